This is an optimization exercise on Yosys and OpenROAD, whose aim is small area, a short achievable clock period and few clock cycles per item, not a production implementation. Function was checked by simulation only, so behaviour that the tests miss may differ from the original. Runs are listed by start time; runs that overlapped did not see each other's results, and the first one shown may already differ from the original design. Some runs may be left out. An edit can pass the tests and still lose a function that they never use. No activity file was given, so power comes from the tool's default toggle rates.

## run.sh

```bash
#!/bin/bash
# synth_recipe.tcl (not shown) runs the flow's synth.tcl, then flattens the netlist and writes it again
# the make line also repeats each setting of config.mk as NAME=value (left out here)
make -C /OpenROAD-flow-scripts/flow DESIGN_CONFIG=/design/flow/config.mk WORK_HOME=/design/flow/orfs CLKGATE_MAP_FILE= SYNTH_SCRIPT=/design/flow/synth_recipe.tcl finish
```

## config.mk

```make
export PLATFORM = sky130hd
export DESIGN_NAME = sample_tracker_report_scheduler
export DESIGN_NICKNAME = sample_tracker_report_scheduler
export VERILOG_FILES = /design/flow/design.v
export SDC_FILE = /design/flow/constraint.sdc
export NUM_CORES = 4
export LEC_CHECK = 0
export CAP_MARGIN = 20
export CORE_MARGIN = 2
export CORE_UTILIZATION = 40
export SLEW_MARGIN = 20
```

## constraint.sdc

```tcl
create_clock -name core_clock -period 6.5 [get_ports {clk}]
set_input_delay 1.3000 -clock core_clock [delete_from_list [all_inputs] [get_ports {clk}]]
set_output_delay 1.3000 -clock core_clock [all_outputs]
set_load 0.01 [all_outputs]
```

## design.v

```verilog
`default_nettype none
package strs_pkg;
	localparam int ValueW  = 32;
	localparam int TimeW   = 32;
	localparam int CfgIdxW = 2;
	localparam int CfgW    = 32;
	typedef enum logic {
		CMD_SAMPLE = 1'b0,
		CMD_TICK   = 1'b1
	} cmd_t;
	localparam logic [CfgIdxW-1:0] CFG_REPORT_MIN = 2'd0;
	localparam logic [CfgIdxW-1:0] CFG_REPORT_MAX = 2'd1;
	localparam logic [CfgIdxW-1:0] CFG_ON_CHANGE  = 2'd2;
	localparam int CodeMinBit = 0;
	localparam int CodeMaxBit = 1;
	typedef struct packed {
		logic                     command;
		logic signed [ValueW-1:0] sample_value;
		logic                     sample_valid;
	} item_t;
	typedef struct packed {
		logic                     value_changed;
		logic [1:0]               min_max_code;
		logic                     report_due;
		logic signed [ValueW-1:0] current_value;
		logic                     current_valid;
		logic signed [ValueW-1:0] min_value;
		logic signed [ValueW-1:0] max_value;
		logic                     min_max_valid;
	} result_t;
endpackage
`default_nettype wire
`default_nettype none
module sample_tracker_report_scheduler (
	input  wire logic                              clk,
	input  wire logic                              arst_n,
	input  wire logic                              cfg_write,
	input  wire logic [strs_pkg::CfgIdxW-1:0]      cfg_index,
	input  wire logic [strs_pkg::CfgW-1:0]         cfg_data,
	input  wire logic                              item_valid,
	output logic                                   item_ready,
	input  wire logic [33:0]                       item,
	output logic                                   result_valid,
	input  wire logic                              result_ready,
	output logic [101:0]                           result
);
	logic [strs_pkg::TimeW-1:0] report_min_q;
	logic [strs_pkg::TimeW-1:0] report_max_q;
	logic                       on_change_q;
	logic [strs_pkg::TimeW-1:0]          clock_q;
	logic [strs_pkg::TimeW-1:0]          start_q;
	logic signed [strs_pkg::ValueW-1:0]  value_q;
	logic                                valid_q;
	logic                                pending_q;
	logic signed [strs_pkg::ValueW-1:0]  min_q;
	logic signed [strs_pkg::ValueW-1:0]  max_q;
	logic                                ext_valid_q;
	logic            valid_s1;
	strs_pkg::item_t item_s1;
	logic              res_valid_q;
	strs_pkg::result_t res_q;
	logic advance;
	logic                                same;
	logic signed [strs_pkg::ValueW-1:0]  nxt_value;
	logic                                nxt_valid;
	logic                                nxt_pending;
	logic signed [strs_pkg::ValueW-1:0]  nxt_min;
	logic signed [strs_pkg::ValueW-1:0]  nxt_max;
	logic                                nxt_ext;
	logic                                new_min;
	logic                                new_max;
	logic [strs_pkg::TimeW-1:0]          nxt_clock;
	logic [strs_pkg::TimeW-1:0]          nxt_start;
	logic [strs_pkg::TimeW-1:0]          elapsed;
	logic                                due;
	logic                                changed;
	strs_pkg::result_t                   res_d;
	assign advance      = valid_s1 && (!res_valid_q || result_ready);
	assign item_ready   = !valid_s1 || advance;
	assign result_valid = res_valid_q;
	assign result       = res_q;
	always_comb begin
		same        = 1'b0;
		changed     = 1'b0;
		nxt_value   = value_q;
		nxt_valid   = valid_q;
		nxt_pending = pending_q;
		nxt_min     = min_q;
		nxt_max     = max_q;
		nxt_ext     = ext_valid_q;
		new_min     = 1'b0;
		new_max     = 1'b0;
		nxt_clock   = clock_q;
		nxt_start   = start_q;
		elapsed     = '0;
		due         = 1'b0;
		unique case (item_s1.command)
			strs_pkg::CMD_SAMPLE: begin
				same = item_s1.sample_valid && valid_q &&
					(item_s1.sample_value == value_q);
				if (!same) begin
					changed     = 1'b1;
					nxt_value   = item_s1.sample_valid ? item_s1.sample_value : '0;
					nxt_valid   = item_s1.sample_valid;
					nxt_pending = 1'b1;
				end
				if (nxt_valid) begin
					new_max = !ext_valid_q || (max_q < nxt_value);
					new_min = !ext_valid_q || (nxt_value < min_q);
					if (new_max) begin
						nxt_max = nxt_value;
					end
					if (new_min) begin
						nxt_min = nxt_value;
					end
					nxt_ext = 1'b1;
				end
			end
			strs_pkg::CMD_TICK: begin
				nxt_clock = clock_q + 32'd1;
				elapsed   = nxt_clock - start_q;    
				if (report_min_q != '0) begin
					if (on_change_q) begin
						due = (pending_q && (elapsed > report_min_q)) ||
							(elapsed > report_max_q);
					end else begin
						due = elapsed > report_min_q;
					end
				end
				if (due) begin
					nxt_pending = 1'b0;
					nxt_start   = nxt_clock;
				end
			end
			default: ;
		endcase
		res_d                                   = '0;
		res_d.value_changed                     = changed;
		res_d.min_max_code[strs_pkg::CodeMinBit] = new_min;
		res_d.min_max_code[strs_pkg::CodeMaxBit] = new_max;
		res_d.report_due                        = due;
		res_d.current_value                     = nxt_value;
		res_d.current_valid                     = nxt_valid;
		res_d.min_value                         = nxt_min;
		res_d.max_value                         = nxt_max;
		res_d.min_max_valid                     = nxt_ext;
	end
	always_ff @(posedge clk or negedge arst_n) begin
		if (!arst_n) begin
			report_min_q <= '0;
			report_max_q <= '0;
			on_change_q  <= 1'b0;
		end else if (cfg_write) begin
			unique case (cfg_index)
				strs_pkg::CFG_REPORT_MIN: report_min_q <= cfg_data;
				strs_pkg::CFG_REPORT_MAX: report_max_q <= cfg_data;
				strs_pkg::CFG_ON_CHANGE:  on_change_q  <= cfg_data[0];
				default: ;    
			endcase
		end
	end
	always_ff @(posedge clk or negedge arst_n) begin
		if (!arst_n) begin
			valid_s1    <= 1'b0;
			res_valid_q <= 1'b0;
			clock_q     <= '0;
			start_q     <= '0;
			value_q     <= '0;
			valid_q     <= 1'b0;
			pending_q   <= 1'b0;
			min_q       <= '0;
			max_q       <= '0;
			ext_valid_q <= 1'b0;
		end else begin
			if (item_ready) begin
				valid_s1 <= item_valid;
			end
			if (advance) begin
				res_valid_q <= 1'b1;
			end else if (result_ready) begin
				res_valid_q <= 1'b0;
			end
			if (advance) begin
				clock_q     <= nxt_clock;
				start_q     <= nxt_start;
				value_q     <= nxt_value;
				valid_q     <= nxt_valid;
				pending_q   <= nxt_pending;
				min_q       <= nxt_min;
				max_q       <= nxt_max;
				ext_valid_q <= nxt_ext;
			end
		end
	end
	always_ff @(posedge clk) begin
		if (item_ready && item_valid) begin
			item_s1 <= item;
		end
		if (advance) begin
			res_q <= res_d;
		end
	end
endmodule
`default_nettype wire
```

==> results of run 1 <==
[logic make-up after synthesis]
| family | after synthesis | synth area share |
|---|---|---|
| xor gates and xnor gates | 123 | 0.0548 |
| and+or+nand+nor | 353 | 0.0886 |
| DFF | 366 | 0.500 |
| muxes | 196 | 0.109 |
| buffers and inverters | 220 | 0.0478 |
| adders and majority gates | 159 | 0.101 |
| AOI/OAI and AO/OA | 278 | 0.0988 |
[state kept, by name, indices dropped and copies added (netlist names)]
name and count:
clock_q 32, ext_valid_q 1, item_s1 34, max_q 32, min_q 32, on_change_q 1, pending_q 1, report_max_q 32
report_min_q 32, res_q 102, res_valid_q 1, start_q 32, valid_q 1, valid_s1 1, value_q 32
[routing by layer]
layer / share of wire / track usage / vias up
li1: - / - / 6481
met1: 0.46 / 0.273 / 6698
met2: 0.48 / 0.336 / 286
met3: 0.039 / 0.0254 / 64
met4: 0.025 / 0.0645 / 0
met5: 0 / 0 / -
[path summary, 6_finish.rpt]
kind	depth (start not counted)	slack, ps	from	end
setup / recovery	26	360	clock_q[1]	start_q[6]
hold / removal	1	480	clock_q[31]	clock_q[31]
setup reg to reg	26	360	clock_q[1]	start_q[6]
hold reg to reg	1	480	clock_q[31]	clock_q[31]
max in group asynchronous	2	4480	arst_n	value_q[7]
min in group asynchronous	1	820	arst_n	report_max_q[1]
[synthesized netlist by cell type, types with 3 or more instances]
library cell,n
dfrtp_1,230
inv_1,169
ha_1,158
edfxtp_1,136
mux2_2,127
nand2_1,121
xor2_1,70
mux2i_1,66
o21ai_0,64
a22o_1,63
nor2_1,63
xnor2_1,53
a21oi_1,44
nand4_1,32
a21o_1,31
nand3_1,31
clkbuf_1,24
nor4_1,19
and3_1,18
nor3_1,18
nand2b_1,15
buf_6,12
a211oi_1,11
nor2b_1,8
o21a_1,8
buf_2,7
a2111oi_0,6
a31oi_1,6
o211ai_1,6
o31ai_1,6
or2_2,5
and2_1,4
buf_1,4
buf_4,4
nand3b_1,4
o21bai_1,4
or3_1,4
a211o_1,3
a221o_1,3
mux2_4,3
o41ai_1,3
[metrics by stage]
step	instances	TNS, ps	hold slack [ps]	setup WS [ps]	util
CTS	2579	0	488	33.9	0.484
global placement	2501	0	475	166	0.454
global route	2581	-420	510	-32.2	0.485
finish	2581	0	482	356	0.485
detailed placement	2502	0	477	41.6	0.455
floorplan	1695	0	462	488	-
[cell type report]
cell class                 instances  area (sq um)  share of cell area
tap                              664           831              0.0351
clock inverter                    21           254              0.0107
inverter                         169           637              0.0269
timing repair buffer             196          1950              0.0826
clock buffer                      56          1160              0.0492
multi-input combinational       1109          8970               0.379
sequential                       366          9840               0.416
[report_power, final]
part	total [mW]	internal (mW)	leakage, nW	switching (mW)
clock network	2.43	1.43	0.696	0.998
registers	3.22	2.95	4.29	0.262
logic	5.49	2.49	5.51	3.00
[what timing repair did]
action	CTS	global route
setup buffers	0	2
endpoints found under the setup margin	26	34
gates resized for setup	1	11
pin swaps	0	5
==> summary.md, run 1 <==
- no timing/DRC/antenna violations — outcome
- or4_1 — CP max stage cell
- 1010 ps — actual slew at the worst max-slew pin
- 3 — maximum clock path buffer count
- register — startpoint type of the worst setup path
- 32.0 ps — setup clock skew after layout
- 5.24 — average vias per placed instance
- 23700 sq um — post-route cell area
- 0 — DRC errors left
- 176 — # port buffers
- 121 — largest net degree at the start of global routing
- 0.323 — Slew headroom
- 13800 — vias in the first global route
- 560 ps — Largest stage delay, worst path
- 51000 sq um — area of the die
- dfrtp_1 — cell type with the highest aggregate area in the netlist
- 163 MHz — fmax
- 0.202 — aggregate global-route resource usage
- 226 um — die outline width
- 6600 ps — arrival time reported for the critical path endpoint
- 10.5 nW — Lkg Pwr
- 0.628 — Async S/R FF share, synth
- 2116 — Layout Nets
- 0.859 — routability-driven placement congestion ratio
- 177 — I/O pins
- 0 — number of antenna violations at the first check in global routing
- 1 — combined buffer and inverter count along the critical path
- 0.128 — share of final-layout standard cells stronger than drive strength 1
- 747 — first-iteration detailed-routing DRC count
- 42 — clock buffers created by TritonCTS
- 0.308 mV — worst voltage drop across the vdd grid
- 0 — number of hold-slack violations in the final timing report
- 6960 ps — Required @ worst endpoint
- 0.945 — fraction of the cycle the final worst path needs
- 81 — floorplan row count
- 1927 — post-synthesis net count
- built — clock tree from TritonCTS
- 0 — Pins Over Slew Limit
- 0 — max cap viols
- 4397 — fillcell total
- 136 — number of flops mapped to enable cells by yosys
- and3_1 — Most Frequent Cell on Critical Path
- dfrtp_1 — most frequent standard cell in the layout excluding fill and tap cells
- 5 — 1st-pass router iterations
- 48700 sq um — core region area
- 11.1 mW — Pwr Total
- 60 ps — CTS clock-pin slew for the worst setup and hold paths
- 22200 sq um — DP Area
- 33 — largest fanout of any net on the critical path
- 37400 um — hpwl dp
- 0.500 — Seq/Total Area, Yosys
- 13500 — Via Count
- 1 — number of warnings reported in the yosys synthesis log
- 366 — flop and latch count out of synthesis
- 0 — Antenna diodes
- dfrtp_1 (230), clkdlybuf4s50_1 (175), inv_1 (168) — commonest non-fill, non-tap cells in the layout
- 19.7 um — routed length per placed instance
- 51000 um — Routed Wire Length
- 590 ps — clock insertion delay at the later pin of the skew report
- simple AND/OR/NAND/NOR gates — Crit path max-delay family
- 471 nW/um^2 — cell area power density
- dfrtp_1 (29%), edfxtp_1 (21%), ha_1 (10%) — top area cells in the synthesized netlist
- register — CP Capture Type
- reg2reg — Worst Path Class, Setup
- 63 — count of cell types in the netlist
- 0 — number of antenna-violating nets in the routed design
- clkbuf_16 — clock root buffer
- 78800 um — first-pass GRT wire length
- 226 um — die height
- 19700 sq um — Post-Syn Area
- 11.6 sq um — mean instance size in the synthesized netlist
- 1695 — post-synthesis cell count
- 0 — count of final setup violators
- 2 — CTS H-tree depth
- 0 — hold-fix buffers at CTS
- 0.293 — area share of the largest cell type after synthesis
- 20.2% — synth-to-layout area growth
- dfrtp_1 — dominant synthesized flop cell
- 0 — Remaining Overflow, GRT
- 6140 ps — shortest clock period the worst path allows after layout
- reg2reg — class of the most critical hold timing path
- 0.404 — Initial Utilization
- 366 — number of clock sinks
Testbench counts, summed over its fixed seeds: cycles 16,032, items 16,000.
==> run 2, diff against run 1 <==
==> design.v (replaced) <==
`default_nettype none
package strs_pkg;
	localparam int ValueW  = 32;
	localparam int TimeW   = 32;
	localparam int CfgIdxW = 2;
	localparam int CfgW    = 32;
	typedef enum logic {
		CMD_SAMPLE = 1'b0,
		CMD_TICK   = 1'b1
	} cmd_t;
	localparam logic [CfgIdxW-1:0] CFG_REPORT_MIN = 2'd0;
	localparam logic [CfgIdxW-1:0] CFG_REPORT_MAX = 2'd1;
	localparam logic [CfgIdxW-1:0] CFG_ON_CHANGE  = 2'd2;
	localparam int CodeMinBit = 0;
	localparam int CodeMaxBit = 1;
	typedef struct packed {
		logic                     command;
		logic signed [ValueW-1:0] sample_value;
		logic                     sample_valid;
	} item_t;
	typedef struct packed {
		logic                     value_changed;
		logic [1:0]               min_max_code;
		logic                     report_due;
		logic signed [ValueW-1:0] current_value;
		logic                     current_valid;
		logic signed [ValueW-1:0] min_value;
		logic signed [ValueW-1:0] max_value;
		logic                     min_max_valid;
	} result_t;
endpackage
`default_nettype wire
`default_nettype none
module sample_tracker_report_scheduler (
	input  wire logic                              clk,
	input  wire logic                              arst_n,
	input  wire logic                              cfg_write,
	input  wire logic [strs_pkg::CfgIdxW-1:0]      cfg_index,
	input  wire logic [strs_pkg::CfgW-1:0]         cfg_data,
	input  wire logic                              item_valid,
	output logic                                   item_ready,
	input  wire logic [33:0]                       item,
	output logic                                   result_valid,
	input  wire logic                              result_ready,
	output logic [101:0]                           result
);
	logic [strs_pkg::TimeW-1:0] report_min_q;
	logic [strs_pkg::TimeW-1:0] report_max_q;
	logic                       on_change_q;
	logic [strs_pkg::TimeW-1:0]          elapsed_q;   
	logic signed [strs_pkg::ValueW-1:0]  value_q;
	logic                                valid_q;
	logic                                pending_q;
	logic signed [strs_pkg::ValueW-1:0]  min_q;
	logic signed [strs_pkg::ValueW-1:0]  max_q;
	logic                                ext_valid_q;
	logic res_valid_q;
	logic changed_q;
	logic new_min_q;
	logic new_max_q;
	logic due_q;
	logic                               is_tick;
	logic signed [strs_pkg::ValueW-1:0] in_value;
	logic                               in_ok;
	logic                               accept;
	logic                               take_sample;
	logic                               take_tick;
	logic                               same;
	logic                               new_min;
	logic                               new_max;
	logic                               gt_min;
	logic                               gt_max;
	logic                               wrap;
	logic                               due;
	assign is_tick  = item[33];
	assign in_value = item[32:1];
	assign in_ok    = item[0];
	assign item_ready   = !res_valid_q || result_ready;
	assign accept       = item_valid && item_ready;
	assign take_sample  = accept && !is_tick;
	assign take_tick    = accept && is_tick;
	assign result_valid = res_valid_q;
	assign result = {changed_q, new_max_q, new_min_q, due_q,
	                 value_q, valid_q, min_q, max_q, ext_valid_q};
	assign same    = in_ok && valid_q && (in_value == value_q);
	assign new_max = in_ok && (!ext_valid_q || (max_q < in_value));
	assign new_min = in_ok && (!ext_valid_q || (in_value < min_q));
	assign wrap   = &elapsed_q;
	assign gt_min = !wrap && (elapsed_q >= report_min_q);
	assign gt_max = !wrap && (elapsed_q >= report_max_q);
	assign due    = (report_min_q != '0) &&
		(on_change_q ? ((pending_q && gt_min) || gt_max) : gt_min);
	always_ff @(posedge clk or negedge arst_n) begin
		if (!arst_n) begin
			report_min_q <= '0;
			report_max_q <= '0;
			on_change_q  <= 1'b0;
		end else if (cfg_write) begin
			unique case (cfg_index)
				strs_pkg::CFG_REPORT_MIN: report_min_q <= cfg_data;
				strs_pkg::CFG_REPORT_MAX: report_max_q <= cfg_data;
				strs_pkg::CFG_ON_CHANGE:  on_change_q  <= cfg_data[0];
				default: ;    
			endcase
		end
	end
	always_ff @(posedge clk or negedge arst_n) begin
		if (!arst_n) begin
			res_valid_q <= 1'b0;
		end else if (accept) begin
			res_valid_q <= 1'b1;
		end else if (result_ready) begin
			res_valid_q <= 1'b0;
		end
	end
	always_ff @(posedge clk or negedge arst_n) begin
		if (!arst_n) begin
			changed_q <= 1'b0;
			new_min_q <= 1'b0;
			new_max_q <= 1'b0;
			due_q     <= 1'b0;
		end else if (accept) begin
			changed_q <= !is_tick && !same;
			new_min_q <= !is_tick && new_min;
			new_max_q <= !is_tick && new_max;
			due_q     <= is_tick && due;
		end
	end
	always_ff @(posedge clk or negedge arst_n) begin
		if (!arst_n) begin
			value_q     <= '0;
			valid_q     <= 1'b0;
			min_q       <= '0;
			max_q       <= '0;
			ext_valid_q <= 1'b0;
		end else if (take_sample) begin
			value_q <= in_ok ? in_value : '0;
			valid_q <= in_ok;
			if (new_min) begin
				min_q <= in_value;
			end
			if (new_max) begin
				max_q <= in_value;
			end
			if (in_ok) begin
				ext_valid_q <= 1'b1;
			end
		end
	end
	always_ff @(posedge clk or negedge arst_n) begin
		if (!arst_n) begin
			elapsed_q <= '0;
			pending_q <= 1'b0;
		end else if (take_sample) begin
			if (!same) begin
				pending_q <= 1'b1;
			end
		end else if (take_tick) begin
			if (due) begin
				elapsed_q <= '0;
				pending_q <= 1'b0;
			end else begin
				elapsed_q <= elapsed_q + 32'd1;
			end
		end
	end
endmodule
`default_nettype wire
==> run 2 against run 1 <==
  * Critical path depth shrank 15
  * Synthesized cell count shrank 32%
  * Via count shrank 35%
  * Highest routed layer unchanged
  * Die area shrank 41%
  * Clock-buffer cell count shrank 18
  * Area after synthesis shrank 42%
  * Non-clock buffer count shrank 11
  * Total power shrank 56%
==> summary.md, run 2 <==
- 1 — number of warnings reported in the yosys synthesis log, unchanged
- no timing/DRC/antenna violations — outcome
- 0.831 — routability-driven placement congestion ratio, -3.2%
- 7.09 nW — Lkg Pwr, -33%
- dfrtp_1 (201), clkdlybuf4s50_1 (175), nand2_1 (153) — commonest non-fill, non-tap cells in the layout
- 173 um — die outline width, -23%
- 177 — I/O pins, unchanged
- 0 — Post-CTS Setup Inserts, unchanged
- 0 — hold-fix buffers at CTS, unchanged
- 49400 um — first-pass GRT wire length, -37%
- 0.322 — Slew headroom, -0.00117
- 60 ps — CTS clock-pin slew for the worst setup and hold paths, about the same
- 477 ps — post-route worst hold slack, -4.49 ps
- 8739 — Via Count, -35%
- dfrtp_1 — most common cell in the netlist
- 0 — number of resized instances in the post-cts repair step, -1
- input pin — startpoint type of the worst setup path
- 25.6% — synth-to-layout area growth
- 4580 ps — arrival time reported for the critical path endpoint, -2020 ps
- dfrtp_1 (201), nand2_1 (153), inv_1 (131) — top cell types by occurrence after synthesis
- 11400 sq um — Post-Syn Area, -42%
- false — setup repair after global routing missed its margin
- 5.06 — average vias per placed instance, -3.5%
- 201 — number of clock sinks, -45%
- 22500 um — hpwl dp, -40%
- 0 — number of antenna-violating nets in the routed design, unchanged
- 0.513 — final core utilization, +0.0281
- dfrtp_1 (44%), ha_1 (14%), mux2_2 (6.6%) — top area cells in the synthesized netlist
- 2560 — fillcell total, -42%
- reg2reg — class of the most critical hold timing path
- 1356 — post-synthesis net count, -30%
- 0.409 — Initial Utilization, +0.00513
- 30500 um — Routed Wire Length, -40%
- 0 — number of hold-slack violations in the final timing report, unchanged
- 239 MHz — fmax, +47%
- 0.202 mV — worst voltage drop across the vdd grid, -35%
- 25 — clock buffers created by TritonCTS, -40%
- 0 ps — Sum Neg Setup Slack, unchanged
- 1531 — Layout Nets, -28%
- 510 ps — clock insertion delay at the later pin of the skew report, -80 ps
- 0.205 — aggregate global-route resource usage, +0.00348
- 61 — floorplan row count, -25%
- 9.82 ps — setup clock skew after layout, -22.2 ps
- 0.439 — Seq/Total Area, Yosys, -0.0608
- 3 — maximum clock path buffer count, unchanged
- 28000 sq um — core region area, -43%
- 0.0956 — share of final-layout standard cells stronger than drive strength 1, -0.0327
- 369 — first-iteration detailed-routing DRC count, -51%
- 59 — count of cell types in the netlist, -6.3%
- 4180 ps — shortest clock period the worst path allows after layout, -1960 ps
- 4.85 mW — Pwr Total, -56%
- 0 — Remaining Overflow, GRT, unchanged
- 5 — 1st-pass router iterations, unchanged
- 0 — count of final setup violators, unchanged
- 201 — flop and latch count out of synthesis, -45%
- 1 — CTS H-tree depth, -1
- 0.439 — area share of the largest cell type after synthesis, +0.147
- 30000 sq um — area of the die, -41%
- built — clock tree from TritonCTS
- 176 — # port buffers, unchanged
- 1010 ps — actual slew at the worst max-slew pin, -2.08 ps
- in2reg — Worst Path Class, Setup
- 0 — Antenna diodes, unchanged
- 173 um — die height, -23%
- dfrtp_1 — most frequent standard cell in the layout excluding fill and tap cells
- 17.6 um — routed length per placed instance, -11%
- 160 — largest net degree at the start of global routing, +32%
- 23 — largest fanout of any net on the critical path, -30%
- 0 — number of flops mapped to enable cells by yosys, -100%
- 0 — number of antenna violations at the first check in global routing, unchanged
- dfrtp_1 — cell type with the highest aggregate area in the netlist
- 1156 — post-synthesis cell count, -32%
- 0.644 — fraction of the cycle the final worst path needs, -0.302
- 337 nW/um^2 — cell area power density, -28%
- 1.00 — Async S/R FF share, synth, +0.372
- dfrtp_1 — dominant synthesized flop cell
- 0 — max cap viols, unchanged
- 0 — DRC errors left, unchanged
- 6890 ps — Required @ worst endpoint, -70 ps
- 9143 — vias in the first global route, -34%
- register — CP Capture Type
- 0 — Pins Over Slew Limit, unchanged
- clkbuf_16 — clock root buffer
- 9.90 sq um — mean instance size in the synthesized netlist, -15%
==> run 2: final cells by class <==
type                            count  area (sq um)  share of cell area
Multi-Input combinational cell    787          5760               0.401
Inverter                          131           492              0.0342
Tap cell                          378           473              0.0329
Timing Repair Buffer              185          1850               0.128
Sequential cell                   201          5030               0.350
Clock inverter                      7          62.6             0.00435
Clock buffer                       38           714              0.0497
==> run 2: report_power, final <==
group / total (mW) / leakage [nW] / switching [mW] / internal [mW]
Clock: 1.33 / 0.381 / 0.536 / 0.793
Sequential: 1.82 / 2.48 / 0.261 / 1.56
Combinational: 1.70 / 4.22 / 0.812 / 0.888
Total: 4.85 / 7.09 / 1.61 / 3.24
==> run 2: metal layers <==
layer | track usage | up-vias | share of wire
li1 | - | 4322 | -
met1 | 0.272 | 4171 | 0.46
met2 | 0.340 | 213 | 0.46
met3 | 0.0543 | 33 | 0.069
met4 | 0.0388 | 0 | 0.016
met5 | 0 | - | 0
==> run 2: worst max-delay path, stage by stage <==
cell and delay, ps:
clkdlybuf4s50_1 660, inv_1 100, ha_1 280, o21ai_0 70, o21ai_0 220, a21oi_1 120
o21ai_0 380, a21oi_1 210, o21ai_4 420, buf_4 410, mux2_2 390
==> run 2: per-stage QoR <==
| step | instances | area [sq um] | worst slack, ps |
|---|---|---|---|
| 3_3_place_gp | 1682 | 13600 | 1800 |
| 6_report | 1727 | 14400 | 2320 |
| 5_1_grt | 1727 | 14400 | 2280 |
| 3_5_place_dp | 1682 | 13600 | 1810 |
| 2_1_floorplan | 1156 | 11400 | 3370 |
| 4_1_cts | 1727 | 14400 | 2340 |
==> run 2: cell families after synthesis <==
group / share of synthesized area
simple gates: 0.144
buf+inv: 0.0602
compound gates: 0.0806
flops: 0.439
mux: 0.0939
fa+ha+maj: 0.139
xor+xnor: 0.0436
==> run 2: path summary, 6_finish.rpt <==
path	from	endpoint	slack, ps	cells past startpoint
worst min register to register	changed_q	changed_q	480	1
worst max-delay path	item[2]	max_q[10]	2320	11
worst min-delay path	changed_q	changed_q	480	1
min in group asynchronous	arst_n	report_min_q[14]	710	1
worst max register to register	elapsed_q[31]	elapsed_q[29]	3280	9
max in group asynchronous	arst_n	min_q[16]	4570	2
Testbench counts for the RTL of run 2, summed over its fixed seeds: cycles 16,016, items 16,000.
==> run 3, diff against run 2 <==
--- a/config.mk
+++ b/config.mk
@@ -5,6 +5,7 @@
 export SDC_FILE = /design/flow/constraint.sdc
 export NUM_CORES = 4
 export LEC_CHECK = 0
+export ABC_CLOCK_PERIOD_IN_PS = 3000
 export CAP_MARGIN = 20
 export CORE_MARGIN = 2
 export CORE_UTILIZATION = 40
==> run 3 against run 2 <==
  * Sequential power about the same
  * Sequential cell count unchanged
  * Area after synthesis unchanged
  * Utilization did not move
  * Register-to-register slack hardly changed
  * Highest routed layer unchanged
==> summary.md, run 3 <==
- 3 — maximum clock path buffer count, unchanged
- input pin — startpoint type of the worst setup path
- clkbuf_16 — clock root buffer
- no timing/DRC/antenna violations — outcome
- 1356 — post-synthesis net count, unchanged
- dfrtp_1 — dominant synthesized flop cell
- 201 — number of clock sinks, unchanged
- 0 — count of final setup violators, unchanged
- dfrtp_1 (44%), ha_1 (14%), mux2_2 (6.6%) — top area cells in the synthesized netlist
- 0 — number of antenna-violating nets in the routed design, unchanged
- dfrtp_1 (201), nand2_1 (153), inv_1 (131) — top cell types by occurrence after synthesis
- 8739 — Via Count, unchanged
- dfrtp_1 — cell type with the highest aggregate area in the netlist
- 337 nW/um^2 — cell area power density, unchanged
- 0.322 — Slew headroom, unchanged
- 0 — DRC errors left, unchanged
- 0 — Remaining Overflow, GRT, unchanged
- in2reg — Worst Path Class, Setup
- 0 — number of antenna violations at the first check in global routing, unchanged
- 59 — count of cell types in the netlist, unchanged
- 0.644 — fraction of the cycle the final worst path needs, unchanged
- 5760 sq um — combined area of the multi-input logic cells, unchanged
- 22500 um — hpwl dp, unchanged
- 0.205 — aggregate global-route resource usage, unchanged
- dfrtp_1 — most frequent standard cell in the layout excluding fill and tap cells
- 9.90 sq um — mean instance size in the synthesized netlist, unchanged
- 1810 ps — pre-CTS setup slack, unchanged
- 4580 ps — arrival time reported for the critical path endpoint, about the same
- 5 — 1st-pass router iterations, unchanged
- 23 — largest fanout of any net on the critical path, unchanged
- 0.439 — area share of the largest cell type after synthesis, unchanged
- 1531 — Layout Nets, unchanged
- 1 — CTS H-tree depth, unchanged
- 1010 ps — actual slew at the worst max-slew pin, unchanged
- 17.6 um — routed length per placed instance, unchanged
- built — clock tree from TritonCTS
- false — setup repair after global routing missed its margin
- 0.202 mV — worst voltage drop across the vdd grid, unchanged
- 6890 ps — Required @ worst endpoint, about the same
- 0 — Post-CTS Setup Inserts, unchanged
- 2320 ps — smallest setup slack after layout, unchanged
- 173 um — die outline width, unchanged
- 173 um — die height, unchanged
- 0 — number of resized instances in the post-cts repair step, unchanged
- 25 — clock buffers created by TritonCTS, unchanged
- 9.82 ps — setup clock skew after layout, unchanged
- 30000 sq um — area of the die, unchanged
- 0.0956 — share of final-layout standard cells stronger than drive strength 1, unchanged
- 60 ps — CTS clock-pin slew for the worst setup and hold paths, about the same
- 510 ps — clock insertion delay at the later pin of the skew report, about the same
- 1156 — post-synthesis cell count, unchanged
- register — CP Capture Type
- 0 — Antenna diodes, unchanged
- 0 — hold-fix buffers at CTS, unchanged
- 0 — number of flops mapped to enable cells by yosys, unchanged
- 28000 sq um — core region area, unchanged
- 49400 um — first-pass GRT wire length, unchanged
- 0.831 — routability-driven placement congestion ratio, unchanged
- 177 — I/O pins, unchanged
- 239 MHz — fmax, unchanged
- reg2reg — class of the most critical hold timing path
- 477 ps — post-route worst hold slack, unchanged
- 11400 sq um — Post-Syn Area, unchanged
- 201 — flop and latch count out of synthesis, unchanged
- 160 — largest net degree at the start of global routing, unchanged
- 30500 um — Routed Wire Length, unchanged
- 176 — # port buffers, unchanged
- 2560 — fillcell total, unchanged
- 0 — Pins Over Slew Limit, unchanged
- dfrtp_1 — most common cell in the netlist
- 7.09 nW — Lkg Pwr, unchanged
- 0.409 — Initial Utilization, unchanged
- 369 — first-iteration detailed-routing DRC count, unchanged
- 0 — number of hold-slack violations in the final timing report, unchanged
- 0.439 — Seq/Total Area, Yosys, unchanged
- 4180 ps — shortest clock period the worst path allows after layout, unchanged
- 1.00 — Async S/R FF share, synth, unchanged
- 5030 sq um — register cell area after layout, unchanged
- 1 — number of warnings reported in the yosys synthesis log, unchanged
- dfrtp_1 (201), clkdlybuf4s50_1 (175), nand2_1 (153) — commonest non-fill, non-tap cells in the layout
- 25.6% — synth-to-layout area growth, unchanged
- 0 ps — Sum Neg Setup Slack, unchanged
- 5.06 — average vias per placed instance, unchanged
- 9143 — vias in the first global route, unchanged
- 61 — floorplan row count, unchanged
- 0 — max cap viols, unchanged
## run 3: cell counts in the layout (fill, tap and decap cells not counted)
No cell type changed its count.
## run 3: layout make-up
type	instances	area share
clock buffers	38	0.0497
repair buffers	185	0.128
flip-flops and latches	201	0.350
well taps	378	0.0329
clock inverters	7	0.00435
multi-input cells	787	0.401
inverters	131	0.0342
## run 3: worst max-delay path, cell delays in order
cell             delay [ps]
clkdlybuf4s50_1         660
inv_1                   100
ha_1                    280
o21ai_0                  70
o21ai_0                 220
a21oi_1                 120
o21ai_0                 380
a21oi_1                 210
o21ai_4                 420
buf_4                   410
mux2_2                  390
## run 3: final timing paths
path	start	end	slack, ps	cells past startpoint
max	item[2]	max_q[10]	2320	11
min	changed_q	changed_q	480	1
max reg2reg	elapsed_q[31]	elapsed_q[29]	3280	9
min reg2reg	changed_q	changed_q	480	1
max in group asynchronous	arst_n	min_q[16]	4570	2
min in group asynchronous	arst_n	report_min_q[14]	710	1
## run 3: cells by family (layout without fill, tap and decap cells)
group	after synthesis	after routing	share of synthesized area
fa+ha+maj	127	127	0.139
simple gates	351	351	0.144
mux	99	99	0.0939
buf+inv	168	361	0.0602
flops	201	201	0.439
xor+xnor	57	57	0.0436
compound gates	153	153	0.0806
## run 3: metal layers
metal,GRT usage,share of wire,vias up
li1,-,-,4322
met1,0.272,0.46,4171
met5,0,0,-
met3,0.0543,0.069,33
met4,0.0388,0.016,0
met2,0.340,0.46,213
## run 3: where the power goes
part	switching (mW)	leakage, nW	total, mW	internal, mW
clock network	0.536	0.381	1.33	0.793
registers	0.261	2.48	1.82	1.56
logic	0.812	4.22	1.70	0.888
total	1.61	7.09	4.85	3.24
## run 3: stage by stage
| stage | cell area [sq um] | total power, mW | cells | utilization |
|---|---|---|---|---|
| 2_1_floorplan | 11400 | 2.68 | 1156 | - |
| 3_3_place_gp | 13600 | 3.53 | 1682 | 0.486 |
| 3_5_place_dp | 13600 | 3.55 | 1682 | 0.486 |
| 4_1_cts | 14400 | 4.92 | 1727 | 0.513 |
| 5_1_grt | 14400 | 5.19 | 1727 | 0.513 |
| 6_report | 14400 | 4.85 | 1727 | 0.513 |
==> run 4, diff against run 3 <==
--- a/config.mk
+++ b/config.mk
@@ -5,8 +5,8 @@
 export SDC_FILE = /design/flow/constraint.sdc
 export NUM_CORES = 4
 export LEC_CHECK = 0
-export ABC_CLOCK_PERIOD_IN_PS = 3000
 export CAP_MARGIN = 20
 export CORE_MARGIN = 2
 export CORE_UTILIZATION = 40
+export SETUP_SLACK_MARGIN = 3.5
 export SLEW_MARGIN = 20
==> run 4 against run 3 <==
  * Still clean
  * Via count increased by 1.8%
  * Critical path depth decreased by 2
  * Clock skew increased by 9.9 ps
  * Sequential share of layout area decreased by 0.93 points
  * Non-clock buffer count increased by 19
  * Cell count increased by 1.2%
  * First-iteration DRC count increased by 11%
  * Critical endpoint is now min_q[2]
  * Largest power group is now combinational logic
==> summary.md, run 4 <==
- no timing/DRC/antenna violations — outcome
- 1 — number of antenna violations at the first check in global routing, +1
- 201 — flop and latch count out of synthesis, unchanged
- 0 — max cap viols, unchanged
- 0 — number of antenna-violating nets in the routed design, unchanged
- 3400 ps — arrival time reported for the critical path endpoint, -1180 ps
- 530 ps — clock insertion delay at the later pin of the skew report, +20 ps
- 0.409 — Initial Utilization, unchanged
- 334 MHz — fmax, +40%
- dfrtp_1 (201), nand2_1 (152), clkdlybuf4s50_1 (140) — commonest non-fill, non-tap cells in the layout
- 0.527 — final core utilization, +0.0141
- 0 — count of final setup violators, unchanged
- 0.439 — Seq/Total Area, Yosys, unchanged
- 0.274 — met1 Use GR, +0.00185
- met2 — most used routing layer in global routing
- item[30] — crit path from
- 0.211 mV — worst voltage drop across the vdd grid, +4.7%
- 176 — # port buffers, unchanged
- register — CP Capture Type
- 0 — number of flops mapped to enable cells by yosys, unchanged
- 2 — combined buffer and inverter count along the critical path, -1
- 51100 um — first-pass GRT wire length, +3.3%
- 410 — first-iteration detailed-routing DRC count, +11%
- 173 um — die height, unchanged
- 0 ps — Sum Neg Setup Slack, unchanged
- 7.31 nW — Lkg Pwr, +3.1%
- true — setup repair after global routing missed its margin
- in2reg — Worst Path Class, Setup
- 19.7 ps — setup clock skew after layout, +9.89 ps
- 337 nW/um^2 — cell area power density, about the same
- 0.0631 — fraction of met3 tracks used by global routing, +0.00880
- 0.139 — post-synthesis adder-cell area fraction, unchanged
- input pin — startpoint type of the worst setup path
- 0.439 — area share of the largest cell type after synthesis, unchanged
- a2111oi_2 — CP max stage cell
- 0.0939 — multiplexer share of the synthesized area, unchanged
- 9299 — vias in the first global route, +1.7%
- 173 um — die outline width, unchanged
- 201 — number of clock sinks, unchanged
- 1747 — final std cells w/o fill, +1.2%
- 0.816 — routability-driven placement congestion ratio, -1.8%
- 22400 um — hpwl dp, -0.19%
- dfrtp_1 — dominant synthesized flop cell
- 0 — DRC errors left, unchanged
- 1.00 — Async S/R FF share, synth, unchanged
- 0.144 — share of synthesized cell area in and, or, nand and nor gates, unchanged
- 2556 — fillcell total, -0.16%
- 12 — largest fanout of any net on the critical path, -48%
- 0 — Remaining Overflow, GRT, unchanged
- 11400 sq um — Post-Syn Area, unchanged
- 137 — largest net degree at the start of global routing, -14%
- 380 ps — Largest stage delay, worst path, -280 ps
- 9 — Reg2Reg Depth, unchanged
- 0.461 — fraction of the cycle the final worst path needs, -0.183
- dfrtp_1 — most frequent standard cell in the layout excluding fill and tap cells
- 0.448 — Slew headroom, +0.126
- simple AND/OR/NAND/NOR gates — combinational family with the most area after synthesis
- dfrtp_1 — most common cell in the netlist
- 31600 um — Routed Wire Length, +3.9%
- 5.09 — average vias per placed instance, +0.61%
- 0.0436 — post-synthesis share of cell area spent on xor and xnor gates, unchanged
- elapsed_q[2] — endpoint of the worst register-to-register path
- 1 — Hold Path Cell Cnt, unchanged
- dfrtp_1 — cell type with the highest aggregate area in the netlist
- changed_q — worst-case hold path end point
- 0.352 — GR met2 Demand/Resource, +0.0125
- reg2reg — class of the most critical hold timing path
- 1550 — Layout Nets, +1.2%
- elapsed_q[13] — Worst R2R Start
- clkdlybuf4s15_2, ha_1, a21o_1, a2111oi_2, o21ai_1, a21oi_2, o21ai_4, bufbuf_16, mux2i_1 — CP cell instances
- changed_q — Min-Delay Startpoint
- 0 — number of hold-slack violations in the final timing report, unchanged
- 0.213 — aggregate global-route resource usage, +0.00768
- 0.157 — share of final-layout standard cells stronger than drive strength 1, +0.0614
- 0 — Antenna diodes, unchanged
- 0 — Pins Over Slew Limit, unchanged
- 1 — number of warnings reported in the yosys synthesis log, unchanged
- 5030 sq um — register cell area after layout, unchanged
- 0.0806 — area fraction in compound gates after synthesis, unchanged
- 6000 sq um — combined area of the multi-input logic cells, +4.2%
- 177 — I/O pins, unchanged
- 28000 sq um — core region area, unchanged
- 3000 ps — shortest clock period the worst path allows after layout, -1190 ps
- 1356 — post-synthesis net count, unchanged
- 9.90 sq um — mean instance size in the synthesized netlist, unchanged
- 18.1 um — routed length per placed instance, +2.7%
- 25 — clock buffers created by TritonCTS, unchanged
- 6910 ps — Required @ worst endpoint, +20 ps
- 3 — maximum clock path buffer count, unchanged
- compound AO/OA/AOI/OAI gates — Crit path max-delay family
- 61 — floorplan row count, unchanged
- 4 — 1st-pass router iterations, -1
- dfrtp_1 (44%), ha_1 (14%), mux2_2 (6.6%) — top area cells in the synthesized netlist
- 1681 — number of placed instances, taps included, -0.059%
- dfrtp_1 (201), nand2_1 (153), inv_1 (131) — top cell types by occurrence after synthesis
- 59 — count of cell types in the netlist, unchanged
- clkbuf_16 — clock root buffer
- 3780 ps — Reg2Reg Setup Slack, +500 ps
- built — clock tree from TritonCTS
- 1156 — post-synthesis cell count, unchanged
- 828 ps — actual slew at the worst max-slew pin, -185 ps
- 30000 sq um — area of the die, unchanged
- 1 — CTS H-tree depth, unchanged
- 60 ps — CTS clock-pin slew for the worst setup and hold paths, about the same
- 29.0% — synth-to-layout area growth
- 8894 — Via Count, +1.8%
==> run 4: cell count changes in the layout (fill, tap and decap cells not counted), moves of 5 or more <==
cell             previous run  this run
a21oi_2                     0         9
a21oi_1                    46        37
o21ai_1                     2         7
buf_12                      1         7
ha_4                        0         7
clkdlybuf4s50_1           175       140
o21ai_0                    58        50
clkbuf_2                    0        11
ha_1                      127       120
buf_2                       0        14
buf_4                       8        18
==> run 4: worst max path at each step <==
| stage | end | slack, ps | depth (start not counted) |
|---|---|---|---|
| 5_1_grt | min_q[11] | 3410 | 9 |
| 6_report | min_q[2] | 3500 | 9 |
| 3_3_place_gp | max_q[16] | 2050 | 9 |
| 3_5_place_dp | max_q[19] | 2030 | 9 |
| 4_1_cts | min_q[23] | 3500 | 9 |
| 2_1_floorplan | max_q[10] | 3500 | 8 |
==> run 4: cell families (layout without fill, tap and decap cells) <==
logic type | Yosys count | after routing
and+or+nand+nor | 351 | 351
DFF | 201 | 201
buffers and inverters | 168 | 381
AOI/OAI and AO/OA | 153 | 153
adders and majority gates | 127 | 127
muxes | 99 | 99
xor gates and xnor gates | 57 | 57
==> run 4: final cells by class <==
cell class	instances	share of cell area
clock inverter	10	0.00534
clock buffer	36	0.0465
multi-input combinational	787	0.406
sequential	201	0.340
tap	378	0.0320
inverter	131	0.0333
timing repair buffer	204	0.136
==> run 4: stage by stage <==
step           total power [mW]  hold WS, ps  setup slack, ps  instance area, sq um
3_5_place_dp               3.57          468             2030                 13600
2_1_floorplan              2.70          447             3500                 11500
5_1_grt                    5.32          522             3410                 14800
4_1_cts                    5.00          481             3500                 14700
6_report                   4.98          476             3500                 14800
3_3_place_gp               3.55          461             2050                 13600
==> run 4: repair_timing <==
action,4_1_cts,5_1_grt
setup buffers,11,6
hold buffers,0,0
setup endpoints to repair,88,69
gates resized for setup,128,49
pin swaps,17,14
gates cloned,3,0
==> run 4: power by group <==
part / total [mW] / internal (mW) / switching, mW
clock network: 1.31 / 0.773 / 0.541
registers: 1.82 / 1.56 / 0.256
logic: 1.85 / 0.960 / 0.891
total: 4.98 / 3.30 / 1.69
==> run 4: metal layers <==
layer | vias to the layer above | share of wire
met4 | 0 | 0.023
li1 | 4354 | -
met3 | 43 | 0.066
met2 | 190 | 0.46
met5 | - | 0
met1 | 4307 | 0.45
==> run 4: worst register-to-register path, cell delays in order (launching register included) <==
cell and delay [ps]:
dfrtp_1 430, ha_1 320, a21o_1 200, a21o_1 180, a2111oi_2 340, o21ai_1 150, a311oi_1 500, a211oi_4 120
buf_4 210, nor3_1 190
==> run 5, diff against run 4 <==
--- a/config.mk
+++ b/config.mk
@@ -8,5 +8,5 @@
 export CAP_MARGIN = 20
 export CORE_MARGIN = 2
 export CORE_UTILIZATION = 40
-export SETUP_SLACK_MARGIN = 3.5
+export SETUP_SLACK_MARGIN = 4.0
 export SLEW_MARGIN = 20
==> run 5 against run 4 <==
  * Synthesized cell count is the same
  * Critical endpoint is now item_ready
  * Clock-buffer cell count grew 1
  * Utilization grew 6.7 points
  * Still clean
  * Worst setup slack gained 63 ps
  * Clock power grew 3%
  * Fmax grew 2.1%
  * First-iteration DRC count grew 7.3%
==> summary.md, run 5 <==
- 60 ps — CTS clock-pin slew for the worst setup and hold paths, about the same
- dfrtp_1 (44%), ha_1 (14%), mux2_2 (6.6%) — top area cells in the synthesized netlist
- 173 um — die height, unchanged
- 5.41 mW — Pwr Total, +8.5%
- dfrtp_1 (201), nand2_1 (153), inv_1 (131) — top cell types by occurrence after synthesis
- 8.08 nW — Lkg Pwr, +11%
- 5 — 1st-pass router iterations, +1
- 0 — number of antenna violations at the first check in global routing, -1
- 341 MHz — fmax, +2.1%
- dfrtp_1 (189), nand2_1 (143), inv_1 (115) — commonest non-fill, non-tap cells in the layout
- reg2reg — class of the most critical hold timing path
- 2930 ps — shortest clock period the worst path allows after layout, -62.6 ps
- 0.0939 — multiplexer share of the synthesized area, unchanged
- dfrtp_1 — cell type with the highest aggregate area in the netlist
- 0 — number of flops mapped to enable cells by yosys, unchanged
- 0 — number of antenna-violating nets in the routed design, unchanged
- 130 ps — Largest stage delay, worst path, -250 ps
- 201 — number of clock sinks, unchanged
- 0 ps — Sum Neg Setup Slack, unchanged
- no timing/DRC/antenna violations — outcome
- 177 — I/O pins, unchanged
- buf_6, nand2b_4, buf_6 — CP cell instances
- 19.1 um — routed length per placed instance, +5.2%
- 28000 sq um — core region area, unchanged
- 0.822 — routability-driven placement congestion ratio, +0.75%
- 325 nW/um^2 — cell area power density, -3.7%
- 2 — largest fanout of any net on the critical path, -10
- 520 ps — clock insertion delay at the later pin of the skew report, about the same
- 201 — flop and latch count out of synthesis, unchanged
- buf_6 — Most Frequent Cell on Critical Path
- 0.266 mV — worst voltage drop across the vdd grid, +26%
- 147 — largest net degree at the start of global routing, +7.3%
- 0.230 — aggregate global-route resource usage, +0.0173
- 0.409 — Initial Utilization, unchanged
- 0.448 — Slew headroom, about the same
- built — clock tree from TritonCTS
- 173 um — die outline width, unchanged
- 1643 — Layout Nets, +6.0%
- 0.594 — final core utilization, +0.0669
- input pin — startpoint type of the worst setup path
- 176 — # port buffers, unchanged
- 35000 um — Routed Wire Length, +11%
- simple AND/OR/NAND/NOR gates — combinational family with the most area after synthesis
- 0 — number of hold-slack violations in the final timing report, unchanged
- in2out — Worst Path Class, Setup
- 9851 — vias in the first global route, +5.9%
- output port — CP Capture Type
- 0.439 — area share of the largest cell type after synthesis, unchanged
- dfrtp_1 — dominant synthesized flop cell
- 61 — floorplan row count, unchanged
- 11400 sq um — Post-Syn Area, unchanged
- 45.4% — synth-to-layout area growth
- 17.0 ps — setup clock skew after layout, -2.70 ps
- dfrtp_1 — most frequent standard cell in the layout excluding fill and tap cells
- 0 — DRC errors left, unchanged
- 0.144 — share of synthesized cell area in and, or, nand and nor gates, unchanged
- 0 — count of final setup violators, unchanged
- clkbuf_16 — clock root buffer
- 1.00 — Async S/R FF share, synth, unchanged
- 5200 ps — Required @ worst endpoint, -1710 ps
- 0.139 — post-synthesis adder-cell area fraction, unchanged
- 1682 — number of placed instances, taps included, +0.059%
- 5.17 — average vias per placed instance, +1.6%
- 0 — Pins Over Slew Limit, unchanged
- nand2b_4 — CP max stage cell
- 1630 ps — arrival time reported for the critical path endpoint, -1770 ps
- 0.333 — share of final-layout standard cells stronger than drive strength 1, +0.176
- 59 — count of cell types in the netlist, unchanged
- 9.90 sq um — mean instance size in the synthesized netlist, unchanged
- 1156 — post-synthesis cell count, unchanged
- 54600 um — first-pass GRT wire length, +6.9%
- 0.0436 — post-synthesis share of cell area spent on xor and xnor gates, unchanged
- 440 — first-iteration detailed-routing DRC count, +7.3%
- 1 — number of warnings reported in the yosys synthesis log, unchanged
- 9498 — Via Count, +6.8%
- 0.451 — fraction of the cycle the final worst path needs, -0.00962
- true — setup repair after global routing missed its margin
- 0.0806 — area fraction in compound gates after synthesis, unchanged
- 1836 — final std cells w/o fill, +5.1%
- dfrtp_1 — most common cell in the netlist
- 22700 um — hpwl dp, +1.2%
- 0.439 — Seq/Total Area, Yosys, unchanged
- 828 ps — actual slew at the worst max-slew pin, +0.220 ps
- 30000 sq um — area of the die, unchanged
- 1356 — post-synthesis net count, unchanged
- 0 — Remaining Overflow, GRT, unchanged
- 3 — maximum clock path buffer count, unchanged
- 1 — CTS H-tree depth, unchanged
- 24 — clock buffers created by TritonCTS, -4.0%
- 0 — max cap viols, unchanged
## run 5: cell count changes in the layout (fill, tap and decap cells not counted), moves of 13 or more
cell             delta
inv_1              -13
nor2_4             +20
clkdlybuf4s15_1    +55
buf_4              +76
clkdlybuf4s50_1   -105
mux2_4             +16
mux2_2             -16
ha_4               +28
buf_6              +27
nor2_1             -31
ha_1               -32
buf_8              +13
## run 5: cell families (layout without fill, tap and decap cells)
logic type / Yosys count / count (layout)
AO/OA/AOI/OAI: 153 / 154
XOR/XNOR: 57 / 57
adder cells (fa/ha/maj): 127 / 127
buffers and inverters: 168 / 468
flip-flops: 201 / 201
multiplexers: 99 / 99
other: 0 / 1
AND/OR/NAND/NOR: 351 / 351
## run 5: worst max-delay path, delay by kind of cell
family	cells	cell delay (ps)
buffers and inverters	2	200
and+or+nand+nor	1	130
## run 5: metrics by stage
step / setup slack [ps] / area, sq um / hold WS [ps]
global route: 3540 / 16600 / 520
floorplan: 3520 / 11700 / 447
finish: 3570 / 16600 / 477
detailed placement: 1820 / 13900 / 471
CTS: 3570 / 16300 / 485
global placement: 1870 / 13900 / 461
## run 5: report_power, final
part	leakage [nW]	internal [mW]	switching [mW]
sequential	2.47	1.56	0.234
clock	0.392	0.824	0.528
combinational	5.22	1.15	1.11
## run 5: worst paths after layout
| check | startpoint | endpoint | slack (ps) | cells past startpoint |
|---|---|---|---|---|
| min in group asynchronous | arst_n | report_min_q[13] | 740 | 1 |
| hold / removal | new_max_q | new_max_q | 480 | 2 |
| max in group asynchronous | arst_n | max_q[19] | 4520 | 2 |
| setup reg to reg | elapsed_q[29] | elapsed_q[26] | 3900 | 10 |
| hold reg to reg | new_max_q | new_max_q | 480 | 2 |
| setup / recovery | result_ready | item_ready | 3570 | 3 |
## run 5: what timing repair did
action / in CTS / in global routing
pin swaps: 55 / 36
gates resized for setup: 620 / 124
hold buffers: 0 / 0
endpoints found under the setup margin: 237 / 162
gates cloned: 10 / 1
setup buffers: 90 / 12
## run 5: cell type report
cell class | count | area, sq um
antenna | 1 | 2.50
clock buffer | 37 | 751
clock inverter | 3 | 40.0
fill | 2353 | 11400
inverter | 131 | 524
multi-input combinational | 788 | 6910
sequential | 201 | 5040
tap | 378 | 473
timing repair buffer | 297 | 2900
## run 5: metal layers
metal / vias up / routed length [um] / track usage
met5: - / 0 / 0
met3: 56 / 2260 / 0.0574
met1: 4652 / 14800 / 0.290
met2: 239 / 17000 / 0.391
met4: 0 / 888 / 0.0653
li1: 4551 / - / -
==> run 6, diff against run 5 <==
--- a/config.mk
+++ b/config.mk
@@ -8,5 +8,5 @@
 export CAP_MARGIN = 20
 export CORE_MARGIN = 2
 export CORE_UTILIZATION = 40
-export SETUP_SLACK_MARGIN = 4.0
+export SETUP_SLACK_MARGIN = 4.5
 export SLEW_MARGIN = 20
==> run 6 against run 5 <==
  * Still clean on timing, DRC and antenna
  * Critical path depth grew 10
  * Combinational power fell by 4%
  * Synthesized cell count is the same
  * Clock-buffer cell count did not move
  * Largest cell class unchanged
==> summary.md, run 6 <==
- no timing/DRC/antenna violations — outcome
- dfrtp_1 (44%), ha_1 (14%), mux2_2 (6.6%) — top area cells in the synthesized netlist
- clkbuf_16 — clock root buffer
- elapsed_q[31] — Worst R2R Start
- 1 — number of warnings reported in the yosys synthesis log, unchanged
- 0.224 — aggregate global-route resource usage, -0.00618
- 18.7 um — routed length per placed instance, -1.7%
- 9634 — Via Count, +1.4%
- 1 — CTS H-tree depth, unchanged
- 618 — first-iteration detailed-routing DRC count, +40%
- 1.00 — Async S/R FF share, synth, unchanged
- 0.589 — Slew headroom, +0.141
- 201 — flop and latch count out of synthesis, unchanged
- 319 nW/um^2 — cell area power density, -1.7%
- 53500 um — first-pass GRT wire length, -2.0%
- built — clock tree from TritonCTS
- 11 — Reg2Reg Depth, +1
- in2reg — Worst Path Class, Setup
- 18.9 ps — setup clock skew after layout, +1.88 ps
- 0 — number of antenna violations at the first check in global routing, unchanged
- 201 — number of clock sinks, unchanged
- 59 — count of cell types in the netlist, unchanged
- 330 MHz — fmax, -3.1%
- 0 — count of final setup violators, unchanged
- elapsed_q[19] — endpoint of the worst register-to-register path
- 11400 sq um — Post-Syn Area, unchanged
- 0.409 — Initial Utilization, unchanged
- 1356 — post-synthesis net count, unchanged
- 176 — # port buffers, unchanged
- dfrtp_1 — dominant synthesized flop cell
- 9.90 sq um — mean instance size in the synthesized netlist, unchanged
- 0.185 mV — worst voltage drop across the vdd grid, -30%
- 3430 ps — arrival time reported for the critical path endpoint, +1800 ps
- 9727 — vias in the first global route, -1.3%
- 61 — floorplan row count, unchanged
- 25 — clock buffers created by TritonCTS, +4.2%
- 0.594 — final core utilization, -0.000714
- 0 — hold-fix buffers at CTS, unchanged
- 0.368 — share of final-layout standard cells stronger than drive strength 1, +0.0356
- input pin — startpoint type of the worst setup path
- 3030 ps — shortest clock period the worst path allows after layout, +95.4 ps
- 45.2% — synth-to-layout area growth
- dfrtp_1 — most frequent standard cell in the layout excluding fill and tap cells
- register — CP Capture Type
- 0.466 — fraction of the cycle the final worst path needs, +0.0147
- 5050 sq um — register cell area after layout, about the same
- 30000 sq um — area of the die, unchanged
- 0 — max cap viols, unchanged
- 0 — number of flops mapped to enable cells by yosys, unchanged
- 103 — largest net degree at the start of global routing, -30%
- 1156 — post-synthesis cell count, unchanged
- 60 ps — CTS clock-pin slew for the worst setup and hold paths, about the same
- 0 — Pins Over Slew Limit, unchanged
- 6 — largest fanout of any net on the critical path, +4
- 0 ps — Sum Neg Setup Slack, unchanged
- 0 — Remaining Overflow, GRT, unchanged
- 5.15 — average vias per placed instance, -0.36%
- 0 — number of hold-slack violations in the final timing report, unchanged
- reg2reg — class of the most critical hold timing path
- 3 — maximum clock path buffer count, unchanged
- 0 — DRC errors left, unchanged
- 28000 sq um — core region area, unchanged
- 177 — I/O pins, unchanged
- 22600 um — hpwl dp, -0.37%
- 0.439 — area share of the largest cell type after synthesis, unchanged
- 3870 ps — Reg2Reg Setup Slack, -30 ps
- 0.848 — routability-driven placement congestion ratio, +3.1%
- 0 — number of antenna-violating nets in the routed design, unchanged
- report_max_q[30] — Min-Delay Startpoint
- 35000 um — Routed Wire Length, about the same
- 1672 — Layout Nets, +1.8%
- dfrtp_1 — cell type with the highest aggregate area in the netlist
- 5 — 1st-pass router iterations, unchanged
- dfrtp_1 — most common cell in the netlist
- 6900 ps — Required @ worst endpoint, +1700 ps
- true — setup repair after global routing missed its margin
- dfrtp_1 (188), nand2_1 (148), inv_1 (124) — commonest non-fill, non-tap cells in the layout
- min_q[8] — capturing instance or port of the critical path
- item[20] — crit path from
- 173 um — die height, unchanged
- 530 ps — clock insertion delay at the later pin of the skew report, about the same
- 6770 sq um — combined area of the multi-input logic cells, -2.0%
- 0.439 — Seq/Total Area, Yosys, unchanged
- 173 um — die outline width, unchanged
- 2416 — fillcell total, +2.7%
- dfrtp_1 (201), nand2_1 (153), inv_1 (131) — top cell types by occurrence after synthesis
- 8.27 nW — Lkg Pwr, +2.4%
- 616 ps — actual slew at the worst max-slew pin, -212 ps
## run 6: cell counts after synthesis
Identical to the previous run, type by type.
## run 6: cell type report
class | count | area share
multi-input combinational | 789 | 0.407
sequential | 201 | 0.304
timing repair buffer | 324 | 0.182
clock buffer | 37 | 0.0433
inverter | 131 | 0.0308
tap | 378 | 0.0284
clock inverter | 8 | 0.00429
antenna | 1 | 0.000151
## run 6: per-stage QoR
stage                     setup WS, ps  instances  cell area [sq um]  hold WS (ps)  total power [mW]
after global placement            1850       1681              14000           459              3.63
after global routing              3390       1868              16600           521              5.64
after detailed placement          1820       1681              14000           468              3.66
final                             3470       1869              16600           503              5.31
after floorplan                   3520       1156              12100           447              2.79
after CTS                         3570       1837              16000           507              5.18
## run 6: worst max-delay path, stage by stage
cell and delay (ps):
buf_12 110, buf_6 110, buf_8 120, ha_4 210
a211o_1 260, a21oi_1 160, o21ai_1 100, a31o_2 230
a221oi_4 280, o21ai_4 130, buf_12 160, buf_12 130
mux2i_1 120
## run 6: how the worst min path moves through the flow
stage | slack, ps | cells past startpoint | to
2_1_floorplan | 450 | 2 | new_max_q
3_3_place_gp | 460 | 2 | new_max_q
3_5_place_dp | 470 | 1 | changed_q
6_report | 500 | 1 | report_max_q[30]
5_1_grt | 520 | 2 | value_q[11]
4_1_cts | 510 | 1 | report_max_q[27]
## run 6: what timing repair did
item | CTS | global route
setup buffers | 102 | 26
pin swaps | 54 | 32
endpoints found under the setup margin | 318 | 242
cloned | 9 | 5
gates resized for setup | 770 | 76
## run 6: cell families after synthesis
| logic type | after synthesis | synth area share |
|---|---|---|
| AND/OR/NAND/NOR | 351 | 0.144 |
| flip-flops | 201 | 0.439 |
| buffers and inverters | 168 | 0.0602 |
| AO/OA/AOI/OAI | 153 | 0.0806 |
| adder cells (fa/ha/maj) | 127 | 0.139 |
| multiplexers | 99 | 0.0939 |
| XOR/XNOR | 57 | 0.0436 |
## run 6: metal layers
| layer | part of all wire | vias up | GRT usage |
|---|---|---|---|
| li1 | - | 4636 | - |
| met1 | 0.47 | 4709 | 0.315 |
| met2 | 0.45 | 229 | 0.354 |
| met3 | 0.043 | 60 | 0.0341 |
| met4 | 0.029 | 0 | 0.0717 |
| met5 | 0 | - | 0 |
## run 6: where the power goes
| group | switching [mW] | internal, mW | total (mW) |
|---|---|---|---|
| Clock | 0.552 | 0.804 | 1.36 |
| Combinational | 1.06 | 1.10 | 2.16 |
| Sequential | 0.235 | 1.56 | 1.80 |
| Total | 1.84 | 3.47 | 5.31 |
==> run 7, diff against run 6 <==
==> flow/run.sh (new file) <==
#!/bin/bash
# The standard layout (standard.sh: the standard flow's synthesis and ORFS flow, unchanged),
# with one difference: the port buffers that global placement inserts on every
# input and output are the smallest plain buffer (buf_1) instead of the cell
# buffer_ports picks by default. Repair may still resize them.
set -euo pipefail
bash standard.sh "BUFFER_PORTS_ARGS=-buffer_cell sky130_fd_sc_hd__buf_1" finish > standard_flow.log 2>&1
==> standard.sh (new file) <==
#!/bin/bash
# synth_recipe.tcl (not shown) runs the flow's synth.tcl, then flattens the netlist and writes it again
# the make line also repeats each setting of config.mk as NAME=value (left out here)
make -C /OpenROAD-flow-scripts/flow DESIGN_CONFIG=/design/flow/config.mk WORK_HOME=/design/flow/orfs CLKGATE_MAP_FILE= SYNTH_SCRIPT=/design/flow/synth_recipe.tcl "${@:-finish}"
--- a/config.mk
+++ b/config.mk
@@ -8,5 +8,5 @@
 export CAP_MARGIN = 20
 export CORE_MARGIN = 2
 export CORE_UTILIZATION = 40
-export SETUP_SLACK_MARGIN = 4.5
+export SETUP_SLACK_MARGIN = 3.5
 export SLEW_MARGIN = 20
removed: run.sh
==> run 7 against run 6 <==
  * Via count fell by 7.6%
  * Critical endpoint is now max_q[27]
  * Clock-buffer cell count fell by 3
  * Highest routed layer unchanged
  * First-iteration DRC count down 19%
  * Largest power group is now sequential cells
  * Utilization decreased by 9.9 points
  * Hold slack got worse by 29 ps
  * Die area stayed put
  * Synthesized cell count unchanged
  * Global-route usage shrank 2.2 points
==> summary.md, run 7 <==
- no timing/DRC/antenna violations — outcome
- 9.90 sq um — mean instance size in the synthesized netlist, unchanged
- reg2reg — class of the most critical hold timing path
- mux2_2 — CP max stage cell
- 475 ps — post-route worst hold slack, -28.7 ps
- 0 — number of hold-slack violations in the final timing report, unchanged
- 0.154 — share of final-layout standard cells stronger than drive strength 1, -0.214
- 0 — Remaining Overflow, GRT, unchanged
- dfrtp_1 — dominant synthesized flop cell
- 0.439 — area share of the largest cell type after synthesis, unchanged
- 6.87 nW — Lkg Pwr, -17%
- 0.879 — routability-driven placement congestion ratio, +3.7%
- 1 — CTS H-tree depth, unchanged
- 176 — # port buffers, unchanged
- 345 nW/um^2 — cell area power density, +8.1%
- 48900 um — first-pass GRT wire length, -8.7%
- 1.00 — Async S/R FF share, synth, unchanged
- 30000 sq um — area of the die, unchanged
- dfrtp_1 — most common cell in the netlist
- 28000 sq um — core region area, unchanged
- 7 — largest fanout of any net on the critical path, +1
- 0 — count of final setup violators, unchanged
- 0.232 mV — worst voltage drop across the vdd grid, +25%
- 0 — number of antenna violations at the first check in global routing, unchanged
- clkbuf_16 — clock root buffer
- 61 — floorplan row count, unchanged
- 0 — number of flops mapped to enable cells by yosys, unchanged
- 6900 ps — Required @ worst endpoint, about the same
- 498 — first-iteration detailed-routing DRC count, -19%
- 340 ps — Largest stage delay, worst path, +60 ps
- 0 — max cap viols, unchanged
- 0 ps — Sum Neg Setup Slack, unchanged
- dfrtp_1 — most frequent standard cell in the layout excluding fill and tap cells
- 0.409 — Initial Utilization, unchanged
- 5 — combined buffer and inverter count along the critical path, unchanged
- 1545 — Layout Nets, -7.6%
- 1 — number of warnings reported in the yosys synthesis log, unchanged
- 1356 — post-synthesis net count, unchanged
- 30700 um — Routed Wire Length, -12%
- 0.494 — final core utilization, -0.0993
- 59 — count of cell types in the netlist, unchanged
- 173 um — die outline width, unchanged
- 1156 — post-synthesis cell count, unchanged
- 0.332 — Slew headroom, -0.257
- 0.439 — Seq/Total Area, Yosys, unchanged
- dfrtp_1 (44%), ha_1 (14%), mux2_2 (6.6%) — top area cells in the synthesized netlist
- buffers and inverters — Crit path max-delay family
- dfrtp_1 (201), nand2_1 (153), inv_1 (131) — top cell types by occurrence after synthesis
- 178 — largest net degree at the start of global routing, +73%
- 17.6 um — routed length per placed instance, -5.8%
- 5 — 1st-pass router iterations, unchanged
- 0 — Antenna diodes, -1
- 60 ps — CTS clock-pin slew for the worst setup and hold paths, about the same
- 0 — DRC errors left, unchanged
- 21800 um — hpwl dp, -3.7%
- clkbuf_4, inv_1, ha_4, a21oi_2, o211ai_1, a221oi_2, buf_4, o41ai_4, nand2_2, o21ai_4, buf_12, clkbuf_16, mux2_2 — CP cell instances
- 25 — clock buffers created by TritonCTS, unchanged
- 4.78 mW — Pwr Total, -10%
- 335 MHz — fmax, +1.5%
- 5.12 — average vias per placed instance, -0.59%
- input pin — startpoint type of the worst setup path
- 0.202 — aggregate global-route resource usage, -0.0218
- 11400 sq um — Post-Syn Area, unchanged
- dfrtp_1 — cell type with the highest aggregate area in the netlist
- 1000 ps — actual slew at the worst max-slew pin, +386 ps
- 0 — Pins Over Slew Limit, unchanged
- 2620 — fillcell total, +8.4%
- 201 — flop and latch count out of synthesis, unchanged
- 8906 — Via Count, -7.6%
- 177 — I/O pins, unchanged
- in2reg — Worst Path Class, Setup
- 3390 ps — arrival time reported for the critical path endpoint, -40 ps
- 520 ps — clock insertion delay at the later pin of the skew report, about the same
- built — clock tree from TritonCTS
- 201 — number of clock sinks, unchanged
- dfrtp_1 (201), nand2_1 (147), buf_1 (146) — commonest non-fill, non-tap cells in the layout
- 0.459 — fraction of the cycle the final worst path needs, -0.00682
- 20.9% — synth-to-layout area growth
- 3 — maximum clock path buffer count, unchanged
- register — CP Capture Type
- true — setup repair after global routing missed its margin
- 15.3 ps — setup clock skew after layout, -3.58 ps
- 2980 ps — shortest clock period the worst path allows after layout, -44.3 ps
- 8959 — vias in the first global route, -7.9%
- 173 um — die height, unchanged
- 0 — number of antenna-violating nets in the routed design, unchanged
==> run 7: final cells by class <==
type / instances / area, sq um / area share
tap: 378 / 473 / 0.0342
inverter: 131 / 497 / 0.0359
clock inverter: 8 / 118 / 0.00850
timing repair buffer: 198 / 1010 / 0.0731
sequential: 201 / 5030 / 0.363
clock buffer: 34 / 689 / 0.0498
multi-input combinational: 788 / 6030 / 0.435
==> run 7: per-layer routing <==
metal  GRT usage  up-vias  share of wire
met3      0.0424       52          0.058
li1            -     4348              -
met1       0.268     4301           0.44
met5           0        -              0
met4      0.0547        0          0.028
met2       0.335      205           0.47
==> run 7: power by group <==
| part | switching, mW | internal (mW) |
|---|---|---|
| Clock | 0.533 | 0.853 |
| Combinational | 0.897 | 0.672 |
| Sequential | 0.261 | 1.56 |
| Total | 1.69 | 3.09 |
==> run 7: repair_timing <==
action / in CTS / in global routing
hold buffers: 0 / 0
pin swaps: 8 / 19
cloned: 2 / 2
resized for setup: 38 / 53
setup buffers: 8 / 3
endpoints found under the setup margin: 84 / 65
==> run 7: worst paths after layout <==
path / slack [ps] / from / endpoint / depth (start not counted)
max reg2reg: 3780 / elapsed_q[13] / elapsed_q[2] / 9
min in group asynchronous: 730 / arst_n / report_max_q[13] / 1
min: 470 / changed_q / changed_q / 1
max in group asynchronous: 4470 / arst_n / value_q[16] / 2
min reg2reg: 470 / changed_q / changed_q / 1
max: 3520 / item[18] / max_q[27] / 13
==> run 7: per-stage QoR <==
step | setup slack, ps | instances | instance area [sq um]
finish | 3520 | 1738 | 13800
global route | 3470 | 1738 | 13800
CTS | 3440 | 1733 | 13600
detailed placement | 2130 | 1681 | 12500
global placement | 2150 | 1681 | 12500
floorplan | 3500 | 1156 | 11500
==> run 7: logic make-up after synthesis <==
| group | count (synthesis) | synth area share |
|---|---|---|
| buffers and inverters | 168 | 0.0602 |
| AOI/OAI and AO/OA | 153 | 0.0806 |
| xor gates and xnor gates | 57 | 0.0436 |
| and+or+nand+nor | 351 | 0.144 |
| muxes | 99 | 0.0939 |
| adders and majority gates | 127 | 0.139 |
| DFF | 201 | 0.439 |
==> run 8, diff against run 7 <==
--- a/design.v
+++ b/design.v
@@ -72,6 +72,29 @@
 	logic                               gt_max;
 	logic                               wrap;
 	logic                               due;
+	function automatic logic ult32(input logic [31:0] a, input logic [31:0] b);
+		logic [31:0] l;
+		logic [31:0] g;
+		l = ~a & b;
+		g = a & ~b;
+		for (int w = 16; w >= 1; w = w / 2) begin
+			for (int j = 0; j < w; j++) begin
+				l[j] = l[2*j+1] | (~g[2*j+1] & l[2*j]);
+				g[j] = g[2*j+1] | (~l[2*j+1] & g[2*j]);
+			end
+		end
+		ult32 = l[0];
+	endfunction
+	function automatic logic slt32(input logic [31:0] a, input logic [31:0] b);
+		slt32 = ult32({~a[31], a[30:0]}, {~b[31], b[30:0]});
+	endfunction
+	function automatic logic [31:0] inc32(input logic [31:0] a);
+		logic [31:0] r;
+		for (int i = 0; i < 32; i++) begin
+			r[i] = a[i] ^ (&(a | ~((32'd1 << i) - 32'd1)));
+		end
+		inc32 = r;
+	endfunction
 	assign is_tick  = item[33];
 	assign in_value = item[32:1];
 	assign in_ok    = item[0];
@@ -83,11 +106,11 @@
 	assign result = {changed_q, new_max_q, new_min_q, due_q,
 	                 value_q, valid_q, min_q, max_q, ext_valid_q};
 	assign same    = in_ok && valid_q && (in_value == value_q);
-	assign new_max = in_ok && (!ext_valid_q || (max_q < in_value));
-	assign new_min = in_ok && (!ext_valid_q || (in_value < min_q));
+	assign new_max = in_ok && (!ext_valid_q || slt32(max_q, in_value));
+	assign new_min = in_ok && (!ext_valid_q || slt32(in_value, min_q));
 	assign wrap   = &elapsed_q;
-	assign gt_min = !wrap && (elapsed_q >= report_min_q);
-	assign gt_max = !wrap && (elapsed_q >= report_max_q);
+	assign gt_min = !wrap && !ult32(elapsed_q, report_min_q);
+	assign gt_max = !wrap && !ult32(elapsed_q, report_max_q);
 	assign due    = (report_min_q != '0) &&
 		(on_change_q ? ((pending_q && gt_min) || gt_max) : gt_min);
 	always_ff @(posedge clk or negedge arst_n) begin
@@ -160,7 +183,7 @@
 				elapsed_q <= '0;
 				pending_q <= 1'b0;
 			end else begin
-				elapsed_q <= elapsed_q + 32'd1;
+				elapsed_q <= inc32(elapsed_q);
 			end
 		end
 	end
==> run.sh (new file) <==
#!/bin/bash
# synth_recipe.tcl (not shown) runs the flow's synth.tcl, then flattens the netlist and writes it again
# the make line also repeats each setting of config.mk as NAME=value (left out here)
make -C /OpenROAD-flow-scripts/flow DESIGN_CONFIG=/design/flow/config.mk WORK_HOME=/design/flow/orfs CLKGATE_MAP_FILE= SYNTH_SCRIPT=/design/flow/synth_recipe.tcl finish
removed: flow/run.sh
removed: standard.sh
==> run 8 against run 7 <==
  * Critical path type unchanged
  * Synthesized cell count fell by 3.0%
  * Global-route usage rose by 1.8 points
  * Hold slack improved by 8.3 ps
  * Final area rose by 6.5%
  * Highest routed layer is now met5
  * Worst setup slack got worse by 360 ps
==> summary.md, run 8 <==
- 0 — count of final setup violators, unchanged
- 3 — number of antenna violations at the first check in global routing, +3
- 3750 ps — arrival time reported for the critical path endpoint, +360 ps
- 0 — DRC errors left, unchanged
- 32.2% — synth-to-layout area growth
- 0 — number of flops mapped to enable cells by yosys, unchanged
- dfrtp_1 — most frequent standard cell in the layout excluding fill and tap cells
- 22300 um — hpwl dp, +2.4%
- 60 ps — CTS clock-pin slew for the worst setup and hold paths, about the same
- 0.220 — aggregate global-route resource usage, +0.0181
- 992 ps — actual slew at the worst max-slew pin, -10.1 ps
- register — CP Capture Type
- 61 — floorplan row count, unchanged
- 8965 — vias in the first global route, +0.067%
- 1199 — post-synthesis net count, -12%
- 32000 um — Routed Wire Length, +4.5%
- dfrtp_1 (200), clkdlybuf4s50_1 (141), nand2_1 (127) — commonest non-fill, non-tap cells in the layout
- 0 ps — Sum Neg Setup Slack, unchanged
- dfrtp_1 — dominant synthesized flop cell
- 50300 um — first-pass GRT wire length, +2.9%
- 503 — first-iteration detailed-routing DRC count, +1.0%
- dfrtp_1 — most common cell in the netlist
- input pin — startpoint type of the worst setup path
- 6.42 nW — Lkg Pwr, -6.7%
- 0.339 — Slew headroom, +0.00675
- 27600 sq um — core region area, -1.4%
- 0 — Remaining Overflow, GRT, unchanged
- 1395 — Layout Nets, -9.7%
- 6900 ps — Required @ worst endpoint, about the same
- 5.17 — average vias per placed instance, +0.92%
- 0.451 — Seq/Total Area, Yosys, +0.0117
- 1121 — post-synthesis cell count, -3.0%
- 0 — hold-fix buffers at CTS, unchanged
- 177 — I/O pins, unchanged
- 29200 sq um — area of the die, -2.5%
- 201 — flop and latch count out of synthesis, unchanged
- 9.95 sq um — mean instance size in the synthesized netlist, +0.44%
- 171 um — die outline width, -1.3%
- 373 nW/um^2 — cell area power density, +8.1%
- 0.194 — share of final-layout standard cells stronger than drive strength 1, +0.0400
- 0.272 mV — worst voltage drop across the vdd grid, +17%
- true — setup repair after global routing missed its margin
- 0.515 — fraction of the cycle the final worst path needs, +0.0556
- 1711 — final std cells w/o fill, -1.6%
- dfrtp_1 (201), nand2_1 (129), inv_1 (91) — top cell types by occurrence after synthesis
- 3 — maximum clock path buffer count, unchanged
- in2reg — Worst Path Class, Setup
- clkbuf_16 — clock root buffer
- 8848 — Via Count, -0.65%
- 3350 ps — shortest clock period the worst path allows after layout, +362 ps
- 520 ps — clock insertion delay at the later pin of the skew report, about the same
- 0 — Pins Over Slew Limit, unchanged
- 1 — number of warnings reported in the yosys synthesis log, unchanged
- 0.404 — Initial Utilization, -0.00513
- dfrtp_1 — cell type with the highest aggregate area in the netlist
- built — clock tree from TritonCTS
- reg2reg — class of the most critical hold timing path
- no timing/DRC/antenna violations — outcome
- 1638 — number of placed instances, taps included, -2.6%
- 1 — Hold Path Cell Cnt, unchanged
- 24 — clock buffers created by TritonCTS, -4.0%
- 2502 — fillcell total, -4.5%
- dfrtp_1 (45%), maj3_1 (6.1%), mux2_2 (6.1%) — top area cells in the synthesized netlist
- 176 — # port buffers, unchanged
- 171 um — die height, -1.3%
- 299 MHz — fmax, -11%
- 0 — number of antenna-violating nets in the routed design, unchanged
- 18.7 um — routed length per placed instance, +6.1%
- 16.3 ps — setup clock skew after layout, +1.03 ps
- 5 — 1st-pass router iterations, unchanged
- 201 — number of clock sinks, unchanged
- 13400 sq um — DP Area, +6.8%
- 0.824 — routability-driven placement congestion ratio, -6.3%
- 11 — Reg2Reg Depth, +2
- 8 — largest fanout of any net on the critical path, +1
- 0 — max cap viols, unchanged
- 0.451 — area share of the largest cell type after synthesis, +0.0117
- 11200 sq um — Post-Syn Area, -2.6%
- 0 — number of hold-slack violations in the final timing report, unchanged
- 14700 sq um — post-route cell area, +6.5%
- 117 — largest net degree at the start of global routing, -34%
- 68 — count of cell types in the netlist, +15%
- 1.00 — Async S/R FF share, synth, unchanged
- 1 — CTS H-tree depth, unchanged
## run 8: layout make-up
| class | instances | area (sq um) | area share |
|---|---|---|---|
| multi-input combinational | 781 | 5880 | 0.399 |
| sequential | 201 | 5030 | 0.341 |
| timing repair buffer | 216 | 2250 | 0.153 |
| clock buffer | 38 | 734 | 0.0498 |
| tap | 378 | 473 | 0.0321 |
| inverter | 93 | 354 | 0.0240 |
| clock inverter | 3 | 17.5 | 0.00119 |
| antenna | 1 | 2.50 | 0.000170 |
## run 8: path summary, 6_finish.rpt
| path | startpoint | to | slack, ps |
|---|---|---|---|
| hold / removal | new_min_q | new_min_q | 480 |
| hold reg to reg | new_min_q | new_min_q | 480 |
| min in group asynchronous | arst_n | report_max_q[21] | 880 |
| max in group asynchronous | arst_n | elapsed_q[31] | 4380 |
| setup / recovery | item[5] | max_q[6] | 3150 |
| setup reg to reg | min_q[12] | min_q[27] | 3560 |
## run 8: power breakdown
part           internal [mW]  switching, mW
sequential              1.61          0.401
clock                  0.767          0.523
combinational           1.22          0.979
## run 8: logic make-up (layout without fill, tap and decap cells)
group | Yosys count | count (layout) | synth area share
buffers and inverters | 140 | 350 | 0.0532
and+or+nand+nor | 354 | 354 | 0.152
DFF | 201 | 201 | 0.451
other | 0 | 1 | 0
xor gates and xnor gates | 57 | 57 | 0.0448
AOI/OAI and AO/OA | 174 | 175 | 0.104
adders and majority gates | 79 | 79 | 0.0727
muxes | 116 | 116 | 0.122
## run 8: repair_timing
| action | 4_1_cts | 5_1_grt |
|---|---|---|
| pin swaps | 15 | 12 |
| endpoints found under the setup margin | 101 | 100 |
| resized for setup | 146 | 43 |
| gates cloned | 4 | 1 |
| setup buffers | 23 | 3 |
## run 8: critical path: stages
cell and delay, ps:
clkdlybuf4s15_2 240, inv_2 110, nor2_1 50, maj3_1 370, a221oi_2 270, a2bb2oi_2 200
o211a_1 230, o21ai_2 80, a221o_4 410, buf_12 170, mux2_4 300
## run 8: routing by layer
layer  routed length [um]  GRT usage
met3                 2170     0.0592
met4                  716     0.0542
met2                15400      0.375
met5                   22          0
met1                13700      0.278
## run 8: through the flow
stage / hold slack, ps / utilization / worst slack [ps] / power (mW)
6_report: 483 / 0.534 / 3150 / 5.50
5_1_grt: 496 / 0.534 / 3110 / 5.83
4_1_cts: 487 / 0.530 / 3180 / 5.50
3_5_place_dp: 473 / 0.485 / 1590 / 4.06
3_3_place_gp: 462 / 0.485 / 1640 / 4.04
2_1_floorplan: 451 / - / 3050 / 3.15
Testbench counts for the RTL of run 8, summed over its fixed seeds: cycles 16,016, items 16,000.
==> run 9, diff against run 8 <==
--- a/config.mk
+++ b/config.mk
@@ -5,6 +5,7 @@
 export SDC_FILE = /design/flow/constraint.sdc
 export NUM_CORES = 4
 export LEC_CHECK = 0
+export ABC_AREA = 1
 export CAP_MARGIN = 20
 export CORE_MARGIN = 2
 export CORE_UTILIZATION = 40
==> run 9 against run 8 <==
  * Combinational power increased by 13%
  * Die area grew 2.9%
  * Clock skew is 5.6 ps lower
  * Cell count grew 31%
  * Critical endpoint is now item_ready
  * Highest routed layer is now met4
==> summary.md, run 9 <==
- 0 — number of hold-slack violations in the final timing report, unchanged
- 0.320 — share of synthesized cell area in and, or, nand and nor gates, +0.168
- 530 ps — clock insertion delay at the later pin of the skew report, about the same
- 0 ps — Sum Neg Setup Slack, unchanged
- 0 — multiplexer share of the synthesized area, -0.122
- 3.63 mW — Internal, +0.82%
- 28.3% — synth-to-layout area growth
- 0.400 — Net Sw Frac, +0.0535
- 0 — DRC errors left, unchanged
- 824 ps — actual slew at the worst max-slew pin, -168 ps
- input pin — startpoint type of the worst setup path
- 0.438 — Seq/Total Area, Yosys, -0.0129
- 5200 ps — Required @ worst endpoint, -1700 ps
- nand2_1 (605), inv_1 (233), dfrtp_1 (201) — commonest non-fill, non-tap cells in the layout
- 0.0160 — post-synthesis share of cell area spent on xor and xnor gates, -0.0287
- 0 — Remaining Overflow, GRT, unchanged
- 173 um — die height, +1.4%
- 2020 ps — pre-CTS setup slack, +434 ps
- 60 ps — CTS clock-pin slew for the worst setup and hold paths, about the same
- 201 — flop and latch count out of synthesis, unchanged
- 0.413 — proportion of power drawn by combinational gates, +0.013
- nand2_1 — most common cell in the netlist
- 36 — count of cell types in the netlist, -47%
- 11300 — Via Count, +28%
- 3 — maximum clock path buffer count, unchanged
- 0.00545 — post-synthesis adder-cell area fraction, -0.0673
- 0.451 — Slew headroom, +0.112
- 0.219 mV — worst voltage drop across the vdd grid, -20%
- 2771 — fillcell total, +11%
- nand2_1 — most frequent standard cell in the layout excluding fill and tap cells
- 201 — number of clock sinks, unchanged
- 28500 sq um — core region area, +3.0%
- clkbuf_2, inv_1, nand2_2, buf_6 — CP cell instances
- output port — CP Capture Type
- 24700 um — hpwl dp, +11%
- 2248 — final std cells w/o fill, +31%
- 0 — hold-fix buffers at CTS, unchanged
- 2 — largest fanout of any net on the critical path, -6
- buf_6 — CP max stage cell
- 10.8 ps — setup clock skew after layout, -5.56 ps
- no timing/DRC/antenna violations — outcome
- 0 — Pins Over Slew Limit, unchanged
- 5 — 1st-pass router iterations, unchanged
- 176 — # port buffers, unchanged
- 0.338 — Reg power frac, -0.028
- 0.249 — clock network fraction of design power, +0.014
- 3 — combined buffer and inverter count along the critical path, unchanged
- 1921 — Layout Nets, +38%
- 30100 sq um — area of the die, +2.9%
- true — setup repair after global routing missed its margin
- dfrtp_1 (44%), nand2_1 (20%), inv_1 (7.8%) — top area cells in the synthesized netlist
- 0.117 — area fraction in compound gates after synthesis, +0.0123
- 410 nW/um^2 — cell area power density, +9.9%
- 0.438 — area share of the largest cell type after synthesis, -0.0129
- built — clock tree from TritonCTS
- 173 um — die outline width, +1.4%
- 1 — CTS H-tree depth, unchanged
- 120 ps — Largest stage delay, worst path, -290 ps
- 35900 um — Routed Wire Length, +12%
- 62 — floorplan row count, +1.6%
- 2.41 mW — net switching power, +27%
- dfrtp_1 — cell type with the highest aggregate area in the netlist
- simple AND/OR/NAND/NOR gates — combinational family with the most area after synthesis
- 6.88 sq um — mean instance size in the synthesized netlist, -31%
- 342 MHz — fmax, +14%
- 24 — clock buffers created by TritonCTS, unchanged
- 638 — first-iteration detailed-routing DRC count, +27%
- 7.72 nW — Lkg Pwr, +20%
- 0.0596 — share of final-layout standard cells stronger than drive strength 1, -0.135
- 16.0 um — routed length per placed instance, -15%
- 13500 sq um — DP Area, +1.2%
- 1.00 — Async S/R FF share, synth, unchanged
- 4 — number of antenna violations at the first check in global routing, +1
- 0.403 — Initial Utilization, -0.000406
- reg2reg — class of the most critical hold timing path
- 1620 ps — arrival time reported for the critical path endpoint, -2130 ps
- 11500 sq um — Post-Syn Area, +2.9%
- 5.03 — average vias per placed instance, -2.7%
- 0.450 — fraction of the cycle the final worst path needs, -0.0648
- 1669 — post-synthesis cell count, +49%
- 2190 — number of placed instances, taps included, +34%
- dfrtp_1 — dominant synthesized flop cell
- 145 — largest net degree at the start of global routing, +24%
- nand2_1 (606), inv_1 (240), dfrtp_1 (201) — top cell types by occurrence after synthesis
- buffers and inverters — Crit path max-delay family
- 0 — max cap viols, unchanged
- 0.236 — aggregate global-route resource usage, +0.0162
- 177 — I/O pins, unchanged
- 3580 ps — smallest setup slack after layout, +421 ps
- 57600 um — first-pass GRT wire length, +15%
- clkbuf_16 — clock root buffer
- 1 — number of warnings reported in the yosys synthesis log, unchanged
- 14700 sq um — post-route cell area, -0.12%
- 0 — count of final setup violators, unchanged
- 0 — number of antenna-violating nets in the routed design, unchanged
- 1747 — post-synthesis net count, +46%
- 2920 ps — shortest clock period the worst path allows after layout, -421 ps
- 6.04 mW — Pwr Total, +9.8%
- 10900 — vias in the first global route, +22%
- 0.893 — routability-driven placement congestion ratio, +8.4%
- 0 — number of flops mapped to enable cells by yosys, unchanged
- in2out — Worst Path Class, Setup
[run 9: final timing paths]
check	startpoint	to	slack, ps	depth (start not counted)
setup / recovery	result_ready	item_ready	3580	4
hold reg to reg	report_max_q[4]	report_max_q[4]	490	2
min in group asynchronous	arst_n	report_max_q[11]	740	1
hold / removal	report_max_q[4]	report_max_q[4]	490	2
setup reg to reg	elapsed_q[15]	elapsed_q[5]	4060	14
max in group asynchronous	arst_n	max_q[25]	4610	2
[run 9: kinds of logic (layout without fill, tap and decap cells)]
logic type               after synthesis  count (layout)
AO/OA/AOI/OAI                        243             243
AND/OR/NAND/NOR                      905             907
flip-flops                           201             201
adder cells (fa/ha/maj)                5               5
other                                  0               3
XOR/XNOR                              21              21
buffers and inverters                294             484
[run 9: metrics by stage]
step           hold slack, ps   util
6_report                  488  0.517
5_1_grt                   518  0.517
4_1_cts                   489  0.513
3_5_place_dp              475  0.476
3_3_place_gp              467  0.476
2_1_floorplan             450      -
[run 9: per-layer routing]
metal / up-vias / global-route usage / part of all wire
met5: - / 0 / 0
met4: 0 / 0.0819 / 0.036
met3: 63 / 0.0592 / 0.076
met2: 353 / 0.399 / 0.47
met1: 5287 / 0.295 / 0.42
li1: 5606 / - / -
[run 9: power by group through the flow]
stage | logic (mW) | clock network, mW | registers [mW]
after floorplan | 1.34 | 0 | 2.03
after global placement | 2.30 | 0 | 2.04
after detailed placement | 2.34 | 0 | 2.04
after CTS | 2.46 | 1.53 | 2.03
after global routing | 2.79 | 1.59 | 2.10
final | 2.49 | 1.50 | 2.04
[run 9: layout make-up]
type | instances | area (sq um) | share of cell area
Inverter | 246 | 928 | 0.0630
Multi-Input combinational cell | 1176 | 5410 | 0.368
Timing Repair Buffer | 194 | 1990 | 0.135
Sequential cell | 201 | 5030 | 0.342
Clock inverter | 10 | 180 | 0.0122
Tap cell | 384 | 480 | 0.0326
Clock buffer | 34 | 699 | 0.0475
Antenna cell | 3 | 7.51 | 0.000510
[run 9: worst register-to-register path, stage by stage (launching register included)]
cell and delay [ps]:
dfrtp_1 410, inv_1 100, nand2_1 90, nand2_1 60, nand2_1 90, nor2_1 50
nor2_1 110, a21boi_0 200, nand2_1 140, nand2_1 80, nand2_1 60, nand2_1 110
nand3_2 540, nand2_1 230, inv_1 60
[run 9: repair_timing]
item / in CTS / in global routing
pin swaps: 3 / 3
setup buffers: 5 / 4
resized for setup: 42 / 38
gates cloned: 2 / 0
endpoints found under the hold margin: 0 / 0
endpoints found under the setup margin: 107 / 72
==> run 10, diff against run 9 <==
--- a/design.v
+++ b/design.v
@@ -72,29 +72,6 @@
 	logic                               gt_max;
 	logic                               wrap;
 	logic                               due;
-	function automatic logic ult32(input logic [31:0] a, input logic [31:0] b);
-		logic [31:0] l;
-		logic [31:0] g;
-		l = ~a & b;
-		g = a & ~b;
-		for (int w = 16; w >= 1; w = w / 2) begin
-			for (int j = 0; j < w; j++) begin
-				l[j] = l[2*j+1] | (~g[2*j+1] & l[2*j]);
-				g[j] = g[2*j+1] | (~l[2*j+1] & g[2*j]);
-			end
-		end
-		ult32 = l[0];
-	endfunction
-	function automatic logic slt32(input logic [31:0] a, input logic [31:0] b);
-		slt32 = ult32({~a[31], a[30:0]}, {~b[31], b[30:0]});
-	endfunction
-	function automatic logic [31:0] inc32(input logic [31:0] a);
-		logic [31:0] r;
-		for (int i = 0; i < 32; i++) begin
-			r[i] = a[i] ^ (&(a | ~((32'd1 << i) - 32'd1)));
-		end
-		inc32 = r;
-	endfunction
 	assign is_tick  = item[33];
 	assign in_value = item[32:1];
 	assign in_ok    = item[0];
@@ -106,11 +83,11 @@
 	assign result = {changed_q, new_max_q, new_min_q, due_q,
 	                 value_q, valid_q, min_q, max_q, ext_valid_q};
 	assign same    = in_ok && valid_q && (in_value == value_q);
-	assign new_max = in_ok && (!ext_valid_q || slt32(max_q, in_value));
-	assign new_min = in_ok && (!ext_valid_q || slt32(in_value, min_q));
+	assign new_max = in_ok && (!ext_valid_q || (max_q < in_value));
+	assign new_min = in_ok && (!ext_valid_q || (in_value < min_q));
 	assign wrap   = &elapsed_q;
-	assign gt_min = !wrap && !ult32(elapsed_q, report_min_q);
-	assign gt_max = !wrap && !ult32(elapsed_q, report_max_q);
+	assign gt_min = !wrap && (elapsed_q >= report_min_q);
+	assign gt_max = !wrap && (elapsed_q >= report_max_q);
 	assign due    = (report_min_q != '0) &&
 		(on_change_q ? ((pending_q && gt_min) || gt_max) : gt_min);
 	always_ff @(posedge clk or negedge arst_n) begin
@@ -183,7 +160,7 @@
 				elapsed_q <= '0;
 				pending_q <= 1'b0;
 			end else begin
-				elapsed_q <= inc32(elapsed_q);
+				elapsed_q <= elapsed_q + 32'd1;
 			end
 		end
 	end
--- a/config.mk
+++ b/config.mk
@@ -5,9 +5,9 @@
 export SDC_FILE = /design/flow/constraint.sdc
 export NUM_CORES = 4
 export LEC_CHECK = 0
-export ABC_AREA = 1
 export CAP_MARGIN = 20
 export CORE_MARGIN = 2
 export CORE_UTILIZATION = 40
+export CTS_BUF_LIST = sky130_fd_sc_hd__clkbuf_4
 export SETUP_SLACK_MARGIN = 3.5
 export SLEW_MARGIN = 20
==> run 10 against run 9 <==
  * Largest power group is now sequential cells
  * Die area is 0.26% lower
  * Area after synthesis is 0.26% lower
  * Critical endpoint is now min_q[0]
  * Via count is 20% lower
  * Final area is 1.3% lower
  * Clock power is 27% lower
  * Highest routed layer is now met5
==> summary.md, run 10 <==
- 60 ps — CTS clock-pin slew for the worst setup and hold paths, about the same
- 7.67 nW — Lkg Pwr, -0.64%
- 710 ps — clock insertion delay at the later pin of the skew report, +180 ps
- 30000 sq um — area of the die, -0.26%
- 0.234 — clock network fraction of design power, -0.015
- 3550 ps — smallest setup slack after layout, -20.9 ps
- built — clock tree from TritonCTS
- 0.376 — proportion of power drawn by combinational gates, -0.037
- 12 — largest fanout of any net on the critical path, +10
- 2950 ps — shortest clock period the worst path allows after layout, +20.9 ps
- 0.816 — routability-driven placement congestion ratio, -8.6%
- 177 — I/O pins, unchanged
- 27.0% — synth-to-layout area growth
- 0.439 — area share of the largest cell type after synthesis, +0.00115
- reg2reg — class of the most critical hold timing path
- 3500 ps — arrival time reported for the critical path endpoint, +1880 ps
- 0.213 — aggregate global-route resource usage, -0.0230
- 11400 sq um — Post-Syn Area, -0.26%
- 1578 — Layout Nets, -18%
- no timing/DRC/antenna violations — outcome
- 319 nW/um^2 — cell area power density, -22%
- 176 — # port buffers, unchanged
- 61 — floorplan row count, -1.6%
- 0 — number of antenna-violating nets in the routed design, unchanged
- 201 — flop and latch count out of synthesis, unchanged
- 0 — number of flops mapped to enable cells by yosys, unchanged
- 201 — number of clock sinks, unchanged
- 2 — CTS H-tree depth, +1
- 1.00 — Async S/R FF share, synth, unchanged
- 0 — Remaining Overflow, GRT, unchanged
- 0 — DRC errors left, unchanged
- 0.390 — Reg power frac, +0.052
- 9607 — vias in the first global route, -12%
- 2 — number of antenna violations at the first check in global routing, -2
- 137 — largest net degree at the start of global routing, -5.5%
- 0.519 — final core utilization, +0.00182
- 340 MHz — fmax, -0.71%
- 28000 sq um — core region area, -1.6%
- 476 ps — post-route worst hold slack, -12.3 ps
- 0.439 — Seq/Total Area, Yosys, +0.00115
- 2030 ps — pre-CTS setup slack, +4.64 ps
- 1356 — post-synthesis net count, -22%
- 405 — first-iteration detailed-routing DRC count, -37%
- 1.66 mW — net switching power, -31%
- 22400 um — hpwl dp, -9.2%
- ha_1 — CP max stage cell
- elapsed_q[13] — Worst R2R Start
- 0.192 mV — worst voltage drop across the vdd grid, -12%
- 51200 um — first-pass GRT wire length, -11%
- 0.468 — Slew headroom, +0.0170
- 798 ps — actual slew at the worst max-slew pin, -25.5 ps
- 4 — 1st-pass router iterations, -1
- 86.3 ps — setup clock skew after layout, +75.5 ps
- 0 — Pins Over Slew Limit, unchanged
- 350 ps — Largest stage delay, worst path, +230 ps
- dfrtp_1 — cell type with the highest aggregate area in the netlist
- dfrtp_1 — dominant synthesized flop cell
- dfrtp_1 — most common cell in the netlist
- changed_q — Min-Delay Startpoint
- 2641 — fillcell total, -4.7%
- 173 um — die outline width, -0.13%
- 0.453 — fraction of the cycle the final worst path needs, +0.00322
- 1156 — post-synthesis cell count, -31%
- 0 — max cap viols, unchanged
- 56 — clock buffers created by TritonCTS, +130%
- item[15] — crit path from
- false — setup repair after global routing missed its margin
- 9.90 sq um — mean instance size in the synthesized netlist, +44%
- 7050 ps — Required @ worst endpoint, +1850 ps
- register — CP Capture Type
- dlygate4sd2_1, ha_1, and4_1, a221oi_2, o21ai_2, a221oi_4, o21ai_4, buf_12, mux2_2 — CP cell instances
- 1 — number of warnings reported in the yosys synthesis log, unchanged
- 0 ps — Sum Neg Setup Slack, unchanged
- 3 — maximum clock path buffer count, unchanged
- clkbuf_4 — clock root buffer
- 173 um — die height, -0.13%
- 0 — number of hold-slack violations in the final timing report, unchanged
- 17.5 um — routed length per placed instance, +9.6%
- compound AO/OA/AOI/OAI gates — Crit path max-delay family
- 31400 um — Routed Wire Length, -13%
- 5.07 — average vias per placed instance, +0.69%
- 2.98 mW — Internal, -18%
- 9082 — Via Count, -20%
- 0.358 — Net Sw Frac, -0.0419
- in2reg — Worst Path Class, Setup
- input pin — startpoint type of the worst setup path
- 2 — combined buffer and inverter count along the critical path, -1
- dfrtp_1 (44%), ha_1 (14%), mux2_2 (6.6%) — top area cells in the synthesized netlist
- 0 — hold-fix buffers at CTS, unchanged
- dfrtp_1 (200), nand2_1 (152), inv_1 (129) — commonest non-fill, non-tap cells in the layout
- 0.161 — share of final-layout standard cells stronger than drive strength 1, +0.102
- 0 — count of final setup violators, unchanged
- 0.409 — Initial Utilization, +0.00554
- dfrtp_1 (201), nand2_1 (153), inv_1 (131) — top cell types by occurrence after synthesis
- 59 — count of cell types in the netlist, +64%
- dfrtp_1 — most frequent standard cell in the layout excluding fill and tap cells
## run 10: cell types whose count changed after synthesis, moves of 32 or more
cell,before,now
o21ai_0,135,58
nand2_1,606,153
mux2i_1,0,32
xnor2_1,4,39
nand3_1,117,56
mux2_2,0,67
nor2_1,130,59
inv_1,240,131
ha_1,5,127
## run 10: final timing paths
path                                    endpoint  slack (ps)  cells past startpoint
worst max-delay path                    min_q[0]        3550                      9
worst min-delay path                   changed_q         480                      1
worst max register to register             due_q        3730                      9
worst min register to register         changed_q         480                      1
max in group asynchronous              min_q[24]        4720                      2
min in group asynchronous       report_min_q[11]         600                      1
## run 10: logic make-up (layout without fill, tap and decap cells)
family / count (synthesis) / count (layout) / share of synthesized area
AOI/OAI and AO/OA: 153 / 153 / 0.0806
xor gates and xnor gates: 57 / 57 / 0.0436
adders and majority gates: 127 / 127 / 0.139
buffers and inverters: 168 / 425 / 0.0602
DFF: 201 / 201 / 0.439
muxes: 99 / 99 / 0.0939
other: 0 / 2 / 0
and+or+nand+nor: 351 / 351 / 0.144
## run 10: per-layer routing
metal  wire length (um)  GRT usage
met5                 11          0
met4                811     0.0657
met3               2240     0.0666
met2              14500      0.349
met1              13800      0.270
## run 10: power groups by stage
stage | Combinational [mW] | Clock, mW | Sequential [mW]
4_1_cts | 1.75 | 1.13 | 1.81
3_3_place_gp | 1.71 | 0 | 1.83
5_1_grt | 1.95 | 1.19 | 1.85
3_5_place_dp | 1.74 | 0 | 1.83
2_1_floorplan | 0.835 | 0 | 1.87
6_report | 1.75 | 1.09 | 1.81
## run 10: final cells by class
type	count	area [sq um]	share of cell area
sequential	201	5030	0.346
inverter	131	492	0.0338
multi-input combinational	787	5890	0.405
timing repair buffer	201	2000	0.138
clock inverter	17	76.3	0.00525
clock buffer	76	571	0.0392
tap	378	473	0.0325
antenna	2	5.00	0.000344
## run 10: through the flow
step                      instances  total power, mW  cell area [sq um]
after detailed placement       1681             3.57              13600
after floorplan                1156             2.70              11500
after CTS                      1789             4.69              14500
after global placement         1681             3.55              13600
final                          1793             4.64              14500
after global routing           1793             4.99              14500
## run 10: worst register-to-register path: cells and delay by family (launching register included)
family / cells / cell delay, ps
fa+ha+maj: 1 / 320
compound gates: 7 / 1660
buf+inv: 1 / 210
flops: 1 / 440
## run 10: what timing repair did
item,in CTS,in global routing
gates resized for setup,105,62
cloned,3,0
setup buffers,12,2
setup endpoints to repair,129,88
pin swaps,8,8
Testbench counts for the RTL of run 10, summed over its fixed seeds: cycles 16,016, items 16,000.
==> run 11, diff against run 10 <==
--- a/design.v
+++ b/design.v
@@ -72,6 +72,29 @@
 	logic                               gt_max;
 	logic                               wrap;
 	logic                               due;
+	function automatic logic ult32(input logic [31:0] a, input logic [31:0] b);
+		logic [31:0] l;
+		logic [31:0] g;
+		l = ~a & b;
+		g = a & ~b;
+		for (int w = 16; w >= 1; w = w / 2) begin
+			for (int j = 0; j < w; j++) begin
+				l[j] = l[2*j+1] | (~g[2*j+1] & l[2*j]);
+				g[j] = g[2*j+1] | (~l[2*j+1] & g[2*j]);
+			end
+		end
+		ult32 = l[0];
+	endfunction
+	function automatic logic slt32(input logic [31:0] a, input logic [31:0] b);
+		slt32 = ult32({~a[31], a[30:0]}, {~b[31], b[30:0]});
+	endfunction
+	function automatic logic [31:0] inc32(input logic [31:0] a);
+		logic [31:0] r;
+		for (int i = 0; i < 32; i++) begin
+			r[i] = a[i] ^ (&(a | ~((32'd1 << i) - 32'd1)));
+		end
+		inc32 = r;
+	endfunction
 	assign is_tick  = item[33];
 	assign in_value = item[32:1];
 	assign in_ok    = item[0];
@@ -83,11 +106,11 @@
 	assign result = {changed_q, new_max_q, new_min_q, due_q,
 	                 value_q, valid_q, min_q, max_q, ext_valid_q};
 	assign same    = in_ok && valid_q && (in_value == value_q);
-	assign new_max = in_ok && (!ext_valid_q || (max_q < in_value));
-	assign new_min = in_ok && (!ext_valid_q || (in_value < min_q));
+	assign new_max = in_ok && (!ext_valid_q || slt32(max_q, in_value));
+	assign new_min = in_ok && (!ext_valid_q || slt32(in_value, min_q));
 	assign wrap   = &elapsed_q;
-	assign gt_min = !wrap && (elapsed_q >= report_min_q);
-	assign gt_max = !wrap && (elapsed_q >= report_max_q);
+	assign gt_min = !wrap && !ult32(elapsed_q, report_min_q);
+	assign gt_max = !wrap && !ult32(elapsed_q, report_max_q);
 	assign due    = (report_min_q != '0) &&
 		(on_change_q ? ((pending_q && gt_min) || gt_max) : gt_min);
 	always_ff @(posedge clk or negedge arst_n) begin
@@ -160,7 +183,7 @@
 				elapsed_q <= '0;
 				pending_q <= 1'b0;
 			end else begin
-				elapsed_q <= elapsed_q + 32'd1;
+				elapsed_q <= inc32(elapsed_q);
 			end
 		end
 	end
==> flow/run.sh (new file) <==
#!/bin/bash
# The standard layout (standard.sh: the standard flow's synthesis and ORFS flow, unchanged),
# except that the buffer global placement puts on every input and output port
# is the smallest plain buffer (buf_1) rather than the one buffer_ports picks
# by default; repair may still resize it.
set -euo pipefail
bash standard.sh "BUFFER_PORTS_ARGS=-buffer_cell sky130_fd_sc_hd__buf_1"  finish > standard_flow.log 2>&1
==> standard.sh (new file) <==
#!/bin/bash
# synth_recipe.tcl (not shown) runs the flow's synth.tcl, then flattens the netlist and writes it again
# the make line also repeats each setting of config.mk as NAME=value (left out here)
make -C /OpenROAD-flow-scripts/flow DESIGN_CONFIG=/design/flow/config.mk WORK_HOME=/design/flow/orfs CLKGATE_MAP_FILE= SYNTH_SCRIPT=/design/flow/synth_recipe.tcl "${@:-finish}"
--- a/config.mk
+++ b/config.mk
@@ -5,9 +5,10 @@
 export SDC_FILE = /design/flow/constraint.sdc
 export NUM_CORES = 4
 export LEC_CHECK = 0
+export ABC_AREA = 1
 export CAP_MARGIN = 20
 export CORE_MARGIN = 2
-export CORE_UTILIZATION = 40
+export CORE_UTILIZATION = 60
 export CTS_BUF_LIST = sky130_fd_sc_hd__clkbuf_4
 export SETUP_SLACK_MARGIN = 3.5
 export SLEW_MARGIN = 20
removed: run.sh
==> run 11 against run 10 <==
  * Hold slack better by 3.0 ps
  * Global-route usage up 9.8 points
  * Non-clock buffer count down 15
  * Clock power about the same
  * Register-to-register slack better by 240 ps
  * Area after synthesis up 0.26%
  * Fmax down 0.78%
  * Worst setup slack worse by 23 ps
  * Die area down 32%
  * Synthesized cell count up 44%
  * Via count up 25%
  * Sequential share of layout area up 4.1 points
  * Critical path type is now in2out
  * Critical endpoint is now item_ready
  * Largest power group is now combinational logic
==> summary.md, run 11 <==
- 50 — floorplan row count, -18%
- 11500 sq um — Post-Syn Area, +0.26%
- 1941 — Layout Nets, +23%
- 0 — number of antenna-violating nets in the routed design, unchanged
- 0 — count of final setup violators, unchanged
- 160 ps — Largest stage delay, worst path, -190 ps
- 803 — first-iteration detailed-routing DRC count, +98%
- 177 — I/O pins, unchanged
- 142 um — die height, -18%
- 0.457 — fraction of the cycle the final worst path needs, +0.00355
- dfrtp_1 (44%), nand2_1 (20%), inv_1 (7.8%) — top area cells in the synthesized netlist
- 1 — number of warnings reported in the yosys synthesis log, unchanged
- nand2_1 — most frequent standard cell in the layout excluding fill and tap cells
- buf_1, inv_1, nand2_2, buf_1 — CP cell instances
- changed_q — Min-Delay Startpoint
- 0.0160 — post-synthesis share of cell area spent on xor and xnor gates, -0.0276
- 5 — 1st-pass router iterations, +1
- 5200 ps — Required @ worst endpoint, -1850 ps
- built — clock tree from TritonCTS
- nand2_1 — most common cell in the netlist
- in2out — Worst Path Class, Setup
- 142 um — die outline width, -18%
- 1696 — fillcell total, -36%
- 0.350 — Slew headroom, -0.118
- 14.9 um — routed length per placed instance, -15%
- 36 — count of cell types in the netlist, -39%
- 53 — clock buffers created by TritonCTS, -5.4%
- 337 MHz — fmax, -0.78%
- false — setup repair after global routing missed its margin
- 0.265 mV — worst voltage drop across the vdd grid, +38%
- 0.908 — routability-driven placement congestion ratio, +11%
- 126 — largest net degree at the start of global routing, -8.0%
- 0 — max cap viols, unchanged
- 0.438 — Seq/Total Area, Yosys, -0.00115
- 0 — hold-fix buffers at CTS, unchanged
- 0 ps — Sum Neg Setup Slack, unchanged
- 5.14 mW — Pwr Total, +11%
- 2970 ps — shortest clock period the worst path allows after layout, +23.1 ps
- 18800 sq um — core region area, -33%
- 0.117 — area fraction in compound gates after synthesis, +0.0361
- 6.88 sq um — mean instance size in the synthesized netlist, -31%
- 4 — largest fanout of any net on the critical path, -8
- 670 ps — clock insertion delay at the later pin of the skew report, -40 ps
- 0.320 — share of synthesized cell area in and, or, nand and nor gates, +0.176
- 0.00545 — post-synthesis adder-cell area fraction, -0.133
- 396 nW/um^2 — cell area power density, +24%
- 0 — Remaining Overflow, GRT, unchanged
- 0.438 — area share of the largest cell type after synthesis, -0.00115
- 20300 sq um — area of the die, -32%
- 60 ps — CTS clock-pin slew for the worst setup and hold paths, about the same
- 0 — Pins Over Slew Limit, unchanged
- res_valid_q — Worst R2R Start
- clkbuf_4 — clock root buffer
- 0.612 — Initial Utilization, +0.203
- 975 ps — actual slew at the worst max-slew pin, +177 ps
- input pin — startpoint type of the worst setup path
- dfrtp_1 — dominant synthesized flop cell
- 0 — number of flops mapped to enable cells by yosys, unchanged
- 201 — flop and latch count out of synthesis, unchanged
- 25.6 ps — setup clock skew after layout, -60.7 ps
- 10500 — vias in the first global route, +9.7%
- 1.00 — Async S/R FF share, synth, unchanged
- nand2_1 (606), inv_1 (240), dfrtp_1 (201) — top cell types by occurrence after synthesis
- 11300 — Via Count, +25%
- buf_1 — CP max stage cell
- 0.311 — aggregate global-route resource usage, +0.0977
- buf_1 — Most Frequent Cell on Critical Path
- 7.02 nW — Lkg Pwr, -8.5%
- no timing/DRC/antenna violations — outcome
- 1747 — post-synthesis net count, +29%
- simple AND/OR/NAND/NOR gates — combinational family with the most area after synthesis
- 50600 um — first-pass GRT wire length, -1.2%
- 0.0643 — share of final-layout standard cells stronger than drive strength 1, -0.0970
- 2 — CTS H-tree depth, unchanged
- 1669 — post-synthesis cell count, +44%
- 13.1% — synth-to-layout area growth
- 0 — number of hold-slack violations in the final timing report, unchanged
- 31800 um — Routed Wire Length, +1.3%
- dfrtp_1 — cell type with the highest aggregate area in the netlist
- 1670 ps — arrival time reported for the critical path endpoint, -1830 ps
- reg2reg — class of the most critical hold timing path
- 1 — number of antenna violations at the first check in global routing, -1
- 21800 um — hpwl dp, -2.7%
- 3 — maximum clock path buffer count, unchanged
- output port — CP Capture Type
- 176 — # port buffers, unchanged
- 201 — number of clock sinks, unchanged
- nand2_1 (606), inv_1 (239), dfrtp_1 (201) — commonest non-fill, non-tap cells in the layout
- 0 — multiplexer share of the synthesized area, -0.0939
- result_ready — crit path from
- 0 — DRC errors left, unchanged
- 5.31 — average vias per placed instance, +4.8%
## run 11: cell count changes after synthesis, moves of 9 or more
| cell | previous run | this run |
|---|---|---|
| nand2_1 | 153 | 606 |
| ha_1 | 127 | 5 |
| inv_1 | 131 | 240 |
| o21ai_0 | 58 | 135 |
| nor2_1 | 59 | 130 |
| mux2_2 | 67 | 0 |
| nand3_1 | 56 | 117 |
| xnor2_1 | 39 | 4 |
| mux2i_1 | 32 | 0 |
| o22ai_1 | 2 | 26 |
| a21o_1 | 12 | 0 |
| nand4_1 | 21 | 10 |
| a31oi_1 | 1 | 10 |
## run 11: what timing repair did
| item | CTS | global route |
|---|---|---|
| gates resized for setup | 6 | 6 |
| endpoints found under the setup margin | 73 | 52 |
| pin swaps | 1 | 1 |
| cloned | 0 | 1 |
| setup buffers | 1 | 0 |
## run 11: worst paths after layout
path	cells past startpoint	to	slack, ps
min reg2reg	2	changed_q	480
min in group asynchronous	2	report_min_q[9]	750
max reg2reg	11	max_q[24]	3970
max	4	item_ready	3530
max in group asynchronous	2	report_min_q[28]	4930
min	2	changed_q	480
## run 11: where the power goes
part           internal (mW)  switching (mW)  leakage, nW
Clock                  0.558           0.519        0.389
Combinational          0.698            1.34         4.08
Sequential              1.62           0.404         2.55
## run 11: metal layers
metal / global-route usage / vias to the layer above / wire [um]
met5: 0 / - / 0
met4: 0.120 / 0 / 848
met3: 0.0740 / 59 / 2310
met2: 0.524 / 400 / 15300
met1: 0.390 / 5191 / 13400
li1: - / 5666 / -
## run 11: cell families (layout without fill, tap and decap cells)
| logic type | Yosys count | after routing |
|---|---|---|
| AOI/OAI and AO/OA | 243 | 243 |
| xor gates and xnor gates | 21 | 21 |
| adders and majority gates | 5 | 5 |
| buffers and inverters | 294 | 520 |
| DFF | 201 | 201 |
| other | 0 | 2 |
| and+or+nand+nor | 905 | 906 |
## run 11: metrics by stage
step / std cells / cell area (sq um) / hold slack [ps] / utilization / setup slack (ps)
finish: 2132 / 13000 / 479 / 0.692 / 3530
CTS: 2129 / 12900 / 482 / 0.689 / 3510
detailed placement: 2040 / 12300 / 466 / 0.653 / 1990
floorplan: 1669 / 11500 / 450 / - / 3780
global route: 2132 / 13000 / 511 / 0.692 / 3490
global placement: 2040 / 12300 / 461 / 0.653 / 2110
## run 11: cell type report
class,instances,area (sq um),share of cell area
inverter,246,930,0.0716
antenna,2,5.00,0.000386
tap,234,293,0.0226
sequential,201,5030,0.387
clock inverter,7,27.5,0.00212
timing repair buffer,186,756,0.0582
multi-input combinational,1175,5330,0.411
clock buffer,81,608,0.0468
## run 11: worst max-delay path: cells and delay by family
family                 cells  cell delay [ps]
AND/OR/NAND/NOR            1              100
buffers and inverters      3              260
Testbench counts for the RTL of run 11, summed over its fixed seeds: cycles 16,016, items 16,000.
==> run 12, diff against run 11 <==
--- a/config.mk
+++ b/config.mk
@@ -8,7 +8,7 @@
 export ABC_AREA = 1
 export CAP_MARGIN = 20
 export CORE_MARGIN = 2
-export CORE_UTILIZATION = 60
+export CORE_UTILIZATION = 40
 export CTS_BUF_LIST = sky130_fd_sc_hd__clkbuf_4
 export SETUP_SLACK_MARGIN = 3.5
 export SLEW_MARGIN = 20
==> run 12 against run 11 <==
  * Final area is 2.4% higher
  * Critical endpoint unchanged
  * Total power grew 3.8%
  * Register-to-register slack better by 30 ps
  * Critical path depth unchanged
  * Combinational power about the same
  * Clock power grew 14%
  * First-iteration DRC count rose by 7.3%
  * Clock-buffer cell count increased by 1
  * Still clean
  * Critical path type unchanged
  * Synthesized cell count unchanged
  * Hold slack hardly changed
  * Die area grew 48%
  * Area after synthesis unchanged
==> summary.md, run 12 <==
- 0 ps — Sum Neg Setup Slack, unchanged
- 5200 ps — Required @ worst endpoint, about the same
- 1650 ps — arrival time reported for the critical path endpoint, -20 ps
- 401 nW/um^2 — cell area power density, +1.4%
- 1669 — post-synthesis cell count, unchanged
- 0.887 — routability-driven placement congestion ratio, -2.3%
- 0 — number of antenna-violating nets in the routed design, unchanged
- built — clock tree from TritonCTS
- 730 ps — clock insertion delay at the later pin of the skew report, +60 ps
- 0 — number of hold-slack violations in the final timing report, unchanged
- buf_1 — Most Frequent Cell on Critical Path
- 862 — first-iteration detailed-routing DRC count, +7.3%
- 1.00 — Async S/R FF share, synth, unchanged
- 6 — 1st-pass router iterations, +1
- buf_1 — CP max stage cell
- buf_1, inv_1, nand2_2, buf_1 — CP cell instances
- 0.403 — Initial Utilization, -0.208
- 173 um — die outline width, +22%
- 81.2 ps — setup clock skew after layout, +55.6 ps
- nand2_1 — most common cell in the netlist
- 1747 — post-synthesis net count, unchanged
- 23900 um — hpwl dp, +9.6%
- 0.438 — Seq/Total Area, Yosys, unchanged
- 3 — maximum clock path buffer count, unchanged
- 15.0 um — routed length per placed instance, +0.74%
- 176 — # port buffers, unchanged
- 160 — largest net degree at the start of global routing, +27%
- 36 — count of cell types in the netlist, unchanged
- 0 — max cap viols, unchanged
- 0 — DRC errors left, unchanged
- nand2_1 (606), inv_1 (240), dfrtp_1 (201) — top cell types by occurrence after synthesis
- 0 — hold-fix buffers at CTS, unchanged
- 28500 sq um — core region area, +52%
- 11500 sq um — Post-Syn Area, unchanged
- 4 — number of antenna violations at the first check in global routing, +3
- 201 — flop and latch count out of synthesis, unchanged
- dfrtp_1 (44%), nand2_1 (20%), inv_1 (7.8%) — top area cells in the synthesized netlist
- 30100 sq um — area of the die, +48%
- false — setup repair after global routing missed its margin
- output port — CP Capture Type
- nand2_1 (606), inv_1 (240), dfrtp_1 (201) — commonest non-fill, non-tap cells in the layout
- 58 — clock buffers created by TritonCTS, +9.4%
- 11300 — Via Count, -0.34%
- in2out — Worst Path Class, Setup
- 15.8% — synth-to-layout area growth
- 56000 um — first-pass GRT wire length, +11%
- clkbuf_4 — clock root buffer
- 7.09 nW — Lkg Pwr, +1.1%
- 0.230 — aggregate global-route resource usage, -0.0814
- 173 um — die height, +22%
- 0 — Remaining Overflow, GRT, unchanged
- 177 — I/O pins, unchanged
- reg2reg — class of the most critical hold timing path
- 0 — Pins Over Slew Limit, unchanged
- 3550 ps — smallest setup slack after layout, +17.4 ps
- 1 — number of warnings reported in the yosys synthesis log, unchanged
- 1949 — Layout Nets, +0.41%
- met2 — most used routing layer in global routing
- 4.90 — average vias per placed instance, -7.7%
- 62 — floorplan row count, +24%
- 201 — number of clock sinks, unchanged
- 0.438 — area share of the largest cell type after synthesis, unchanged
- 0.410 — Slew headroom, +0.0596
- 886 ps — actual slew at the worst max-slew pin, -89.5 ps
- 0.289 — met1 Use GR, -0.101
- 150 ps — Largest stage delay, worst path, about the same
- input pin — startpoint type of the worst setup path
- nand2_1 — most frequent standard cell in the layout excluding fill and tap cells
- 1880 ps — pre-CTS setup slack, -116 ps
- no timing/DRC/antenna violations — outcome
- 4 — largest fanout of any net on the critical path, unchanged
- 0 — number of flops mapped to enable cells by yosys, unchanged
- 0.378 — GR met2 Demand/Resource, -0.146
- 0.0625 — fraction of met3 tracks used by global routing, -0.0115
- dfrtp_1 — cell type with the highest aggregate area in the netlist
- 0.467 — final core utilization, -0.225
- 6.88 sq um — mean instance size in the synthesized netlist, unchanged
- 2 — CTS H-tree depth, unchanged
- 3 — combined buffer and inverter count along the critical path, unchanged
- 339 MHz — fmax, +0.59%
- 0 — count of final setup violators, unchanged
- 0.0663 — share of final-layout standard cells stronger than drive strength 1, +0.00197
- 11000 — vias in the first global route, +4.1%
- 0.454 — fraction of the cycle the final worst path needs, -0.00268
- 60 ps — CTS clock-pin slew for the worst setup and hold paths, about the same
- 479 ps — post-route worst hold slack, -0.0760 ps
- 0.189 mV — worst voltage drop across the vdd grid, -29%
- dfrtp_1 — dominant synthesized flop cell
- 34600 um — Routed Wire Length, +8.8%
- buffers and inverters — Crit path max-delay family
- 2950 ps — shortest clock period the worst path allows after layout, -17.4 ps
-- run 12: cell types whose count changed in the layout (fill, tap and decap cells not counted), sizes merged --
cell	before	now
clkinvlp	1	0
buf	185	187
diode	2	3
nand2	611	612
bufinv	0	2
clkbuf	82	83
clkinv	6	20
-- run 12: cell type report --
cell class,count,area [sq um]
antenna,3,7.51
clock buffer,82,616
clock inverter,22,143
fill,2975,15200
inverter,246,928
multi-input combinational,1176,5320
sequential,201,5030
tap,384,480
timing repair buffer,188,767
-- run 12: worst register-to-register path: cells and delay by family (launching register included) --
family	cells	cell delay [ps]
buffers and inverters	3	200
DFF	1	420
and+or+nand+nor	7	1220
AOI/OAI and AO/OA	3	520
-- run 12: where the power goes --
group / switching (mW) / total [mW] / leakage [nW] / internal (mW)
Sequential: 0.415 / 2.03 / 2.55 / 1.62
Combinational: 1.37 / 2.07 / 4.10 / 0.698
Clock: 0.572 / 1.23 / 0.444 / 0.659
Total: 2.36 / 5.33 / 7.09 / 2.98
-- run 12: through the flow --
step / instances / instance area (sq um) / power [mW]
2_1_floorplan: 1669 / 11500 / 3.37
3_3_place_gp: 2190 / 12400 / 4.01
3_5_place_dp: 2190 / 12400 / 4.06
4_1_cts: 2294 / 13200 / 5.35
5_1_grt: 2301 / 13300 / 5.81
6_report: 2302 / 13300 / 5.33
-- run 12: final timing paths --
path                          startpoint          endpoint  slack (ps)  cells past startpoint
max                         result_ready        item_ready        3550                      4
min                            changed_q         changed_q         480                      2
max reg2reg                elapsed_q[15]     elapsed_q[11]        4000                     13
min reg2reg                    changed_q         changed_q         480                      2
max in group asynchronous         arst_n         max_q[25]        4560                      2
min in group asynchronous         arst_n  report_min_q[14]         670                      1
-- run 12: logic make-up after synthesis --
| group | count (synthesis) | share of synthesized area |
|---|---|---|
| buffers and inverters | 294 | 0.104 |
| AND/OR/NAND/NOR | 905 | 0.320 |
| AO/OA/AOI/OAI | 243 | 0.117 |
| adder cells (fa/ha/maj) | 5 | 0.00545 |
| flip-flops | 201 | 0.438 |
| XOR/XNOR | 21 | 0.0160 |
-- run 12: timing repair --
item,CTS,global route
cloned,0,2
endpoints found under the setup margin,67,56
resized for setup,7,1
setup buffers,0,3
pin swaps,0,3
-- run 12: metal layers --
layer / routed length (um) / vias up / part of all wire
li1: - / 5687 / -
met1: 14900 / 5159 / 0.43
met2: 16000 / 361 / 0.46
met3: 2660 / 69 / 0.077
met4: 956 / 2 / 0.028
met5: 13 / - / 0.00038
==> run 13, diff against run 12 <==
--- a/flow/run.sh
+++ b/flow/run.sh
@@ -4,4 +4,4 @@
 # is the smallest plain buffer (buf_1) rather than the one buffer_ports picks
 # by default; repair may still resize it.
 set -euo pipefail
-bash standard.sh "BUFFER_PORTS_ARGS=-buffer_cell sky130_fd_sc_hd__buf_1"  finish > standard_flow.log 2>&1
+bash standard.sh "BUFFER_PORTS_ARGS=-buffer_cell sky130_fd_sc_hd__buf_1" RECOVER_POWER=100 finish > standard_flow.log 2>&1
--- a/config.mk
+++ b/config.mk
@@ -8,7 +8,7 @@
 export ABC_AREA = 1
 export CAP_MARGIN = 20
 export CORE_MARGIN = 2
-export CORE_UTILIZATION = 40
+export CORE_UTILIZATION = 60
 export CTS_BUF_LIST = sky130_fd_sc_hd__clkbuf_4
 export SETUP_SLACK_MARGIN = 3.5
 export SLEW_MARGIN = 20
==> run 13 against run 12 <==
  * Now fails the layout checks on max-capacitance violations, max-slew violations
  * Total power is 3.8% lower
  * Register-to-register slack got worse by 1600 ps
  * Final area fell by 2.8%
==> summary.md, run 13 <==
- 6 — combined buffer and inverter count along the critical path, +3
- 2020 ps — smallest setup slack after layout, -1530 ps
- nand2_1 (606), inv_1 (240), dfrtp_1 (201) — top cell types by occurrence after synthesis
- 479 ps — post-route worst hold slack, +0.343 ps
- 5320 sq um — combined area of the multi-input logic cells, -0.14%
- nand2_1 (606), inv_1 (239), dfrtp_1 (201) — commonest non-fill, non-tap cells in the layout
- false — setup repair after global routing missed its margin
- 36 — count of cell types in the netlist, unchanged
- built — clock tree from TritonCTS
- 0.612 — Initial Utilization, +0.208
- reg2reg — class of the most critical hold timing path
- 20300 sq um — area of the die, -33%
- 0.689 — fraction of the cycle the final worst path needs, +0.235
- met4 — top layer used by detailed routing
- 60 ps — CTS clock-pin slew for the worst setup and hold paths, about the same
- 397 nW/um^2 — cell area power density, -1.1%
- 271 — Pins Over Slew Limit, +271
- 4 — max cap viols, +4
- 1990 ps — pre-CTS setup slack, +116 ps
- 42 — largest fanout of any net on the critical path, +38
- 1.00 — Async S/R FF share, synth, unchanged
- buf_1, inv_1, nand2_2, nand2_1, clkbuf_1, nor2_4, nand2_1, clkbuf_1, inv_4, buf_6, nand2_8, nand2_1, nand2_1 — CP cell instances
- dfrtp_1 — dominant synthesized flop cell
- 2160 um — routed wl met3, -19%
- max-capacitance violations, max-slew violations — set of violated layout checks
- 5070 ps — arrival time reported for the critical path endpoint, +3420 ps
- 31700 um — Routed Wire Length, -8.2%
- 5.29 — average vias per placed instance, +8.0%
- 6 — 1st-pass router iterations, unchanged
- 1747 — post-synthesis net count, unchanged
- 1941 — Layout Nets, -0.41%
- 201 — number of clock sinks, unchanged
- 7100 ps — Required @ worst endpoint, +1900 ps
- 53 — clock buffers created by TritonCTS, -8.6%
- 142 um — die outline width, -18%
- 0 — Remaining Overflow, GRT, unchanged
- 223 MHz — fmax, -34%
- nand2_1 — most common cell in the netlist
- 0.438 — area share of the largest cell type after synthesis, unchanged
- 3160 ps — actual slew at the worst max-slew pin, +2280 ps
- 14.9 um — routed length per placed instance, -0.85%
- 840 — first-iteration detailed-routing DRC count, -2.6%
- finished with violations — outcome
- 1709 — fillcell total, -43%
- 0.908 — routability-driven placement congestion ratio, +2.4%
- 0 — number of antenna-violating nets in the routed design, unchanged
- 0 — number of hold-slack violations in the final timing report, unchanged
- 10500 — vias in the first global route, -4.0%
- -1.11 — Slew headroom, -1.52
- 0 ps — Sum Neg Setup Slack, unchanged
- 1669 — post-synthesis cell count, unchanged
- 176 — # port buffers, unchanged
- clkbuf_1 — CP max stage cell
- 142 um — die height, -18%
- 24.4 ps — setup clock skew after layout, -56.7 ps
- 1230 ps — Largest stage delay, worst path, +1080 ps
- 177 — I/O pins, unchanged
- 50 — floorplan row count, -19%
- 0.311 — aggregate global-route resource usage, +0.0814
- input pin — startpoint type of the worst setup path
- 6.99 nW — Lkg Pwr, -1.5%
- 12.6% — synth-to-layout area growth
- 2 — CTS H-tree depth, unchanged
- 5030 sq um — register cell area after layout, unchanged
- 0.264 mV — worst voltage drop across the vdd grid, +40%
- buffers and inverters — Crit path max-delay family
- 1 — number of antenna violations at the first check in global routing, -3
- 11500 sq um — Post-Syn Area, unchanged
- 11300 — Via Count, +0.062%
- 21800 um — hpwl dp, -8.7%
- register — CP Capture Type
- nand2_1 — Most Frequent Cell on Critical Path
- 126 — largest net degree at the start of global routing, -21%
- 201 — flop and latch count out of synthesis, unchanged
- in2reg — Worst Path Class, Setup
- 1 — number of warnings reported in the yosys synthesis log, unchanged
- 13400 um — length of routed wiring on met1, -10%
- dfrtp_1 (44%), nand2_1 (20%), inv_1 (7.8%) — top area cells in the synthesized netlist
- 670 ps — clock insertion delay at the later pin of the skew report, -60 ps
- 4480 ps — shortest clock period the worst path allows after layout, +1530 ps
- 0.0601 — share of final-layout standard cells stronger than drive strength 1, -0.00619
- nand2_1 — most frequent standard cell in the layout excluding fill and tap cells
- 50600 um — first-pass GRT wire length, -9.7%
- clkbuf_4 — clock root buffer
- 3 — maximum clock path buffer count, unchanged
- 0 — DRC errors left, unchanged
- 15300 um — routed wire length on met2, -4.6%
- 6.88 sq um — mean instance size in the synthesized netlist, unchanged
- 0 — count of final setup violators, unchanged
- 18800 sq um — core region area, -34%
- 0 — number of flops mapped to enable cells by yosys, unchanged
- dfrtp_1 — cell type with the highest aggregate area in the netlist
- 0.438 — Seq/Total Area, Yosys, unchanged
[run 13: stage by stage]
stage | cells | util | total power [mW] | cell area (sq um)
after global routing | 2132 | 0.689 | 5.56 | 12900
after floorplan | 1669 | - | 3.37 | 11500
after detailed placement | 2040 | 0.653 | 4.01 | 12300
after CTS | 2129 | 0.689 | 5.12 | 12900
final | 2132 | 0.689 | 5.13 | 12900
after global placement | 2040 | 0.653 | 3.95 | 12300
[run 13: kinds of logic after synthesis]
logic type               after synthesis  share of synthesized area
AND/OR/NAND/NOR                      905                      0.320
buffers and inverters                294                      0.104
AO/OA/AOI/OAI                        243                      0.117
flip-flops                           201                      0.438
XOR/XNOR                              21                     0.0160
adder cells (fa/ha/maj)                5                    0.00545
[run 13: report_power, final]
part	total (mW)	internal, mW	leakage (nW)	switching (mW)
Sequential	2.02	1.62	2.55	0.402
Combinational	2.03	0.695	4.05	1.34
Clock	1.08	0.558	0.389	0.519
[run 13: worst paths after layout]
| kind | startpoint | to | slack [ps] | depth (start not counted) |
|---|---|---|---|---|
| worst max-delay path | result_ready | max_q[24] | 2020 | 13 |
| min in group asynchronous | arst_n | report_max_q[11] | 880 | 2 |
| worst max register to register | res_valid_q | max_q[24] | 2400 | 11 |
| worst min register to register | changed_q | changed_q | 480 | 2 |
| worst min-delay path | changed_q | changed_q | 480 | 2 |
| max in group asynchronous | arst_n | max_q[19] | 2870 | 2 |
[run 13: repair_timing]
item | 4_1_cts | 5_1_grt
pin swaps | 1 | 1
endpoints found under the setup margin | 73 | 52
setup buffers | 1 | 0
hold buffers | 0 | 0
resized for setup | 6 | 6
gates cloned | 0 | 1
[run 13: layer usage]
metal	vias up	global-route usage
li1	5667	-
met1	5188	0.390
met2	369	0.524
met3	61	0.0740
met4	0	0.120
met5	-	0
[run 13: worst min-delay path, stage by stage (launching register included)]
cell and delay (ps):
dfrtp_1 340, nand2_1 50, nand2_1 50
[run 13: area by class of cell]
| cell class | instances | share of cell area |
|---|---|---|
| Antenna cell | 2 | 0.000387 |
| Clock buffer | 81 | 0.0470 |
| Clock inverter | 7 | 0.00213 |
| Inverter | 246 | 0.0719 |
| Multi-Input combinational cell | 1175 | 0.411 |
| Sequential cell | 201 | 0.389 |
| Tap cell | 234 | 0.0226 |
| Timing Repair Buffer | 186 | 0.0556 |
==> run 14, diff against run 13 <==
--- a/flow/run.sh
+++ b/flow/run.sh
@@ -4,4 +4,4 @@
 # is the smallest plain buffer (buf_1) rather than the one buffer_ports picks
 # by default; repair may still resize it.
 set -euo pipefail
-bash standard.sh "BUFFER_PORTS_ARGS=-buffer_cell sky130_fd_sc_hd__buf_1" RECOVER_POWER=100 finish > standard_flow.log 2>&1
+bash standard.sh "BUFFER_PORTS_ARGS=-buffer_cell sky130_fd_sc_hd__buf_1"  finish > standard_flow.log 2>&1
--- a/config.mk
+++ b/config.mk
@@ -9,6 +9,7 @@
 export CAP_MARGIN = 20
 export CORE_MARGIN = 2
 export CORE_UTILIZATION = 60
-export CTS_BUF_LIST = sky130_fd_sc_hd__clkbuf_4
+export CTS_BUF_LIST = sky130_fd_sc_hd__clkbuf_8
+export CTS_CLUSTER_SIZE = 30
 export SETUP_SLACK_MARGIN = 3.5
 export SLEW_MARGIN = 20
==> run 14 against run 13 <==
  * Now clean on timing, DRC and antenna
  * First-iteration DRC count rose by 1.1%
  * Cell count down 1.1%
  * Clock skew increased by 0.68 ps
  * Critical path depth shrank 9
  * Non-clock buffer count up 3
  * Sequential cell count is the same
  * Die area unchanged
  * Critical endpoint is now item_ready
==> summary.md, run 14 <==
- no timing/DRC/antenna violations — outcome
- 0 — Remaining Overflow, GRT, unchanged
- met2 — most used routing layer in global routing
- elapsed_q[0] — Worst R2R Start
- 14.0% — synth-to-layout area growth
- 15.2 um — routed length per placed instance, +2.3%
- 0.312 — aggregate global-route resource usage, +0.000754
- 0.438 — Seq/Total Area, Yosys, unchanged
- 0 — number of flops mapped to enable cells by yosys, unchanged
- 10400 — vias in the first global route, -1.1%
- dfrtp_1 — cell type with the highest aggregate area in the netlist
- 0.290 mV — worst voltage drop across the vdd grid, +9.7%
- 0.394 — met1 Use GR, +0.00358
- changed_q — Min-Delay Startpoint
- 0 — hold-fix buffers at CTS, unchanged
- nand2_1 — most frequent standard cell in the layout excluding fill and tap cells
- 126 — largest net degree at the start of global routing, unchanged
- 201 — number of clock sinks, unchanged
- 142 um — die outline width, unchanged
- 0 ps — Sum Neg Setup Slack, unchanged
- 2 — Hold Path Cell Cnt, unchanged
- changed_q — worst-case hold path end point
- 21800 um — hpwl dp, unchanged
- 12300 sq um — DP Area, unchanged
- in2out — Worst Path Class, Setup
- 0.0491 — share of final-layout standard cells stronger than drive strength 1, -0.0110
- 177 — I/O pins, unchanged
- 338 MHz — fmax, +51%
- 3540 ps — smallest setup slack after layout, +1520 ps
- 32100 um — Routed Wire Length, +1.1%
- 25.1 ps — setup clock skew after layout, +0.677 ps
- 5.31 — average vias per placed instance, +0.24%
- 36 — count of cell types in the netlist, unchanged
- 7.08 nW — Lkg Pwr, +1.2%
- dfrtp_1 (44%), nand2_1 (20%), inv_1 (7.8%) — top area cells in the synthesized netlist
- 0.438 — area share of the largest cell type after synthesis, unchanged
- 1 — number of warnings reported in the yosys synthesis log, unchanged
- 50 — floorplan row count, unchanged
- 20300 sq um — area of the die, unchanged
- 50500 um — first-pass GRT wire length, -0.16%
- 0 — number of antenna violations at the first check in global routing, -1
- 0.532 — GR met2 Demand/Resource, +0.00737
- 36 — clock buffers created by TritonCTS, -32%
- 11200 — Via Count, -0.89%
- 3 — maximum clock path buffer count, unchanged
- 4 — largest fanout of any net on the critical path, -90%
- 6.88 sq um — mean instance size in the synthesized netlist, unchanged
- false — setup repair after global routing missed its margin
- 0 — max cap viols, -4
- 4120 ps — Reg2Reg Setup Slack, +1720 ps
- input pin — startpoint type of the worst setup path
- 60 ps — CTS clock-pin slew for the worst setup and hold paths, about the same
- nand2_1 — most common cell in the netlist
- reg2reg — class of the most critical hold timing path
- 14 — Reg2Reg Depth, +3
- 142 um — die height, unchanged
- 971 ps — actual slew at the worst max-slew pin, -2190 ps
- 0 — number of antenna-violating nets in the routed design, unchanged
- 0.0747 — fraction of met3 tracks used by global routing, +0.000673
- 6 — 1st-pass router iterations, unchanged
- 2960 ps — shortest clock period the worst path allows after layout, -1520 ps
- 550 ps — clock insertion delay at the later pin of the skew report, -120 ps
- elapsed_q[27] — endpoint of the worst register-to-register path
- 1643 — fillcell total, -3.9%
- 0.353 — Slew headroom, +1.46
- dfrtp_1 — dominant synthesized flop cell
- 0 — count of final setup violators, unchanged
- 0 — Pins Over Slew Limit, -100%
- 0.456 — fraction of the cycle the final worst path needs, -0.233
- 0.612 — Initial Utilization, unchanged
- 1990 ps — pre-CTS setup slack, unchanged
- 404 nW/um^2 — cell area power density, +1.7%
- nand2_1 (606), inv_1 (253), dfrtp_1 (201) — commonest non-fill, non-tap cells in the layout
- output port — CP Capture Type
- 0 — DRC errors left, unchanged
- 201 — flop and latch count out of synthesis, unchanged
- buf_1 — Most Frequent Cell on Critical Path
- 849 — first-iteration detailed-routing DRC count, +1.1%
- clkbuf_8 — clock root buffer
- 1660 ps — arrival time reported for the critical path endpoint, -3410 ps
- buf_1, inv_1, nand2_2, buf_1 — CP cell instances
- 176 — # port buffers, unchanged
- 1928 — Layout Nets, -0.67%
- 0.908 — routability-driven placement congestion ratio, unchanged
- 0 — Antenna diodes, -2
- 2 — CTS H-tree depth, unchanged
- 1.00 — Async S/R FF share, synth, unchanged
- 18800 sq um — core region area, unchanged
- buf_1 — CP max stage cell
- nand2_1 (606), inv_1 (240), dfrtp_1 (201) — top cell types by occurrence after synthesis
- 1747 — post-synthesis net count, unchanged
- 5200 ps — Required @ worst endpoint, -1900 ps
- 160 ps — Largest stage delay, worst path, -1070 ps
- 0 — number of hold-slack violations in the final timing report, unchanged
- 1669 — post-synthesis cell count, unchanged
- 11500 sq um — Post-Syn Area, unchanged
- built — clock tree from TritonCTS
- 13100 sq um — post-route cell area, +1.2%
[run 14: cell counts after synthesis]
No cell type changed its count.
[run 14: stage by stage]
step / utilization / total power [mW] / hold slack, ps / instances
floorplan: - / 3.37 / 450 / 1669
global placement: 0.653 / 3.95 / 461 / 2040
detailed placement: 0.653 / 4.01 / 466 / 2040
CTS: 0.694 / 5.23 / 482 / 2103
global route: 0.697 / 5.70 / 512 / 2108
finish: 0.697 / 5.29 / 475 / 2108
[run 14: worst max-delay path by stage]
stage,slack [ps],cells past startpoint,end,from
finish,3540,4,item_ready,result_ready
global route,3500,4,item_ready,result_ready
CTS,3500,13,max_q[3],item[8]
detailed placement,1990,13,max_q[3],result_ready
global placement,2110,13,max_q[15],result_ready
floorplan,3780,2,item_ready,result_ready
[run 14: what timing repair did]
item | in CTS | in global routing
resized for setup | 9 | 7
setup buffers | 1 | 3
pin swaps | 1 | 2
cloned | 0 | 2
setup endpoints to repair | 93 | 76
endpoints found under the hold margin | 0 | 0
[run 14: final cells by class]
cell class | count | area, sq um | area share
multi-input cells | 1176 | 5340 | 0.408
flip-flops and latches | 201 | 5030 | 0.384
inverters | 246 | 928 | 0.0709
repair buffers | 189 | 787 | 0.0601
clock buffers | 45 | 619 | 0.0473
well taps | 234 | 293 | 0.0224
clock inverters | 17 | 92.6 | 0.00707
[run 14: worst max-delay path: cells and delay by family]
family        cells  cell delay (ps)
buf+inv           3              260
simple gates      1               90
[run 14: report_power, final]
part           internal (mW)  switching [mW]
Sequential              1.62           0.400
Combinational          0.714            1.36
Clock                  0.659           0.529
[run 14: cell families after synthesis]
family	count (synthesis)	share of synthesized area
simple gates	905	0.320
xor+xnor	21	0.0160
compound gates	243	0.117
flops	201	0.438
fa+ha+maj	5	0.00545
buf+inv	294	0.104
[run 14: routing by layer]
layer / part of all wire / vias up
met5: 0 / -
met4: 0.024 / 0
met3: 0.068 / 62
met2: 0.48 / 352
met1: 0.43 / 5154
li1: - / 5617
==> run 15, diff against run 14 <==
==> run.sh (new file) <==
#!/bin/bash
# synth_recipe.tcl (not shown) runs the flow's synth.tcl, then flattens the netlist and writes it again
# the make line also repeats each setting of config.mk as NAME=value (left out here)
make -C /OpenROAD-flow-scripts/flow DESIGN_CONFIG=/design/flow/config.mk WORK_HOME=/design/flow/orfs CLKGATE_MAP_FILE= SYNTH_SCRIPT=/design/flow/synth_recipe.tcl finish
--- a/config.mk
+++ b/config.mk
@@ -9,7 +9,6 @@
 export CAP_MARGIN = 20
 export CORE_MARGIN = 2
 export CORE_UTILIZATION = 60
-export CTS_BUF_LIST = sky130_fd_sc_hd__clkbuf_8
-export CTS_CLUSTER_SIZE = 30
+export CTS_BUF_LIST = sky130_fd_sc_hd__clkbuf_4
 export SETUP_SLACK_MARGIN = 3.5
 export SLEW_MARGIN = 20
removed: flow/run.sh
removed: standard.sh
==> run 15 against run 14 <==
  * Still clean on timing, DRC and antenna
  * Global-route usage increased by 2.0 points
  * Clock power decreased by 8%
  * Cell count increased by 2.9%
  * Area after synthesis unchanged
  * Non-clock buffer count increased by 25
==> summary.md, run 15 <==
- 1 — number of antenna violations at the first check in global routing, +1
- buffers and inverters — Crit path max-delay family
- 0 — count of final setup violators, unchanged
- 2169 — final std cells w/o fill, +2.9%
- 12 — Reg2Reg Depth, -2
- 0 — DRC errors left, unchanged
- 7 — 1st-pass router iterations, +1
- 0.877 — routability-driven placement congestion ratio, -3.5%
- register — startpoint type of the worst setup path
- 1747 — post-synthesis net count, unchanged
- 1 — instance count on the critical path, -3
- 5.42 — average vias per placed instance, +2.2%
- 15.4 um — routed length per placed instance, +0.99%
- 177 — I/O pins, unchanged
- 11800 — Via Count, +5.1%
- 0 — number of antenna-violating nets in the routed design, unchanged
- value_q[21] — crit path from
- 0.464 — Slew headroom, +0.111
- 11400 — vias in the first global route, +9.1%
- 22500 um — hpwl dp, +3.1%
- 1 — number of warnings reported in the yosys synthesis log, unchanged
- nand2_1 — most common cell in the netlist
- 1485 — fillcell total, -9.6%
- 5400 sq um — combined area of the multi-input logic cells, +1.2%
- 5200 ps — Required @ worst endpoint, about the same
- 336 MHz — fmax, -0.45%
- clkdlybuf4s50_1 — CP max stage cell
- nand2_1 — most frequent standard cell in the layout excluding fill and tap cells
- 176 — # port buffers, unchanged
- nand2_1 (604), inv_1 (238), dfrtp_1 (195) — commonest non-fill, non-tap cells in the layout
- 1.00 — Async S/R FF share, synth, unchanged
- 201 — number of clock sinks, unchanged
- 0 — max cap viols, unchanged
- nand2_1 (606), inv_1 (240), dfrtp_1 (201) — top cell types by occurrence after synthesis
- 0.332 — aggregate global-route resource usage, +0.0199
- 0 — number of flops mapped to enable cells by yosys, unchanged
- 142 um — die height, unchanged
- 11500 sq um — Post-Syn Area, unchanged
- 41.9 ps — setup clock skew after layout, +16.8 ps
- 818 — first-iteration detailed-routing DRC count, -3.7%
- 54100 um — first-pass GRT wire length, +7.1%
- reg2reg — class of the most critical hold timing path
- 1 — combined buffer and inverter count along the critical path, -2
- 142 um — die outline width, unchanged
- max_q[23] — endpoint of the worst register-to-register path
- 690 ps — clock insertion delay at the later pin of the skew report, +140 ps
- 5040 sq um — register cell area after layout, +0.15%
- 0 — Remaining Overflow, GRT, unchanged
- 0 — number of hold-slack violations in the final timing report, unchanged
- 0 ps — Sum Neg Setup Slack, unchanged
- 4040 ps — Reg2Reg Setup Slack, -80 ps
- reg2out — Worst Path Class, Setup
- 36 — count of cell types in the netlist, unchanged
- 570 ps — Largest stage delay, worst path, +410 ps
- dfrtp_1 — cell type with the highest aggregate area in the netlist
- 16200 um — routed wire length on met2, +5.5%
- clkbuf_4 — clock root buffer
- 50 — floorplan row count, unchanged
- 18800 sq um — core region area, unchanged
- 0 — Pins Over Slew Limit, unchanged
- dfrtp_1 — dominant synthesized flop cell
- 3 — largest fanout of any net on the critical path, -1
- 2980 ps — shortest clock period the worst path allows after layout, +13.5 ps
- 201 — flop and latch count out of synthesis, unchanged
- 2600 um — routed wl met3, +18%
- 1669 — post-synthesis cell count, unchanged
- 0.438 — area share of the largest cell type after synthesis, unchanged
- 0.256 mV — worst voltage drop across the vdd grid, -12%
- 13400 um — length of routed wiring on met1, -2.4%
- 1680 ps — arrival time reported for the critical path endpoint, +20 ps
- 2040 — number of placed instances, taps included, unchanged
- met4 — top layer used by detailed routing
- 20300 sq um — area of the die, unchanged
- 0.458 — fraction of the cycle the final worst path needs, +0.00208
- 392 nW/um^2 — cell area power density, -3.0%
- 54 — clock buffers created by TritonCTS, +50%
- res_valid_q — Worst R2R Start
- 7.88 nW — Lkg Pwr, +11%
- 1972 — Layout Nets, +2.3%
- 60 ps — CTS clock-pin slew for the worst setup and hold paths, about the same
- 2 — CTS H-tree depth, unchanged
- clkdlybuf4s50_1 — CP cell instances
- 0.612 — Initial Utilization, unchanged
- dfrtp_1 (44%), nand2_1 (20%), inv_1 (7.8%) — top area cells in the synthesized netlist
- no timing/DRC/antenna violations — outcome
- 33400 um — Routed Wire Length, +3.9%
- 6.88 sq um — mean instance size in the synthesized netlist, unchanged
- built — clock tree from TritonCTS
- 0.0853 — share of final-layout standard cells stronger than drive strength 1, +0.0362
- output port — CP Capture Type
- 0.438 — Seq/Total Area, Yosys, unchanged
- 3 — maximum clock path buffer count, unchanged
- result[87] — capturing instance or port of the critical path
- 26.0% — synth-to-layout area growth
- 805 ps — actual slew at the worst max-slew pin, -166 ps
- false — setup repair after global routing missed its margin
- 107 — largest net degree at the start of global routing, -15%
## run 15: how the worst min path moves through the flow
stage	startpoint	end	slack (ps)	cells past startpoint
floorplan	new_max_q	new_max_q	450	2
global placement	report_max_q[26]	report_max_q[26]	470	2
detailed placement	report_max_q[26]	report_max_q[26]	480	2
CTS	report_max_q[26]	report_max_q[26]	490	2
global route	due_q	due_q	510	2
finish	report_max_q[26]	report_max_q[26]	490	2
## run 15: cell type report
cell class,count,area share
clock buffer,78,0.0405
tap,234,0.0202
timing repair buffer,214,0.148
antenna,1,0.000173
sequential,201,0.348
clock inverter,18,0.00467
multi-input combinational,1177,0.374
inverter,246,0.0644
## run 15: stage by stage
step / utilization / power (mW) / area [sq um] / hold WS (ps) / setup WS (ps)
floorplan: - / 3.37 / 11500 / 450 / 3780
global placement: 0.712 / 4.26 / 13400 / 468 / 2260
detailed placement: 0.712 / 4.34 / 13400 / 476 / 2150
CTS: 0.754 / 5.53 / 14200 / 491 / 3490
global route: 0.771 / 6.09 / 14500 / 514 / 3500
finish: 0.771 / 5.66 / 14500 / 485 / 3520
## run 15: where the power goes
part,switching [mW],internal [mW]
logic,1.45,1.11
registers,0.402,1.62
clock network,0.538,0.548
total,2.39,3.28
## run 15: what timing repair did
item                                    in CTS  in global routing
resized for setup                           26                 45
hold buffers                                 0                  0
setup buffers                                9                 19
pin swaps                                    2                  4
hold endpoints to repair                     0                  0
endpoints found under the setup margin     105                101
gates cloned                                 2                  2
## run 15: cell families after synthesis
kind of cell    count (synthesis)  synth area share
simple gates                  905             0.320
buf+inv                       294             0.104
compound gates                243             0.117
flops                         201             0.438
xor+xnor                       21            0.0160
fa+ha+maj                       5           0.00545
## run 15: per-layer routing
layer  GRT usage  up-vias
li1            -     5741
met1       0.409     5513
met2       0.563      432
met3      0.0760       75
met4       0.141        0
met5           0        -
## run 15: tightest hold or removal path, cell delays in order (launching register included)
cell and delay, ps:
dfrtp_1 340, nand2_1 50, o21ai_0 60
==> run 16, diff against run 15 <==
==> flow/run.sh (new file) <==
#!/bin/bash
# The standard layout (standard.sh: the standard flow's synthesis and ORFS flow, unchanged),
# except that the buffer global placement puts on every input and output port
# is the smallest plain buffer (buf_1) rather than the one buffer_ports picks
# by default; repair may still resize it.
set -euo pipefail
bash standard.sh "BUFFER_PORTS_ARGS=-buffer_cell sky130_fd_sc_hd__buf_1"  finish > standard_flow.log 2>&1
==> standard.sh (new file) <==
#!/bin/bash
# synth_recipe.tcl (not shown) runs the flow's synth.tcl, then flattens the netlist and writes it again
# the make line also repeats each setting of config.mk as NAME=value (left out here)
make -C /OpenROAD-flow-scripts/flow DESIGN_CONFIG=/design/flow/config.mk WORK_HOME=/design/flow/orfs CLKGATE_MAP_FILE= SYNTH_SCRIPT=/design/flow/synth_recipe.tcl "${@:-finish}"
--- a/config.mk
+++ b/config.mk
@@ -10,5 +10,5 @@
 export CORE_MARGIN = 2
 export CORE_UTILIZATION = 60
 export CTS_BUF_LIST = sky130_fd_sc_hd__clkbuf_4
-export SETUP_SLACK_MARGIN = 3.5
+export SETUP_SLACK_MARGIN = 3.2
 export SLEW_MARGIN = 20
removed: run.sh
==> run 16 against run 15 <==
  * Critical path depth is 12 higher
  * Sequential cell count did not move
  * Synthesized cell count unchanged
  * Clock skew is 18 ps lower
  * Global-route usage fell by 2.1 points
==> summary.md, run 16 <==
- 142 um — die outline width, unchanged
- 176 — # port buffers, unchanged
- 3700 ps — arrival time reported for the critical path endpoint, +2020 ps
- 15100 um — routed wire length on met2, -6.8%
- 0 — DRC errors left, unchanged
- 0.311 — aggregate global-route resource usage, -0.0212
- 1699 — fillcell total, +14%
- 12.8% — synth-to-layout area growth
- 14.8 um — routed length per placed instance, -3.8%
- 0 — hold-fix buffers at CTS, unchanged
- 0 — max cap viols, unchanged
- 0.486 — fraction of the cycle the final worst path needs, +0.0285
- 18800 sq um — core region area, unchanged
- 0 — count of final setup violators, unchanged
- buf_1, inv_1, or2_2, a31oi_1, nand3_1, nand3_1, nand2_1, nand2_1, nand2_1, nand2_4, nand2_4, nand2_1, nand2_1 — CP cell instances
- 177 — I/O pins, unchanged
- 0 — number of flops mapped to enable cells by yosys, unchanged
- 5.11 mW — Pwr Total, -9.8%
- 24.0 ps — setup clock skew after layout, -17.9 ps
- dfrtp_1 (44%), nand2_1 (20%), inv_1 (7.8%) — top area cells in the synthesized netlist
- 3340 ps — smallest setup slack after layout, -186 ps
- 394 nW/um^2 — cell area power density, +0.70%
- 142 um — die height, unchanged
- 0.438 — area share of the largest cell type after synthesis, unchanged
- 0.00545 — post-synthesis adder-cell area fraction, unchanged
- met4 — top layer used by detailed routing
- 0.230 mV — worst voltage drop across the vdd grid, -10%
- 201 — number of clock sinks, unchanged
- 2 — CTS H-tree depth, unchanged
- 0.352 — Slew headroom, -0.111
- 0.908 — routability-driven placement congestion ratio, +3.6%
- 5 — 1st-pass router iterations, -2
- 3 — maximum clock path buffer count, unchanged
- 0 — multiplexer share of the synthesized area, unchanged
- 781 — first-iteration detailed-routing DRC count, -4.5%
- 11500 sq um — Post-Syn Area, unchanged
- 5.30 — average vias per placed instance, -2.2%
- register — CP Capture Type
- 0 — number of hold-slack violations in the final timing report, unchanged
- 60 ps — CTS clock-pin slew for the worst setup and hold paths, about the same
- dfrtp_1 — dominant synthesized flop cell
- 3160 ps — shortest clock period the worst path allows after layout, +186 ps
- 2 — combined buffer and inverter count along the critical path, +1
- 1669 — post-synthesis cell count, unchanged
- 1 — number of warnings reported in the yosys synthesis log, unchanged
- nand2_1 (606), inv_1 (240), dfrtp_1 (201) — commonest non-fill, non-tap cells in the layout
- 126 — largest net degree at the start of global routing, +18%
- 0.612 — Initial Utilization, unchanged
- 0.0643 — share of final-layout standard cells stronger than drive strength 1, -0.0210
- built — clock tree from TritonCTS
- 36 — count of cell types in the netlist, unchanged
- input pin — startpoint type of the worst setup path
- reg2reg — class of the most critical hold timing path
- 11300 — Via Count, -3.8%
- 1747 — post-synthesis net count, unchanged
- 0.438 — Seq/Total Area, Yosys, unchanged
- 483 ps — post-route worst hold slack, -2.27 ps
- 7040 ps — Required @ worst endpoint, +1840 ps
- 50 — floorplan row count, unchanged
- 2140 um — routed wl met3, -18%
- 7.03 nW — Lkg Pwr, -11%
- 0 — number of antenna-violating nets in the routed design, unchanged
- 31600 um — Routed Wire Length, -5.3%
- 1.00 — Async S/R FF share, synth, unchanged
- 1 — number of antenna violations at the first check in global routing, unchanged
- nand2_1 — most common cell in the netlist
- nand2_4 — CP max stage cell
- 0 — Pins Over Slew Limit, unchanged
- clkbuf_4 — clock root buffer
- 33 — largest fanout of any net on the critical path, +30
- 0.690 — final core utilization, -0.0806
- nand2_1 — most frequent standard cell in the layout excluding fill and tap cells
- 0 ps — Sum Neg Setup Slack, unchanged
- 10500 — vias in the first global route, -7.4%
- 20300 sq um — area of the die, unchanged
- 50500 um — first-pass GRT wire length, -6.6%
- 1990 ps — pre-CTS setup slack, -162 ps
- false — setup repair after global routing missed its margin
- 971 ps — actual slew at the worst max-slew pin, +167 ps
- 0.0160 — post-synthesis share of cell area spent on xor and xnor gates, unchanged
- 0.320 — share of synthesized cell area in and, or, nand and nor gates, unchanged
- 6.88 sq um — mean instance size in the synthesized netlist, unchanged
- 53 — clock buffers created by TritonCTS, -1.9%
- simple AND/OR/NAND/NOR gates — combinational family with the most area after synthesis
- 660 ps — clock insertion delay at the later pin of the skew report, -30 ps
- no timing/DRC/antenna violations — outcome
- 21800 um — hpwl dp, -3.0%
- 1943 — Layout Nets, -1.5%
- 390 ps — Largest stage delay, worst path, -180 ps
- nand2_1 (606), inv_1 (240), dfrtp_1 (201) — top cell types by occurrence after synthesis
- nand2_1 — Most Frequent Cell on Critical Path
- simple AND/OR/NAND/NOR gates — Crit path max-delay family
- 0.117 — area fraction in compound gates after synthesis, unchanged
- dfrtp_1 — cell type with the highest aggregate area in the netlist
- 0 — Remaining Overflow, GRT, unchanged
- 3760 ps — Reg2Reg Setup Slack, -280 ps
- 13500 um — length of routed wiring on met1, +0.46%
- 316 MHz — fmax, -5.9%
- in2reg — Worst Path Class, Setup
- 201 — flop and latch count out of synthesis, unchanged
## run 16: cell count changes in the layout (fill, tap and decap cells not counted), sizes merged
cell,delta
dlymetal6s2s,-20
diode,+1
nand2,-3
buf,+150
clkbuf,+1
clkdlybuf4s50,-148
dlygate4sd2,-5
clkinv,-11
## run 16: stage by stage
| step | area (sq um) | std cells |
|---|---|---|
| 2_1_floorplan | 11500 | 1669 |
| 3_3_place_gp | 12300 | 2040 |
| 3_5_place_dp | 12300 | 2040 |
| 4_1_cts | 12900 | 2128 |
| 5_1_grt | 12900 | 2134 |
| 6_report | 12900 | 2134 |
## run 16: cell families after synthesis
logic type	Yosys count
flip-flops	201
AND/OR/NAND/NOR	905
adder cells (fa/ha/maj)	5
AO/OA/AOI/OAI	243
buffers and inverters	294
XOR/XNOR	21
## run 16: metal layers
layer	vias to the layer above	GRT usage
met3	61	0.0744
li1	5672	-
met4	0	0.118
met1	5212	0.390
met2	372	0.523
met5	-	0
## run 16: tightest hold or removal path, cell delays in order (launching register included)
cell     delay, ps
dfrtp_1        350
nand2_1         50
nand2_1         50
## run 16: path summary, 6_finish.rpt
check                                 start                to  cells past startpoint
min in group asynchronous            arst_n   report_min_q[9]                      2
max in group asynchronous            arst_n  report_min_q[28]                      2
worst max register to register  res_valid_q         max_q[24]                     11
worst max-delay path                item[8]         max_q[24]                     13
worst min-delay path              changed_q         changed_q                      2
worst min register to register    changed_q         changed_q                      2
## run 16: area by class of cell
| type | instances | area [sq um] | area share |
|---|---|---|---|
| Multi-Input combinational cell | 1174 | 5280 | 0.408 |
| Sequential cell | 201 | 5030 | 0.388 |
| Inverter | 246 | 926 | 0.0715 |
| Timing Repair Buffer | 189 | 778 | 0.0601 |
| Clock buffer | 81 | 608 | 0.0470 |
| Tap cell | 234 | 293 | 0.0226 |
| Clock inverter | 7 | 27.5 | 0.00213 |
| Antenna cell | 2 | 5.00 | 0.000387 |
## run 16: what timing repair did
| item | 4_1_cts | 5_1_grt |
|---|---|---|
| setup endpoints to repair | 66 | 46 |
| cloned | 0 | 0 |
| resized for setup | 4 | 1 |
| setup buffers | 0 | 4 |
| pin swaps | 0 | 1 |
## run 16: where the power goes
| part | internal (mW) | leakage, nW | switching, mW |
|---|---|---|---|
| clock network | 0.559 | 0.389 | 0.518 |
| logic | 0.693 | 4.10 | 1.32 |
| registers | 1.62 | 2.55 | 0.402 |
==> run 17, diff against run 16 <==
--- a/config.mk
+++ b/config.mk
@@ -10,5 +10,5 @@
 export CORE_MARGIN = 2
 export CORE_UTILIZATION = 60
 export CTS_BUF_LIST = sky130_fd_sc_hd__clkbuf_4
-export SETUP_SLACK_MARGIN = 3.2
+export SETUP_SLACK_MARGIN = 3.65
 export SLEW_MARGIN = 20
==> run 17 against run 16 <==
  * Total power increased by 1.6%
  * Sequential power is essentially flat
  * Hold slack got worse by 3.3 ps
  * Synthesized cell count unchanged
  * Still clean on timing, DRC and antenna
  * Fmax is 6.6% higher
  * Global-route usage rose by 0.25 points
  * Utilization grew 0.60 points
  * Largest power group is now combinational logic
  * Critical path depth decreased by 9
  * First-iteration DRC count grew 5.9%
==> summary.md, run 17 <==
- 36 — count of cell types in the netlist, unchanged
- 0 — DRC errors left, unchanged
- 1 — number of antenna violations at the first check in global routing, unchanged
- built — clock tree from TritonCTS
- nand2_1 (606), inv_1 (239), dfrtp_1 (201) — commonest non-fill, non-tap cells in the layout
- 0.438 — area share of the largest cell type after synthesis, unchanged
- 142 um — die height, unchanged
- input pin — startpoint type of the worst setup path
- 4080 ps — Reg2Reg Setup Slack, +320 ps
- 827 — first-iteration detailed-routing DRC count, +5.9%
- 6.88 sq um — mean instance size in the synthesized netlist, unchanged
- 337 MHz — fmax, +6.6%
- 5 — 1st-pass router iterations, unchanged
- in2out — Worst Path Class, Setup
- nand2_1 (606), inv_1 (240), dfrtp_1 (201) — top cell types by occurrence after synthesis
- 0.612 — Initial Utilization, unchanged
- 0.696 — final core utilization, +0.00600
- 0.117 — area fraction in compound gates after synthesis, unchanged
- 32000 um — Routed Wire Length, +1.4%
- 3 — largest fanout of any net on the critical path, -91%
- 3 — maximum clock path buffer count, unchanged
- 1747 — post-synthesis net count, unchanged
- 1948 — Layout Nets, +0.26%
- 0.456 — fraction of the cycle the final worst path needs, -0.0303
- 0 — number of antenna-violating nets in the routed design, unchanged
- 0.0160 — post-synthesis share of cell area spent on xor and xnor gates, unchanged
- 1669 — post-synthesis cell count, unchanged
- 1.00 — Async S/R FF share, synth, unchanged
- 177 — I/O pins, unchanged
- 0 — max cap viols, unchanged
- 18800 sq um — core region area, unchanged
- 201 — flop and latch count out of synthesis, unchanged
- 126 — largest net degree at the start of global routing, unchanged
- 13.8% — synth-to-layout area growth
- 5200 ps — Required @ worst endpoint, -1840 ps
- 0 ps — Sum Neg Setup Slack, unchanged
- 11300 — Via Count, -0.19%
- 201 — number of clock sinks, unchanged
- 0.351 — Slew headroom, -0.00146
- 7.06 nW — Lkg Pwr, +0.36%
- output port — CP Capture Type
- 11500 sq um — Post-Syn Area, unchanged
- no timing/DRC/antenna violations — outcome
- 2040 — number of placed instances, taps included, unchanged
- 12300 sq um — DP Area, unchanged
- clkbuf_4 — clock root buffer
- 0 — Pins Over Slew Limit, unchanged
- 19.6 ps — setup clock skew after layout, -4.41 ps
- 53 — clock buffers created by TritonCTS, unchanged
- 20300 sq um — area of the die, unchanged
- 21800 um — hpwl dp, unchanged
- 60 ps — CTS clock-pin slew for the worst setup and hold paths, about the same
- reg2reg — class of the most critical hold timing path
- 15.0 um — routed length per placed instance, +1.2%
- 0 — count of final setup violators, unchanged
- 0.438 — Seq/Total Area, Yosys, unchanged
- 2139 — final std cells w/o fill, +0.23%
- dfrtp_1 (44%), nand2_1 (20%), inv_1 (7.8%) — top area cells in the synthesized netlist
- 974 ps — actual slew at the worst max-slew pin, +2.19 ps
- 3540 ps — smallest setup slack after layout, +197 ps
- 5.19 mW — Pwr Total, +1.6%
- 1684 — fillcell total, -0.88%
- nand2_1 — most frequent standard cell in the layout excluding fill and tap cells
- 0.00545 — post-synthesis adder-cell area fraction, unchanged
- 0 — number of hold-slack violations in the final timing report, unchanged
- 10600 — vias in the first global route, +0.35%
- dfrtp_1 — dominant synthesized flop cell
- true — setup repair after global routing missed its margin
- nand2_1 — most common cell in the netlist
- 5.28 — average vias per placed instance, -0.42%
- 50 — floorplan row count, unchanged
- 0 — Remaining Overflow, GRT, unchanged
- 670 ps — clock insertion delay at the later pin of the skew report, about the same
- 0.313 — aggregate global-route resource usage, +0.00247
- 0.0694 — share of final-layout standard cells stronger than drive strength 1, +0.00509
- 397 nW/um^2 — cell area power density, +0.77%
- 13100 sq um — post-route cell area, +0.87%
- 1 — number of warnings reported in the yosys synthesis log, unchanged
- simple AND/OR/NAND/NOR gates — combinational family with the most area after synthesis
- 0.320 — share of synthesized cell area in and, or, nand and nor gates, unchanged
- 0.908 — routability-driven placement congestion ratio, unchanged
- 2 — CTS H-tree depth, unchanged
- 0.257 mV — worst voltage drop across the vdd grid, +12%
- 1660 ps — arrival time reported for the critical path endpoint, -2040 ps
- 1990 ps — pre-CTS setup slack, unchanged
- 0 — multiplexer share of the synthesized area, unchanged
- 0 — hold-fix buffers at CTS, unchanged
- dfrtp_1 — cell type with the highest aggregate area in the netlist
- 2960 ps — shortest clock period the worst path allows after layout, -197 ps
- 142 um — die outline width, unchanged
- 480 ps — post-route worst hold slack, -3.30 ps
- 176 — # port buffers, unchanged
- 0 — number of flops mapped to enable cells by yosys, unchanged
- 50800 um — first-pass GRT wire length, +0.56%
run 17: cell counts after synthesis:
Identical to the previous run, type by type.
run 17: worst paths after layout:
check | from | to | cells past startpoint
worst max-delay path | result_ready | item_ready | 4
worst min-delay path | changed_q | changed_q | 2
worst max register to register | elapsed_q[15] | elapsed_q[11] | 14
worst min register to register | changed_q | changed_q | 2
max in group asynchronous | arst_n | report_min_q[28] | 2
min in group asynchronous | arst_n | report_max_q[10] | 2
run 17: repair_timing:
item / 4_1_cts / 5_1_grt
setup endpoints to repair: 94 / 85
gates cloned: 1 / 1
resized for setup: 9 / 11
setup buffers: 2 / 5
pin swaps: 3 / 1
run 17: worst max-delay path, stage by stage:
cell and delay, ps:
buf_1 70, inv_1 80, nand2_2 80, buf_6 130
run 17: area by class of cell:
cell class              instances  area, sq um  area share
repair buffers                192          813      0.0623
multi-input cells            1176         5350       0.410
well taps                     234          293      0.0224
inverters                     246          932      0.0714
clock inverters                 7         27.5     0.00211
diodes                          2         5.00    0.000383
flip-flops and latches        201         5030       0.385
clock buffers                  81          608      0.0466
run 17: per-layer routing:
layer  wire (um)  GRT usage  part of all wire  vias to the layer above
li1            -          -                 -                     5676
met4        1090      0.130             0.034                        0
met2       15200      0.524              0.47                      393
met1       13500      0.391              0.42                     5155
met5           0          0                 0                        -
met3        2290     0.0764             0.071                       72
run 17: power by group:
| group | total [mW] | internal (mW) | switching (mW) |
|---|---|---|---|
| Sequential | 2.02 | 1.62 | 0.404 |
| Combinational | 2.09 | 0.726 | 1.37 |
| Clock | 1.08 | 0.559 | 0.519 |
run 17: cells by family (layout without fill, tap and decap cells):
logic type      after synthesis  in the layout
simple gates                905            907
buf+inv                     294            526
other cells                   0              2
compound gates              243            243
fa+ha+maj                     5              5
xor+xnor                     21             21
flops                       201            201
==> run 18, diff against run 17 <==
--- a/config.mk
+++ b/config.mk
@@ -10,5 +10,5 @@
 export CORE_MARGIN = 2
 export CORE_UTILIZATION = 60
 export CTS_BUF_LIST = sky130_fd_sc_hd__clkbuf_4
-export SETUP_SLACK_MARGIN = 3.65
+export SETUP_SLACK_MARGIN = 3.8
 export SLEW_MARGIN = 20
==> run 18 against run 17 <==
  * Still clean on timing, DRC and antenna
  * Sequential share of layout area fell by 0.11 points
  * Clock-buffer cell count fell by 1
  * Combinational power barely moved
  * Clock power barely moved
  * Final area rose by 0.28%
  * Utilization rose by 0.19 points
  * Total power barely moved
  * Hold slack improved by 6.8 ps
  * Fmax rose by 2.2%
  * Area after synthesis did not move
  * Largest power group unchanged
==> summary.md, run 18 <==
- no timing/DRC/antenna violations — outcome
- 345 MHz — fmax, +2.2%
- elapsed_q[0] — Worst R2R Start
- 1669 — post-synthesis cell count, unchanged
- 6.88 sq um — mean instance size in the synthesized netlist, unchanged
- 201 — number of clock sinks, unchanged
- 1 — number of warnings reported in the yosys synthesis log, unchanged
- 40.7 ps — setup clock skew after layout, +21.1 ps
- 31600 um — Routed Wire Length, -1.2%
- 10600 — vias in the first global route, +0.028%
- 680 ps — clock insertion delay at the later pin of the skew report, about the same
- 177 — I/O pins, unchanged
- 0.438 — area share of the largest cell type after synthesis, unchanged
- 11400 — Via Count, +1.2%
- 2039 — number of placed instances, taps included, -0.049%
- 2900 ps — shortest clock period the worst path allows after layout, -63.1 ps
- output port — CP Capture Type
- 11500 sq um — Post-Syn Area, unchanged
- built — clock tree from TritonCTS
- dfrtp_1 — dominant synthesized flop cell
- 0.310 — aggregate global-route resource usage, -0.00263
- 176 — # port buffers, unchanged
- true — setup repair after global routing missed its margin
- 0 — Remaining Overflow, GRT, unchanged
- 201 — flop and latch count out of synthesis, unchanged
- 50600 um — first-pass GRT wire length, -0.39%
- 2 — Hold Path Cell Cnt, unchanged
- input pin — startpoint type of the worst setup path
- 0 ps — Sum Neg Setup Slack, unchanged
- 843 ps — actual slew at the worst max-slew pin, -131 ps
- 7.09 nW — Lkg Pwr, +0.45%
- dfrtp_1 — cell type with the highest aggregate area in the netlist
- 396 nW/um^2 — cell area power density, -0.29%
- 60 ps — CTS clock-pin slew for the worst setup and hold paths, about the same
- 0.920 — routability-driven placement congestion ratio, +1.3%
- 20300 sq um — area of the die, unchanged
- 4190 ps — Reg2Reg Setup Slack, +110 ps
- 0.438 — Slew headroom, +0.0871
- 756 — first-iteration detailed-routing DRC count, -8.6%
- 0.446 — fraction of the cycle the final worst path needs, -0.00971
- 0.236 mV — worst voltage drop across the vdd grid, -8.4%
- 5.33 — average vias per placed instance, +0.96%
- 1747 — post-synthesis net count, unchanged
- 0 — number of flops mapped to enable cells by yosys, unchanged
- 13100 sq um — post-route cell area, +0.28%
- 50 — floorplan row count, unchanged
- 1.00 — Async S/R FF share, synth, unchanged
- 12200 sq um — DP Area, about the same
- 156 — largest net degree at the start of global routing, +24%
- elapsed_q[27] — endpoint of the worst register-to-register path
- clkbuf_4 — clock root buffer
- 18800 sq um — core region area, unchanged
- 0 — Pins Over Slew Limit, unchanged
- 2 — CTS H-tree depth, unchanged
- nand2_1 — most frequent standard cell in the layout excluding fill and tap cells
- 2145 — final std cells w/o fill, +0.28%
- 5 — 1st-pass router iterations, unchanged
- report_max_q[3] — Min-Delay Startpoint
- 0 — max cap viols, unchanged
- 3 — maximum clock path buffer count, unchanged
- 36 — count of cell types in the netlist, unchanged
- 3 — largest fanout of any net on the critical path, unchanged
- 0 — number of antenna-violating nets in the routed design, unchanged
- 142 um — die height, unchanged
- 14.7 um — routed length per placed instance, -1.5%
- dfrtp_1 (44%), nand2_1 (20%), inv_1 (7.8%) — top area cells in the synthesized netlist
- 14.1% — synth-to-layout area growth
- 1600 ps — arrival time reported for the critical path endpoint, -60 ps
- nand2_1 — most common cell in the netlist
- 142 um — die outline width, unchanged
- 14 — Reg2Reg Depth, unchanged
- reg2reg — class of the most critical hold timing path
- 0.438 — Seq/Total Area, Yosys, unchanged
- 0 — count of final setup violators, unchanged
- 0.612 — Initial Utilization, unchanged
- 0 — number of hold-slack violations in the final timing report, unchanged
- report_max_q[3] — worst-case hold path end point
- in2out — Worst Path Class, Setup
- 2330 ps — pre-CTS setup slack, +339 ps
- 0.0733 — share of final-layout standard cells stronger than drive strength 1, +0.00397
- nand2_1 (605), inv_1 (238), dfrtp_1 (201) — commonest non-fill, non-tap cells in the layout
- nand2_1 (606), inv_1 (240), dfrtp_1 (201) — top cell types by occurrence after synthesis
- 53 — clock buffers created by TritonCTS, unchanged
- 21800 um — hpwl dp, -0.33%
- 3600 ps — smallest setup slack after layout, +63.1 ps
- 0 — DRC errors left, unchanged
- 0 — hold-fix buffers at CTS, unchanged
- 5200 ps — Required @ worst endpoint, about the same
- 5.19 mW — Pwr Total, about the same
- 2 — number of antenna violations at the first check in global routing, +1
- 1692 — fillcell total, +0.48%
- 1949 — Layout Nets, +0.051%
## run 18: changes by cell type in the layout (fill, tap and decap cells not counted), moves of 2 or more
cell,delta
clkinv_2,+2
clkbuf_2,+3
clkinv_1,+4
buf_4,+2
buf_1,-4
## run 18: cell type report
class	count	area [sq um]	area share
Antenna cell	2	5.00	0.000382
Clock buffer	80	601	0.0459
Clock inverter	13	52.6	0.00401
Inverter	246	931	0.0711
Multi-Input combinational cell	1175	5360	0.409
Sequential cell	201	5030	0.384
Tap cell	234	293	0.0224
Timing Repair Buffer	194	830	0.0633
## run 18: worst max-delay path by stage
stage                       from    endpoint  slack, ps  depth (start not counted)
floorplan           result_ready  item_ready       3800                          2
global placement    result_ready   min_q[12]       2400                         11
detailed placement  result_ready   min_q[15]       2330                         11
CTS                 result_ready  item_ready       3600                          4
global route        result_ready  item_ready       3570                          4
finish              result_ready  item_ready       3600                          4
## run 18: power breakdown
group,internal [mW],switching (mW),total (mW)
clock,0.558,0.530,1.09
combinational,0.721,1.36,2.08
sequential,1.62,0.404,2.02
## run 18: repair_timing
action	4_1_cts	5_1_grt
setup buffers	3	7
cloned	1	0
pin swaps	1	3
gates resized for setup	16	10
setup endpoints to repair	96	76
## run 18: metrics by stage
| step | utilization | hold WS [ps] |
|---|---|---|
| final | 0.698 | 486 |
| after floorplan | - | 450 |
| after detailed placement | 0.653 | 474 |
| after global routing | 0.698 | 516 |
| after global placement | 0.653 | 467 |
| after CTS | 0.693 | 490 |
## run 18: worst max-delay path: stages
cell	delay, ps
buf_1	80
inv_2	60
nand2_4	50
buf_6	120
## run 18: cell families (layout without fill, tap and decap cells)
family	after synthesis	count (layout)	share of synthesized area
AOI/OAI and AO/OA	243	243	0.117
adders and majority gates	5	5	0.00545
DFF	201	201	0.438
other	0	2	0
xor gates and xnor gates	21	21	0.0160
and+or+nand+nor	905	906	0.320
buffers and inverters	294	533	0.104
## run 18: per-layer routing
metal  global-route usage  up-vias  routed length (um)
met5                    0        -                   0
met4                0.120        0                1030
met3               0.0670       84                2120
met2                0.525      386               15100
met1                0.393     5284               13400
li1                     -     5682                   -
==> run 19, diff against run 18 <==
--- a/config.mk
+++ b/config.mk
@@ -9,6 +9,8 @@
 export CAP_MARGIN = 20
 export CORE_MARGIN = 2
 export CORE_UTILIZATION = 60
-export CTS_BUF_LIST = sky130_fd_sc_hd__clkbuf_4
+export CTS_BUF_LIST = sky130_fd_sc_hd__clkbuf_16
+export CTS_CLUSTER_DIAMETER = 150
+export CTS_CLUSTER_SIZE = 25
 export SETUP_SLACK_MARGIN = 3.8
 export SLEW_MARGIN = 20
==> run 19 against run 18 <==
  * Still clean
  * Utilization shrank 0.053 points
  * Clock-buffer cell count decreased by 67
  * Cell count shrank 3.4%
  * Critical path type unchanged
  * Largest power group unchanged
  * Highest routed layer unchanged
==> summary.md, run 19 <==
- 3 — maximum clock path buffer count, unchanged
- 36 — count of cell types in the netlist, unchanged
- 0.293 mV — worst voltage drop across the vdd grid, +24%
- 1669 — post-synthesis cell count, unchanged
- 0 — number of hold-slack violations in the final timing report, unchanged
- 1610 ps — arrival time reported for the critical path endpoint, about the same
- 0 — count of final setup violators, unchanged
- dfrtp_1 — cell type with the highest aggregate area in the netlist
- result_ready — crit path from
- 0 — Pins Over Slew Limit, unchanged
- 100 ps — CTS clock-pin slew for the worst setup and hold paths, +40 ps
- 725 — first-iteration detailed-routing DRC count, -4.1%
- no timing/DRC/antenna violations — outcome
- 11500 sq um — Post-Syn Area, unchanged
- in2out — Worst Path Class, Setup
- clkbuf_16 — clock root buffer
- 344 MHz — fmax, -0.23%
- 5030 sq um — register cell area after layout, unchanged
- nand2_1 (606), inv_1 (240), dfrtp_1 (201) — top cell types by occurrence after synthesis
- 0 — number of antenna-violating nets in the routed design, unchanged
- 0.447 — fraction of the cycle the final worst path needs, +0.00103
- 5.47 — average vias per placed instance, +2.5%
- 2 — Hold Path Cell Cnt, unchanged
- 392 nW/um^2 — cell area power density, -0.97%
- 11300 — Via Count, -1.0%
- output port — CP Capture Type
- 12200 sq um — DP Area, unchanged
- input pin — startpoint type of the worst setup path
- 201 — number of clock sinks, unchanged
- 1 — CTS H-tree depth, -1
- 10300 — vias in the first global route, -2.6%
- 2910 ps — shortest clock period the worst path allows after layout, +6.67 ps
- 20300 sq um — area of the die, unchanged
- 15.7 um — routed length per placed instance, +6.8%
- nand2_1 — most frequent standard cell in the layout excluding fill and tap cells
- reg2reg — class of the most critical hold timing path
- built — clock tree from TritonCTS
- 2 — largest fanout of any net on the critical path, -1
- 50 — floorplan row count, unchanged
- 1747 — post-synthesis net count, unchanged
- 1.00 — Async S/R FF share, synth, unchanged
- 6 — 1st-pass router iterations, +1
- 0.612 — Initial Utilization, unchanged
- 0.305 — aggregate global-route resource usage, -0.00550
- 1913 — Layout Nets, -1.8%
- nand2_1 — most common cell in the netlist
- 1 — number of warnings reported in the yosys synthesis log, unchanged
- 0 — max cap viols, unchanged
- dfrtp_1 (44%), nand2_1 (20%), inv_1 (7.8%) — top area cells in the synthesized netlist
- nand2_1 (599), inv_1 (236), dfrtp_1 (201) — commonest non-fill, non-tap cells in the layout
- 0.920 — routability-driven placement congestion ratio, unchanged
- 13100 sq um — post-route cell area, about the same
- 6.88 sq um — mean instance size in the synthesized netlist, unchanged
- 32600 um — Routed Wire Length, +3.1%
- 12 — clock buffers created by TritonCTS, -77%
- 14.0% — synth-to-layout area growth, about the same
- elapsed_q[0] — Worst R2R Start
- 5200 ps — Required @ worst endpoint, about the same
- 176 — # port buffers, unchanged
- 33.5 ps — setup clock skew after layout, -7.27 ps
- 21800 um — hpwl dp, unchanged
- 480 ps — clock insertion delay at the later pin of the skew report, -200 ps
- 0 — number of flops mapped to enable cells by yosys, unchanged
- 177 — I/O pins, unchanged
- 0.697 — final core utilization, about the same
- 201 — flop and latch count out of synthesis, unchanged
- 0.440 — Slew headroom, +0.00161
- 0.0599 — share of final-layout standard cells stronger than drive strength 1, -0.0134
- 0 — Remaining Overflow, GRT, unchanged
- 494 ps — post-route worst hold slack, +7.68 ps
- 5570 sq um — combined area of the multi-input logic cells, +4.0%
- 0 — DRC errors left, unchanged
- 0 ps — Sum Neg Setup Slack, unchanged
- 156 — largest net degree at the start of global routing, unchanged
- 142 um — die outline width, unchanged
- report_max_q[3] — Min-Delay Startpoint
- 841 ps — actual slew at the worst max-slew pin, -2.41 ps
- 1 — number of antenna violations at the first check in global routing, -1
- 142 um — die height, unchanged
- 6.96 nW — Lkg Pwr, -1.9%
- 0.438 — area share of the largest cell type after synthesis, unchanged
- true — setup repair after global routing missed its margin
- 1662 — fillcell total, -1.8%
- 18800 sq um — core region area, unchanged
- dfrtp_1 — dominant synthesized flop cell
- 14 — Reg2Reg Depth, unchanged
- 49900 um — first-pass GRT wire length, -1.3%
- 0.438 — Seq/Total Area, Yosys, unchanged
run 19: cell count changes in the layout (fill, tap and decap cells not counted), sizes merged:
cell,before,now
buf,189,179
nand2,611,616
clkinv,12,1
clkbuf,85,28
diode,2,1
run 19: timing repair:
item,4_1_cts,5_1_grt
pin swaps,4,16
cloned,2,5
resized for setup,24,66
hold buffers,0,0
setup buffers,7,2
setup endpoints to repair,96,80
run 19: layer usage:
metal  GRT usage  share of wire  vias to the layer above
li1            -              -                     5560
met1       0.394           0.42                     5282
met2       0.526           0.48                      401
met3      0.0511          0.072                       78
met4      0.0995          0.032                        0
met5           0              0                        -
run 19: area by class of cell:
cell class                      count  area share
Inverter                          246      0.0713
Multi-Input combinational cell   1180       0.426
Antenna cell                        1    0.000191
Timing Repair Buffer              194      0.0688
Clock inverter                      2     0.00258
Clock buffer                       13      0.0249
Sequential cell                   201       0.384
Tap cell                          234      0.0224
run 19: worst max-delay path, stage by stage:
cell	delay (ps)
buf_1	80
inv_2	60
nand2_4	50
buf_6	120
run 19: final timing paths:
path / to / slack [ps]
setup / recovery: item_ready / 3590
min in group asynchronous: report_max_q[10] / 860
hold / removal: report_max_q[3] / 490
hold reg to reg: report_max_q[3] / 490
max in group asynchronous: value_q[29] / 4390
setup reg to reg: elapsed_q[27] / 4230
run 19: metrics by stage:
step                      std cells  worst slack, ps  total power, mW
after detailed placement       2039             2330             4.01
after CTS                      2063             3600             4.90
after floorplan                1669             3800             3.37
after global placement         2039             2400             3.94
final                          2071             3590             5.14
after global routing           2070             3580             5.51
run 19: where the power goes:
| group | switching, mW | leakage (nW) | total, mW | internal, mW |
|---|---|---|---|---|
| Sequential | 0.407 | 2.55 | 2.02 | 1.61 |
| Combinational | 1.50 | 4.23 | 2.31 | 0.815 |
| Clock | 0.434 | 0.177 | 0.804 | 0.369 |
| Total | 2.34 | 6.96 | 5.14 | 2.80 |
run 19: cells by family (layout without fill, tap and decap cells):
logic type	count (synthesis)	in the layout	share of synthesized area
other	0	1	0
DFF	201	201	0.438
adders and majority gates	5	5	0.00545
buffers and inverters	294	455	0.104
xor gates and xnor gates	21	21	0.0160
and+or+nand+nor	905	911	0.320
AOI/OAI and AO/OA	243	243	0.117
==> run 20, diff against run 19 <==
--- a/config.mk
+++ b/config.mk
@@ -9,8 +9,8 @@
 export CAP_MARGIN = 20
 export CORE_MARGIN = 2
 export CORE_UTILIZATION = 60
-export CTS_BUF_LIST = sky130_fd_sc_hd__clkbuf_16
+export CTS_BUF_LIST = sky130_fd_sc_hd__clkbuf_8
 export CTS_CLUSTER_DIAMETER = 150
-export CTS_CLUSTER_SIZE = 25
+export CTS_CLUSTER_SIZE = 15
 export SETUP_SLACK_MARGIN = 3.8
 export SLEW_MARGIN = 20
==> run 20 against run 19 <==
  * Still clean on timing, DRC and antenna
  * Area after synthesis is the same
  * Combinational power decreased by 3%
  * Critical path depth stayed put
  * Global-route usage is 0.21 points higher
  * Sequential cell count unchanged
==> summary.md, run 20 <==
- no timing/DRC/antenna violations — outcome
- 0 — count of final setup violators, unchanged
- report_max_q[3] — Min-Delay Startpoint
- 0 — max cap viols, unchanged
- 18800 sq um — core region area, unchanged
- 6.92 nW — Lkg Pwr, -0.52%
- input pin — startpoint type of the worst setup path
- report_max_q[3] — worst-case hold path end point
- built — clock tree from TritonCTS
- 0 — Pins Over Slew Limit, unchanged
- 17 — clock buffers created by TritonCTS, +5
- 5200 ps — Required @ worst endpoint, about the same
- buffers and inverters — Crit path max-delay family
- true — setup repair after global routing missed its margin
- 380 nW/um^2 — cell area power density, -3.1%
- 50 — floorplan row count, unchanged
- 0.438 — Seq/Total Area, Yosys, unchanged
- output port — CP Capture Type
- nand2_1 (606), inv_1 (240), dfrtp_1 (201) — top cell types by occurrence after synthesis
- 120 ps — Largest stage delay, worst path, about the same
- 142 um — die outline width, unchanged
- 3 — combined buffer and inverter count along the critical path, unchanged
- dfrtp_1 (44%), nand2_1 (20%), inv_1 (7.8%) — top area cells in the synthesized netlist
- 0.424 — Slew headroom, -0.0158
- 1 — number of antenna violations at the first check in global routing, unchanged
- 0 — Remaining Overflow, GRT, unchanged
- 3 — maximum clock path buffer count, unchanged
- clkbuf_8 — clock root buffer
- 18.7 ps — setup clock skew after layout, -14.7 ps
- 1747 — post-synthesis net count, unchanged
- 156 — largest net degree at the start of global routing, unchanged
- 12.7% — synth-to-layout area growth
- 0.281 mV — worst voltage drop across the vdd grid, -4.0%
- 1927 — Layout Nets, +0.73%
- 177 — I/O pins, unchanged
- 2330 ps — pre-CTS setup slack, unchanged
- 3590 ps — smallest setup slack after layout, -0.250 ps
- 0 — number of flops mapped to enable cells by yosys, unchanged
- buf_1, inv_2, nand2_4, buf_6 — CP cell instances
- 176 — # port buffers, unchanged
- 2 — largest fanout of any net on the critical path, unchanged
- 5470 sq um — combined area of the multi-input logic cells, -1.7%
- 100 ps — CTS clock-pin slew for the worst setup and hold paths, about the same
- 1 — number of warnings reported in the yosys synthesis log, unchanged
- 2 — Hold Path Cell Cnt, unchanged
- 20300 sq um — area of the die, unchanged
- 12200 sq um — DP Area, unchanged
- 1.00 — Async S/R FF share, synth, unchanged
- 201 — flop and latch count out of synthesis, unchanged
- dfrtp_1 — dominant synthesized flop cell
- in2out — Worst Path Class, Setup
- nand2_1 — most frequent standard cell in the layout excluding fill and tap cells
- 142 um — die height, unchanged
- 5030 sq um — register cell area after layout, unchanged
- 1 — CTS H-tree depth, unchanged
- 0.438 — area share of the largest cell type after synthesis, unchanged
- 0.447 — fraction of the cycle the final worst path needs, about the same
- 2910 ps — shortest clock period the worst path allows after layout, +0.250 ps
- 11300 — Via Count, +0.18%
- 0 ps — Sum Neg Setup Slack, unchanged
- 0.0552 — share of final-layout standard cells stronger than drive strength 1, -0.00475
- 50100 um — first-pass GRT wire length, +0.29%
- 13 — Reg2Reg Depth, -1
- 6 — 1st-pass router iterations, unchanged
- 0 — DRC errors left, unchanged
- 15.6 um — routed length per placed instance, -1.1%
- elapsed_q[0] — Worst R2R Start
- nand2_1 (601), inv_1 (238), dfrtp_1 (201) — commonest non-fill, non-tap cells in the layout
- 0.612 — Initial Utilization, unchanged
- 1689 — fillcell total, +1.6%
- 0.920 — routability-driven placement congestion ratio, unchanged
- 4230 ps — Reg2Reg Setup Slack, about the same
- 344 MHz — fmax, about the same
- 11500 sq um — Post-Syn Area, unchanged
- 21800 um — hpwl dp, unchanged
- 864 ps — actual slew at the worst max-slew pin, +23.8 ps
- dfrtp_1 — cell type with the highest aggregate area in the netlist
- nand2_1 — most common cell in the netlist
- 0.307 — aggregate global-route resource usage, +0.00214
- elapsed_q[26] — endpoint of the worst register-to-register path
- 1669 — post-synthesis cell count, unchanged
- 0 — number of antenna-violating nets in the routed design, unchanged
- 6.88 sq um — mean instance size in the synthesized netlist, unchanged
- 5.44 — average vias per placed instance, -0.45%
- buf_6 — CP max stage cell
- 12900 sq um — post-route cell area, -1.1%
- 1610 ps — arrival time reported for the critical path endpoint, about the same
- 540 ps — clock insertion delay at the later pin of the skew report, +60 ps
- 10300 — vias in the first global route, +0.019%
- 36 — count of cell types in the netlist, unchanged
- 201 — number of clock sinks, unchanged
- 32500 um — Routed Wire Length, -0.44%
- 0 — number of hold-slack violations in the final timing report, unchanged
- 857 — first-iteration detailed-routing DRC count, +18%
- reg2reg — class of the most critical hold timing path
==> run 20: worst max path at each step <==
stage	from	endpoint	slack [ps]	depth (start not counted)
after floorplan	result_ready	item_ready	3800	2
after global routing	result_ready	item_ready	3580	4
after CTS	result_ready	item_ready	3600	4
after detailed placement	result_ready	min_q[15]	2330	11
after global placement	result_ready	min_q[12]	2400	11
final	result_ready	item_ready	3590	4
==> run 20: repair_timing <==
action / CTS / global route
setup endpoints to repair: 96 / 79
hold buffers: 0 / 0
setup buffers: 7 / 12
resized for setup: 22 / 33
pin swaps: 3 / 9
cloned: 2 / 4
==> run 20: metal layers <==
layer | up-vias | part of all wire | track usage | wire (um)
li1 | 5591 | - | - | -
met1 | 5270 | 0.42 | 0.396 | 13500
met2 | 399 | 0.48 | 0.523 | 15600
met3 | 81 | 0.072 | 0.0575 | 2320
met4 | 0 | 0.033 | 0.105 | 1090
met5 | - | 0 | 0 | 0
==> run 20: area by class of cell <==
class,instances,area share
multi-input combinational,1179,0.423
sequential,201,0.389
timing repair buffer,204,0.0737
inverter,246,0.0721
tap,234,0.0226
clock buffer,17,0.0181
clock inverter,2,0.00145
antenna,1,0.000193
==> run 20: cell families (layout without fill, tap and decap cells) <==
kind of cell             Yosys count  count (layout)  share of synthesized area
other                              0               1                          0
adder cells (fa/ha/maj)            5               5                    0.00545
buffers and inverters            294             469                      0.104
flip-flops                       201             201                      0.438
AND/OR/NAND/NOR                  905             910                      0.320
XOR/XNOR                          21              21                     0.0160
AO/OA/AOI/OAI                    243             243                      0.117
==> run 20: power by group <==
group	switching, mW	leakage (nW)	internal, mW
registers	0.406	2.55	1.61
logic	1.44	4.25	0.794
clock network	0.421	0.128	0.243
==> run 20: tightest hold or removal path, stage by stage, from the launching register on <==
cell and delay [ps]:
dfrtp_1 360, nand2_1 50, o21ai_0 60
==> run 20: per-stage QoR <==
stage	hold slack (ps)	total power, mW	std cells	utilization
2_1_floorplan	450	3.37	1669	-
3_3_place_gp	467	3.94	2039	0.653
3_5_place_dp	474	4.01	2039	0.653
4_1_cts	498	4.76	2067	0.675
5_1_grt	522	5.30	2083	0.689
6_report	495	4.92	2084	0.689
==> run 21, diff against run 20 <==
--- a/config.mk
+++ b/config.mk
@@ -12,5 +12,5 @@
 export CTS_BUF_LIST = sky130_fd_sc_hd__clkbuf_8
 export CTS_CLUSTER_DIAMETER = 150
 export CTS_CLUSTER_SIZE = 15
-export SETUP_SLACK_MARGIN = 3.8
+export SETUP_SLACK_MARGIN = 4.0
 export SLEW_MARGIN = 20
==> run 21 against run 20 <==
  * Register-to-register slack better by 30 ps
  * Die area stayed put
  * Total power is 7.7% higher
  * Via count is 1.9% higher
  * Combinational power is 17% higher
  * Sequential cell count stayed put
  * Synthesized cell count stayed put
  * Worst setup slack worse by 5.0 ps
  * Clock skew is 17 ps higher
  * Final area is 6.1% higher
  * Non-clock buffer count is 13 higher
  * Critical endpoint unchanged
  * Largest cell class unchanged
  * Largest power group unchanged
==> summary.md, run 21 <==
- no timing/DRC/antenna violations — outcome
- 0.612 — Initial Utilization, unchanged
- nand2_1 (582), inv_1 (221), dfrtp_1 (201) — commonest non-fill, non-tap cells in the layout
- input pin — startpoint type of the worst setup path
- 0.732 — final core utilization, +0.0422
- 50 — floorplan row count, unchanged
- 177 — I/O pins, unchanged
- 36 — count of cell types in the netlist, unchanged
- 5920 sq um — combined area of the multi-input logic cells, +8.1%
- 2650 um — routed wl met3, +14%
- buf_12, inv_12, nand2_8, buf_6 — CP cell instances
- 7.22 nW — Lkg Pwr, +4.3%
- in2out — Worst Path Class, Setup
- 1 — number of warnings reported in the yosys synthesis log, unchanged
- 0 — number of hold-slack violations in the final timing report, unchanged
- 915 ps — actual slew at the worst max-slew pin, +50.4 ps
- 5200 ps — Required @ worst endpoint, about the same
- 5030 sq um — register cell area after layout, unchanged
- 2 — largest fanout of any net on the critical path, unchanged
- 176 — # port buffers, unchanged
- 0 — count of final setup violators, unchanged
- dfrtp_1 — cell type with the highest aggregate area in the netlist
- 1747 — post-synthesis net count, unchanged
- 0.863 — routability-driven placement congestion ratio, -6.1%
- 0 — number of antenna-violating nets in the routed design, unchanged
- 0 ps — Sum Neg Setup Slack, unchanged
- true — setup repair after global routing missed its margin
- 3 — maximum clock path buffer count, unchanged
- clkbuf_8 — clock root buffer
- 1945 — Layout Nets, +0.93%
- 0 — max cap viols, unchanged
- 120 ps — Largest stage delay, worst path, about the same
- nand2_1 — most common cell in the netlist
- 142 um — die outline width, unchanged
- 19.6% — synth-to-layout area growth
- 49500 um — first-pass GRT wire length, -1.1%
- 0 — Remaining Overflow, GRT, unchanged
- 1669 — post-synthesis cell count, unchanged
- 201 — number of clock sinks, unchanged
- 1 — CTS H-tree depth, unchanged
- 0 — number of antenna violations at the first check in global routing, -1
- 499 ps — post-route worst hold slack, +3.78 ps
- 21200 um — hpwl dp, -2.6%
- buffers and inverters — Crit path max-delay family
- 0 — hold-fix buffers at CTS, unchanged
- 10400 — vias in the first global route, +1.1%
- 90 — largest net degree at the start of global routing, -42%
- 1501 — fillcell total, -11%
- 0 — Antenna diodes, -1
- 343 MHz — fmax, -0.17%
- 13400 um — length of routed wiring on met1, -0.58%
- 17 — clock buffers created by TritonCTS, unchanged
- 0.267 mV — worst voltage drop across the vdd grid, -5.0%
- 100 ps — CTS clock-pin slew for the worst setup and hold paths, about the same
- 1.00 — Async S/R FF share, synth, unchanged
- 5 — 1st-pass router iterations, -1
- 926 — first-iteration detailed-routing DRC count, +8.1%
- 18800 sq um — core region area, unchanged
- 5.50 — average vias per placed instance, +1.1%
- 142 um — die height, unchanged
- 530 ps — clock insertion delay at the later pin of the skew report, about the same
- dfrtp_1 (44%), nand2_1 (20%), inv_1 (7.8%) — top area cells in the synthesized netlist
- 0.438 — area share of the largest cell type after synthesis, unchanged
- reg2reg — class of the most critical hold timing path
- 2910 ps — shortest clock period the worst path allows after layout, +5.01 ps
- 201 — flop and latch count out of synthesis, unchanged
- 1610 ps — arrival time reported for the critical path endpoint, about the same
- 0.123 — share of final-layout standard cells stronger than drive strength 1, +0.0681
- met4 — top layer used by detailed routing
- 0.438 — Seq/Total Area, Yosys, unchanged
- 0.302 — aggregate global-route resource usage, -0.00469
- nand2_1 (606), inv_1 (240), dfrtp_1 (201) — top cell types by occurrence after synthesis
- 386 nW/um^2 — cell area power density, +1.5%
- 3 — combined buffer and inverter count along the critical path, unchanged
- nand2_1 — most frequent standard cell in the layout excluding fill and tap cells
- 20300 sq um — area of the die, unchanged
- built — clock tree from TritonCTS
- output port — CP Capture Type
- 16100 um — routed wire length on met2, +3.4%
- 0 — DRC errors left, unchanged
- 11600 — Via Count, +1.9%
- buf_6 — CP max stage cell
- 36.2 ps — setup clock skew after layout, +17.5 ps
- 16.1 um — routed length per placed instance, +3.1%
- 0.448 — fraction of the cycle the final worst path needs, +0.000771
- 0.390 — Slew headroom, -0.0336
- dfrtp_1 — dominant synthesized flop cell
- 33700 um — Routed Wire Length, +3.9%
- 0 — number of flops mapped to enable cells by yosys, unchanged
- 11500 sq um — Post-Syn Area, unchanged
- 6.88 sq um — mean instance size in the synthesized netlist, unchanged
- 0 — Pins Over Slew Limit, unchanged
## run 21: cell counts after synthesis
No cell type changed its count.
## run 21: worst reg2reg max path, stage by stage (launching register included)
cell and delay, ps:
dfrtp_1 420, ha_1 200, nand3_1 130, nor2_1 130
nand3_1 180, nor2_4 190, nand4_1 190, nor2_2 210
nand2_2 90, nor2_1 140, nand2_1 60, nand2_1 60
inv_1 30, nand2_1 50, inv_1 40
## run 21: worst paths after layout
path	startpoint	to	slack [ps]	depth (start not counted)
max	result_ready	item_ready	3590	4
min	report_max_q[26]	report_max_q[26]	500	2
max reg2reg	elapsed_q[0]	elapsed_q[27]	4260	14
min reg2reg	report_max_q[26]	report_max_q[26]	500	2
max in group asynchronous	arst_n	min_q[19]	4340	2
min in group asynchronous	arst_n	report_max_q[16]	810	1
## run 21: layout make-up
cell class | instances | share of cell area
flip-flops and latches | 201 | 0.366
clock buffers | 17 | 0.0170
well taps | 234 | 0.0213
inverters | 246 | 0.0718
multi-input cells | 1184 | 0.431
clock inverters | 1 | 0.000820
repair buffers | 217 | 0.0917
## run 21: cell families (layout without fill, tap and decap cells)
| family | Yosys count | in the layout | synth area share |
|---|---|---|---|
| flip-flops | 201 | 201 | 0.438 |
| adder cells (fa/ha/maj) | 5 | 5 | 0.00545 |
| AO/OA/AOI/OAI | 243 | 243 | 0.117 |
| buffers and inverters | 294 | 481 | 0.104 |
| XOR/XNOR | 21 | 21 | 0.0160 |
| AND/OR/NAND/NOR | 905 | 915 | 0.320 |
## run 21: power breakdown
part           internal [mW]  switching [mW]  leakage (nW)
Clock                  0.241           0.419         0.128
Sequential              1.61           0.418          2.55
Combinational          0.969            1.64          4.54
## run 21: what timing repair did
action / CTS / global route
setup buffers: 10 / 20
gates cloned: 4 / 10
pin swaps: 8 / 50
hold endpoints to repair: 0 / 0
gates resized for setup: 48 / 160
setup endpoints to repair: 130 / 101
## run 21: metrics by stage
step	std cells	setup slack [ps]	cell area (sq um)	power (mW)
2_1_floorplan	1669	3830	11600	3.41
3_3_place_gp	2038	2440	12300	3.94
3_5_place_dp	2038	2370	12300	4.00
4_1_cts	2070	3590	12900	4.85
5_1_grt	2100	3580	13700	5.68
6_report	2100	3590	13700	5.30
## run 21: metal layers
layer	global-route usage	vias to the layer above
met5	0	-
met4	0.106	0
met3	0.0552	123
met2	0.528	474
met1	0.378	5316
li1	-	5640
==> run 22, diff against run 21 <==
==> run.sh (new file) <==
#!/bin/bash
# synth_recipe.tcl (not shown) runs the flow's synth.tcl, then flattens the netlist and writes it again
# the make line also repeats each setting of config.mk as NAME=value (left out here)
make -C /OpenROAD-flow-scripts/flow DESIGN_CONFIG=/design/flow/config.mk WORK_HOME=/design/flow/orfs CLKGATE_MAP_FILE= SYNTH_SCRIPT=/design/flow/synth_recipe.tcl finish
--- a/config.mk
+++ b/config.mk
@@ -12,5 +12,5 @@
 export CTS_BUF_LIST = sky130_fd_sc_hd__clkbuf_8
 export CTS_CLUSTER_DIAMETER = 150
 export CTS_CLUSTER_SIZE = 15
-export SETUP_SLACK_MARGIN = 4.0
+export SETUP_SLACK_MARGIN = 3.8
 export SLEW_MARGIN = 20
removed: flow/run.sh
removed: standard.sh
==> run 22 against run 21 <==
  * Clock power shrank 1%
  * Final area grew 4.1%
  * Die area is the same
  * Non-clock buffer count grew 27
  * Hold slack lost 5.3 ps
  * Register-to-register slack lost 70 ps
  * Critical endpoint unchanged
==> summary.md, run 22 <==
- 803 ps — actual slew at the worst max-slew pin, -112 ps
- dfrtp_1 — cell type with the highest aggregate area in the netlist
- 6.88 sq um — mean instance size in the synthesized netlist, unchanged
- 1747 — post-synthesis net count, unchanged
- 0 — Remaining Overflow, GRT, unchanged
- output port — CP Capture Type
- clkbuf_8 — clock root buffer
- 50 — floorplan row count, unchanged
- 20300 sq um — area of the die, unchanged
- 2900 ps — shortest clock period the worst path allows after layout, -15.9 ps
- 0.465 — Slew headroom, +0.0745
- 0 — Pins Over Slew Limit, unchanged
- 177 — I/O pins, unchanged
- 0.612 — Initial Utilization, unchanged
- 0 — count of final setup violators, unchanged
- 0 — hold-fix buffers at CTS, unchanged
- 110 ps — Largest stage delay, worst path, about the same
- met5 — top layer used by detailed routing
- in2out — Worst Path Class, Setup
- 35300 um — Routed Wire Length, +4.7%
- 1669 — post-synthesis cell count, unchanged
- 1535 — fillcell total, +2.3%
- reg2reg — class of the most critical hold timing path
- 1 — CTS H-tree depth, unchanged
- 56400 um — first-pass GRT wire length, +14%
- 0.903 — routability-driven placement congestion ratio, +4.6%
- 0 — number of flops mapped to enable cells by yosys, unchanged
- dfrtp_1 (44%), nand2_1 (20%), inv_1 (7.8%) — top area cells in the synthesized netlist
- 1.00 — Async S/R FF share, synth, unchanged
- 201 — flop and latch count out of synthesis, unchanged
- 2 — largest fanout of any net on the critical path, unchanged
- 36 — count of cell types in the netlist, unchanged
- 16.6 um — routed length per placed instance, +3.4%
- 17 — clock buffers created by TritonCTS, unchanged
- 6 — 1st-pass router iterations, +1
- 0 ps — Sum Neg Setup Slack, unchanged
- 100 — largest net degree at the start of global routing, +11%
- 0.268 mV — worst voltage drop across the vdd grid, +0.43%
- 142 um — die height, unchanged
- 1600 ps — arrival time reported for the critical path endpoint, about the same
- 24.5% — synth-to-layout area growth
- 3 — maximum clock path buffer count, unchanged
- nand2_1 — most common cell in the netlist
- 0 — number of antenna-violating nets in the routed design, unchanged
- 11400 — vias in the first global route, +9.1%
- 2830 um — routed wl met3, +6.9%
- 0.351 — aggregate global-route resource usage, +0.0487
- 11500 sq um — Post-Syn Area, unchanged
- 373 nW/um^2 — cell area power density, -3.3%
- 0 — number of hold-slack violations in the final timing report, unchanged
- 0 — DRC errors left, unchanged
- 5.57 — average vias per placed instance, +1.2%
- 22700 um — hpwl dp, +7.1%
- dfrtp_1 — dominant synthesized flop cell
- no timing/DRC/antenna violations — outcome
- 4 — number of antenna violations at the first check in global routing, +4
- 7.92 nW — Lkg Pwr, +9.7%
- 0 — max cap viols, unchanged
- buf_6 — CP max stage cell
- 1 — number of warnings reported in the yosys synthesis log, unchanged
- 1968 — Layout Nets, +1.2%
- 201 — number of clock sinks, unchanged
- 0.446 — fraction of the cycle the final worst path needs, -0.00245
- 176 — # port buffers, unchanged
- nand2_1 (606), inv_1 (240), dfrtp_1 (201) — top cell types by occurrence after synthesis
- buf_6, inv_4, nand2_4, buf_6 — CP cell instances
- 345 MHz — fmax, +0.55%
- 0.438 — area share of the largest cell type after synthesis, unchanged
- 520 ps — clock insertion delay at the later pin of the skew report, about the same
- built — clock tree from TritonCTS
- 22.6 ps — setup clock skew after layout, -13.6 ps
- 0.438 — Seq/Total Area, Yosys, unchanged
- input pin — startpoint type of the worst setup path
- 493 ps — post-route worst hold slack, -5.26 ps
- 898 — first-iteration detailed-routing DRC count, -3.0%
- nand2_1 (599), inv_1 (219), dfrtp_1 (199) — commonest non-fill, non-tap cells in the layout
- buf_6 — Most Frequent Cell on Critical Path
- 16900 um — routed wire length on met2, +5.1%
- buffers and inverters — Crit path max-delay family
- 0.0979 — share of final-layout standard cells stronger than drive strength 1, -0.0253
- 11800 — Via Count, +2.4%
- 13900 um — length of routed wiring on met1, +3.7%
- 3 — combined buffer and inverter count along the critical path, unchanged
- 5200 ps — Required @ worst endpoint, about the same
- true — setup repair after global routing missed its margin
- 142 um — die outline width, unchanged
- nand2_1 — most frequent standard cell in the layout excluding fill and tap cells
- 18800 sq um — core region area, unchanged
- 90 ps — CTS clock-pin slew for the worst setup and hold paths, about the same
==> run 22: worst register-to-register path, cell delays in order (launching register included) <==
cell     delay (ps)
dfrtp_1         430
ha_1            200
nand3_1         140
nor2_1          130
nand3_1         190
nor2_4          180
nand4_1         200
nor2_2          160
nand2_1         120
o21ai_0         220
nand2_1          80
inv_1            60
nand2_1          50
inv_1            60
==> run 22: per-stage QoR <==
stage               std cells  power (mW)   util  instance area, sq um  setup slack [ps]
floorplan                1669        3.37      -                 11500              3800
global placement         2040        4.27  0.711                 13300              2090
detailed placement       2040        4.33  0.711                 13300              1970
CTS                      2116        5.19  0.754                 14200              3610
global route             2123        5.72  0.761                 14300              3590
finish                   2125        5.34  0.762                 14300              3600
==> run 22: final cells by class <==
type                    instances  area [sq um]  area share
clock buffers                  17           234      0.0164
flip-flops and latches        201          5030       0.352
repair buffers                244          2210       0.155
well taps                     234           293      0.0205
repair inverters                1          8.76    0.000613
diodes                          2          5.00    0.000350
multi-input cells            1179          5550       0.388
clock inverters                 1          11.3    0.000788
inverters                     246           952      0.0666
==> run 22: routing by layer <==
metal | global-route usage | up-vias
met2 | 0.611 | 502
met5 | 0 | -
met3 | 0.0633 | 122
li1 | - | 5687
met4 | 0.140 | 4
met1 | 0.435 | 5512
==> run 22: kinds of logic after synthesis <==
kind of cell	synth area share
buf+inv	0.104
compound gates	0.117
xor+xnor	0.0160
fa+ha+maj	0.00545
flops	0.438
simple gates	0.320
==> run 22: path summary, 6_finish.rpt <==
kind	end	cells after the start	slack, ps	startpoint
setup / recovery	item_ready	4	3600	result_ready
hold / removal	report_max_q[3]	2	490	report_max_q[3]
setup reg to reg	elapsed_q[27]	13	4190	elapsed_q[0]
hold reg to reg	report_max_q[3]	2	490	report_max_q[3]
max in group asynchronous	min_q[25]	2	4370	arst_n
min in group asynchronous	report_max_q[11]	1	880	arst_n
==> run 22: repair_timing <==
action	4_1_cts	5_1_grt
endpoints found under the setup margin	233	79
gates cloned	8	1
pin swaps	11	12
gates resized for setup	220	59
setup buffers	50	6
==> run 22: where the power goes <==
group,switching [mW],internal [mW],total (mW)
Sequential,0.358,1.62,1.97
Clock,0.412,0.241,0.653
Combinational,1.62,1.10,2.71
Total,2.38,2.95,5.34
==> run 23, diff against run 22 <==
==> flow/run.sh (new file) <==
#!/bin/bash
# The standard layout (standard.sh: the standard flow's synthesis and ORFS flow, unchanged),
# except that the buffer global placement puts on every input and output port
# is the smallest plain buffer (buf_1) rather than the one buffer_ports picks
# by default; repair may still resize it.
set -euo pipefail
bash standard.sh "BUFFER_PORTS_ARGS=-buffer_cell sky130_fd_sc_hd__buf_1"  finish > standard_flow.log 2>&1
==> standard.sh (new file) <==
#!/bin/bash
# synth_recipe.tcl (not shown) runs the flow's synth.tcl, then flattens the netlist and writes it again
# the make line also repeats each setting of config.mk as NAME=value (left out here)
make -C /OpenROAD-flow-scripts/flow DESIGN_CONFIG=/design/flow/config.mk WORK_HOME=/design/flow/orfs CLKGATE_MAP_FILE= SYNTH_SCRIPT=/design/flow/synth_recipe.tcl "${@:-finish}"
--- a/config.mk
+++ b/config.mk
@@ -8,7 +8,7 @@
 export ABC_AREA = 1
 export CAP_MARGIN = 20
 export CORE_MARGIN = 2
-export CORE_UTILIZATION = 60
+export CORE_UTILIZATION = 70
 export CTS_BUF_LIST = sky130_fd_sc_hd__clkbuf_8
 export CTS_CLUSTER_DIAMETER = 150
 export CTS_CLUSTER_SIZE = 15
removed: run.sh
==> run 23 against run 22 <==
  * Die area decreased by 14%
  * Sequential share of layout area is 3.8 points higher
  * Area after synthesis unchanged
  * Largest cell class unchanged
  * Sequential power grew 3%
  * Cell count fell by 3.3%
  * Utilization up 4.8 points
  * Still clean on timing, DRC and antenna
  * Combinational power down 17%
  * Clock power is 2% higher
  * Hold slack got worse by 0.86 ps
  * Fmax about the same
  * Clock skew increased by 7.2 ps
  * Total power shrank 7.4%
==> summary.md, run 23 <==
- no timing/DRC/antenna violations — outcome
- 493 ps — post-route worst hold slack, -0.863 ps
- 15900 sq um — core region area, -15%
- 12900 sq um — post-route cell area, -9.7%
- 3 — maximum clock path buffer count, unchanged
- 17 — clock buffers created by TritonCTS, unchanged
- 1590 ps — arrival time reported for the critical path endpoint, about the same
- 0.0560 — share of final-layout standard cells stronger than drive strength 1, -0.0419
- input pin — startpoint type of the worst setup path
- 201 — flop and latch count out of synthesis, unchanged
- 11500 sq um — Post-Syn Area, unchanged
- 15.9 um — routed length per placed instance, -4.0%
- 1 — CTS H-tree depth, unchanged
- 0 — count of final setup violators, unchanged
- nand2_1 (606), inv_1 (240), dfrtp_1 (201) — top cell types by occurrence after synthesis
- 383 nW/um^2 — cell area power density, +2.6%
- 1747 — post-synthesis net count, unchanged
- 1 — number of antenna violations at the first check in global routing, -3
- 29.8 ps — setup clock skew after layout, +7.21 ps
- 0 — Remaining Overflow, GRT, unchanged
- 2.30 mW — net switching power, -3.4%
- dfrtp_1 — dominant synthesized flop cell
- 0.917 — routability-driven placement congestion ratio, +1.6%
- 5.74 — average vias per placed instance, +3.1%
- 17400 sq um — area of the die, -14%
- 22400 um — hpwl dp, -1.2%
- 0 ps — Sum Neg Setup Slack, unchanged
- 11800 — Via Count, -0.31%
- 0.438 — Seq/Total Area, Yosys, unchanged
- 90 ps — CTS clock-pin slew for the worst setup and hold paths, about the same
- dfrtp_1 (44%), nand2_1 (20%), inv_1 (7.8%) — top area cells in the synthesized netlist
- 36 — count of cell types in the netlist, unchanged
- clkbuf_8 — clock root buffer
- 132 um — die outline width, -7.2%
- 847 ps — actual slew at the worst max-slew pin, +44.3 ps
- 6.93 nW — Lkg Pwr, -13%
- 0.410 — Reg power frac, +0.040
- 12300 sq um — DP Area, -8.0%
- 0 — number of flops mapped to enable cells by yosys, unchanged
- 159 — largest net degree at the start of global routing, +59%
- 0.254 mV — worst voltage drop across the vdd grid, -5.0%
- nand2_1 (601), inv_1 (237), dfrtp_1 (201) — commonest non-fill, non-tap cells in the layout
- 2890 ps — shortest clock period the worst path allows after layout, -2.67 ps
- 0.720 — Initial Utilization, +0.108
- 1.00 — Async S/R FF share, synth, unchanged
- 1162 — fillcell total, -24%
- dfrtp_1 — cell type with the highest aggregate area in the netlist
- 2.64 mW — Internal, -11%
- 0 — Pins Over Slew Limit, unchanged
- 1117 — first-iteration detailed-routing DRC count, +24%
- in2out — Worst Path Class, Setup
- 0.456 — proportion of power drawn by combinational gates, -0.052
- 540 ps — clock insertion delay at the later pin of the skew report, +20 ps
- output port — CP Capture Type
- 132 um — die height, -7.2%
- 346 MHz — fmax, about the same
- 1 — number of warnings reported in the yosys synthesis log, unchanged
- true — setup repair after global routing missed its margin
- 0 — Antenna diodes, -2
- 6.88 sq um — mean instance size in the synthesized netlist, unchanged
- 0.466 — Net Sw Frac, +0.0191
- nand2_1 — most common cell in the netlist
- 0 — number of hold-slack violations in the final timing report, unchanged
- 0 — max cap viols, unchanged
- 1669 — post-synthesis cell count, unchanged
- 2 — largest fanout of any net on the critical path, unchanged
- 0 — DRC errors left, unchanged
- 0 — number of antenna-violating nets in the routed design, unchanged
- 12.4% — synth-to-layout area growth
- built — clock tree from TritonCTS
- 5200 ps — Required @ worst endpoint, about the same
- 6 — 1st-pass router iterations, unchanged
- 201 — number of clock sinks, unchanged
- 0.438 — area share of the largest cell type after synthesis, unchanged
- nand2_1 — most frequent standard cell in the layout excluding fill and tap cells
- 52000 um — first-pass GRT wire length, -8.0%
- 1917 — Layout Nets, -2.6%
- 0.435 — Slew headroom, -0.0295
- 0.445 — fraction of the cycle the final worst path needs, about the same
- 176 — # port buffers, unchanged
- 0.135 — clock network fraction of design power, +0.013
- 177 — I/O pins, unchanged
- reg2reg — class of the most critical hold timing path
- 0.361 — aggregate global-route resource usage, +0.00971
- 11100 — vias in the first global route, -1.9%
- 46 — floorplan row count, -8.0%
- 32800 um — Routed Wire Length, -7.2%
- 0 — hold-fix buffers at CTS, unchanged
[run 23: cells by family (layout without fill, tap and decap cells)]
| group | Yosys count | in the layout | synth area share |
|---|---|---|---|
| flops | 201 | 201 | 0.438 |
| fa+ha+maj | 5 | 5 | 0.00545 |
| compound gates | 243 | 243 | 0.117 |
| buf+inv | 294 | 460 | 0.104 |
| xor+xnor | 21 | 21 | 0.0160 |
| simple gates | 905 | 909 | 0.320 |
[run 23: layout make-up]
| class | instances | area, sq um | share of cell area |
|---|---|---|---|
| Sequential cell | 201 | 5030 | 0.390 |
| Timing Repair Buffer | 195 | 961 | 0.0744 |
| Multi-Input combinational cell | 1178 | 5450 | 0.422 |
| Clock inverter | 2 | 18.8 | 0.00145 |
| Inverter | 246 | 945 | 0.0732 |
| Clock buffer | 17 | 234 | 0.0181 |
| Tap cell | 216 | 270 | 0.0209 |
[run 23: critical path: stages]
cell and delay (ps):
buf_6 100, inv_4 40, nand2_4 40, buf_6 120
[run 23: path summary, 6_finish.rpt]
| path | startpoint | to | slack, ps | cells past startpoint |
|---|---|---|---|---|
| max | result_ready | item_ready | 3610 | 4 |
| min | changed_q | changed_q | 490 | 2 |
| max reg2reg | elapsed_q[15] | elapsed_q[29] | 4010 | 14 |
| min reg2reg | changed_q | changed_q | 490 | 2 |
| max in group asynchronous | arst_n | max_q[16] | 4440 | 2 |
| min in group asynchronous | arst_n | report_max_q[11] | 820 | 1 |
[run 23: per-layer routing]
metal,vias up,wire length [um],global-route usage
met5,-,0,0
met4,0,1520,0.143
met3,134,2990,0.0665
met2,593,15700,0.618
met1,5489,12500,0.455
li1,5574,-,-
[run 23: stage by stage]
stage / instances / setup WS [ps] / util / total power, mW
floorplan: 1669 / 3800 / - / 3.37
global placement: 2020 / 2580 / 0.766 / 3.92
detailed placement: 2022 / 2490 / 0.770 / 4.02
CTS: 2048 / 3610 / 0.795 / 4.75
global route: 2055 / 3600 / 0.810 / 5.28
finish: 2055 / 3610 / 0.810 / 4.94
[run 23: timing repair]
action                                  in CTS  in global routing
gates resized for setup                     21                 50
setup buffers                                5                  4
pin swaps                                    3                  7
endpoints found under the setup margin      96                 80
gates cloned                                 2                  3
[run 23: power groups by stage]
| stage | Sequential (mW) | Combinational [mW] | Clock, mW |
|---|---|---|---|
| floorplan | 2.03 | 1.34 | 0 |
| global placement | 2.02 | 1.91 | 0 |
| detailed placement | 2.02 | 2.00 | 0 |
| CTS | 2.00 | 2.09 | 0.664 |
| global route | 2.07 | 2.51 | 0.710 |
| finish | 2.02 | 2.25 | 0.666 |

[re-timing with driven ports]
How much do the figures lean on ideal ports? The routed layouts below were timed once more, with nothing changed but the port constraints.
Step 1, drivers: a clkbuf_16 drives clk and a buf_2 each remaining input, both assumed.
Step 2, shift: input delay + t, output delay - t, t = (earliest + latest rising clock arrival at the registers) / 2. This alone moves slack from input paths to output paths.
Slacks: no drivers / after step 1 / after step 2; pairs: no drivers / after step 1.
run	shift t [ns]	setup slack, ns	hold slack, ns	latest minus earliest clock arrival (ns)	slew at the worst register clock pin (ns)
run 1	0.629	0.356 / 0.356 / 0.356	0.482 / 0.482 / 0.482	0.032 / 0.032	0.06 / 0.06
run 2	0.560	2.316 / 2.344 / 1.784	0.477 / 0.477 / 0.477	0.010 / 0.010	0.06 / 0.06
run 3	0.560	2.316 / 2.344 / 1.784	0.477 / 0.477 / 0.477	0.010 / 0.010	0.06 / 0.06
run 4	0.568	3.505 / 3.508 / 2.941	0.476 / 0.476 / 0.476	0.020 / 0.021	0.06 / 0.06
run 5	0.564	3.567 / 3.533 / 3.007	0.477 / 0.477 / 0.477	0.018 / 0.017	0.06 / 0.06
run 6	0.573	3.472 / 3.463 / 2.890	0.503 / 0.503 / 0.503	0.020 / 0.020	0.06 / 0.06
run 7	0.562	3.516 / 3.496 / 2.979	0.475 / 0.475 / 0.475	0.016 / 0.016	0.06 / 0.06
run 8	0.563	3.155 / 3.160 / 2.597	0.483 / 0.483 / 0.483	0.018 / 0.018	0.06 / 0.06
run 9	0.569	3.576 / 3.552 / 3.070	0.488 / 0.488 / 0.488	0.015 / 0.014	0.06 / 0.06
run 10	0.712	3.555 / 3.529 / 2.862	0.476 / 0.476 / 0.476	0.087 / 0.087	0.08 / 0.08
run 11	0.706	3.532 / 3.508 / 2.924	0.479 / 0.479 / 0.479	0.028 / 0.028	0.07 / 0.07
run 12	0.730	3.549 / 3.527 / 2.896	0.479 / 0.479 / 0.479	0.083 / 0.084	0.07 / 0.07
run 13	0.705	2.021 / 2.047 / 1.342	0.479 / 0.479 / 0.479	0.029 / 0.030	0.07 / 0.07
run 14	0.577	3.538 / 3.512 / 3.009	0.475 / 0.475 / 0.475	0.025 / 0.026	0.07 / 0.07
run 15	0.712	3.525 / 3.479 / 2.851	0.485 / 0.485 / 0.485	0.042 / 0.042	0.07 / 0.07
run 16	0.702	3.339 / 3.363 / 2.661	0.483 / 0.483 / 0.483	0.031 / 0.032	0.07 / 0.07
run 17	0.706	3.536 / 3.515 / 3.074	0.480 / 0.480 / 0.480	0.027 / 0.027	0.07 / 0.07
run 18	0.704	3.599 / 3.578 / 3.222	0.486 / 0.486 / 0.486	0.043 / 0.043	0.08 / 0.08
run 19	0.509	3.593 / 3.571 / 3.349	0.494 / 0.494 / 0.494	0.034 / 0.034	0.10 / 0.10
run 20	0.570	3.592 / 3.571 / 3.285	0.495 / 0.495 / 0.495	0.025 / 0.025	0.10 / 0.10
run 21	0.552	3.587 / 3.542 / 3.385	0.499 / 0.499 / 0.499	0.037 / 0.037	0.10 / 0.10
run 22	0.552	3.603 / 3.568 / 3.272	0.493 / 0.493 / 0.493	0.023 / 0.023	0.11 / 0.11
run 23	0.565	3.606 / 3.572 / 3.267	0.493 / 0.493 / 0.493	0.030 / 0.030	0.11 / 0.11
For run 10, which loses most, drivers alone change the setup slack by -0.026 ns; drivers and shift together by -0.693 ns.
